From an optimization exercise on the open Yosys and OpenROAD flow, aimed at small area, a short achievable clock period and few clock cycles; shortcuts taken in it are not production practice. In this exercise RTL edits were held to simulation tests only and were not proved equivalent to the original. Order is by start time. A run may have started before the one above it ended, and the first run may already hold edits. The series may have gaps, and a smaller design here may also do less where the tests do not look. Power and IR drop assume default switching activity.

==> config.mk <==
export PLATFORM = sky130hd
export DESIGN_NAME = rf_pulse_width_capture
export DESIGN_NICKNAME = rf_pulse_width_capture
export VERILOG_FILES = /design/flow/design.v
export SDC_FILE = /design/flow/constraint.sdc
export NUM_CORES = 4
export LEC_CHECK = 0
export CAP_MARGIN = 20
export CORE_MARGIN = 2
export CORE_UTILIZATION = 40
export SLEW_MARGIN = 20
==> constraint.sdc <==
create_clock -name core_clock -period 10.0 [get_ports {clk}]
set_input_delay 2.0000 -clock core_clock [delete_from_list [all_inputs] [get_ports {clk}]]
set_output_delay 2.0000 -clock core_clock [all_outputs]
set_load 0.01 [all_outputs]
==> design.v <==
package rfpwc_pkg;
    localparam int PADDR_W = 4;
    localparam int PDATA_W = 32;
    localparam logic [1:0] REG_MIN_WIDTH     = 2'd0;
    localparam logic [1:0] REG_MAX_WIDTH     = 2'd1;
    localparam logic [1:0] REG_SILENCE_LIMIT = 2'd2;
    localparam logic [1:0] REG_MIN_PULSES    = 2'd3;
    localparam logic [11:0] MIN_WIDTH_RST     = 12'd300;
    localparam logic [11:0] MAX_WIDTH_RST     = 12'd2500;
    localparam logic [15:0] SILENCE_LIMIT_RST = 16'd25000;
    localparam logic [9:0]  MIN_PULSES_RST    = 10'd45;
    localparam logic MODE_SAMPLE = 1'b0;
    localparam logic MODE_READ   = 1'b1;
    localparam logic [2:0] KIND_NONE         = 3'd0;
    localparam logic [2:0] KIND_FRAME_READY  = 3'd1;
    localparam logic [2:0] KIND_PULSE        = 3'd2;
    localparam logic [2:0] KIND_FRAME_DROP   = 3'd3;
    localparam logic [2:0] KIND_NOTHING_HELD = 3'd4;
    localparam logic [15:0] TICKS_MAX = 16'hFFFF;
    typedef struct packed {
        logic mode;
        logic pin_level;
    } item_t;
    typedef struct packed {
        logic [2:0]  kind;
        logic [11:0] pulse_width;
        logic        pulse_level;
        logic [9:0]  pulse_count;
        logic        last;
    } result_t;
    typedef struct packed {
        logic [11:0] min_width;
        logic [11:0] max_width;
        logic [15:0] silence_limit;
        logic [9:0]  min_pulses;
    } cfg_t;
    typedef struct packed {
        logic [2:0]  kind;
        logic        wr_en;
        logic        rd_en;
        logic [11:0] width;
        logic        level;
        logic [9:0]  count;
        logic        last;
    } cmd_t;
endpackage
module rfpwc_front #(
    parameter int MAX_PULSES = 512,
    parameter int ADDR_W     = 9,
    parameter int CNT_W      = 10
) (
    input  logic                 clk,
    input  logic                 rst_n,
    input  logic                 accept,
    input  rfpwc_pkg::item_t     item,
    input  rfpwc_pkg::cfg_t      cfg,
    output rfpwc_pkg::cmd_t      cmd,
    output logic [ADDR_W-1:0]    cmd_addr
);
    localparam int CMP_W = (CNT_W > 10) ? CNT_W : 10;
    logic             prev_level_reg, prev_level_next;
    logic [15:0]      ticks_reg, ticks_next;
    logic [CNT_W-1:0] stored_count_reg, stored_count_next;
    logic             frame_held_reg, frame_held_next;
    logic [CNT_W-1:0] read_index_reg, read_index_next;
    logic [15:0]      t_inc;
    logic [CNT_W-1:0] read_index_inc;
    logic             in_window;
    logic             has_room;
    assign t_inc = (ticks_reg == rfpwc_pkg::TICKS_MAX) ? ticks_reg : ticks_reg + 16'd1;
    assign read_index_inc = read_index_reg + CNT_W'(1);
    assign in_window = (t_inc > {4'd0, cfg.min_width}) && (t_inc < {4'd0, cfg.max_width});
    assign has_room = (stored_count_reg < CNT_W'(MAX_PULSES));
    always_comb
    begin
        prev_level_next   = prev_level_reg;
        ticks_next        = ticks_reg;
        stored_count_next = stored_count_reg;
        frame_held_next   = frame_held_reg;
        read_index_next   = read_index_reg;
        cmd               = '0;
        cmd.kind          = rfpwc_pkg::KIND_NONE;
        cmd_addr          = '0;
        if (item.mode == rfpwc_pkg::MODE_READ)
        begin
            if (!frame_held_reg || (read_index_reg >= stored_count_reg))
            begin
                cmd.kind = rfpwc_pkg::KIND_NOTHING_HELD;
            end
            else
            begin
                cmd.kind        = rfpwc_pkg::KIND_PULSE;
                cmd.rd_en       = 1'b1;
                cmd_addr        = read_index_reg[ADDR_W-1:0];
                cmd.count       = 10'(stored_count_reg);
                cmd.last        = (read_index_inc == stored_count_reg);
                read_index_next = read_index_inc;
                if (cmd.last)
                begin
                    frame_held_next   = 1'b0;
                    stored_count_next = '0;
                    read_index_next   = '0;
                end
            end
        end
        else if (!frame_held_reg)
        begin
            if (item.pin_level != prev_level_reg)
            begin
                if (in_window && has_room)
                begin
                    cmd.wr_en         = 1'b1;
                    cmd_addr          = stored_count_reg[ADDR_W-1:0];
                    cmd.width         = t_inc[11:0];
                    cmd.level         = prev_level_reg;
                    stored_count_next = stored_count_reg + CNT_W'(1);
                end
                prev_level_next = item.pin_level;
                ticks_next      = '0;
            end
            else
            begin
                ticks_next = t_inc;
            end
            if ((stored_count_next != '0) && (ticks_next > cfg.silence_limit))
            begin
                cmd.count = 10'(stored_count_next);
                if (CMP_W'(stored_count_next) >= CMP_W'(cfg.min_pulses))
                begin
                    cmd.kind        = rfpwc_pkg::KIND_FRAME_READY;
                    frame_held_next = 1'b1;
                    read_index_next = '0;
                end
                else
                begin
                    cmd.kind          = rfpwc_pkg::KIND_FRAME_DROP;
                    stored_count_next = '0;
                end
            end
        end
    end
    always_ff @(posedge clk or negedge rst_n)
    begin
        if (!rst_n)
        begin
            prev_level_reg   <= 1'b0;
            ticks_reg        <= '0;
            stored_count_reg <= '0;
            frame_held_reg   <= 1'b0;
            read_index_reg   <= '0;
        end
        else if (accept)
        begin
            prev_level_reg   <= prev_level_next;
            ticks_reg        <= ticks_next;
            stored_count_reg <= stored_count_next;
            frame_held_reg   <= frame_held_next;
            read_index_reg   <= read_index_next;
        end
    end
endmodule
module rfpwc_queue #(
    parameter int WIDTH = 32
) (
    input  logic             clk,
    input  logic             rst_n,
    input  logic             push,
    input  logic [WIDTH-1:0] push_data,
    output logic             full,
    input  logic             pop,
    output logic             valid,
    output logic [WIDTH-1:0] pop_data
);
    localparam int DEPTH = 4;
    localparam int PTR_W = 2;
    logic [WIDTH-1:0] slot_reg [DEPTH];
    logic [PTR_W-1:0] wr_ptr_reg, rd_ptr_reg;
    logic [PTR_W:0]   count_reg, count_next;
    assign full     = (count_reg == (PTR_W+1)'(DEPTH));
    assign valid    = (count_reg != '0);
    assign pop_data = slot_reg[rd_ptr_reg];
    always_comb
    begin
        count_next = count_reg;
        if (push && !pop)
        begin
            count_next = count_reg + (PTR_W+1)'(1);
        end
        else if (pop && !push)
        begin
            count_next = count_reg - (PTR_W+1)'(1);
        end
    end
    always_ff @(posedge clk)
    begin
        if (push)
        begin
            slot_reg[wr_ptr_reg] <= push_data;
        end
    end
    always_ff @(posedge clk or negedge rst_n)
    begin
        if (!rst_n)
        begin
            wr_ptr_reg <= '0;
            rd_ptr_reg <= '0;
            count_reg  <= '0;
        end
        else
        begin
            if (push)
            begin
                wr_ptr_reg <= wr_ptr_reg + PTR_W'(1);
            end
            if (pop)
            begin
                rd_ptr_reg <= rd_ptr_reg + PTR_W'(1);
            end
            count_reg <= count_next;
        end
    end
endmodule
module rfpwc_back #(
    parameter int MAX_PULSES = 512,
    parameter int ADDR_W     = 9
) (
    input  logic                   clk,
    input  logic                   rst_n,
    input  logic                   q_valid,
    input  rfpwc_pkg::cmd_t        q_cmd,
    input  logic [ADDR_W-1:0]      q_addr,
    output logic                   q_pop,
    output logic                   result_valid,
    input  logic                   result_stall,
    output rfpwc_pkg::result_t     result
);
    logic [12:0]     store_mem [MAX_PULSES];
    logic [12:0]     rd_data_reg;
    rfpwc_pkg::cmd_t out_cmd_reg;
    logic            out_valid_reg;
    logic            is_pulse;
    assign q_pop = q_valid && (!out_valid_reg || !result_stall);
    always_ff @(posedge clk)
    begin
        if (q_pop && q_cmd.wr_en)
        begin
            store_mem[q_addr] <= {q_cmd.width, q_cmd.level};
        end
        if (q_pop && q_cmd.rd_en)
        begin
            rd_data_reg <= store_mem[q_addr];
        end
        if (q_pop)
        begin
            out_cmd_reg <= q_cmd;
        end
    end
    always_ff @(posedge clk or negedge rst_n)
    begin
        if (!rst_n)
        begin
            out_valid_reg <= 1'b0;
        end
        else if (q_pop)
        begin
            out_valid_reg <= 1'b1;
        end
        else if (!result_stall)
        begin
            out_valid_reg <= 1'b0;
        end
    end
    assign is_pulse = (out_cmd_reg.kind == rfpwc_pkg::KIND_PULSE);
    assign result_valid       = out_valid_reg;
    assign result.kind        = out_cmd_reg.kind;
    assign result.pulse_width = is_pulse ? rd_data_reg[12:1] : 12'd0;
    assign result.pulse_level = is_pulse ? rd_data_reg[0] : 1'b0;
    assign result.pulse_count = out_cmd_reg.count;
    assign result.last        = out_cmd_reg.last;
endmodule
module rf_pulse_width_capture #(
    parameter int MAX_PULSES = 128
) (
    input  logic                              clk,
    input  logic                              rst_n,
    input  logic                              item_valid,
    output logic                              item_stall,
    input  rfpwc_pkg::item_t                  item,
    output logic                              result_valid,
    input  logic                              result_stall,
    output rfpwc_pkg::result_t                result,
    input  logic                              psel,
    input  logic                              penable,
    input  logic                              pwrite,
    input  logic [rfpwc_pkg::PADDR_W-1:0]     paddr,
    input  logic [rfpwc_pkg::PDATA_W-1:0]     pwdata,
    output logic [rfpwc_pkg::PDATA_W-1:0]     prdata,
    output logic                              pready
);
    localparam int ADDR_W = (MAX_PULSES > 1) ? $clog2(MAX_PULSES) : 1;
    localparam int CNT_W  = $clog2(MAX_PULSES + 1);
    localparam int CMD_W  = 29;  
    localparam int Q_W    = ADDR_W + CMD_W;
    rfpwc_pkg::cfg_t cfg_reg;
    logic            cfg_wr;
    logic [1:0]      reg_sel;
    logic            accept;
    rfpwc_pkg::cmd_t f_cmd;
    logic [ADDR_W-1:0] f_addr;
    logic            q_full;
    logic            q_valid;
    logic            q_pop;
    logic [Q_W-1:0]  q_data;
    assign pready  = 1'b1;
    assign reg_sel = paddr[3:2];
    assign cfg_wr  = psel && penable && pwrite && pready;
    always_ff @(posedge clk or negedge rst_n)
    begin
        if (!rst_n)
        begin
            cfg_reg.min_width     <= rfpwc_pkg::MIN_WIDTH_RST;
            cfg_reg.max_width     <= rfpwc_pkg::MAX_WIDTH_RST;
            cfg_reg.silence_limit <= rfpwc_pkg::SILENCE_LIMIT_RST;
            cfg_reg.min_pulses    <= rfpwc_pkg::MIN_PULSES_RST;
        end
        else if (cfg_wr)
        begin
            case (reg_sel)
                rfpwc_pkg::REG_MIN_WIDTH:     cfg_reg.min_width     <= pwdata[11:0];
                rfpwc_pkg::REG_MAX_WIDTH:     cfg_reg.max_width     <= pwdata[11:0];
                rfpwc_pkg::REG_SILENCE_LIMIT: cfg_reg.silence_limit <= pwdata[15:0];
                rfpwc_pkg::REG_MIN_PULSES:    cfg_reg.min_pulses    <= pwdata[9:0];
                default: ;
            endcase
        end
    end
    always_comb
    begin
        case (reg_sel)
            rfpwc_pkg::REG_MIN_WIDTH:     prdata = {20'd0, cfg_reg.min_width};
            rfpwc_pkg::REG_MAX_WIDTH:     prdata = {20'd0, cfg_reg.max_width};
            rfpwc_pkg::REG_SILENCE_LIMIT: prdata = {16'd0, cfg_reg.silence_limit};
            rfpwc_pkg::REG_MIN_PULSES:    prdata = {22'd0, cfg_reg.min_pulses};
            default:                      prdata = '0;
        endcase
    end
    assign item_stall = q_full;
    assign accept     = item_valid && !q_full;
    rfpwc_front #(
        .MAX_PULSES (MAX_PULSES),
        .ADDR_W     (ADDR_W),
        .CNT_W      (CNT_W)
    ) u_front (
        .clk      (clk),
        .rst_n    (rst_n),
        .accept   (accept),
        .item     (item),
        .cfg      (cfg_reg),
        .cmd      (f_cmd),
        .cmd_addr (f_addr)
    );
    rfpwc_queue #(
        .WIDTH (Q_W)
    ) u_queue (
        .clk       (clk),
        .rst_n     (rst_n),
        .push      (accept),
        .push_data ({f_addr, f_cmd}),
        .full      (q_full),
        .pop       (q_pop),
        .valid     (q_valid),
        .pop_data  (q_data)
    );
    rfpwc_back #(
        .MAX_PULSES (MAX_PULSES),
        .ADDR_W     (ADDR_W)
    ) u_back (
        .clk          (clk),
        .rst_n        (rst_n),
        .q_valid      (q_valid),
        .q_cmd        (q_data[CMD_W-1:0]),
        .q_addr       (q_data[Q_W-1:CMD_W]),
        .q_pop        (q_pop),
        .result_valid (result_valid),
        .result_stall (result_stall),
        .result       (result)
    );
endmodule
==> run.sh <==
#!/bin/bash
# synth_recipe.tcl (not shown) runs the flow's synth.tcl, then flattens the netlist and writes it again
# the make line also repeats each setting of config.mk as NAME=value (left out here)
make -C /OpenROAD-flow-scripts/flow DESIGN_CONFIG=/design/flow/config.mk WORK_HOME=/design/flow/orfs CLKGATE_MAP_FILE= SYNTH_SCRIPT=/design/flow/synth_recipe.tcl finish
==> metrics.md, run 1 <==
| Metric | Value |
|---|---|
| Commonest non-fill, non-tap cells in the layout | `1825 x edfxtp_1, 502 x a22oi_1, 189 x clkbuf_16` |
| Max Clk Rate | `135 MHz` |
| Share of layout cells above drive strength 1 | `12.9%` |
| Synth Instances | `4230` |
| CP arrival | `7.95 ns` |
| Hold_ws | `0.492 ns` |
| Commonest non-fill, non-tap cell in the layout | `edfxtp_1` |
| Die area | `0.186 mm^2` |
| # resized after CTS | `0` |
| Routed vias | `41558` |
| Slowest CP cell | `or4_1` |
| Gr usage total | `21.4%` |
| Reg2reg path depth | `27` |
| Period utilisation layout | `74.1%` |
| Synth Cell Area | `0.0729 mm^2` |
| Drt drc | `0` |
| RSZ-0062 raised after global routing | `no` |
| Final hold violations | `0` |
| Synth area leaders | `edfxtp_1 75%, a22oi_1 5.2%, dfrtp_1 2.5%, a221oi_1 2.0%, a22o_1 2.0%` |
| Worst path required time | `10.54 ns` |
| Critical Path End Type | `flop` |
| Seq pwr share | `42.3%` |
| CP top delay family | `simple AND/OR/NAND/NOR gates` |
| # clock sinks | `1917` |
| Comb pwr share | `31.5%` |
| # diodes | `0` |
| Hold path depth | `1` |
| Netlist cell types | `76` |
| Largest register FFs | `1664` |
| Top_reg_cell synth | `edfxtp_1` |
| WL met3 | `17.5 mm` |
| Post-synth top area share | `75.2%` |
| Die width | `431 um` |
| Maximum clock path buffer count | `3` |
| Synthesis-to-finish area growth | `13.6%` |
| Post-route ant nets | `0` |
| Final min period | `7.41 ns` |
| WP depth | `27` |
| GP Congestion | `0.838` |
| Clk pin slew, worst setup/hold paths | `0.06 ns` |
| Design Area, Final | `0.0829 mm^2` |
| # IOs | `107` |
| Yosys reg bits | `1917` |
| HP Class | `flop to flop` |
| Nets | `4498` |
| Tot Pwr | `0.0255 W` |
| Htree depth | `4` |
| Rel. slew slack | `25.9%` |
| Final TNS setup | `0 ns` |
| Vias in the first global route | `40213` |
| Final setup violation count | `0` |
| Drt pass-1 iters | `6` |
| Clk root buf | `clkbuf_16` |
| Largest net degree at the start of global routing | `105` |
| Sw frac | `35.6%` |
| EDFF count, synth | `1825` |
| Post-CTS setup buffers | `0` |
| Core Box Area | `0.181 mm^2` |
| Area leader, netlist | `edfxtp_1` |
| Post-DP Area | `0.0771 mm^2` |
| Number of port buffers | `69` |
| Avg WL per Cell | `29.2 um` |
| Initial DRC Count | `5760` |
| Pleak | `26.1 nW` |
| Worst slew pin tran | `1.11 ns` |
| Yosys synthesis warning count | `4` |
| Slowest stage delay, CP | `0.67 ns` |
| Startpoint types | `flop` |
| Register area share after synthesis | `78.3%` |
| Number of vias per cell | `6.02` |
| Crit Path Max Fanout | `11` |
| Grt ovf | `0` |
| Met2 WL | `95.1 mm` |
| Status | `timing/DRC/antenna clean` |
| Global-route wire length before repair | `290 mm` |
| CP bufs+invs | `2` |
| Antenna violations before repair | `3` |
| Synthesized area per cell | `17.2 um^2` |
| Effective utilization at floorplan | `40.3%` |
| Final wirelength | `202 mm` |
| Top cell by count, worst path | `ha_1` |
| Final Max Slew Viols | `0` |
| Pwr per Cell Area | `308 mW/mm^2` |
| Asr flop ratio synth | `4.80%` |
| Std-Cell Rows | `156` |
| Wl on met1 | `83.1 mm` |
| Highest Signal Layer | `met4` |
| Worst setup path class | `flop to flop` |
| Num CTS Buffers | `186` |
| Hold-fix buffers, CTS | `0` |
| Clock share of power | `26.2%` |
| Latest clock arrival within the worst-skew pair | `0.83 ns` |
| Sw Pwr | `0.00910 W` |
| Internal | `0.0164 W` |
| CTS tree | `built` |
| Max-cap viol count | `0` |
| Max VDD drop | `0.259 mV` |
| Die Y | `431 um` |
| Dpl hpwl | `115 mm` |
| Skew final | `0.0572 ns` |
-- synth_stat cells, types with 60 or more instances --
library cell,number
a221oi_1,169
a22o_1,169
a22oi_1,502
a31oi_1,148
buf_1,60
clkbuf_1,178
dfrtp_1,73
edfxtp_1,1825
ha_1,63
inv_1,82
nand2_1,126
nand4_1,74
nor2_1,190
o21ai_0,88
-- power by group through the flow --
stage	clock (W)	combinational, W	sequential [W]
3_3_place_gp	0	0.00787	0.0110
2_1_floorplan	0	0.00435	0.0109
4_1_cts	0.00676	0.00799	0.0108
6_report	0.00668	0.00804	0.0108
3_5_place_dp	0	0.00796	0.0110
5_1_grt	0.00707	0.00847	0.0108
-- logic make-up after synthesis --
logic type	count (synthesis)	share of synthesized area (%)
muxes	78	1.85
xor gates and xnor gates	35	0.439
adders and majority gates	64	1.11
AOI/OAI and AO/OA	1188	12.2
buffers and inverters	370	2.06
and+or+nand+nor	576	3.95
other	2	0.0103
DFF	1917	78.3
-- stage by stage --
step	util (%)	setup WS, ns	instances
2_1_floorplan	-	3.91	4247
3_3_place_gp	42.6	2.67	6570
3_5_place_dp	42.6	2.61	6570
4_1_cts	45.8	2.57	6904
5_1_grt	45.8	1.93	6905
6_report	45.8	2.59	6905
-- per-layer routing --
metal,vias up,global-route usage (%)
met1,21491,30.3
li1,17724,-
met2,2069,33.5
met3,274,3.83
met5,-,0
met4,0,6.76
-- path summary, 6_finish.rpt --
kind                                       from  slack [ns]                      end
min in group asynchronous                 rst_n        1.18              cfg_reg[26]
min reg2reg                u_queue.count_reg[2]        0.49     u_queue.count_reg[2]
max                        u_front.ticks_reg[0]        2.59  u_queue.slot_reg[1][27]
max reg2reg                u_front.ticks_reg[0]        2.59  u_queue.slot_reg[1][27]
min                        u_queue.count_reg[2]        0.49     u_queue.count_reg[2]
max in group asynchronous                 rst_n        7.63    u_queue.rd_ptr_reg[0]
-- cell type report --
type / count / area, um^2
Fill cell: 15235 / 98100
Timing Repair Buffer: 242 / 2110
Sequential cell: 1917 / 57100
Tap cell: 2370 / 2970
Clock inverter: 97 / 820
Clock buffer: 237 / 4950
Multi-Input combinational cell: 1960 / 14600
Inverter: 82 / 308
Testbench counts, summed over its fixed seeds: cycles 178,884.
==> run 2: changes to the inputs <==
==> design.v (replaced) <==
package rfpwc_pkg;
    localparam int PADDR_W = 4;
    localparam int PDATA_W = 32;
    localparam logic [1:0] REG_MIN_WIDTH     = 2'd0;
    localparam logic [1:0] REG_MAX_WIDTH     = 2'd1;
    localparam logic [1:0] REG_SILENCE_LIMIT = 2'd2;
    localparam logic [1:0] REG_MIN_PULSES    = 2'd3;
    localparam logic [11:0] MIN_WIDTH_RST     = 12'd300;
    localparam logic [11:0] MAX_WIDTH_RST     = 12'd2500;
    localparam logic [15:0] SILENCE_LIMIT_RST = 16'd25000;
    localparam logic [9:0]  MIN_PULSES_RST    = 10'd45;
    localparam logic MODE_SAMPLE = 1'b0;
    localparam logic MODE_READ   = 1'b1;
    localparam logic [2:0] KIND_NONE         = 3'd0;
    localparam logic [2:0] KIND_FRAME_READY  = 3'd1;
    localparam logic [2:0] KIND_PULSE        = 3'd2;
    localparam logic [2:0] KIND_FRAME_DROP   = 3'd3;
    localparam logic [2:0] KIND_NOTHING_HELD = 3'd4;
    localparam logic [15:0] TICKS_MAX = 16'hFFFF;
    typedef struct packed {
        logic mode;
        logic pin_level;
    } item_t;
    typedef struct packed {
        logic [2:0]  kind;
        logic [11:0] pulse_width;
        logic        pulse_level;
        logic [9:0]  pulse_count;
        logic        last;
    } result_t;
    typedef struct packed {
        logic [11:0] min_width;
        logic [11:0] max_width;
        logic [15:0] silence_limit;
        logic [9:0]  min_pulses;
    } cfg_t;
    typedef struct packed {
        logic [2:0]  kind;
        logic        wr_en;
        logic        rd_en;
        logic [11:0] width;
        logic        level;
        logic [9:0]  count;
        logic        last;
    } cmd_t;
endpackage
module rfpwc_front #(
    parameter int MAX_PULSES = 128,
    parameter int ADDR_W     = 7
) (
    input  logic               clk,
    input  logic               rst_n,
    input  logic               valid,
    input  logic               go,
    input  rfpwc_pkg::item_t   item,
    input  rfpwc_pkg::cfg_t    cfg,
    output logic               st_we,
    output logic [7:0]         st_lo,
    output logic [15:0]        st_hi,
    output logic [12:0]        st_wdata,
    input  logic [12:0]        st_rdata,
    output logic               res_valid,
    output rfpwc_pkg::result_t res
);
    logic              level_reg;
    logic [15:0]       t_reg, t_next;
    logic [ADDR_W:0]   count_reg;
    logic [ADDR_W-1:0] ptr_reg, ptr_next;   
    logic [7:0]        lo_reg;       
    logic [15:0]       hi_reg;       
    logic              level_next, held_next;
    logic [ADDR_W:0]   count_next;
    logic              held_reg;
    logic              gt_min_reg;   
    logic              lt_max_reg;   
    logic              gt_sil_reg;   
    logic              sample;
    logic              edge_s;
    logic              in_window;
    logic              has_room;
    logic              frame_end;
    logic              enough;
    logic              last;
    logic [ADDR_W-1:0] ptr_inc;
    assign sample    = valid && (item.mode == rfpwc_pkg::MODE_SAMPLE) && !held_reg;
    assign edge_s    = (item.pin_level != level_reg);
    assign in_window = gt_min_reg && lt_max_reg;
    assign has_room  = !count_reg[ADDR_W];
    assign frame_end = (count_reg != '0) && gt_sil_reg;
    assign enough    = ({2'd0, count_reg} >= cfg.min_pulses);
    assign ptr_inc   = ptr_reg + ADDR_W'(1);
    assign last      = ({1'b0, ptr_reg} + (ADDR_W+1)'(1) == count_reg);
    assign st_lo    = lo_reg;
    assign st_hi    = hi_reg;
    assign st_wdata = {t_reg[11:0], level_reg};
    assign st_we    = sample && edge_s && in_window && has_room;
    assign res_valid = valid;
    always_comb
    begin
        res = '0;
        if (item.mode == rfpwc_pkg::MODE_READ)
        begin
            if (!held_reg)
            begin
                res.kind = rfpwc_pkg::KIND_NOTHING_HELD;
            end
            else
            begin
                res.kind        = rfpwc_pkg::KIND_PULSE;
                res.pulse_width = st_rdata[12:1];
                res.pulse_level = st_rdata[0];
                res.pulse_count = 10'(count_reg);
                res.last        = last;
            end
        end
        else if (!held_reg && !edge_s && frame_end)
        begin
            res.kind        = enough ? rfpwc_pkg::KIND_FRAME_READY : rfpwc_pkg::KIND_FRAME_DROP;
            res.pulse_count = 10'(count_reg);
        end
    end
    always_comb
    begin
        t_next = t_reg;
        if (sample)
        begin
            if (edge_s)
            begin
                t_next = 16'd1;
            end
            else if (t_reg != rfpwc_pkg::TICKS_MAX)
            begin
                t_next = t_reg + 16'd1;
            end
        end
    end
    always_ff @(posedge clk or negedge rst_n)
    begin
        if (!rst_n)
        begin
            t_reg      <= 16'd1;
            gt_min_reg <= 1'b0;
            lt_max_reg <= 1'b1;
            gt_sil_reg <= 1'b0;
        end
        else if (go)
        begin
            t_reg      <= t_next;
            gt_min_reg <= (t_next > {4'd0, cfg.min_width});
            lt_max_reg <= (t_next < {4'd0, cfg.max_width});
            gt_sil_reg <= (t_next > cfg.silence_limit);
        end
    end
    always_comb
    begin
        level_next = level_reg;
        count_next = count_reg;
        ptr_next   = ptr_reg;
        held_next  = held_reg;
        if (valid)
        begin
            if (item.mode == rfpwc_pkg::MODE_READ)
            begin
                if (held_reg)
                begin
                    ptr_next = ptr_inc;
                    if (last)
                    begin
                        held_next  = 1'b0;
                        count_next = '0;
                        ptr_next   = '0;
                    end
                end
            end
            else if (!held_reg)
            begin
                if (edge_s)
                begin
                    level_next = item.pin_level;
                    if (in_window && has_room)
                    begin
                        count_next = count_reg + (ADDR_W+1)'(1);
                        ptr_next   = ptr_inc;
                    end
                end
                else if (frame_end)
                begin
                    ptr_next = '0;
                    if (enough)
                    begin
                        held_next = 1'b1;
                    end
                    else
                    begin
                        count_next = '0;
                    end
                end
            end
        end
    end
    always_ff @(posedge clk or negedge rst_n)
    begin
        if (!rst_n)
        begin
            level_reg <= 1'b0;
            count_reg <= '0;
            ptr_reg   <= '0;
            lo_reg    <= 8'd1;
            hi_reg    <= 16'd1;
            held_reg  <= 1'b0;
        end
        else if (go)
        begin
            level_reg <= level_next;
            count_reg <= count_next;
            ptr_reg   <= ptr_next;
            lo_reg    <= 8'd1 << ptr_next[2:0];
            hi_reg    <= 16'd1 << ptr_next[6:3];
            held_reg  <= held_next;
        end
    end
endmodule
module rfpwc_queue (
    input  logic             clk,
    input  logic             rst_n,
    input  logic             item_valid,
    input  rfpwc_pkg::item_t item,
    output logic             item_stall,
    input  logic             pop,
    output logic             head_valid,
    output rfpwc_pkg::item_t head
);
    logic             hv_reg, sv_reg;
    rfpwc_pkg::item_t h_reg, s_reg;
    logic             push;
    logic             take;
    assign item_stall = sv_reg;
    assign push       = item_valid && !sv_reg;
    assign take       = pop && hv_reg;
    assign head_valid = hv_reg;
    assign head       = h_reg;
    always_ff @(posedge clk or negedge rst_n)
    begin
        if (!rst_n)
        begin
            hv_reg    <= 1'b0;
            sv_reg    <= 1'b0;
        end
        else
        begin
            if (!hv_reg || take)
            begin
                hv_reg <= sv_reg || push;
                sv_reg <= sv_reg && push;
            end
            else
            begin
                sv_reg <= sv_reg || push;
            end
        end
    end
    always_ff @(posedge clk)
    begin
        if (!hv_reg || take)
        begin
            h_reg <= sv_reg ? s_reg : item;
        end
        if (!sv_reg || ((!hv_reg || take) && sv_reg))
        begin
            s_reg <= item;
        end
    end
endmodule
module rfpwc_back #(
    parameter int MAX_PULSES = 128,
    parameter int LO_N       = 8,
    parameter int HI_N       = 16
) (
    input  logic                   clk,
    input  logic                   rst_n,
    input  logic                   st_we,
    input  logic [LO_N-1:0]        st_lo,
    input  logic [HI_N-1:0]        st_hi,
    input  logic [12:0]            st_wdata,
    output logic [12:0]            st_rdata,
    input  logic                   res_valid,
    input  rfpwc_pkg::result_t     res,
    output logic                   go,
    output logic                   result_valid,
    input  logic                   result_stall,
    output rfpwc_pkg::result_t     result
);
    logic [12:0]        store_mem [MAX_PULSES];
    logic [MAX_PULSES-1:0] sel;
    rfpwc_pkg::result_t out_reg;
    logic               out_valid_reg;
    always_comb
    begin
        for (int i = 0; i < MAX_PULSES; i++)
        begin
            sel[i] = st_hi[i / LO_N] && st_lo[i % LO_N];
        end
    end
    always_ff @(posedge clk)
    begin
        for (int i = 0; i < MAX_PULSES; i++)
        begin
            if (st_we && sel[i])
            begin
                store_mem[i] <= st_wdata;
            end
        end
    end
    always_comb
    begin
        st_rdata = '0;
        for (int i = 0; i < MAX_PULSES; i++)
        begin
            st_rdata = st_rdata | (store_mem[i] & {13{sel[i]}});
        end
    end
    assign go = !(out_valid_reg && result_stall);
    always_ff @(posedge clk or negedge rst_n)
    begin
        if (!rst_n)
        begin
            out_valid_reg <= 1'b0;
            out_reg       <= '0;
        end
        else if (go)
        begin
            out_valid_reg <= res_valid;
            out_reg       <= res;
        end
    end
    assign result_valid = out_valid_reg;
    assign result       = out_reg;
endmodule
module rf_pulse_width_capture #(
    parameter int MAX_PULSES = 128
) (
    input  logic                              clk,
    input  logic                              rst_n,
    input  logic                              item_valid,
    output logic                              item_stall,
    input  rfpwc_pkg::item_t                  item,
    output logic                              result_valid,
    input  logic                              result_stall,
    output rfpwc_pkg::result_t                result,
    input  logic                              psel,
    input  logic                              penable,
    input  logic                              pwrite,
    input  logic [rfpwc_pkg::PADDR_W-1:0]     paddr,
    input  logic [rfpwc_pkg::PDATA_W-1:0]     pwdata,
    output logic [rfpwc_pkg::PDATA_W-1:0]     prdata,
    output logic                              pready
);
    localparam int ADDR_W = $clog2(MAX_PULSES);
    rfpwc_pkg::cfg_t   cfg_reg;
    logic              cfg_wr;
    logic [1:0]        reg_sel;
    logic [15:0]       rd_sel;
    logic [15:0]       prdata_reg;
    logic              go;
    logic              f_valid;
    rfpwc_pkg::item_t  f_item;
    logic              res_valid;
    rfpwc_pkg::result_t res;
    logic              st_we;
    logic [7:0]        st_lo;
    logic [15:0]       st_hi;
    logic [12:0]       st_wdata;
    logic [12:0]       st_rdata;
    assign pready  = 1'b1;
    assign reg_sel = paddr[3:2];
    assign cfg_wr  = psel && penable && pwrite;
    always_ff @(posedge clk or negedge rst_n)
    begin
        if (!rst_n)
        begin
            cfg_reg.min_width     <= rfpwc_pkg::MIN_WIDTH_RST;
            cfg_reg.max_width     <= rfpwc_pkg::MAX_WIDTH_RST;
            cfg_reg.silence_limit <= rfpwc_pkg::SILENCE_LIMIT_RST;
            cfg_reg.min_pulses    <= rfpwc_pkg::MIN_PULSES_RST;
        end
        else if (cfg_wr)
        begin
            case (reg_sel)
                rfpwc_pkg::REG_MIN_WIDTH:     cfg_reg.min_width     <= pwdata[11:0];
                rfpwc_pkg::REG_MAX_WIDTH:     cfg_reg.max_width     <= pwdata[11:0];
                rfpwc_pkg::REG_SILENCE_LIMIT: cfg_reg.silence_limit <= pwdata[15:0];
                rfpwc_pkg::REG_MIN_PULSES:    cfg_reg.min_pulses    <= pwdata[9:0];
                default: ;
            endcase
        end
    end
    always_comb
    begin
        case (reg_sel)
            rfpwc_pkg::REG_MIN_WIDTH:     rd_sel = {4'd0, cfg_reg.min_width};
            rfpwc_pkg::REG_MAX_WIDTH:     rd_sel = {4'd0, cfg_reg.max_width};
            rfpwc_pkg::REG_SILENCE_LIMIT: rd_sel = cfg_reg.silence_limit;
            default:                      rd_sel = {6'd0, cfg_reg.min_pulses};
        endcase
    end
    always_ff @(posedge clk)
    begin
        prdata_reg <= rd_sel;
    end
    assign prdata = {16'd0, prdata_reg};
    rfpwc_queue u_in (
        .clk        (clk),
        .rst_n      (rst_n),
        .item_valid (item_valid),
        .item       (item),
        .item_stall (item_stall),
        .pop        (go),
        .head_valid (f_valid),
        .head       (f_item)
    );
    rfpwc_front #(
        .MAX_PULSES (MAX_PULSES),
        .ADDR_W     (ADDR_W)
    ) u_front (
        .clk       (clk),
        .rst_n     (rst_n),
        .valid     (f_valid),
        .go        (go),
        .item      (f_item),
        .cfg       (cfg_reg),
        .st_we     (st_we),
        .st_lo     (st_lo),
        .st_hi     (st_hi),
        .st_wdata  (st_wdata),
        .st_rdata  (st_rdata),
        .res_valid (res_valid),
        .res       (res)
    );
    rfpwc_back #(
        .MAX_PULSES (MAX_PULSES),
        .LO_N       (8),
        .HI_N       (16)
    ) u_back (
        .clk          (clk),
        .rst_n        (rst_n),
        .st_we        (st_we),
        .st_lo        (st_lo),
        .st_hi        (st_hi),
        .st_wdata     (st_wdata),
        .st_rdata     (st_rdata),
        .res_valid    (res_valid),
        .res          (res),
        .go           (go),
        .result_valid (result_valid),
        .result_stall (result_stall),
        .result       (result)
    );
endmodule
--- a/config.mk
+++ b/config.mk
@@ -6,6 +6,8 @@
 export NUM_CORES = 4
 export LEC_CHECK = 0
+export ABC_CLOCK_PERIOD_IN_PS = 3000
 export CAP_MARGIN = 20
 export CORE_MARGIN = 2
-export CORE_UTILIZATION = 40
+export CORE_UTILIZATION = 50
+export SETUP_SLACK_MARGIN = 5
 export SLEW_MARGIN = 20
==> run 2 against run 1 <==
Net effect:
- still clean
- cell count is 6.7% lower
- register-to-register slack better by 2.2 ns
- sequential power is 15% lower
- worst setup slack better by 2.2 ns
- critical endpoint is now u_back.out_reg[23]
==> metrics.md, run 2 <==
| Metric | Value |
|---|---|
| Initial DRC Count | `12248 (+110%)` |
| Max-cap viol count | `0 (unchanged)` |
| Grt ovf | `0 (unchanged)` |
| Core Box Area | `0.139 mm^2 (-23%)` |
| Period utilisation layout | `51.7% (-22 points)` |
| Die area | `0.143 mm^2 (-23%)` |
| # IOs | `107 (unchanged)` |
| Share of layout cells above drive strength 1 | `16.3% (+3.4 points)` |
| Area of the multi-input gates | `0.0147 mm^2 (+0.95%)` |
| Cell with the most instances after synthesis | `edfxtp_1` |
| Final hold violations | `0 (unchanged)` |
| Htree depth | `4 (unchanged)` |
| Area leader, netlist | `edfxtp_1` |
| Top cells by count, synth | `1668 x edfxtp_1, 277 x a22o_1, 266 x a22oi_1` |
| Yosys synthesis warning count | `5 (+1)` |
| Register area share after synthesis | `77.2% (-1.1 points)` |
| Top cell by count, worst path | `buf_4` |
| EDFF count, synth | `1668 (-8.6%)` |
| Final min period | `5.17 ns (-2.23 ns)` |
| CP top delay family | `simple AND/OR/NAND/NOR gates` |
| Rel. slew slack | `7.17% (-19 points)` |
| Std-Cell Rows | `137 (-12%)` |
| Tot Pwr | `0.0195 W (-24%)` |
| # clock sinks | `1822 (-5.0%)` |
| Nets | `4463 (-0.78%)` |
| CP arrival | `5.85 ns (-2.10 ns)` |
| Num CTS Buffers | `185 (-0.54%)` |
| Die width | `378 um (-12%)` |
| Vias in the first global route | `43714 (+8.7%)` |
| Reg area | `0.0540 mm^2 (-5.5%)` |
| Clk pin slew, worst setup/hold paths | `0.06 ns (about the same)` |
| GP Congestion | `1.06 (+27%)` |
| CP bufs+invs | `3 (+1)` |
| Largest register FFs | `1664 (unchanged)` |
| Design Area, Final | `0.0800 mm^2 (-3.5%)` |
| Final TNS setup | `0 ns (unchanged)` |
| Drt drc | `0 (unchanged)` |
| Die Y | `378 um (-12%)` |
| Maximum clock path buffer count | `3 (unchanged)` |
| Post-DP Area | `0.0738 mm^2 (-4.2%)` |
| Max Clk Rate | `193 MHz (+43%)` |
| Post-route ant nets | `0 (unchanged)` |
| RSZ-0062 raised after global routing | `no` |
| Worst setup path class | `flop to flop` |
| Final Max Slew Viols | `0 (unchanged)` |
| Latest clock arrival within the worst-skew pair | `0.86 ns (+0.03 ns)` |
| Hold-fix buffers, CTS | `0 (unchanged)` |
| Slowest stage delay, CP | `0.93 ns (+0.26 ns)` |
| Layout fillers | `10599 (-30%)` |
| Top_reg_cell synth | `edfxtp_1` |
| Worst path required time | `10.68 ns (+0.14 ns)` |
| Drt pass-1 iters | `7 (+1)` |
| Yosys reg bits | `1822 (-5.0%)` |
| Global-route wire length before repair | `425 mm (+47%)` |
| Antenna violations before repair | `49 (+46)` |
| Max VDD drop | `0.229 mV (-12%)` |
| Netlist cell types | `87 (+14%)` |
| Synth Instances | `4148 (-1.9%)` |
| Gr usage total | `46.4% (+25 points)` |
| Crit Path Max Fanout | `27 (+16)` |
| Effective utilization at floorplan | `50.2% (+9.9 points)` |
| Post-CTS setup buffers | `0 (unchanged)` |
| Dpl hpwl | `206 mm (+79%)` |
| Synthesis-to-finish area growth | `14.6%` |
| Pwr per Cell Area | `244 mW/mm^2 (-21%)` |
| Final wirelength | `333 mm (+65%)` |
| Synth area leaders | `edfxtp_1 72%, dfrtp_1 4.1%, a22o_1 3.5%, a22oi_1 2.9%, a221oi_1 2.4%` |
| HP Class | `flop to flop` |
| Status | `timing/DRC/antenna clean` |
| Commonest non-fill, non-tap cells in the layout | `1668 x edfxtp_1, 277 x a22o_1, 266 x a22oi_1` |
| Slowest CP cell | `a221oi_1` |
| Synthesized area per cell | `16.8 um^2 (-2.4%)` |
| Asr flop ratio synth | `7.57% (+2.8 points)` |
| Critical Path End Type | `flop` |
| Routed vias | `50190 (+21%)` |
| Avg WL per Cell | `51.7 um (+77%)` |
| Final setup violation count | `0 (unchanged)` |
| Pleak | `27.3 nW (+4.3%)` |
| Worst slew pin tran | `1.39 ns (+0.280 ns)` |
| Skew final | `0.0471 ns (-0.0101 ns)` |
| Clk root buf | `clkbuf_16` |
| Number of port buffers | `69 (unchanged)` |
| Post-synth top area share | `71.7% (-3.4 points)` |
| Synth Cell Area | `0.0698 mm^2 (-4.3%)` |
| Startpoint types | `flop` |
| Crit-path cells | `buf_4 > and2_1 > buf_4 > a221oi_1 > nand4_1 > nor3_2 > nand4_1 > a2111oi_0 > buf_4 > o31ai_1` |
| Number of vias per cell | `7.79 (+29%)` |
| Largest net degree at the start of global routing | `84 (-20%)` |
| CTS tree | `built` |
| Commonest non-fill, non-tap cell in the layout | `edfxtp_1` |
## run 2: cell types whose count changed after synthesis, moves of 85 or more
cell / previous run / this run
and2_1: 29 / 114
edfxtp_1: 1825 / 1668
a22oi_1: 502 / 266
a31oi_1: 148 / 6
and3_1: 9 / 111
a22o_1: 169 / 277
nor2_1: 190 / 80
## run 2: worst paths after layout
check	start	end	slack [ns]	cells past startpoint
setup / recovery	u_front.lo_reg[0]	u_back.out_reg[23]	4.83	10
hold / removal	u_back.out_reg[17]	u_back.out_reg[17]	0.47	1
setup reg to reg	u_front.lo_reg[0]	u_back.out_reg[23]	4.83	10
hold reg to reg	u_back.out_reg[17]	u_back.out_reg[17]	0.47	1
max in group asynchronous	rst_n	u_front.hi_reg[15]	7.44	2
min in group asynchronous	rst_n	cfg_reg[20]	1.21	1
## run 2: metrics by stage
stage	std cells	setup WS [ns]	util (%)	hold WS, ns
after global routing	6398	5.17	57.5	0.481
after detailed placement	6052	5.11	53.1	0.465
after floorplan	4165	5.25	-	0.442
final	6441	4.83	57.5	0.475
after global placement	6050	5.15	53.1	0.461
after CTS	6393	5.10	57.4	0.478
## run 2: cell families after synthesis
| kind of cell | share of synthesized area (%) |
|---|---|
| compound gates | 13.2 |
| flops | 77.2 |
| mux | 0.801 |
| other cells | 0.0108 |
| simple gates | 5.39 |
| buf+inv | 2.27 |
| xor+xnor | 0.251 |
| fa+ha+maj | 0.914 |
## run 2: timing repair
action / 4_1_cts / 5_1_grt
resized for setup: 0 / 1
endpoints found under the hold margin: 0 / 0
endpoints found under the setup margin: 0 / 1
## run 2: report_power, final
group / switching [W] / total [W] / internal (W)
clock network: 0.00304 / 0.00701 / 0.00397
registers: 0.000459 / 0.00919 / 0.00873
logic: 0.00249 / 0.00331 / 0.000819
## run 2: per-layer routing
metal	part of all wire [%]	global-route usage [%]	routed length (um)	vias up
li1	-	-	-	17664
met5	0.056	0	185	-
met2	40	62.2	133000	6011
met1	32	56.6	107000	24942
met3	18	23.8	60400	1549
met4	9.7	35.0	32300	24
## run 2: area by class of cell
| type | count | area share, % |
|---|---|---|
| antenna | 44 | 0.138 |
| tap | 1876 | 2.93 |
| inverter | 69 | 0.324 |
| sequential | 1822 | 67.5 |
| clock inverter | 104 | 1.21 |
| clock buffer | 237 | 6.29 |
| multi-input combinational | 1968 | 18.4 |
| timing repair buffer | 321 | 3.24 |
Testbench counts for the RTL of run 2, summed over its fixed seeds: cycles 178,936.
==> run 3: changes to the inputs <==
--- a/design.v
+++ b/design.v
@@ -292,19 +292,14 @@
 );
     logic [12:0]        store_mem [MAX_PULSES];
-    logic [MAX_PULSES-1:0] sel;
+    logic [HI_N-1:0]    we_hi;
+    logic [12:0]        col [LO_N];
     rfpwc_pkg::result_t out_reg;
     logic               out_valid_reg;
-    always_comb
-    begin
-        for (int i = 0; i < MAX_PULSES; i++)
-        begin
-            sel[i] = st_hi[i / LO_N] && st_lo[i % LO_N];
-        end
-    end
+    assign we_hi = st_hi & {HI_N{st_we}};
     always_ff @(posedge clk)
     begin
         for (int i = 0; i < MAX_PULSES; i++)
         begin
-            if (st_we && sel[i])
+            if (we_hi[i / LO_N] && st_lo[i % LO_N])
             begin
                 store_mem[i] <= st_wdata;
@@ -315,7 +310,12 @@
     begin
         st_rdata = '0;
-        for (int i = 0; i < MAX_PULSES; i++)
+        for (int k = 0; k < LO_N; k++)
         begin
-            st_rdata = st_rdata | (store_mem[i] & {13{sel[i]}});
+            col[k] = '0;
+            for (int j = 0; j < HI_N; j++)
+            begin
+                col[k] = col[k] | (store_mem[LO_N * j + k] & {13{st_hi[j]}});
+            end
+            st_rdata = st_rdata | (col[k] & {13{st_lo[k]}});
         end
     end
==> flow/run.sh (new file) <==
#!/bin/bash
# The standard layout, with timing repair aimed at a tighter setup target
# than the 10 ns clock: the flow's SDC and clock are left as they are.
set -euo pipefail
bash standard.sh SETUP_SLACK_MARGIN=6.5 finish > flow.log 2>&1
==> standard.sh (new file) <==
#!/bin/bash
# synth_recipe.tcl (not shown) runs the flow's synth.tcl, then flattens the netlist and writes it again
# the make line also repeats each setting of config.mk as NAME=value (left out here)
make -C /OpenROAD-flow-scripts/flow DESIGN_CONFIG=/design/flow/config.mk WORK_HOME=/design/flow/orfs CLKGATE_MAP_FILE= SYNTH_SCRIPT=/design/flow/synth_recipe.tcl "${@:-finish}"
--- a/config.mk
+++ b/config.mk
@@ -6,8 +6,9 @@
 export NUM_CORES = 4
 export LEC_CHECK = 0
-export ABC_CLOCK_PERIOD_IN_PS = 3000
 export CAP_MARGIN = 20
 export CORE_MARGIN = 2
 export CORE_UTILIZATION = 50
-export SETUP_SLACK_MARGIN = 5
+export CTS_BUF_LIST = sky130_fd_sc_hd__clkbuf_16
+export CTS_CLUSTER_DIAMETER = 100
+export CTS_CLUSTER_SIZE = 20
 export SLEW_MARGIN = 20
removed: run.sh
==> run 3 against run 2 <==
Net effect:
- still clean
- sequential share of layout area up 3.1 points
- worst setup slack improved by 1.6 ns
- utilization decreased by 1.7 points
- count of clock-buffer cells in the layout is 135 lower
- critical path depth down 3
- critical endpoint is now u_back.out_reg[19]
- largest cell class unchanged
==> metrics.md, run 3 <==
| Metric | Value |
|---|---|
| Pre-CTS setup slack | `4.77 ns (-0.338 ns)` |
| Top_reg_cell synth | `edfxtp_1` |
| Drt pass-1 iters | `6 (-1)` |
| Synth area leaders | `edfxtp_1 73%, a22o_1 4.7%, a221oi_1 4.5%, dfrtp_1 4.2%, a22oi_1 1.9%` |
| Avg WL per Cell | `36.3 um (-30%)` |
| Startpoint types | `flop` |
| Share of layout cells above drive strength 1 | `14.4% (-1.9 points)` |
| Yosys reg bits | `1822 (unchanged)` |
| Final worst slack | `6.43 ns (+1.61 ns)` |
| Drt drc | `0 (unchanged)` |
| Register area share after synthesis | `78.3% (+1.1 points)` |
| Status | `timing/DRC/antenna clean` |
| Asr flop ratio synth | `7.57% (unchanged)` |
| Number of port buffers | `69 (unchanged)` |
| Synth Instances | `3946 (-4.9%)` |
| FF-to-FF Start | `u_front.hi_reg[14]` |
| Dpl hpwl | `106 mm (-49%)` |
| Hold path start | `u_front.lo_reg[3]` |
| Hold_ws | `0.492 ns (+0.0176 ns)` |
| Max VDD drop | `0.201 mV (-12%)` |
| Num CTS Buffers | `101 (-45%)` |
| Inst Count DP | `5603 (-7.4%)` |
| Layout fillers | `10422 (-1.7%)` |
| Die area | `0.141 mm^2 (-1.4%)` |
| Top cell by count, worst path | `a22o_1` |
| Final setup violation count | `0 (unchanged)` |
| Design Area, Final | `0.0765 mm^2 (-4.4%)` |
| Final min period | `3.57 ns (-1.61 ns)` |
| R2R setup slack | `6.43 ns (+1.61 ns)` |
| Max Clk Rate | `280 MHz (+45%)` |
| Post-synth top area share | `72.8% (+1.0 points)` |
| Clk pin slew, worst setup/hold paths | `0.09 ns (+0.03 ns)` |
| Largest net degree at the start of global routing | `123 (+46%)` |
| Initial DRC Count | `6116 (-50%)` |
| Pwr per Cell Area | `215 mW/mm^2 (-12%)` |
| Critical Path End Type | `flop` |
| Pleak | `26.6 nW (-2.3%)` |
| Std-Cell Rows | `136 (-0.73%)` |
| Reg2reg path depth | `7 (-3)` |
| Final hold violations | `0 (unchanged)` |
| Effective utilization at floorplan | `50.2% (about the same)` |
| Maximum clock path buffer count | `3 (unchanged)` |
| Post-DP Area | `0.0714 mm^2 (-3.3%)` |
| Rel. slew slack | `21.0% (+14 points)` |
| Worst slew pin tran | `1.18 ns (-0.207 ns)` |
| Crit Path Max Fanout | `36 (+33%)` |
| Commonest non-fill, non-tap cells in the layout | `1668 x edfxtp_1, 372 x a22o_1, 338 x a221oi_1` |
| Core Box Area | `0.137 mm^2 (-1.5%)` |
| # IOs | `107 (unchanged)` |
| Die Y | `375 um (-0.71%)` |
| Hold Path End | `u_front.lo_reg[3]` |
| Worst r2r dst | `u_back.out_reg[19]` |
| Routed vias | `40813 (-19%)` |
| Fin cells | `5878 (-8.7%)` |
| CP arrival | `4.22 ns (-1.63 ns)` |
| EDFF count, synth | `1668 (unchanged)` |
| Worst path required time | `10.66 ns (-0.02 ns)` |
| Period utilisation layout | `35.7% (-16 points)` |
| Hold path depth | `2 (+1)` |
| Latest clock arrival within the worst-skew pair | `0.76 ns (-0.10 ns)` |
| Worst setup path class | `flop to flop` |
| Crit-path cells | `buf_6 > a22o_1 > a221oi_1 > nand3_1 > o21ai_0 > nand4_1 > a22o_1` |
| Slowest CP cell | `o21ai_0` |
| Commonest non-fill, non-tap cell in the layout | `edfxtp_1` |
| Nets | `4119 (-7.7%)` |
| Max-cap viol count | `0 (unchanged)` |
| Cell with the most instances after synthesis | `edfxtp_1` |
| Number of vias per cell | `6.94 (-11%)` |
| Skew final | `0.0333 ns (-0.0138 ns)` |
| CTS tree | `built` |
| Antenna violations before repair | `11 (-78%)` |
| RSZ-0062 raised after global routing | `yes` |
| Final wirelength | `213 mm (-36%)` |
| Slowest stage delay, CP | `0.90 ns (-0.03 ns)` |
| Final TNS setup | `0 ns (unchanged)` |
| Global-route wire length before repair | `295 mm (-31%)` |
| Synthesis-to-finish area growth | `11.2%` |
| Gr usage total | `29.6% (-17 points)` |
| Area leader, netlist | `edfxtp_1` |
| # clock sinks | `1822 (unchanged)` |
| Synthesized area per cell | `17.4 um^2 (+3.6%)` |
| Clk root buf | `clkbuf_16` |
| Die width | `375 um (-0.71%)` |
| Final Max Slew Viols | `0 (unchanged)` |
| Largest register FFs | `1664 (unchanged)` |
| Netlist cell types | `89 (+2.3%)` |
| Synth Cell Area | `0.0688 mm^2 (-1.4%)` |
| HP Class | `flop to flop` |
| Htree depth | `3 (-1)` |
| Vias in the first global route | `38666 (-12%)` |
| Grt ovf | `0 (unchanged)` |
| Top cells by count, synth | `1668 x edfxtp_1, 373 x a22o_1, 352 x a221oi_1` |
| GP Congestion | `0.814 (-24%)` |
| Yosys synthesis warning count | `6 (+1)` |
| Post-route ant nets | `0 (unchanged)` |
-- run 3: metrics by stage --
step	power, W	util (%)
floorplan	0.0104	-
global placement	0.0117	52.1
detailed placement	0.0117	52.1
CTS	0.0162	55.4
global route	0.0169	55.8
finish	0.0164	55.8
-- run 3: cell type report --
| cell class | instances | area, um^2 | area share (%) |
|---|---|---|---|
| clock buffers | 102 | 2550 | 3.34 |
| repair buffers | 252 | 2970 | 3.88 |
| well taps | 1794 | 2240 | 2.93 |
| multi-input cells | 1786 | 14200 | 18.5 |
| flip-flops and latches | 1822 | 54000 | 70.6 |
| diodes | 3 | 7.51 | 0.00981 |
| clock inverters | 59 | 303 | 0.396 |
| inverters | 60 | 225 | 0.294 |
-- run 3: worst max-delay path by stage --
stage,startpoint,to,slack (ns),cells past startpoint
floorplan,u_front.t_reg[0],u_front.gt_min_reg,6.15,14
global placement,paddr[3],cfg_reg[10],4.80,5
detailed placement,paddr[3],cfg_reg[10],4.77,5
CTS,u_front.t_reg[0],u_front.gt_min_reg,6.39,14
global route,u_front.t_reg[0],u_front.gt_min_reg,6.33,15
finish,u_front.hi_reg[14],u_back.out_reg[19],6.43,7
-- run 3: kinds of logic (layout without fill, tap and decap cells) --
family	count (synthesis)	count (layout)	share of synthesized area (%)
AO/OA/AOI/OAI	1130	1130	13.3
XOR/XNOR	21	21	0.267
adder cells (fa/ha/maj)	52	52	0.942
buffers and inverters	355	473	2.25
flip-flops	1822	1822	78.3
multiplexers	32	32	0.678
other	2	22	0.0109
AND/OR/NAND/NOR	532	532	4.23
-- run 3: layer usage --
| metal | global-route usage, % | vias up | wire length, um |
|---|---|---|---|
| met4 | 8.79 | 8 | 6720 |
| li1 | - | 16590 | - |
| met5 | 0 | - | 59 |
| met3 | 5.79 | 317 | 22600 |
| met2 | 46.4 | 2453 | 100000 |
| met1 | 42.5 | 21445 | 83800 |
-- run 3: critical path, delay by kind of cell, from the launching register on --
| family | cells | cell delay (ns) |
|---|---|---|
| AO/OA/AOI/OAI | 4 | 1.73 |
| buffers and inverters | 1 | 0.34 |
| flip-flops | 1 | 0.69 |
| AND/OR/NAND/NOR | 2 | 0.67 |
-- run 3: repair_timing --
| item | in CTS | in global routing |
|---|---|---|
| pin swaps | 24 | 50 |
| setup buffers | 67 | 34 |
| endpoints found under the setup margin | 1721 | 42 |
| gates cloned | 7 | 3 |
| gates resized for setup | 271 | 58 |
| hold buffers | 0 | 0 |
| endpoints found under the hold margin | 0 | 0 |
-- run 3: report_power, final --
part,internal [W],leakage [nW],switching [W]
combinational,0.000998,6.58,0.00221
sequential,0.00871,18.5,0.000223
clock,0.00186,1.58,0.00244
Testbench counts for the RTL of run 3, summed over its fixed seeds: cycles 178,936.
==> run 4: changes to the inputs <==
--- a/design.v
+++ b/design.v
@@ -361,5 +361,4 @@
     logic [1:0]        reg_sel;
     logic [15:0]       rd_sel;
-    logic [15:0]       prdata_reg;
     logic              go;
     logic              f_valid;
@@ -404,9 +403,5 @@
         endcase
     end
-    always_ff @(posedge clk)
-    begin
-        prdata_reg <= rd_sel;
-    end
-    assign prdata = {16'd0, prdata_reg};
+    assign prdata = {16'd0, rd_sel};
     rfpwc_queue u_in (
         .clk        (clk),
==> flow/run.sh (replaced) <==
#!/bin/bash
# The standard layout, with timing repair aimed at a tighter setup target
# than the 10 ns clock: the flow's SDC and clock are left as they are.
set -euo pipefail
bash standard.sh SETUP_SLACK_MARGIN=5.4 finish > flow.log 2>&1
--- a/config.mk
+++ b/config.mk
@@ -8,5 +8,5 @@
 export CAP_MARGIN = 20
 export CORE_MARGIN = 2
-export CORE_UTILIZATION = 50
+export CORE_UTILIZATION = 40
 export CTS_BUF_LIST = sky130_fd_sc_hd__clkbuf_16
 export CTS_CLUSTER_DIAMETER = 100
==> run 4 against run 3 <==
Net effect:
- still clean on timing, DRC and antenna
- sequential power increased by 1%
- count of clock-buffer cells in the layout decreased by 2
- critical path depth decreased by 4
- cell area decreased by 2.3%
- fmax down 26%
- flip-flop and latch count down 16
- register-to-register slack got worse by 0.88 ns
- critical endpoint is now prdata[6]
==> metrics.md, run 4 <==
| Metric | Value |
|---|---|
| Number of port buffers | `69 (unchanged)` |
| Netlist cell types | `83 (-6.7%)` |
| Hold path depth | `2 (unchanged)` |
| Post-synth top area share | `73.1% (+0.28 points)` |
| CP bufs+invs | `2 (+1)` |
| Crit Path Max Fanout | `7 (-81%)` |
| Maximum clock path buffer count | `3 (unchanged)` |
| Sw Pwr | `0.00516 W (+5.8%)` |
| Largest register FFs | `1664 (unchanged)` |
| Largest net degree at the start of global routing | `102 (-17%)` |
| Startpoint types | `input port` |
| Seq pwr share | `54.4% (about the same)` |
| Std-Cell Rows | `151 (+11%)` |
| Final Max Slew Viols | `0 (unchanged)` |
| Status | `timing/DRC/antenna clean` |
| Die Y | `418 um (+11%)` |
| Max Clk Rate | `208 MHz (-26%)` |
| Routed vias | `39483 (-3.3%)` |
| Area leader, netlist | `edfxtp_1` |
| Drt drc | `0 (unchanged)` |
| Layout fillers | `14672 (+41%)` |
| Rel. slew slack | `18.0% (-3.1 points)` |
| Inst Count DP | `6019 (+7.4%)` |
| Clk pin slew, worst setup/hold paths | `0.08 ns (about the same)` |
| RSZ-0062 raised after global routing | `yes` |
| Met2 Usage GRT | `34.7% (-12 points)` |
| EDFF count, synth | `1668 (unchanged)` |
| Slowest stage delay, CP | `0.54 ns (-0.36 ns)` |
| Internal | `0.0115 W (-0.92%)` |
| Slowest CP cell | `mux4_2` |
| Die width | `418 um (+11%)` |
| Most Crowded Layer GR | `met2` |
| Clock share of power | `25.8% (-0.4 points)` |
| Sw frac | `31.1% (+1.4 points)` |
| GP Congestion | `0.799 (-1.9%)` |
| CP arrival | `2.81 ns (-1.41 ns)` |
| CTS tree | `built` |
| Final min period | `4.81 ns (+1.24 ns)` |
| Layout Utilization | `44.0% (-12 points)` |
| Skew final | `0.0623 ns (+0.0290 ns)` |
| Core Box Area | `0.170 mm^2 (+24%)` |
| Clk root buf | `clkbuf_16` |
| Period utilisation layout | `48.1% (+12 points)` |
| Top_reg_cell synth | `edfxtp_1` |
| Met1 Use GR | `32.0% (-10 points)` |
| Pleak | `25.2 nW (-5.5%)` |
| Num CTS Buffers | `100 (-0.99%)` |
| Critical Path End Type | `output pin` |
| # clock sinks | `1806 (-0.88%)` |
| Effective utilization at floorplan | `40.4% (-9.9 points)` |
| Final wirelength | `197 mm (-7.8%)` |
| Cell with the most instances after synthesis | `edfxtp_1` |
| Commonest non-fill, non-tap cells in the layout | `1668 x edfxtp_1, 379 x a22o_1, 356 x a221oi_1` |
| Drt pass-1 iters | `5 (-1)` |
| Nets | `4013 (-2.6%)` |
| Number of vias per cell | `6.37 (-8.3%)` |
| Post-DP Area | `0.0716 mm^2 (+0.38%)` |
| Pwr per Cell Area | `222 mW/mm^2 (+3.5%)` |
| Commonest non-fill, non-tap cell in the layout | `edfxtp_1` |
| Die area | `0.175 mm^2 (+24%)` |
| Fin cells | `6199 (+5.5%)` |
| Design Area, Final | `0.0747 mm^2 (-2.3%)` |
| # IOs | `107 (unchanged)` |
| Share of layout cells above drive strength 1 | `8.34% (-6.1 points)` |
| Worst slew pin tran | `1.23 ns (+0.0459 ns)` |
| Htree depth | `3 (unchanged)` |
| Dpl hpwl | `106 mm (+0.37%)` |
| Register area share after synthesis | `78.2% (-0.17 points)` |
| Max VDD drop | `0.182 mV (-9.6%)` |
| Antenna violations before repair | `4 (-7)` |
| Synth Instances | `3942 (-0.10%)` |
| Max-cap viol count | `0 (unchanged)` |
| Initial DRC Count | `4682 (-23%)` |
| Final TNS setup | `0 ns (unchanged)` |
| Met3 Use GR | `3.62% (-2.2 points)` |
| Final setup violation count | `0 (unchanged)` |
| Worst setup path class | `input port to output pin` |
| Asr flop ratio synth | `7.64% (+0.067 points)` |
| Synth area leaders | `edfxtp_1 73%, a22o_1 4.8%, a221oi_1 4.5%, dfrtp_1 4.2%, a22oi_1 1.8%` |
| Latest clock arrival within the worst-skew pair | `0.79 ns (+0.03 ns)` |
| Top cells by count, synth | `1668 x edfxtp_1, 379 x a22o_1, 356 x a221oi_1` |
| Avg WL per Cell | `31.7 um (-13%)` |
| Final hold violations | `0 (unchanged)` |
| Comb pwr share | `19.9% (+0.4 points)` |
| Vias in the first global route | `37891 (-2.0%)` |
| Synth Cell Area | `0.0685 mm^2 (-0.38%)` |
| Synthesis-to-finish area growth | `9.02%` |
| CP top delay family | `multiplexers` |
| Crit-path cells | `buf_16 > mux4_2 > buf_6` |
| Grt ovf | `0 (unchanged)` |
| WP depth | `3 (-4)` |
| Gr usage total | `22.0% (-7.6 points)` |
| Reg2reg path depth | `6 (-1)` |
| Yosys reg bits | `1806 (-0.88%)` |
| Worst path required time | `8.00 ns (-2.66 ns)` |
| Yosys synthesis warning count | `6 (unchanged)` |
| Global-route wire length before repair | `280 mm (-5.3%)` |
| Post-route ant nets | `0 (unchanged)` |
| Synthesized area per cell | `17.4 um^2 (-0.28%)` |
| HP Class | `flop to flop` |
## run 4: cell types whose count changed after synthesis, sizes merged, moves of 8 or more
cell,before,now
a32o,16,1
dfxtp,16,0
nor3,21,7
a22oi,172,160
a21oi,25,41
and2,3,11
buf,85,93
o21ai,109,87
mux2,17,27
o31ai,14,33
## run 4: through the flow
| step | power, W | setup WS (ns) | hold slack (ns) |
|---|---|---|---|
| after floorplan | 0.0108 | 5.22 | 0.486 |
| after global placement | 0.0124 | 3.74 | 0.465 |
| after detailed placement | 0.0124 | 3.78 | 0.476 |
| after CTS | 0.0166 | 5.20 | 0.496 |
| after global routing | 0.0171 | 5.18 | 0.536 |
| final | 0.0166 | 5.19 | 0.494 |
## run 4: layout make-up
class | count | area [um^2] | share of cell area (%)
Tap cell | 2218 | 2780 | 3.71
Clock inverter | 64 | 355 | 0.475
Multi-Input combinational cell | 1798 | 13700 | 18.3
Inverter | 54 | 203 | 0.271
Clock buffer | 100 | 2500 | 3.35
Timing Repair Buffer | 157 | 1560 | 2.08
Antenna cell | 2 | 5.00 | 0.00670
Sequential cell | 1806 | 53700 | 71.8
## run 4: timing repair
| action | CTS | global route |
|---|---|---|
| setup buffers | 9 | 3 |
| hold buffers | 0 | 0 |
| cloned | 2 | 0 |
| gates resized for setup | 104 | 6 |
| endpoints found under the hold margin | 0 | 0 |
| endpoints found under the setup margin | 17 | 22 |
| pin swaps | 0 | 1 |
## run 4: power groups by stage
stage	clock, W	combinational (W)	sequential (W)
CTS	0.00430	0.00326	0.00902
floorplan	0	0.00183	0.00893
global route	0.00456	0.00347	0.00905
finish	0.00428	0.00330	0.00903
detailed placement	0	0.00324	0.00919
global placement	0	0.00321	0.00918
## run 4: cells by family after synthesis
logic type / synth area share [%]
xor+xnor: 0.256
mux: 0.845
compound gates: 13.5
simple gates: 4.23
fa+ha+maj: 0.931
other cells: 0.0110
buf+inv: 2.08
flops: 78.2
## run 4: worst register-to-register path, cell delays in order (launching register included)
cell and delay, ns:
dfrtp_4 0.69, xor2_1 0.51, nand2_1 0.40, nor2_4 0.17, buf_4 0.58, buf_4 0.65
and3_1 1.07
## run 4: path summary, 6_finish.rpt
| path | slack [ns] | to | start |
|---|---|---|---|
| max | 5.19 | prdata[6] | paddr[2] |
| max reg2reg | 5.55 | u_back.store_mem[52][6] | u_front.level_reg |
| min reg2reg | 0.49 | u_front.lo_reg[2] | u_front.lo_reg[2] |
| max in group asynchronous | 7.26 | u_front.t_reg[5] | rst_n |
| min in group asynchronous | 1.32 | u_in.hv_reg | rst_n |
| min | 0.49 | u_front.lo_reg[2] | u_front.lo_reg[2] |
## run 4: metal layers
metal	part of all wire, %	up-vias
met5	0.015	-
met4	2.5	4
met3	8.9	222
met2	46	2001
met1	42	20882
li1	-	16374
Testbench counts for the RTL of run 4, summed over its fixed seeds: cycles 178,936.
==> run 5: changes to the inputs <==
--- a/design.v
+++ b/design.v
@@ -361,4 +361,5 @@
     logic [1:0]        reg_sel;
     logic [15:0]       rd_sel;
+    logic [15:0]       prdata_reg;
     logic              go;
     logic              f_valid;
@@ -403,5 +404,9 @@
         endcase
     end
-    assign prdata = {16'd0, rd_sel};
+    always_ff @(posedge clk)
+    begin
+        prdata_reg <= rd_sel;
+    end
+    assign prdata = {16'd0, prdata_reg};
     rfpwc_queue u_in (
         .clk        (clk),
==> flow/run.sh (replaced) <==
#!/bin/bash
# The standard layout, with timing repair aimed at a tighter setup target
# than the 10 ns clock: the flow's SDC and clock are left as they are.
set -euo pipefail
bash standard.sh SETUP_SLACK_MARGIN=6.8 finish > flow.log 2>&1
--- a/config.mk
+++ b/config.mk
@@ -8,5 +8,5 @@
 export CAP_MARGIN = 20
 export CORE_MARGIN = 2
-export CORE_UTILIZATION = 40
+export CORE_UTILIZATION = 50
 export CTS_BUF_LIST = sky130_fd_sc_hd__clkbuf_16
 export CTS_CLUSTER_DIAMETER = 100
==> run 5 against run 4 <==
Net effect:
- via count increased by 4.4%
- largest cell class unchanged
- worst hold slack improved by 0.0064 ns
- sequential power decreased by 0.4%
- highest routed layer unchanged
- clock power about the same
- first-iteration DRC count increased by 34%
- still clean
==> metrics.md, run 5 <==
| Metric | Value |
|---|---|
| Status | `timing/DRC/antenna clean` |
| Final Max Slew Viols | `0 (unchanged)` |
| FF-to-FF Start | `u_front.t_reg[0]` |
| Critical Path End Type | `flop` |
| Post-route ant nets | `0 (unchanged)` |
| Register area share after synthesis | `78.3% (+0.17 points)` |
| Asr flop ratio synth | `7.57% (-0.067 points)` |
| Layout fillers | `10368 (-29%)` |
| Crit path from | `u_front.t_reg[0]` |
| Die width | `375 um (-10%)` |
| Crit Path Max Fanout | `4 (-3)` |
| Worst slew pin tran | `1.14 ns (-0.0941 ns)` |
| Comb pwr share | `19.4% (-0.5 points)` |
| Final setup violation count | `0 (unchanged)` |
| Die Y | `375 um (-10%)` |
| Htree depth | `3 (unchanged)` |
| Internal | `0.0116 W (+1.6%)` |
| # IOs | `107 (unchanged)` |
| Synth Instances | `3946 (+0.10%)` |
| Synth Cell Area | `0.0688 mm^2 (+0.38%)` |
| Top cells by count, synth | `1668 x edfxtp_1, 373 x a22o_1, 352 x a221oi_1` |
| Core Box Area | `0.137 mm^2 (-19%)` |
| CP arrival | `4.23 ns (+1.42 ns)` |
| Hold_ws | `0.500 ns (+0.00645 ns)` |
| RSZ-0062 raised after global routing | `yes` |
| HP Class | `flop to flop` |
| Commonest non-fill, non-tap cells in the layout | `1668 x edfxtp_1, 372 x a22o_1, 307 x a221oi_1` |
| Clock share of power | `26.1% (+0.3 points)` |
| Drt drc | `0 (unchanged)` |
| Synth area leaders | `edfxtp_1 73%, a22o_1 4.7%, a221oi_1 4.5%, dfrtp_1 4.2%, a22oi_1 1.9%` |
| Avg WL per Cell | `37.4 um (+18%)` |
| Worst r2r dst | `u_front.gt_min_reg` |
| Yosys reg bits | `1822 (+0.89%)` |
| Period utilisation layout | `36.1% (-12 points)` |
| Netlist cell types | `89 (+7.2%)` |
| Final wirelength | `221 mm (+12%)` |
| Pleak | `27.1 nW (+7.5%)` |
| Area leader, netlist | `edfxtp_1` |
| Latest clock arrival within the worst-skew pair | `0.77 ns (-0.02 ns)` |
| Yosys synthesis warning count | `6 (unchanged)` |
| Drt pass-1 iters | `7 (+2)` |
| Commonest non-fill, non-tap cell in the layout | `edfxtp_1` |
| Pre-CTS setup slack | `4.90 ns (+1.12 ns)` |
| Post-synth top area share | `72.8% (-0.28 points)` |
| Synthesis-to-finish area growth | `12.6%` |
| Final worst slack | `6.39 ns (+1.20 ns)` |
| Maximum clock path buffer count | `3 (unchanged)` |
| Final TNS setup | `0 ns (unchanged)` |
| Nets | `4165 (+3.8%)` |
| Sw frac | `29.3% (-1.7 points)` |
| Startpoint types | `flop` |
| EDFF count, synth | `1668 (unchanged)` |
| Crit path to | `u_front.gt_min_reg` |
| Worst path required time | `10.62 ns (+2.62 ns)` |
| Antenna violations before repair | `13 (+9)` |
| Number of vias per cell | `6.97 (+9.5%)` |
| Max Clk Rate | `277 MHz (+33%)` |
| Pwr per Cell Area | `213 mW/mm^2 (-4.4%)` |
| Max VDD drop | `0.177 mV (-2.3%)` |
| Final hold violations | `0 (unchanged)` |
| Initial DRC Count | `6263 (+34%)` |
| Number of port buffers | `69 (unchanged)` |
| Grt ovf | `0 (unchanged)` |
| Num CTS Buffers | `101 (+1.0%)` |
| Cell with the most instances after synthesis | `edfxtp_1` |
| Clk pin slew, worst setup/hold paths | `0.09 ns (about the same)` |
| Largest register FFs | `1664 (unchanged)` |
| Rel. slew slack | `23.4% (+5.5 points)` |
| Std-Cell Rows | `136 (-9.9%)` |
| Die area | `0.141 mm^2 (-20%)` |
| Max-cap viol count | `0 (unchanged)` |
| Global-route wire length before repair | `304 mm (+8.9%)` |
| Largest net degree at the start of global routing | `113 (+11%)` |
| Dpl hpwl | `105 mm (-1.2%)` |
| Vias in the first global route | `38842 (+2.5%)` |
| Clk root buf | `clkbuf_16` |
| Gr usage total | `30.8% (+8.8 points)` |
| Routed vias | `41231 (+4.4%)` |
| Reg2reg path depth | `17 (+11)` |
| Top_reg_cell synth | `edfxtp_1` |
| GP Congestion | `0.807 (+1.1%)` |
| Skew final | `0.0454 ns (-0.0168 ns)` |
| R2R setup slack | `6.39 ns (+0.84 ns)` |
| Sw Pwr | `0.00483 W (-6.4%)` |
| Worst setup path class | `flop to flop` |
| Effective utilization at floorplan | `50.2% (+9.9 points)` |
| Share of layout cells above drive strength 1 | `17.4% (+9.1 points)` |
| Synthesized area per cell | `17.4 um^2 (+0.28%)` |
| Seq pwr share | `54.5% (about the same)` |
| Final min period | `3.61 ns (-1.20 ns)` |
| CTS tree | `built` |
| # clock sinks | `1822 (+0.89%)` |
## run 5: area by class of cell
class                           count  area (um^2)  share of cell area (%)
Sequential cell                  1822        54000                    69.7
Clock inverter                     46          220                   0.284
Clock buffer                      104         2600                    3.36
Multi-Input combinational cell   1787        14400                    18.5
Inverter                           60          225                   0.291
Tap cell                         1794         2240                    2.90
Timing Repair Buffer              297         3790                    4.90
Antenna cell                        2         5.00                 0.00646
## run 5: worst min-delay path by stage
stage	startpoint	endpoint	slack, ns	cells past startpoint
after detailed placement	u_front.lo_reg[5]	u_front.lo_reg[5]	0.48	2
after global placement	u_front.lo_reg[3]	u_front.lo_reg[3]	0.46	2
after CTS	u_front.lo_reg[5]	u_front.lo_reg[5]	0.50	2
after global routing	u_front.lt_max_reg	u_front.lt_max_reg	0.54	2
after floorplan	cfg_reg[36]	prdata_reg[10]	0.44	2
final	u_back.out_reg[26]	u_back.out_reg[26]	0.50	2
## run 5: metal layers
layer | global-route usage, % | vias to the layer above | share of wire [%]
met5 | 0 | - | 0.029
met4 | 10.7 | 10 | 3.8
li1 | - | 16661 | -
met1 | 43.9 | 21583 | 39
met2 | 47.8 | 2599 | 46
met3 | 6.03 | 378 | 11
## run 5: kinds of logic (layout without fill, tap and decap cells)
family,Yosys count,in the layout,synth area share [%]
flip-flops,1822,1822,78.3
AO/OA/AOI/OAI,1130,1130,13.3
AND/OR/NAND/NOR,532,533,4.23
buffers and inverters,355,507,2.25
adder cells (fa/ha/maj),52,52,0.942
multiplexers,32,32,0.678
XOR/XNOR,21,21,0.267
other,2,21,0.0109
## run 5: worst max-delay path: stages (launching register included)
cell and delay [ns]:
dfstp_4 0.67, buf_16 0.12, ha_4 0.14, nand3_4 0.09, or3_4 0.43, o21ai_4 0.20, buf_12 0.14, mux2i_4 0.23
nor2_4 0.07, ha_4 0.23, nor2b_1 0.13, o21a_1 0.16, o21a_1 0.17, o21bai_1 0.13, a21oi_1 0.08, a211o_1 0.29
o31ai_2 0.07, a31oi_1 0.12
## run 5: stage by stage
step / util, % / instance area [um^2] / instances / total power (W)
2_1_floorplan: - / 69000 / 3963 / 0.0104
3_3_place_gp: 52.0 / 71300 / 5597 / 0.0116
3_5_place_dp: 52.0 / 71300 / 5597 / 0.0116
4_1_cts: 55.9 / 76600 / 5881 / 0.0162
5_1_grt: 56.6 / 77500 / 5910 / 0.0169
6_report: 56.6 / 77500 / 5912 / 0.0165
## run 5: what timing repair did
| item | CTS | global route |
|---|---|---|
| cloned | 17 | 3 |
| gates resized for setup | 447 | 103 |
| hold buffers | 0 | 0 |
| pin swaps | 41 | 55 |
| setup buffers | 117 | 26 |
| setup endpoints to repair | 1785 | 188 |
## run 5: power groups by stage
stage	combinational [W]	clock, W	sequential, W
floorplan	0.00130	0	0.00912
global placement	0.00230	0	0.00932
detailed placement	0.00232	0	0.00932
CTS	0.00297	0.00431	0.00896
global route	0.00332	0.00455	0.00900
finish	0.00319	0.00430	0.00899
Testbench counts for the RTL of run 5, summed over its fixed seeds: cycles 178,936.
==> run 6: changes to the inputs <==
==> flow/run.sh (replaced) <==
#!/bin/bash
# The standard layout, with timing repair aimed at a tighter setup target
# than the 10 ns clock: the flow's SDC and clock are left as they are.
set -euo pipefail
bash standard.sh SETUP_SLACK_MARGIN=6.5 finish > flow.log 2>&1
--- a/config.mk
+++ b/config.mk
@@ -8,7 +8,7 @@
 export CAP_MARGIN = 20
 export CORE_MARGIN = 2
-export CORE_UTILIZATION = 50
+export CORE_UTILIZATION = 60
 export CTS_BUF_LIST = sky130_fd_sc_hd__clkbuf_16
 export CTS_CLUSTER_DIAMETER = 100
-export CTS_CLUSTER_SIZE = 20
+export CTS_CLUSTER_SIZE = 25
 export SLEW_MARGIN = 20
==> run 6 against run 5 <==
Net effect:
- critical path type unchanged
- sequential power fell by 0.4%
- highest routed layer unchanged
- clock power fell by 12%
- non-clock buffer count fell by 58
- die area fell by 16%
- cell area fell by 3.1%
- critical path depth fell by 9
- synthesized cell count did not move
- via count rose by 0.11%
- register-to-register slack improved by 0.04 ns
- cell count fell by 6.1%
- largest cell class unchanged
- sequential share of layout area rose by 2.2 points
- total power fell by 4.0%
==> metrics.md, run 6 <==
| Metric | Value |
|---|---|
| Status | `timing/DRC/antenna clean` |
| Die Y | `343 um (-8.6%)` |
| Dpl hpwl | `107 mm (+1.9%)` |
| Maximum clock path buffer count | `3 (unchanged)` |
| # clock sinks | `1822 (unchanged)` |
| Netlist cell types | `89 (unchanged)` |
| Top cells by count, synth | `1668 x edfxtp_1, 373 x a22o_1, 352 x a221oi_1` |
| Worst setup path class | `flop to flop` |
| Period utilisation layout | `35.7% (-0.39 points)` |
| Clk root buf | `clkbuf_16` |
| Vias in the first global route | `39203 (+0.93%)` |
| Rel. slew slack | `22.9% (-0.54 points)` |
| Gr usage total | `36.0% (+5.1 points)` |
| Slowest stage delay, CP | `0.67 ns (about the same)` |
| Nets | `4090 (-1.8%)` |
| Top_reg_cell synth | `edfxtp_1` |
| Yosys synthesis warning count | `6 (unchanged)` |
| Pre-CTS setup slack | `4.83 ns (-0.0732 ns)` |
| Skew final | `0.0326 ns (-0.0128 ns)` |
| Share of layout cells above drive strength 1 | `13.3% (-4.1 points)` |
| Register area share after synthesis | `78.3% (unchanged)` |
| Final hold violations | `0 (unchanged)` |
| Hold_ws | `0.505 ns (+0.00444 ns)` |
| Final setup violation count | `0 (unchanged)` |
| Routed vias | `41276 (+0.11%)` |
| Die width | `343 um (-8.6%)` |
| CTS tree | `built` |
| Core Box Area | `0.114 mm^2 (-17%)` |
| Initial DRC Count | `5927 (-5.4%)` |
| Final TNS setup | `0 ns (unchanged)` |
| Cell with the most instances after synthesis | `edfxtp_1` |
| Synthesized area per cell | `17.4 um^2 (unchanged)` |
| Synth Instances | `3946 (unchanged)` |
| Post-synth top area share | `72.8% (unchanged)` |
| Clk pin slew, worst setup/hold paths | `0.11 ns (+0.02 ns)` |
| CP top delay family | `compound AO/OA/AOI/OAI gates` |
| Num CTS Buffers | `82 (-19%)` |
| GP Congestion | `0.855 (+5.9%)` |
| Effective utilization at floorplan | `60.3% (+10 points)` |
| RSZ-0062 raised after global routing | `yes` |
| Yosys reg bits | `1822 (unchanged)` |
| Antenna violations before repair | `6 (-7)` |
| Synth area leaders | `edfxtp_1 73%, a22o_1 4.7%, a221oi_1 4.5%, dfrtp_1 4.2%, a22oi_1 1.9%` |
| Std-Cell Rows | `124 (-8.8%)` |
| CP arrival | `4.15 ns (-0.08 ns)` |
| Number of port buffers | `69 (unchanged)` |
| Worst path required time | `10.58 ns (-0.04 ns)` |
| # IOs | `107 (unchanged)` |
| Number of vias per cell | `7.44 (+6.6%)` |
| Max VDD drop | `0.172 mV (-3.0%)` |
| Synthesis-to-finish area growth | `9.17%` |
| Grt ovf | `0 (unchanged)` |
| Final worst slack | `6.43 ns (+0.0388 ns)` |
| Startpoint types | `flop` |
| Largest net degree at the start of global routing | `97 (-14%)` |
| Post-route ant nets | `0 (unchanged)` |
| Largest register FFs | `1664 (unchanged)` |
| Final Max Slew Viols | `0 (unchanged)` |
| Final wirelength | `216 mm (-2.2%)` |
| Htree depth | `3 (unchanged)` |
| Max-cap viol count | `0 (unchanged)` |
| Crit-path cells | `buf_4 > a22o_1 > a221oi_1 > nand4_1 > a22o_4 > a221oi_4 > nand4_1 > a22o_1` |
| Final min period | `3.57 ns (-0.0388 ns)` |
| Commonest non-fill, non-tap cells in the layout | `1668 x edfxtp_1, 371 x a22o_1, 344 x a221oi_1` |
| Critical Path End Type | `flop` |
| Die area | `0.117 mm^2 (-16%)` |
| Drt drc | `0 (unchanged)` |
| Avg WL per Cell | `38.9 um (+4.2%)` |
| Pleak | `26.3 nW (-2.9%)` |
| Drt pass-1 iters | `8 (+1)` |
| Slowest CP cell | `dfrtp_4` |
| Commonest non-fill, non-tap cell in the layout | `edfxtp_1` |
| EDFF count, synth | `1668 (unchanged)` |
| CP bufs+invs | `1 (-1)` |
| Crit Path Max Fanout | `27 (+23)` |
| Area leader, netlist | `edfxtp_1` |
| Max Clk Rate | `280 MHz (+1.1%)` |
| HP Class | `flop to flop` |
| Pwr per Cell Area | `211 mW/mm^2 (-0.95%)` |
| Global-route wire length before repair | `295 mm (-3.2%)` |
| Asr flop ratio synth | `7.57% (unchanged)` |
| Latest clock arrival within the worst-skew pair | `0.70 ns (-0.07 ns)` |
| Synth Cell Area | `0.0688 mm^2 (unchanged)` |
| Worst slew pin tran | `1.16 ns (+0.0201 ns)` |
-- run 6: worst paths after layout --
path                            cells after the start               start  slack, ns                 end
worst max-delay path                                8  u_front.hi_reg[10]       6.43  u_back.out_reg[15]
worst min register to register                      2  u_back.out_reg[26]       0.50  u_back.out_reg[26]
worst max register to register                      8  u_front.hi_reg[10]       6.43  u_back.out_reg[15]
max in group asynchronous                           2               rst_n       7.54   u_front.hi_reg[4]
min in group asynchronous                           1               rst_n       1.28         u_in.sv_reg
worst min-delay path                                2  u_back.out_reg[26]       0.50  u_back.out_reg[26]
-- run 6: per-stage QoR --
| step | std cells | cell area [um^2] | utilization (%) | power (W) |
|---|---|---|---|---|
| after floorplan | 3963 | 69000 | - | 0.0104 |
| after global placement | 5316 | 70900 | 62.2 | 0.0116 |
| after detailed placement | 5316 | 70900 | 62.2 | 0.0116 |
| after CTS | 5517 | 74600 | 65.5 | 0.0156 |
| after global routing | 5547 | 75100 | 65.9 | 0.0162 |
| final | 5550 | 75100 | 65.9 | 0.0158 |
-- run 6: kinds of logic after synthesis --
| kind of cell | after synthesis | share of synthesized area (%) |
|---|---|---|
| multiplexers | 32 | 0.678 |
| buffers and inverters | 355 | 2.25 |
| XOR/XNOR | 21 | 0.267 |
| flip-flops | 1822 | 78.3 |
| AND/OR/NAND/NOR | 532 | 4.23 |
| AO/OA/AOI/OAI | 1130 | 13.3 |
| other | 2 | 0.0109 |
| adder cells (fa/ha/maj) | 52 | 0.942 |
-- run 6: final cells by class --
class | instances | area (um^2)
antenna | 3 | 7.51
tap | 1512 | 1890
fill | 7615 | 38900
clock buffer | 84 | 2100
clock inverter | 41 | 171
timing repair buffer | 239 | 2760
multi-input combinational | 1789 | 13900
sequential | 1822 | 54000
inverter | 60 | 225
-- run 6: power by group --
part	internal (W)	leakage [nW]	switching, W	total, W
registers	0.00871	18.5	0.000238	0.00895
logic	0.000955	6.57	0.00213	0.00308
clock network	0.00153	1.25	0.00226	0.00379
-- run 6: worst min-delay path: stages (launching register included) --
cell and delay (ns):
dfrtp_1 0.36, nand2_1 0.05, o21ai_0 0.07
-- run 6: routing by layer --
metal	vias to the layer above	wire length (um)	track usage, %
met5	-	41	0
li1	16488	-	-
met1	21434	79800	50.9
met2	2913	103000	57.5
met3	435	25000	6.27
met4	6	8780	12.1
-- run 6: what timing repair did --
action	in CTS	in global routing
cloned	9	3
pin swaps	18	22
resized for setup	229	29
endpoints found under the setup margin	1789	1434
hold buffers	0	0
setup buffers	67	27
==> run 7: changes to the inputs <==
==> flow/run.sh (replaced) <==
#!/bin/bash
# The standard layout, with timing repair aimed at a tighter setup target
# than the 10 ns clock: the flow's SDC and clock are left as they are.
set -euo pipefail
bash standard.sh SETUP_SLACK_MARGIN=6.2 finish > flow.log 2>&1
--- a/config.mk
+++ b/config.mk
@@ -8,5 +8,5 @@
 export CAP_MARGIN = 20
 export CORE_MARGIN = 2
-export CORE_UTILIZATION = 60
+export CORE_UTILIZATION = 55
 export CTS_BUF_LIST = sky130_fd_sc_hd__clkbuf_16
 export CTS_CLUSTER_DIAMETER = 100
==> run 7 against run 6 <==
Net effect:
- area after synthesis stayed put
- cell count rose by 1.5%
- critical endpoint is now u_back.out_reg[17]
- die area up 9.0%
- highest routed layer unchanged
- sequential power is 0.6% higher
- critical path depth is the same
- cell area fell by 0.84%
- routed wire length shrank 6.1%
- largest cell class unchanged
- synthesized cell count unchanged
- count of clock-buffer cells in the layout is the same
- register-to-register slack got worse by 0.26 ns
- worst hold slack got worse by 0.0014 ns
==> metrics.md, run 7 <==
| Metric | Value |
|---|---|
| Synthesized area per cell | `17.4 um^2 (unchanged)` |
| Synth Cell Area | `0.0688 mm^2 (unchanged)` |
| Cell with the most instances after synthesis | `edfxtp_1` |
| Startpoint types | `flop` |
| Slowest stage delay, CP | `0.65 ns (-0.02 ns)` |
| Std-Cell Rows | `129 (+4.0%)` |
| Area leader, netlist | `edfxtp_1` |
| Maximum clock path buffer count | `3 (unchanged)` |
| Vias in the first global route | `38611 (-1.5%)` |
| Die width | `358 um (+4.4%)` |
| GP Congestion | `0.845 (-1.1%)` |
| Clk pin slew, worst setup/hold paths | `0.10 ns (about the same)` |
| Crit-path cells | `buf_4 > buf_6 > a22o_1 > a221oi_1 > nand4_1 > a221oi_4 > nand4_1 > a22o_1` |
| Max VDD drop | `0.204 mV (+19%)` |
| Die area | `0.128 mm^2 (+9.0%)` |
| Dpl hpwl | `105 mm (-1.6%)` |
| Max Clk Rate | `261 MHz (-6.7%)` |
| Hold_ws | `0.503 ns (-0.00135 ns)` |
| CP top delay family | `compound AO/OA/AOI/OAI gates` |
| Rel. slew slack | `22.6% (-0.32 points)` |
| Drt drc | `0 (unchanged)` |
| Final setup violation count | `0 (unchanged)` |
| R2R setup slack | `6.17 ns (-0.26 ns)` |
| Grt ovf | `0 (unchanged)` |
| Inst Count DP | `5436 (+2.3%)` |
| # IOs | `107 (unchanged)` |
| Worst setup path class | `flop to flop` |
| Antenna violations before repair | `9 (+3)` |
| Hold path depth | `2 (unchanged)` |
| Synth Instances | `3946 (unchanged)` |
| Number of vias per cell | `7.08 (-4.8%)` |
| Crit path from | `u_front.hi_reg[1]` |
| Period utilisation layout | `38.3% (+2.6 points)` |
| Core Box Area | `0.124 mm^2 (+8.7%)` |
| Hold-fix buffers, CTS | `0 (unchanged)` |
| Synth area leaders | `edfxtp_1 73%, a22o_1 4.7%, a221oi_1 4.5%, dfrtp_1 4.2%, a22oi_1 1.9%` |
| Final worst slack | `6.17 ns (-0.258 ns)` |
| Final min period | `3.83 ns (+0.258 ns)` |
| Final hold violations | `0 (unchanged)` |
| Pwr per Cell Area | `209 mW/mm^2 (-0.85%)` |
| Netlist cell types | `89 (unchanged)` |
| Fin cells | `5634 (+1.5%)` |
| Pleak | `25.8 nW (-2.0%)` |
| Routed vias | `39909 (-3.3%)` |
| Commonest non-fill, non-tap cell in the layout | `edfxtp_1` |
| Yosys synthesis warning count | `6 (unchanged)` |
| Nets | `4038 (-1.3%)` |
| Top cells by count, synth | `1668 x edfxtp_1, 373 x a22o_1, 352 x a221oi_1` |
| Final Max Slew Viols | `0 (unchanged)` |
| Clk root buf | `clkbuf_16` |
| Die Y | `358 um (+4.4%)` |
| Hold path start | `u_front.lo_reg[5]` |
| Effective utilization at floorplan | `55.5% (-4.8 points)` |
| Synthesis-to-finish area growth | `8.25%` |
| Register area share after synthesis | `78.3% (unchanged)` |
| Num CTS Buffers | `82 (unchanged)` |
| CP arrival | `4.42 ns (+0.27 ns)` |
| Slowest CP cell | `dfrtp_4` |
| Avg WL per Cell | `36.0 um (-7.5%)` |
| Status | `timing/DRC/antenna clean` |
| Gr usage total | `31.3% (-4.7 points)` |
| Drt pass-1 iters | `8 (unchanged)` |
| CTS tree | `built` |
| FF-to-FF Start | `u_front.hi_reg[1]` |
| Number of port buffers | `69 (unchanged)` |
| CP bufs+invs | `2 (+1)` |
| Pre-CTS setup slack | `4.86 ns (+0.0339 ns)` |
| Initial DRC Count | `5499 (-7.2%)` |
| Commonest non-fill, non-tap cells in the layout | `1668 x edfxtp_1, 373 x a22o_1, 345 x a221oi_1` |
| Skew final | `0.0244 ns (-0.00820 ns)` |
| Top_reg_cell synth | `edfxtp_1` |
| Hold Path End | `u_front.lo_reg[5]` |
| Global-route wire length before repair | `283 mm (-4.1%)` |
| Worst path required time | `10.59 ns (about the same)` |
| Max-cap viol count | `0 (unchanged)` |
| Asr flop ratio synth | `7.57% (unchanged)` |
| Yosys reg bits | `1822 (unchanged)` |
| Critical Path End Type | `flop` |
| EDFF count, synth | `1668 (unchanged)` |
| Reg2reg path depth | `8 (unchanged)` |
| Crit Path Max Fanout | `41 (+52%)` |
| HP Class | `flop to flop` |
| Share of layout cells above drive strength 1 | `10.2% (-3.1 points)` |
| Final TNS setup | `0 ns (unchanged)` |
| Latest clock arrival within the worst-skew pair | `0.71 ns (about the same)` |
| Largest register FFs | `1664 (unchanged)` |
| Htree depth | `3 (unchanged)` |
| Post-route ant nets | `0 (unchanged)` |
| # clock sinks | `1822 (unchanged)` |
| RSZ-0062 raised after global routing | `yes` |
| Worst slew pin tran | `1.16 ns (+0.00487 ns)` |
| Post-synth top area share | `72.8% (unchanged)` |
| Largest net degree at the start of global routing | `113 (+16%)` |
| Final wirelength | `203 mm (-6.1%)` |
| Worst r2r dst | `u_back.out_reg[17]` |
==> run 7: area by class of cell <==
type	instances	area, um^2
fillers	9017	49500
repair buffers	189	2030
clock buffers	84	2100
flip-flops and latches	1822	54000
well taps	1637	2050
diodes	1	2.50
clock inverters	54	246
inverters	60	229
multi-input cells	1787	13800
==> run 7: power by group <==
group	switching, W	internal, W
combinational	0.00189	0.000827
clock	0.00229	0.00155
sequential	0.000301	0.00870
==> run 7: logic make-up after synthesis <==
kind of cell | count (synthesis) | synth area share (%)
AO/OA/AOI/OAI | 1130 | 13.3
XOR/XNOR | 21 | 0.267
adder cells (fa/ha/maj) | 52 | 0.942
buffers and inverters | 355 | 2.25
flip-flops | 1822 | 78.3
multiplexers | 32 | 0.678
other | 2 | 0.0109
AND/OR/NAND/NOR | 532 | 4.23
==> run 7: layer usage <==
layer | global-route usage, % | vias up | share of wire [%]
met5 | 0 | - | 0.017
met4 | 10.4 | 6 | 3.7
met3 | 5.83 | 304 | 10
met2 | 49.6 | 2306 | 47
met1 | 44.3 | 20905 | 39
li1 | - | 16388 | -
==> run 7: what timing repair did <==
item | 4_1_cts | 5_1_grt
endpoints found under the setup margin | 1641 | 723
gates cloned | 1 | 0
gates resized for setup | 98 | 24
setup buffers | 26 | 29
pin swaps | 4 | 5
==> run 7: worst reg2reg max path: stages, from the launching register on <==
cell	delay (ns)
dfrtp_4	0.65
buf_4	0.35
buf_6	0.35
a22o_1	0.32
a221oi_1	0.22
nand4_1	0.49
a221oi_4	0.59
nand4_1	0.41
a22o_1	0.35
==> run 7: metrics by stage <==
step           total power [W]  cell area [um^2]  util (%)
2_1_floorplan           0.0104             69000         -
3_3_place_gp            0.0116             71000      57.3
3_5_place_dp            0.0116             71000      57.3
4_1_cts                 0.0155             74000      59.7
5_1_grt                 0.0160             74500      60.1
6_report                0.0156             74500      60.1
==> run 7: how the worst max path moves through the flow <==
stage	endpoint	slack [ns]	cells past startpoint
floorplan	u_front.gt_min_reg	6.15	14
global placement	u_front.count_reg[6]	4.87	8
detailed placement	u_front.count_reg[6]	4.86	8
CTS	u_front.gt_min_reg	6.22	14
global route	u_front.gt_sil_reg	6.11	15
finish	u_back.out_reg[17]	6.17	8
==> run 8: changes to the inputs <==
--- a/design.v
+++ b/design.v
@@ -64,7 +64,9 @@
 );
     logic              level_reg;
-    logic [15:0]       t_reg, t_next;
+    logic [15:0]       t_reg, t_next, t_inc;
+    logic              t_sat;
     logic [ADDR_W:0]   count_reg;
     logic [ADDR_W-1:0] ptr_reg, ptr_next;   
+    logic              ptr_step, ptr_clear;
     logic [7:0]        lo_reg;       
     logic [15:0]       hi_reg;       
@@ -120,4 +122,6 @@
         end
     end
+    assign t_sat = (t_reg == rfpwc_pkg::TICKS_MAX);
+    assign t_inc = t_reg + 16'd1;
     always_comb
     begin
@@ -129,7 +133,7 @@
                 t_next = 16'd1;
             end
-            else if (t_reg != rfpwc_pkg::TICKS_MAX)
+            else if (!t_sat)
             begin
-                t_next = t_reg + 16'd1;
+                t_next = t_inc;
             end
         end
@@ -146,8 +150,23 @@
         else if (go)
         begin
-            t_reg      <= t_next;
-            gt_min_reg <= (t_next > {4'd0, cfg.min_width});
-            lt_max_reg <= (t_next < {4'd0, cfg.max_width});
-            gt_sil_reg <= (t_next > cfg.silence_limit);
+            t_reg <= t_next;
+            if (sample && edge_s)
+            begin
+                gt_min_reg <= (cfg.min_width == 12'd0);
+                lt_max_reg <= (cfg.max_width > 12'd1);
+                gt_sil_reg <= (cfg.silence_limit == 16'd0);
+            end
+            else if (sample && !t_sat)
+            begin
+                gt_min_reg <= (t_reg >= {4'd0, cfg.min_width});
+                lt_max_reg <= (t_inc < {4'd0, cfg.max_width});
+                gt_sil_reg <= (t_reg >= cfg.silence_limit);
+            end
+            else
+            begin
+                gt_min_reg <= (t_reg > {4'd0, cfg.min_width});
+                lt_max_reg <= (t_reg < {4'd0, cfg.max_width});
+                gt_sil_reg <= (t_reg > cfg.silence_limit);
+            end
         end
     end
@@ -157,4 +176,6 @@
         count_next = count_reg;
         ptr_next   = ptr_reg;
+        ptr_step   = 1'b0;
+        ptr_clear  = 1'b0;
         held_next  = held_reg;
         if (valid)
@@ -165,4 +186,5 @@
                 begin
                     ptr_next = ptr_inc;
+                    ptr_step = 1'b1;
                     if (last)
                     begin
@@ -170,4 +192,5 @@
                         count_next = '0;
                         ptr_next   = '0;
+                        ptr_clear  = 1'b1;
                     end
                 end
@@ -182,9 +205,11 @@
                         count_next = count_reg + (ADDR_W+1)'(1);
                         ptr_next   = ptr_inc;
+                        ptr_step   = 1'b1;
                     end
                 end
                 else if (frame_end)
                 begin
-                    ptr_next = '0;
+                    ptr_next  = '0;
+                    ptr_clear = 1'b1;
                     if (enough)
                     begin
@@ -215,6 +240,17 @@
             count_reg <= count_next;
             ptr_reg   <= ptr_next;
-            lo_reg    <= 8'd1 << ptr_next[2:0];
-            hi_reg    <= 16'd1 << ptr_next[6:3];
+            if (ptr_clear)
+            begin
+                lo_reg <= 8'd1;
+                hi_reg <= 16'd1;
+            end
+            else if (ptr_step)
+            begin
+                lo_reg <= {lo_reg[6:0], lo_reg[7]};
+                if (lo_reg[7])
+                begin
+                    hi_reg <= {hi_reg[14:0], hi_reg[15]};
+                end
+            end
             held_reg  <= held_next;
         end
==> flow/run.sh (replaced) <==
#!/bin/bash
# The standard layout, with timing repair aimed at a tighter setup target
# than the 10 ns clock: the flow's SDC and clock are left as they are.
set -euo pipefail
bash standard.sh SETUP_SLACK_MARGIN=6.5 finish > flow.log 2>&1
--- a/config.mk
+++ b/config.mk
@@ -8,7 +8,7 @@
 export CAP_MARGIN = 20
 export CORE_MARGIN = 2
-export CORE_UTILIZATION = 55
+export CORE_UTILIZATION = 50
 export CTS_BUF_LIST = sky130_fd_sc_hd__clkbuf_16
 export CTS_CLUSTER_DIAMETER = 100
-export CTS_CLUSTER_SIZE = 25
+export CTS_CLUSTER_SIZE = 20
 export SLEW_MARGIN = 20
==> run 8 against run 7 <==
Net effect:
- die area is 9.8% higher
- critical path depth is 7 lower
- utilization is 5.4 points lower
- flip-flop and latch count stayed put
- cell area is 0.57% higher
- fmax is 6.9% higher
- critical endpoint is now result_valid
- global-route usage is 3.8 points lower
- first-iteration DRC count is 10% lower
- clock power is 11% higher
- still clean
- total power is 2.9% lower
- routed wire length is 3.1% lower
==> metrics.md, run 8 <==
| Metric | Value |
|---|---|
| Status | `timing/DRC/antenna clean` |
| RSZ-0062 raised after global routing | `yes` |
| Final wirelength | `197 mm (-3.1%)` |
| Slowest stage delay, CP | `0.54 ns (-0.11 ns)` |
| Worst path required time | `8.00 ns (-2.59 ns)` |
| Number of vias per cell | `6.82 (-3.8%)` |
| Top_reg_cell synth | `edfxtp_1` |
| Area of the multi-input gates | `0.0141 mm^2 (+2.0%)` |
| Layout fillers | `10644 (+18%)` |
| Slowest CP cell | `dfrtp_1` |
| Grt ovf | `0 (unchanged)` |
| Gr usage total | `27.5% (-3.8 points)` |
| Clk pin slew, worst setup/hold paths | `0.09 ns (about the same)` |
| Synth area leaders | `edfxtp_1 73%, a22o_1 5.9%, a221oi_1 5.3%, dfrtp_1 4.2%, clkbuf_1 1.3%` |
| Synthesized area per cell | `17.7 um^2 (+1.5%)` |
| Synthesis-to-finish area growth | `8.91%` |
| Pwr per Cell Area | `202 mW/mm^2 (-3.5%)` |
| Hold path depth | `2 (unchanged)` |
| Wl on met1 | `82.0 mm (+2.5%)` |
| Commonest non-fill, non-tap cell in the layout | `edfxtp_1` |
| Drt pass-1 iters | `5 (-3)` |
| Yosys synthesis warning count | `6 (unchanged)` |
| Cell with the most instances after synthesis | `edfxtp_1` |
| Register area share after synthesis | `78.4% (about the same)` |
| HP Class | `flop to flop` |
| Sw Pwr | `0.00407 W (-9.0%)` |
| CTS tree | `built` |
| Avg WL per Cell | `34.5 um (-4.4%)` |
| Share of layout cells above drive strength 1 | `12.0% (+1.8 points)` |
| Antenna violations before repair | `5 (-4)` |
| CP top delay family | `flip-flops` |
| Htree depth | `3 (unchanged)` |
| Crit-path cells | `dlygate4sd2_1` |
| Core Box Area | `0.137 mm^2 (+11%)` |
| Period utilisation layout | `35.8% (-2.5 points)` |
| R2R setup slack | `6.59 ns (+0.42 ns)` |
| Synth Instances | `3886 (-1.5%)` |
| Drt drc | `0 (unchanged)` |
| Final min period | `3.58 ns (-0.248 ns)` |
| Clock share of power | `28.1% (+3.5 points)` |
| Die area | `0.141 mm^2 (+9.8%)` |
| Sw frac | `27.0% (-1.8 points)` |
| Met2 WL | `92.5 mm (-2.8%)` |
| Netlist cell types | `73 (-18%)` |
| Startpoint types | `flop` |
| Internal | `0.0110 W (-0.45%)` |
| Asr flop ratio synth | `7.57% (unchanged)` |
| Hold Path End | `u_back.out_reg[26]` |
| Post-route ant nets | `0 (unchanged)` |
| Largest net degree at the start of global routing | `115 (+1.8%)` |
| Rel. slew slack | `16.9% (-5.7 points)` |
| Worst slew pin tran | `1.25 ns (+0.0848 ns)` |
| Seq pwr share | `59.0% (+1.1 points)` |
| CP bufs+invs | `1 (-1)` |
| Worst setup path class | `flop to output pin` |
| Largest register FFs | `1664 (unchanged)` |
| Final Max Slew Viols | `0 (unchanged)` |
| Comb pwr share | `12.8% (-4.7 points)` |
| Pleak | `25.1 nW (-2.5%)` |
| # clock sinks | `1822 (unchanged)` |
| Num CTS Buffers | `101 (+23%)` |
| Final hold violations | `0 (unchanged)` |
| Max Clk Rate | `280 MHz (+6.9%)` |
| Critical Path End Type | `output pin` |
| CP arrival | `1.58 ns (-2.84 ns)` |
| EDFF count, synth | `1668 (unchanged)` |
| Effective utilization at floorplan | `50.2% (-5.3 points)` |
| Worst r2r dst | `u_back.out_reg[16]` |
| Yosys reg bits | `1822 (unchanged)` |
| Maximum clock path buffer count | `3 (unchanged)` |
| Max-cap viol count | `0 (unchanged)` |
| Hold-fix buffers, CTS | `0 (unchanged)` |
| Routed vias | `38928 (-2.5%)` |
| Final setup violation count | `0 (unchanged)` |
| Std-Cell Rows | `136 (+5.4%)` |
| Reg2reg path depth | `8 (unchanged)` |
| Die width | `375 um (+4.8%)` |
| Post-synth top area share | `72.8% (about the same)` |
| Final TNS setup | `0 ns (unchanged)` |
| Die Y | `375 um (+4.8%)` |
| Global-route wire length before repair | `277 mm (-2.1%)` |
| WL met3 | `16.7 mm (-17%)` |
| Latest clock arrival within the worst-skew pair | `0.75 ns (+0.04 ns)` |
| Max VDD drop | `0.162 mV (-21%)` |
| Nets | `3968 (-1.7%)` |
| # IOs | `107 (unchanged)` |
| Reg area | `0.0540 mm^2 (about the same)` |
| Area leader, netlist | `edfxtp_1` |
| Commonest non-fill, non-tap cells in the layout | `1668 x edfxtp_1, 464 x a22o_1, 417 x a221oi_1` |
| Hold path start | `u_back.out_reg[26]` |
| Highest Signal Layer | `met5` |
| Vias in the first global route | `37440 (-3.0%)` |
| Skew final | `0.0257 ns (+0.00128 ns)` |
| FF-to-FF Start | `u_front.hi_reg[11]` |
| Synth Cell Area | `0.0688 mm^2 (about the same)` |
| Clk root buf | `clkbuf_16` |
| Crit Path Max Fanout | `4 (-90%)` |
| Number of port buffers | `69 (unchanged)` |
| Dpl hpwl | `102 mm (-2.9%)` |
| GP Congestion | `0.789 (-6.7%)` |
| Initial DRC Count | `4925 (-10%)` |
| Top cells by count, synth | `1668 x edfxtp_1, 464 x a22o_1, 417 x a221oi_1` |
| Tot Pwr | `0.0151 W (-2.9%)` |
run 8: cell count changes in the layout (fill, tap and decap cells not counted), sizes merged, moves of 29 or more:
cell	change
dlygate4sd2	+29
nand2	-29
o21ai	-38
a22o	+90
clkdlybuf4s50	-42
a22oi	-118
a221oi	+65
run 8: how the worst max path moves through the flow:
stage                               from                      to  cells after the start
finish              u_back.out_valid_reg            result_valid                      1
detailed placement          result_stall       u_front.hi_reg[3]                      7
CTS                         result_stall      u_front.lt_max_reg                      7
global placement            result_stall      u_front.hi_reg[12]                      8
global route            u_front.t_reg[0]      u_front.lt_max_reg                     11
floorplan              u_front.level_reg  u_back.store_mem[0][0]                      3
run 8: cells by family after synthesis:
kind of cell,Yosys count,share of synthesized area (%)
AO/OA/AOI/OAI,1097,13.4
flip-flops,1822,78.4
buffers and inverters,362,2.13
multiplexers,41,0.835
adder cells (fa/ha/maj),64,1.16
AND/OR/NAND/NOR,478,3.90
XOR/XNOR,20,0.255
other,2,0.0109
run 8: repair_timing:
action	CTS	global route
endpoints found under the setup margin	1681	1400
setup buffers	14	7
resized for setup	221	114
pin swaps	1	4
gates cloned	2	1
run 8: layer usage:
metal,track usage [%],up-vias
met5,0,-
met4,8.11,4
met3,4.12,253
met2,43.4,1846
met1,39.9,20636
li1,-,16189
run 8: cell type report:
type	instances	share of cell area, %
repair buffers	153	2.01
well taps	1794	3.00
diodes	1	0.00334
inverters	59	0.296
multi-input cells	1722	18.8
clock buffers	102	3.41
flip-flops and latches	1822	72.1
clock inverters	57	0.362
run 8: power by group through the flow:
stage               Clock, W  Sequential, W  Combinational [W]
floorplan                  0        0.00891            0.00102
global placement           0        0.00907            0.00185
detailed placement         0        0.00908            0.00187
CTS                  0.00429        0.00889            0.00190
global route         0.00454        0.00892            0.00205
finish               0.00425        0.00891            0.00194
run 8: worst min-delay path, stage by stage (launching register included):
cell	delay (ns)
dfrtp_1	0.34
nand2_1	0.05
nand2_1	0.05
run 8: per-stage QoR:
step / cell area [um^2] / cells / hold slack [ns] / utilization (%) / setup slack, ns
finish: 74900 / 5710 / 0.468 / 54.7 / 6.42
global route: 74900 / 5709 / 0.519 / 54.7 / 6.32
CTS: 74400 / 5700 / 0.471 / 54.3 / 6.49
detailed placement: 71200 / 5525 / 0.457 / 52.0 / 5.33
global placement: 71200 / 5525 / 0.456 / 52.0 / 5.39
floorplan: 68900 / 3903 / 0.464 / - / 6.40
Testbench counts for the RTL of run 8, summed over its fixed seeds: cycles 178,936.
==> run 9: changes to the inputs <==
--- a/config.mk
+++ b/config.mk
@@ -8,7 +8,7 @@
 export CAP_MARGIN = 20
 export CORE_MARGIN = 2
-export CORE_UTILIZATION = 50
+export CORE_UTILIZATION = 60
 export CTS_BUF_LIST = sky130_fd_sc_hd__clkbuf_16
 export CTS_CLUSTER_DIAMETER = 100
-export CTS_CLUSTER_SIZE = 20
+export CTS_CLUSTER_SIZE = 25
 export SLEW_MARGIN = 20
==> run 9 against run 8 <==
Net effect:
- sequential share of layout area up 1.0 points
- global-route usage up 5.3 points
- utilization up 10 points
- fmax down 0.53%
- total power down 3.0%
- cell area down 1.4%
- worst setup slack worse by 0.019 ns
- cell count down 5.5%
- clock skew up 0.016 ns
- combinational power about the same
- die area down 16%
==> metrics.md, run 9 <==
| Metric | Value |
|---|---|
| Status | `timing/DRC/antenna clean` |
| Synth Cell Area | `0.0688 mm^2 (unchanged)` |
| Worst slew pin tran | `1.10 ns (-0.144 ns)` |
| HP Class | `flop to flop` |
| Asr flop ratio synth | `7.57% (unchanged)` |
| # clock sinks | `1822 (unchanged)` |
| Post-DP Area | `0.0709 mm^2 (-0.43%)` |
| Std-Cell Rows | `124 (-8.8%)` |
| Top_reg_cell synth | `edfxtp_1` |
| Startpoint types | `input port` |
| Synth area leaders | `edfxtp_1 73%, a22o_1 5.9%, a221oi_1 5.3%, dfrtp_1 4.2%, clkbuf_1 1.3%` |
| Skew final | `0.0419 ns (+0.0163 ns)` |
| Final setup violation count | `0 (unchanged)` |
| Synthesized area per cell | `17.7 um^2 (unchanged)` |
| Number of port buffers | `69 (unchanged)` |
| Crit path from | `result_stall` |
| R2R setup slack | `6.44 ns (-0.15 ns)` |
| Clk root buf | `clkbuf_16` |
| Die width | `343 um (-8.6%)` |
| Worst r2r dst | `u_front.lt_max_reg` |
| Reg2reg path depth | `11 (+3)` |
| Netlist cell types | `73 (unchanged)` |
| Clk pin slew, worst setup/hold paths | `0.11 ns (+0.02 ns)` |
| Synthesis-to-finish area growth | `7.38%` |
| Effective utilization at floorplan | `60.3% (+10 points)` |
| Final TNS setup | `0 ns (unchanged)` |
| Rel. slew slack | `26.5% (+9.6 points)` |
| Nets | `3950 (-0.45%)` |
| Design Area, Final | `0.0739 mm^2 (-1.4%)` |
| Max-cap viol count | `0 (unchanged)` |
| Core Box Area | `0.114 mm^2 (-17%)` |
| Post-synth top area share | `72.8% (unchanged)` |
| Final min period | `3.60 ns (+0.0189 ns)` |
| Die Y | `343 um (-8.6%)` |
| Dpl hpwl | `103 mm (+0.23%)` |
| Final hold violations | `0 (unchanged)` |
| Crit Path Max Fanout | `38 (+34)` |
| Gr usage total | `32.8% (+5.3 points)` |
| Layout fillers | `7843 (-26%)` |
| Global-route wire length before repair | `274 mm (-1.1%)` |
| Period utilisation layout | `36.0% (+0.19 points)` |
| Top cells by count, synth | `1668 x edfxtp_1, 464 x a22o_1, 417 x a221oi_1` |
| Drt pass-1 iters | `6 (+1)` |
| Initial DRC Count | `5606 (+14%)` |
| Num CTS Buffers | `82 (-19%)` |
| FF-to-FF Start | `u_front.t_reg[4]` |
| Area leader, netlist | `edfxtp_1` |
| Worst setup path class | `input port to flop` |
| Max Clk Rate | `278 MHz (-0.53%)` |
| Post-route ant nets | `0 (unchanged)` |
| Maximum clock path buffer count | `3 (unchanged)` |
| Cell with the most instances after synthesis | `edfxtp_1` |
| GP Congestion | `0.864 (+9.6%)` |
| Critical Path End Type | `flop` |
| Latest clock arrival within the worst-skew pair | `0.71 ns (-0.04 ns)` |
| Largest net degree at the start of global routing | `98 (-15%)` |
| Pleak | `24.9 nW (-1.1%)` |
| # IOs | `107 (unchanged)` |
| Share of layout cells above drive strength 1 | `10.4% (-1.6 points)` |
| Worst path required time | `10.64 ns (+2.64 ns)` |
| CP arrival | `4.24 ns (+2.66 ns)` |
| Final wirelength | `194 mm (-1.2%)` |
| Pwr per Cell Area | `198 mW/mm^2 (-1.6%)` |
| Die area | `0.117 mm^2 (-16%)` |
| Register area share after synthesis | `78.4% (unchanged)` |
| Yosys synthesis warning count | `6 (unchanged)` |
| Grt ovf | `0 (unchanged)` |
| Vias in the first global route | `38263 (+2.2%)` |
| Yosys reg bits | `1822 (unchanged)` |
| Final Max Slew Viols | `0 (unchanged)` |
| Commonest non-fill, non-tap cell in the layout | `edfxtp_1` |
| Avg WL per Cell | `36.0 um (+4.5%)` |
| Largest register FFs | `1664 (unchanged)` |
| Synth Instances | `3886 (unchanged)` |
| Max VDD drop | `0.217 mV (+34%)` |
| Antenna violations before repair | `2 (-3)` |
| Routed vias | `39467 (+1.4%)` |
| Commonest non-fill, non-tap cells in the layout | `1668 x edfxtp_1, 464 x a22o_1, 417 x a221oi_1` |
| Drt drc | `0 (unchanged)` |
| Hold-fix buffers, CTS | `0 (unchanged)` |
| Number of vias per cell | `7.32 (+7.3%)` |
| Htree depth | `3 (unchanged)` |
| EDFF count, synth | `1668 (unchanged)` |
| CTS tree | `built` |
| RSZ-0062 raised after global routing | `yes` |
| Crit path to | `u_front.lt_max_reg` |
[run 9: cell counts after synthesis]
No cell type changed its count.
[run 9: layout make-up]
type / instances / area, um^2 / area share, %
tap: 1512 / 1890 / 2.56
clock buffer: 84 / 2100 / 2.85
clock inverter: 40 / 169 / 0.229
sequential: 1822 / 54000 / 73.1
antenna: 2 / 5.00 / 0.00678
multi-input combinational: 1720 / 13900 / 18.8
timing repair buffer: 156 / 1550 / 2.10
inverter: 59 / 221 / 0.300
[run 9: cell families (layout without fill, tap and decap cells)]
kind of cell             count (synthesis)  after routing  share of synthesized area [%]
other                                    2             21                         0.0109
buffers and inverters                  362            339                           2.13
flip-flops                            1822           1822                           78.4
AO/OA/AOI/OAI                         1097           1097                           13.4
XOR/XNOR                                20             20                          0.255
AND/OR/NAND/NOR                        478            479                           3.90
multiplexers                            41             41                          0.835
adder cells (fa/ha/maj)                 64             64                           1.16
[run 9: per-layer routing]
metal / global-route usage, % / share of wire, %
met1: 47.9 / 40
met2: 52.1 / 47
met3: 5.70 / 11
met4: 8.44 / 2.5
met5: 0 / 0.0067
[run 9: how the worst min path moves through the flow]
stage	start	end	cells past startpoint
after global routing	u_back.out_reg[0]	u_back.out_reg[0]	2
after CTS	u_back.out_reg[24]	u_back.out_reg[24]	2
after global placement	u_back.out_reg[25]	u_back.out_reg[25]	2
final	u_back.out_reg[24]	u_back.out_reg[24]	2
after floorplan	cfg_reg[20]	prdata_reg[10]	2
after detailed placement	u_back.out_reg[24]	u_back.out_reg[24]	2
[run 9: stage by stage]
step	std cells	util (%)	setup slack [ns]	hold slack, ns	total power, W
finish	5395	64.8	6.40	0.496	0.0146
global route	5393	64.8	6.32	0.540	0.0150
CTS	5386	64.5	6.28	0.500	0.0146
detailed placement	5248	62.2	5.41	0.477	0.0110
global placement	5248	62.2	5.41	0.477	0.0109
floorplan	3903	-	6.40	0.464	0.00993
[run 9: worst max-delay path: stages]
cell and delay [ns]:
clkdlybuf4s50_1 0.49, and2_4 0.50, o31ai_1 0.22, a2111oi_0 0.42, nand3_1 0.12, or4_1 0.41, nand2_1 0.07
[run 9: what timing repair did]
| action | in CTS | in global routing |
|---|---|---|
| setup endpoints to repair | 1510 | 971 |
| gates resized for setup | 175 | 67 |
| setup buffers | 13 | 6 |
| gates cloned | 1 | 1 |
| pin swaps | 1 | 1 |
[run 9: power by group]
| part | switching (W) | leakage (nW) | internal (W) |
|---|---|---|---|
| logic | 0.00133 | 5.87 | 0.000640 |
| registers | 0.000347 | 17.8 | 0.00855 |
| clock network | 0.00224 | 1.25 | 0.00153 |
==> run 10: changes to the inputs <==
--- a/config.mk
+++ b/config.mk
@@ -8,5 +8,5 @@
 export CAP_MARGIN = 20
 export CORE_MARGIN = 2
-export CORE_UTILIZATION = 60
+export CORE_UTILIZATION = 65
 export CTS_BUF_LIST = sky130_fd_sc_hd__clkbuf_16
 export CTS_CLUSTER_DIAMETER = 100
==> run 10 against run 9 <==
Net effect:
- still clean on timing, DRC and antenna
- clock power is essentially flat
- flip-flop and latch count did not move
- global-route usage is 1.9 points higher
- first-iteration DRC count grew 6.0%
- synthesized cell count unchanged
- count of clock-buffer cells in the layout did not move
- total power grew 0.20%
- critical path type is now flop to flop
- highest routed layer is now met4
==> metrics.md, run 10 <==
| Metric | Value |
|---|---|
| Status | `timing/DRC/antenna clean` |
| EDFF count, synth | `1668 (unchanged)` |
| Effective utilization at floorplan | `65.4% (+5.1 points)` |
| Die Y | `329 um (-3.9%)` |
| Post-synthesis xor/xnor area fraction | `0.255% (unchanged)` |
| Share of layout cells above drive strength 1 | `11.0% (+0.57 points)` |
| CTS tree | `built` |
| Complex-gate fraction of the synthesized area | `13.4% (unchanged)` |
| Netlist cell types | `73 (unchanged)` |
| Synth Cell Area | `0.0688 mm^2 (unchanged)` |
| Asr flop ratio synth | `7.57% (unchanged)` |
| Register area share after synthesis | `78.4% (unchanged)` |
| # IOs | `107 (unchanged)` |
| GP Congestion | `0.861 (-0.32%)` |
| Num CTS Buffers | `82 (unchanged)` |
| Nets | `3948 (-0.051%)` |
| Synth area leaders | `edfxtp_1 73%, a22o_1 5.9%, a221oi_1 5.3%, dfrtp_1 4.2%, clkbuf_1 1.3%` |
| Final wirelength | `190 mm (-2.2%)` |
| Synthesis-to-finish area growth | `7.02%` |
| Vias in the first global route | `38211 (-0.14%)` |
| Antenna violations before repair | `5 (+3)` |
| Yosys synthesis warning count | `6 (unchanged)` |
| Die area | `0.108 mm^2 (-7.6%)` |
| Drt pass-1 iters | `7 (+1)` |
| Commonest non-fill, non-tap cells in the layout | `1668 x edfxtp_1, 464 x a22o_1, 414 x a221oi_1` |
| Startpoint types | `flop` |
| Crit Path Max Fanout | `42 (+11%)` |
| Global-route wire length before repair | `269 mm (-1.9%)` |
| Final Max Slew Viols | `0 (unchanged)` |
| Pwr per Cell Area | `199 mW/mm^2 (+0.54%)` |
| Main combinational cell family by area after synthesis | `compound AO/OA/AOI/OAI gates` |
| Clock share of power | `25.7% (about the same)` |
| Worst slew pin tran | `1.11 ns (+0.00304 ns)` |
| Core Box Area | `0.105 mm^2 (-7.8%)` |
| Adder-Cell Fraction of Synth Area | `1.16% (unchanged)` |
| Cell with the most instances after synthesis | `edfxtp_1` |
| Clk pin slew, worst setup/hold paths | `0.11 ns (about the same)` |
| Htree depth | `3 (unchanged)` |
| Final setup violation count | `0 (unchanged)` |
| CP arrival | `4.17 ns (-0.07 ns)` |
| Top cells by count, synth | `1668 x edfxtp_1, 464 x a22o_1, 417 x a221oi_1` |
| Latest clock arrival within the worst-skew pair | `0.70 ns (about the same)` |
| Commonest non-fill, non-tap cell in the layout | `edfxtp_1` |
| Final min period | `3.53 ns (-0.0677 ns)` |
| Largest net degree at the start of global routing | `129 (+32%)` |
| Dpl hpwl | `100 mm (-2.4%)` |
| Maximum clock path buffer count | `3 (unchanged)` |
| Routed vias | `39808 (+0.86%)` |
| Final hold violations | `0 (unchanged)` |
| Comb pwr share | `13.7% (+0.2 points)` |
| Post-synth top area share | `72.8% (unchanged)` |
| Hold-fix buffers, CTS | `0 (unchanged)` |
| Number of port buffers | `69 (unchanged)` |
| Critical Path End Type | `flop` |
| Sw frac | `26.8% (about the same)` |
| Largest register FFs | `1664 (unchanged)` |
| Drt drc | `0 (unchanged)` |
| RSZ-0062 raised after global routing | `yes` |
| Gr usage total | `34.7% (+1.9 points)` |
| # clock sinks | `1822 (unchanged)` |
| Initial DRC Count | `5943 (+6.0%)` |
| Skew final | `0.0296 ns (-0.0124 ns)` |
| Yosys reg bits | `1822 (unchanged)` |
| Die width | `329 um (-3.9%)` |
| Area leader, netlist | `edfxtp_1` |
| Clk root buf | `clkbuf_16` |
| Synth Instances | `3886 (unchanged)` |
| Internal | `0.0107 W (+0.18%)` |
| Max-cap viol count | `0 (unchanged)` |
| Final TNS setup | `0 ns (unchanged)` |
| HP Class | `flop to flop` |
| Sw Pwr | `0.00393 W (+0.26%)` |
| Synthesized area per cell | `17.7 um^2 (unchanged)` |
| Grt ovf | `0 (unchanged)` |
| Max Clk Rate | `283 MHz (+1.9%)` |
| Max VDD drop | `0.160 mV (-26%)` |
| Pleak | `25.0 nW (+0.44%)` |
| Design Area, Final | `0.0736 mm^2 (-0.34%)` |
| Top_reg_cell synth | `edfxtp_1` |
| Std-Cell Rows | `119 (-4.0%)` |
| Simple-gate share of the synthesized area | `3.90% (unchanged)` |
| Post-route ant nets | `0 (unchanged)` |
| Seq pwr share | `60.7% (about the same)` |
| Rel. slew slack | `26.3% (-0.20 points)` |
| Post-DP Area | `0.0707 mm^2 (-0.34%)` |
| Avg WL per Cell | `36.1 um (about the same)` |
| Mux cell area share after synthesis | `0.835% (unchanged)` |
| Period utilisation layout | `35.3% (-0.68 points)` |
| Number of vias per cell | `7.55 (+3.2%)` |
| Worst path required time | `10.64 ns (about the same)` |
| Worst setup path class | `flop to flop` |
## run 10: changes by cell type in the layout (fill, tap and decap cells not counted), sizes merged
cell,delta
clkdlybuf4s50,-2
clkbuf,+3
buf,-3
clkdlybuf4s15,-6
dlygate4sd2,+6
diode,-1
inv,+1
## run 10: logic make-up (layout without fill, tap and decap cells)
family / Yosys count / count (layout)
flops: 1822 / 1822
fa+ha+maj: 64 / 64
compound gates: 1097 / 1097
buf+inv: 362 / 338
mux: 41 / 41
other cells: 2 / 20
xor+xnor: 20 / 20
simple gates: 478 / 479
## run 10: layout make-up
type                    instances  area (um^2)
clock inverters                41          173
clock buffers                  84         2100
fillers                      6651        31500
well taps                    1391         1740
multi-input cells            1720        13800
inverters                      59          221
flip-flops and latches       1822        54000
repair buffers                154         1540
diodes                          1         2.50
## run 10: final timing paths
path,startpoint,end,slack [ns],depth (start not counted)
min in group asynchronous,rst_n,cfg_reg[29],1.27,1
max in group asynchronous,rst_n,u_back.out_reg[6],7.31,2
setup reg to reg,u_front.hi_reg[0],u_back.out_reg[18],6.47,7
hold reg to reg,u_back.out_reg[25],u_back.out_reg[25],0.51,2
hold / removal,u_back.out_reg[25],u_back.out_reg[25],0.51,2
setup / recovery,u_front.hi_reg[0],u_back.out_reg[18],6.47,7
## run 10: power groups by stage
stage	clock [W]	combinational, W	sequential [W]
final	0.00377	0.00201	0.00890
after detailed placement	0	0.00182	0.00909
after floorplan	0	0.00102	0.00891
after CTS	0.00378	0.00192	0.00888
after global placement	0	0.00179	0.00908
after global routing	0.00402	0.00209	0.00891
## run 10: stage by stage
stage / instances / total power, W / util, % / setup slack, ns / hold slack (ns)
floorplan: 3903 / 0.00993 / - / 6.40 / 0.464
global placement: 5122 / 0.0109 / 67.2 / 5.43 / 0.480
detailed placement: 5122 / 0.0109 / 67.2 / 5.29 / 0.482
CTS: 5262 / 0.0146 / 69.7 / 6.26 / 0.517
global route: 5271 / 0.0150 / 70.0 / 6.35 / 0.539
finish: 5272 / 0.0147 / 70.0 / 6.47 / 0.515
## run 10: worst max-delay path: stages (launching register included)
cell and delay, ns:
dfstp_4 0.98, buf_6 0.50, buf_4 0.65, a221oi_1 0.23, nand4_1 0.44, a22oi_1 0.23
nand4_1 0.15, a22o_1 0.14
## run 10: timing repair
item | 4_1_cts | 5_1_grt
gates resized for setup | 173 | 48
setup endpoints to repair | 1517 | 250
cloned | 1 | 2
setup buffers | 14 | 7
pin swaps | 1 | 2
## run 10: metal layers
layer	up-vias	global-route usage (%)	wire length [um]
met3	351	6.10	21700
li1	16135	-	-
met2	2740	54.6	89500
met1	20582	50.5	72100
met4	0	11.1	6770
met5	-	0	0
==> run 11: changes to the inputs <==
==> flow/run.sh (replaced) <==
#!/bin/bash
# The standard layout, with timing repair aimed at a tighter setup target
# than the 10 ns clock: the flow's SDC and clock are left as they are.
set -euo pipefail
bash standard.sh SETUP_SLACK_MARGIN=6.65 finish > flow.log 2>&1
--- a/config.mk
+++ b/config.mk
@@ -8,5 +8,5 @@
 export CAP_MARGIN = 20
 export CORE_MARGIN = 2
-export CORE_UTILIZATION = 65
+export CORE_UTILIZATION = 60
 export CTS_BUF_LIST = sky130_fd_sc_hd__clkbuf_16
 export CTS_CLUSTER_DIAMETER = 100
==> run 11 against run 10 <==
Net effect:
- still clean
- worst setup slack gained 0.043 ns
- critical path depth grew 5
- total power shrank 0.30%
- utilization shrank 5.0 points
- area after synthesis is the same
- via count shrank 1.0%
- cell area grew 0.67%
- count of clock-buffer cells in the layout is the same
- clock power is essentially flat
- non-clock buffer count grew 5
==> metrics.md, run 11 <==
| Metric | Value |
|---|---|
| Status | `timing/DRC/antenna clean` |
| Clk root buf | `clkbuf_16` |
| Yosys reg bits | `1822 (unchanged)` |
| Sw frac | `26.7% (-0.12 points)` |
| Worst slew pin tran | `1.17 ns (+0.0607 ns)` |
| Worst path required time | `10.64 ns (about the same)` |
| CP arrival | `4.13 ns (-0.04 ns)` |
| Comb pwr share | `13.3% (-0.4 points)` |
| Startpoint types | `flop` |
| Clock share of power | `25.8% (about the same)` |
| Vias in the first global route | `37988 (-0.58%)` |
| Number of port buffers | `69 (unchanged)` |
| Final wirelength | `195 mm (+2.3%)` |
| Maximum clock path buffer count | `3 (unchanged)` |
| Pre-CTS setup slack | `5.35 ns (+0.0591 ns)` |
| HP Class | `flop to flop` |
| Yosys synthesis warning count | `6 (unchanged)` |
| Core Box Area | `0.114 mm^2 (+8.5%)` |
| Worst setup path class | `flop to flop` |
| Asr flop ratio synth | `7.57% (unchanged)` |
| Period utilisation layout | `34.9% (-0.43 points)` |
| Final min period | `3.49 ns (-0.0430 ns)` |
| Sw Pwr | `0.00390 W (-0.74%)` |
| Max-cap viol count | `0 (unchanged)` |
| Post-route ant nets | `0 (unchanged)` |
| Gr usage total | `32.6% (-2.1 points)` |
| Largest register FFs | `1664 (unchanged)` |
| Top_reg_cell synth | `edfxtp_1` |
| Commonest non-fill, non-tap cell in the layout | `edfxtp_1` |
| Post-synth top area share | `72.8% (unchanged)` |
| Die width | `343 um (+4.0%)` |
| Max Clk Rate | `287 MHz (+1.2%)` |
| Max VDD drop | `0.128 mV (-20%)` |
| Htree depth | `3 (unchanged)` |
| Grt ovf | `0 (unchanged)` |
| Die area | `0.117 mm^2 (+8.2%)` |
| Dpl hpwl | `102 mm (+2.1%)` |
| CP top delay family | `simple AND/OR/NAND/NOR gates` |
| Share of layout cells above drive strength 1 | `11.9% (+0.94 points)` |
| Largest net degree at the start of global routing | `113 (-12%)` |
| Netlist cell types | `73 (unchanged)` |
| EDFF count, synth | `1668 (unchanged)` |
| Critical Path End Type | `flop` |
| Synthesis-to-finish area growth | `7.73%` |
| Synth area leaders | `edfxtp_1 73%, a22o_1 5.9%, a221oi_1 5.3%, dfrtp_1 4.2%, clkbuf_1 1.3%` |
| Number of vias per cell | `7.30 (-3.4%)` |
| Top cells by count, synth | `1668 x edfxtp_1, 464 x a22o_1, 417 x a221oi_1` |
| Effective utilization at floorplan | `60.3% (-5.1 points)` |
| Final hold violations | `0 (unchanged)` |
| Nets | `3955 (+0.18%)` |
| Clk pin slew, worst setup/hold paths | `0.11 ns (about the same)` |
| Slowest stage delay, CP | `0.60 ns (-0.38 ns)` |
| Antenna violations before repair | `2 (-3)` |
| Num CTS Buffers | `82 (unchanged)` |
| # clock sinks | `1822 (unchanged)` |
| Die Y | `343 um (+4.0%)` |
| Final setup violation count | `0 (unchanged)` |
| Slowest CP cell | `dfrtp_4` |
| Pleak | `24.8 nW (-0.52%)` |
| Cell with the most instances after synthesis | `edfxtp_1` |
| Crit Path Max Fanout | `37 (-12%)` |
| Drt drc | `0 (unchanged)` |
| Drt pass-1 iters | `5 (-2)` |
| Rel. slew slack | `22.3% (-4.0 points)` |
| Avg WL per Cell | `36.0 um (about the same)` |
| Global-route wire length before repair | `272 mm (+1.3%)` |
| Seq pwr share | `61.0% (+0.3 points)` |
| Final TNS setup | `0 ns (unchanged)` |
| Initial DRC Count | `5697 (-4.1%)` |
| Area leader, netlist | `edfxtp_1` |
| Final Max Slew Viols | `0 (unchanged)` |
| Register area share after synthesis | `78.4% (unchanged)` |
| # IOs | `107 (unchanged)` |
| Synth Cell Area | `0.0688 mm^2 (unchanged)` |
| CTS tree | `built` |
| Skew final | `0.0252 ns (-0.00439 ns)` |
| RSZ-0062 raised after global routing | `yes` |
| Commonest non-fill, non-tap cells in the layout | `1668 x edfxtp_1, 464 x a22o_1, 417 x a221oi_1` |
| GP Congestion | `0.879 (+2.0%)` |
| Final worst slack | `6.51 ns (+0.0430 ns)` |
| Internal | `0.0107 W (-0.14%)` |
| Std-Cell Rows | `124 (+4.2%)` |
| Pwr per Cell Area | `197 mW/mm^2 (-0.96%)` |
| Crit-path cells | `buf_16 > nand4_1 > nor2_2 > nand2_1 > xnor2_1 > ha_1 > a21o_1 > a21o_1 > a2111oi_1 > nand3_1 > or4_1 > nand2_1` |
| Synthesized area per cell | `17.7 um^2 (unchanged)` |
| Routed vias | `39400 (-1.0%)` |
| CP bufs+invs | `1 (-1)` |
| Latest clock arrival within the worst-skew pair | `0.71 ns (about the same)` |
| Synth Instances | `3886 (unchanged)` |
-- run 11: per-layer routing --
layer / GRT usage (%) / vias up / part of all wire (%) / routed length (um)
met5: 0 / - / 0 / 0
met4: 8.67 / 0 / 2.7 / 5210
met3: 6.13 / 299 / 10 / 20200
met2: 51.1 / 2296 / 47 / 90800
met1: 47.9 / 20637 / 40 / 78300
li1: - / 16168 / - / -
-- run 11: logic make-up after synthesis --
logic type,synth area share (%)
simple gates,3.90
fa+ha+maj,1.16
compound gates,13.4
flops,78.4
xor+xnor,0.255
buf+inv,2.13
other cells,0.0109
mux,0.835
-- run 11: repair_timing --
action | 4_1_cts | 5_1_grt
setup buffers | 13 | 12
hold buffers | 0 | 0
setup endpoints to repair | 1751 | 792
gates resized for setup | 296 | 77
pin swaps | 2 | 3
cloned | 3 | 1
-- run 11: area by class of cell --
class | instances | area, um^2
Sequential cell | 1822 | 54000
Fill cell | 7808 | 39900
Multi-Input combinational cell | 1722 | 14100
Clock buffer | 84 | 2100
Tap cell | 1512 | 1890
Timing Repair Buffer | 159 | 1620
Inverter | 59 | 221
Clock inverter | 40 | 169
Antenna cell | 2 | 5.00
-- run 11: worst min-delay path, cell delays in order, from the launching register on --
cell and delay [ns]:
dfrtp_1 0.36, nand2_1 0.05, nand2_1 0.05
-- run 11: metrics by stage --
step / instances / util (%) / hold slack (ns) / instance area, um^2 / power, W
floorplan: 3903 / - / 0.464 / 68900 / 0.00993
CTS: 5385 / 64.6 / 0.497 / 73700 / 0.0146
global placement: 5245 / 62.2 / 0.465 / 70900 / 0.0109
finish: 5400 / 65.0 / 0.490 / 74100 / 0.0146
detailed placement: 5245 / 62.2 / 0.464 / 70900 / 0.0109
global route: 5398 / 65.0 / 0.535 / 74100 / 0.0150
-- run 11: power by group through the flow --
stage / Sequential (W) / Clock (W) / Combinational [W]
2_1_floorplan: 0.00890 / 0 / 0.00102
3_3_place_gp: 0.00906 / 0 / 0.00181
3_5_place_dp: 0.00907 / 0 / 0.00184
4_1_cts: 0.00890 / 0.00380 / 0.00189
5_1_grt: 0.00893 / 0.00405 / 0.00205
6_report: 0.00892 / 0.00377 / 0.00194
-- run 11: final timing paths --
| check | from | endpoint | slack (ns) | cells after the start |
|---|---|---|---|---|
| setup / recovery | u_front.t_reg[3] | u_front.lt_max_reg | 6.51 | 12 |
| hold / removal | u_back.out_reg[26] | u_back.out_reg[26] | 0.49 | 2 |
| setup reg to reg | u_front.t_reg[3] | u_front.lt_max_reg | 6.51 | 12 |
| hold reg to reg | u_back.out_reg[26] | u_back.out_reg[26] | 0.49 | 2 |
| max in group asynchronous | rst_n | u_front.hi_reg[7] | 7.20 | 2 |
| min in group asynchronous | rst_n | cfg_reg[12] | 1.33 | 1 |
==> run 12: changes to the inputs <==
--- a/design.v
+++ b/design.v
@@ -397,5 +397,4 @@
     logic [1:0]        reg_sel;
     logic [15:0]       rd_sel;
-    logic [15:0]       prdata_reg;
     logic              go;
     logic              f_valid;
@@ -440,9 +439,5 @@
         endcase
     end
-    always_ff @(posedge clk)
-    begin
-        prdata_reg <= rd_sel;
-    end
-    assign prdata = {16'd0, prdata_reg};
+    assign prdata = {16'd0, rd_sel};
     rfpwc_queue u_in (
         .clk        (clk),
==> flow/run.sh (replaced) <==
#!/bin/bash
# The standard layout, with timing repair aimed at a tighter setup target
# than the 10 ns clock: the flow's SDC and clock are left as they are.
set -euo pipefail
bash standard.sh SETUP_SLACK_MARGIN=5.5 finish > flow.log 2>&1
==> run 12 against run 11 <==
Net effect:
- register-to-register slack got worse by 0.51 ns
- worst hold slack improved by 0.013 ns
- utilization down 0.29 points
- highest routed layer is now met5
- largest cell class unchanged
- sequential power decreased by 0.8%
- cell area shrank 1.5%
- non-clock buffer count shrank 20
- worst setup slack got worse by 1.3 ns
- still clean on timing, DRC and antenna
- flip-flop and latch count decreased by 16
==> metrics.md, run 12 <==
| Metric | Value |
|---|---|
| Crit-path cells | `buf_16 > mux4_2 > buf_6` |
| Number of port buffers | `69 (unchanged)` |
| Rel. slew slack | `26.3% (+4.0 points)` |
| CP arrival | `2.81 ns (-1.32 ns)` |
| Synth Cell Area | `0.0684 mm^2 (-0.55%)` |
| Gr usage total | `33.0% (+0.36 points)` |
| Antenna violations before repair | `7 (+5)` |
| Area leader, netlist | `edfxtp_1` |
| Synthesized area per cell | `17.5 um^2 (-0.86%)` |
| Commonest non-fill, non-tap cell in the layout | `edfxtp_1` |
| Netlist cell types | `73 (unchanged)` |
| Asr flop ratio synth | `7.64% (+0.067 points)` |
| Clk pin slew, worst setup/hold paths | `0.10 ns (about the same)` |
| Synthesis-to-finish area growth | `6.69%` |
| Avg WL per Cell | `36.0 um (about the same)` |
| Clk root buf | `clkbuf_16` |
| Routed vias | `39487 (+0.22%)` |
| EDFF count, synth | `1668 (unchanged)` |
| Synth area leaders | `edfxtp_1 73%, a22o_1 5.8%, a221oi_1 5.3%, dfrtp_1 4.2%, clkbuf_1 1.3%` |
| Worst slew pin tran | `1.11 ns (-0.0603 ns)` |
| Post-route ant nets | `0 (unchanged)` |
| Final min period | `4.81 ns (+1.32 ns)` |
| Top cells by count, synth | `1668 x edfxtp_1, 452 x a22o_1, 416 x a221oi_1` |
| Num CTS Buffers | `82 (unchanged)` |
| Grt ovf | `0 (unchanged)` |
| Worst setup path class | `input port to output pin` |
| Global-route wire length before repair | `274 mm (+0.81%)` |
| Core Box Area | `0.113 mm^2 (-1.1%)` |
| Sw Pwr | `0.00383 W (-2.0%)` |
| Die area | `0.117 mm^2 (-0.55%)` |
| Synth Instances | `3898 (+0.31%)` |
| Register area share after synthesis | `78.3% (about the same)` |
| Reg2reg path depth | `7 (-5)` |
| Latest clock arrival within the worst-skew pair | `0.70 ns (about the same)` |
| Final wirelength | `194 mm (-0.37%)` |
| Die Y | `342 um (-0.27%)` |
| Initial DRC Count | `5788 (+1.6%)` |
| Hold_ws | `0.503 ns (+0.0127 ns)` |
| Period utilisation layout | `48.1% (+13 points)` |
| Status | `timing/DRC/antenna clean` |
| Startpoint types | `input port` |
| CTS tree | `built` |
| Worst path required time | `8.00 ns (-2.64 ns)` |
| Nets | `3949 (-0.15%)` |
| Number of vias per cell | `7.34 (+0.57%)` |
| Skew final | `0.0303 ns (+0.00516 ns)` |
| Max VDD drop | `0.189 mV (+48%)` |
| Drt drc | `0 (unchanged)` |
| Final TNS setup | `0 ns (unchanged)` |
| Hold path depth | `2 (unchanged)` |
| # clock sinks | `1806 (-0.88%)` |
| GP Congestion | `0.855 (-2.7%)` |
| Final Max Slew Viols | `0 (unchanged)` |
| Comb pwr share | `13.5% (+0.2 points)` |
| FF-to-FF Start | `u_front.t_reg[0]` |
| Final hold violations | `0 (unchanged)` |
| Std-Cell Rows | `123 (-0.81%)` |
| Crit Path Max Fanout | `7 (-81%)` |
| Hold path start | `u_back.out_reg[26]` |
| Yosys reg bits | `1806 (-0.88%)` |
| Effective utilization at floorplan | `60.6% (+0.32 points)` |
| Sw frac | `26.2% (-0.45 points)` |
| HP Class | `flop to flop` |
| Inst Count DP | `5245 (unchanged)` |
| Final setup violation count | `0 (unchanged)` |
| Slowest CP cell | `mux4_2` |
| Slowest stage delay, CP | `0.55 ns (-0.05 ns)` |
| Top_reg_cell synth | `edfxtp_1` |
| Drt pass-1 iters | `6 (+1)` |
| Largest register FFs | `1664 (unchanged)` |
| Seq pwr share | `60.6% (-0.4 points)` |
| Die width | `342 um (-0.27%)` |
| Internal | `0.0108 W (+0.30%)` |
| Cell with the most instances after synthesis | `edfxtp_1` |
| # diodes | `0 (-2)` |
| Critical Path End Type | `output pin` |
| Pleak | `23.7 nW (-4.8%)` |
| Dpl hpwl | `103 mm (+0.59%)` |
| Htree depth | `3 (unchanged)` |
| Largest net degree at the start of global routing | `113 (unchanged)` |
| Fin cells | `5381 (-0.35%)` |
| # IOs | `107 (unchanged)` |
| Share of layout cells above drive strength 1 | `7.27% (-4.6 points)` |
| Maximum clock path buffer count | `3 (unchanged)` |
| Max Clk Rate | `208 MHz (-28%)` |
| Tot Pwr | `0.0146 W (-0.30%)` |
| RSZ-0062 raised after global routing | `yes` |
| Max-cap viol count | `0 (unchanged)` |
| Pwr per Cell Area | `200 mW/mm^2 (+1.2%)` |
| Yosys synthesis warning count | `6 (unchanged)` |
| Clock share of power | `25.8% (about the same)` |
| Crit path from | `paddr[2]` |
| Post-synth top area share | `73.2% (+0.41 points)` |
| Vias in the first global route | `38098 (+0.29%)` |
| Commonest non-fill, non-tap cells in the layout | `1668 x edfxtp_1, 452 x a22o_1, 416 x a221oi_1` |
## run 12: what timing repair did
action | CTS | global route
gates resized for setup | 110 | 7
gates cloned | 1 | 0
hold buffers | 0 | 0
setup endpoints to repair | 73 | 16
pin swaps | 2 | 2
setup buffers | 8 | 1
## run 12: power groups by stage
stage               clock [W]  combinational [W]  sequential (W)
finish                0.00377            0.00197         0.00885
detailed placement          0            0.00193         0.00901
floorplan                   0            0.00110         0.00894
global route          0.00404            0.00210         0.00887
CTS                   0.00379            0.00194         0.00884
global placement            0            0.00188         0.00899
## run 12: critical path: cells and delay by family
kind     cells  cell delay (ns)
buf+inv      2             0.26
mux          1             0.55
## run 12: cell families (layout without fill, tap and decap cells)
group           after synthesis  after routing  share of synthesized area [%]
buf+inv                     360            326                           2.11
other cells                   2             19                         0.0110
fa+ha+maj                    64             64                           1.17
flops                      1806           1806                           78.3
mux                          28             28                          0.620
compound gates             1099           1099                           13.3
xor+xnor                     20             20                          0.256
simple gates                519            519                           4.23
## run 12: path summary, 6_finish.rpt
kind	endpoint	slack [ns]
setup / recovery	prdata[3]	5.19
min in group asynchronous	cfg_reg[25]	1.32
setup reg to reg	u_front.t_reg[9]	6.00
hold reg to reg	u_back.out_reg[26]	0.50
max in group asynchronous	u_front.hi_reg[4]	7.20
hold / removal	u_back.out_reg[26]	0.50
## run 12: metrics by stage
stage | area (um^2) | utilization, % | worst slack (ns)
2_1_floorplan | 68500 | - | 5.22
3_3_place_gp | 70500 | 62.5 | 3.73
3_5_place_dp | 70500 | 62.5 | 3.63
4_1_cts | 72900 | 64.6 | 5.18
5_1_grt | 73000 | 64.7 | 5.17
6_report | 73000 | 64.7 | 5.19
## run 12: layout make-up
type,count,area [um^2]
flip-flops and latches,1806,53700
fillers,7769,39800
multi-input cells,1749,13500
clock buffers,84,2100
well taps,1500,1880
repair buffers,139,1390
inverters,62,233
clock inverters,41,188
## run 12: metal layers
layer | GRT usage [%] | part of all wire (%)
met5 | 0 | 0.044
met2 | 52.6 | 47
met4 | 9.05 | 2.9
met3 | 6.42 | 11
met1 | 47.2 | 39
Testbench counts for the RTL of run 12, summed over its fixed seeds: cycles 178,936.
==> run 13: changes to the inputs <==
--- a/design.v
+++ b/design.v
@@ -397,4 +397,5 @@
     logic [1:0]        reg_sel;
     logic [15:0]       rd_sel;
+    logic [15:0]       prdata_reg;
     logic              go;
     logic              f_valid;
@@ -439,5 +440,9 @@
         endcase
     end
-    assign prdata = {16'd0, rd_sel};
+    always_ff @(posedge clk)
+    begin
+        prdata_reg <= rd_sel;
+    end
+    assign prdata = {16'd0, prdata_reg};
     rfpwc_queue u_in (
         .clk        (clk),
==> flow/run.sh (replaced) <==
#!/bin/bash
# The standard layout, with timing repair aimed at a tighter setup target
# than the 10 ns clock: the flow's SDC and clock are left as they are.
set -euo pipefail
bash standard.sh SETUP_SLACK_MARGIN=6.65 finish > flow.log 2>&1
--- a/config.mk
+++ b/config.mk
@@ -8,5 +8,5 @@
 export CAP_MARGIN = 20
 export CORE_MARGIN = 2
-export CORE_UTILIZATION = 60
+export CORE_UTILIZATION = 65
 export CTS_BUF_LIST = sky130_fd_sc_hd__clkbuf_16
 export CTS_CLUSTER_DIAMETER = 100
==> run 13 against run 12 <==
Net effect:
- still clean
- non-clock buffer count is 25 higher
- worst setup slack improved by 1.5 ns
- count of clock-buffer cells in the layout rose by 1
- critical path depth rose by 3
- register-to-register slack gained 0.67 ns
- sequential share of layout area shrank 0.40 points
- synthesized cell count is 0.31% lower
- worst hold slack got worse by 0.017 ns
- total power is 0.40% higher
- largest cell class unchanged
==> metrics.md, run 13 <==
| Metric | Value |
|---|---|
| Commonest non-fill, non-tap cell in the layout | `edfxtp_1` |
| Clk pin slew, worst setup/hold paths | `0.10 ns (about the same)` |
| Worst slew pin tran | `1.11 ns (+0.000140 ns)` |
| Die width | `329 um (-3.6%)` |
| Gr usage total | `35.0% (+2.0 points)` |
| Met3 Use GR | `7.22% (+0.80 points)` |
| Hold path start | `u_back.out_reg[26]` |
| Share of layout cells above drive strength 1 | `12.1% (+4.8 points)` |
| Skew final | `0.0343 ns (+0.00396 ns)` |
| Slowest stage delay, CP | `0.87 ns (+0.32 ns)` |
| Die area | `0.108 mm^2 (-7.1%)` |
| Clk root buf | `clkbuf_16` |
| Largest register FFs | `1664 (unchanged)` |
| Status | `timing/DRC/antenna clean` |
| Clock share of power | `25.7% (about the same)` |
| Final wirelength | `189 mm (-2.5%)` |
| Seq pwr share | `60.9% (+0.3 points)` |
| Startpoint types | `flop` |
| Met1 Use GR | `50.6% (+3.4 points)` |
| Max VDD drop | `0.175 mV (-7.4%)` |
| Yosys reg bits | `1822 (+0.89%)` |
| Most Crowded Layer GR | `met2` |
| Internal | `0.0108 W (about the same)` |
| Worst path required time | `10.31 ns (+2.31 ns)` |
| Met2 Usage GRT | `54.9% (+2.3 points)` |
| Max-cap viol count | `0 (unchanged)` |
| Drt drc | `0 (unchanged)` |
| Initial DRC Count | `6305 (+8.9%)` |
| Number of vias per cell | `7.47 (+1.8%)` |
| # clock sinks | `1822 (+0.89%)` |
| EDFF count, synth | `1668 (unchanged)` |
| Max Clk Rate | `300 MHz (+44%)` |
| Top_reg_cell synth | `edfxtp_1` |
| Vias in the first global route | `37631 (-1.2%)` |
| Hold-fix buffers, CTS | `0 (unchanged)` |
| CP top delay family | `simple AND/OR/NAND/NOR gates` |
| Yosys synthesis warning count | `6 (unchanged)` |
| GP Congestion | `0.879 (+2.8%)` |
| Antenna violations before repair | `3 (-4)` |
| Nets | `3959 (+0.25%)` |
| Die Y | `329 um (-3.6%)` |
| Design Area, Final | `0.0738 mm^2 (+1.2%)` |
| Crit-path cells | `xor2_1 > buf_4 > nand3_2 > nor2_4 > buf_4 > and3_1` |
| FF-to-FF Start | `u_front.level_reg` |
| Top cells by count, synth | `1668 x edfxtp_1, 464 x a22o_1, 417 x a221oi_1` |
| Synthesized area per cell | `17.7 um^2 (+0.87%)` |
| Effective utilization at floorplan | `65.4% (+4.8 points)` |
| CP arrival | `3.64 ns (+0.83 ns)` |
| Dpl hpwl | `99.4 mm (-3.3%)` |
| Pwr per Cell Area | `198 mW/mm^2 (-0.78%)` |
| Post-route ant nets | `0 (unchanged)` |
| Netlist cell types | `73 (unchanged)` |
| Global-route wire length before repair | `268 mm (-2.2%)` |
| Top cell by count, worst path | `buf_4` |
| Tot Pwr | `0.0146 W (+0.40%)` |
| Std-Cell Rows | `119 (-3.3%)` |
| Cell with the most instances after synthesis | `edfxtp_1` |
| CP bufs+invs | `2 (unchanged)` |
| # IOs | `107 (unchanged)` |
| Largest net degree at the start of global routing | `115 (+1.8%)` |
| Register area share after synthesis | `78.4% (about the same)` |
| Htree depth | `3 (unchanged)` |
| Rel. slew slack | `26.3% (about the same)` |
| Final TNS setup | `0 ns (unchanged)` |
| Num CTS Buffers | `82 (unchanged)` |
| Routed vias | `39484 (-0.0076%)` |
| # diodes | `0 (unchanged)` |
| Crit path from | `u_front.level_reg` |
| Final hold violations | `0 (unchanged)` |
| Slowest CP cell | `and3_1` |
| Critical Path End Type | `flop` |
| Layout Utilization | `70.2% (+5.6 points)` |
| Synth area leaders | `edfxtp_1 73%, a22o_1 5.9%, a221oi_1 5.3%, dfrtp_1 4.2%, clkbuf_1 1.3%` |
| Sw Pwr | `0.00389 W (+1.7%)` |
| Crit Path Max Fanout | `36 (+29)` |
| Core Box Area | `0.105 mm^2 (-6.8%)` |
| Synthesis-to-finish area growth | `7.36%` |
| Final min period | `3.33 ns (-1.48 ns)` |
| Area leader, netlist | `edfxtp_1` |
| Avg WL per Cell | `35.8 um (-0.68%)` |
| Final setup violation count | `0 (unchanged)` |
| Commonest non-fill, non-tap cells in the layout | `1668 x edfxtp_1, 464 x a22o_1, 417 x a221oi_1` |
| Post-synth top area share | `72.8% (-0.41 points)` |
| Worst setup path class | `flop to flop` |
| Latest clock arrival within the worst-skew pair | `0.71 ns (about the same)` |
| Asr flop ratio synth | `7.57% (-0.067 points)` |
| Synth Cell Area | `0.0688 mm^2 (+0.56%)` |
| Maximum clock path buffer count | `3 (unchanged)` |
| Comb pwr share | `13.5% (about the same)` |
| Number of port buffers | `69 (unchanged)` |
| Pleak | `24.9 nW (+5.3%)` |
| Period utilisation layout | `33.3% (-15 points)` |
| Grt ovf | `0 (unchanged)` |
| Final Max Slew Viols | `0 (unchanged)` |
| Drt pass-1 iters | `8 (+2)` |
| CTS tree | `built` |
| Post-DP Area | `0.0707 mm^2 (+0.28%)` |
| RSZ-0062 raised after global routing | `yes` |
| Synth Instances | `3886 (-0.31%)` |
| Sw frac | `26.6% (+0.34 points)` |
| HP Class | `flop to flop` |
-- run 13: metrics by stage --
stage	setup WS, ns	hold slack (ns)	cells
3_5_place_dp	5.44	0.462	5123
4_1_cts	6.65	0.491	5278
6_report	6.67	0.486	5283
5_1_grt	6.47	0.522	5283
3_3_place_gp	5.40	0.466	5123
2_1_floorplan	6.46	0.464	3903
-- run 13: worst paths after layout --
check | to | slack (ns) | cells past startpoint
hold reg to reg | u_back.out_reg[26] | 0.49 | 2
min in group asynchronous | u_back.out_reg[0] | 1.27 | 1
setup reg to reg | u_back.store_mem[48][0] | 6.67 | 6
setup / recovery | u_back.store_mem[48][0] | 6.67 | 6
hold / removal | u_back.out_reg[26] | 0.49 | 2
max in group asynchronous | u_front.t_reg[2] | 7.15 | 2
-- run 13: layout make-up --
cell class / instances / area (um^2)
clock buffers: 85 / 2130
multi-input cells: 1721 / 14000
fillers: 6604 / 31300
repair buffers: 164 / 1610
well taps: 1391 / 1740
flip-flops and latches: 1822 / 54000
clock inverters: 41 / 165
inverters: 59 / 221
-- run 13: what timing repair did --
item,4_1_cts,5_1_grt
endpoints found under the hold margin,0,0
resized for setup,290,76
setup endpoints to repair,1701,1295
pin swaps,8,7
setup buffers,27,5
gates cloned,2,0
-- run 13: power groups by stage --
| stage | clock [W] | combinational (W) | sequential [W] |
|---|---|---|---|
| 4_1_cts | 0.00377 | 0.00191 | 0.00889 |
| 2_1_floorplan | 0 | 0.00102 | 0.00890 |
| 3_5_place_dp | 0 | 0.00181 | 0.00910 |
| 3_3_place_gp | 0 | 0.00178 | 0.00908 |
| 6_report | 0.00376 | 0.00197 | 0.00891 |
| 5_1_grt | 0.00403 | 0.00206 | 0.00893 |
-- run 13: kinds of logic after synthesis --
group | share of synthesized area [%]
buf+inv | 2.13
mux | 0.835
other cells | 0.0109
xor+xnor | 0.255
fa+ha+maj | 1.16
compound gates | 13.4
flops | 78.4
simple gates | 3.90
-- run 13: layer usage --
layer | wire length (um) | share of wire [%] | up-vias
met2 | 89400 | 47 | 2642
met1 | 71700 | 38 | 20427
met3 | 22600 | 12 | 258
li1 | - | - | 16155
met5 | 11 | 0.0058 | -
met4 | 5210 | 2.8 | 2
-- run 13: worst register-to-register path, cell delays in order, from the launching register on --
cell	delay (ns)
dfrtp_4	0.69
xor2_1	0.20
buf_4	0.26
nand3_2	0.41
nor2_4	0.27
buf_4	0.25
and3_1	0.88
Testbench counts for the RTL of run 13, summed over its fixed seeds: cycles 178,936.

-- separate check: timing with driven ports --
In the flow no input, the clock included, has a driving cell. The finished layouts below were timed again as built, in two steps.
Step 1 assumes that a clkbuf_16 drives the clock port and a buf_2 every other input.
Step 2 moves the port delays by t, midway between the first and last clock arrival at a register: inputs arrive t later, outputs are due t later. That takes back most of the time a late clock gives input paths.
a / b / c = ideal ports / drivers / drivers and shift; a / b = the first two.
run | t (ns) | slack for setup (ns) | clock arrival spread, ns
run 1 | 0.875 | 2.594 / 2.594 / 2.594 | 0.067 / 0.067
run 2 | 0.908 | 4.825 / 4.825 / 4.825 | 0.061 / 0.061
run 3 | 0.821 | 6.435 / 6.435 / 5.942 | 0.040 / 0.040
run 4 | 0.837 | 5.192 / 5.012 / 5.012 | 0.069 / 0.069
run 5 | 0.829 | 6.393 / 6.393 / 6.042 | 0.051 / 0.051
run 6 | 0.764 | 6.432 / 6.432 / 5.949 | 0.037 / 0.038
run 7 | 0.781 | 6.174 / 6.159 / 5.821 | 0.030 / 0.030
run 8 | 0.818 | 6.423 / 6.341 / 5.989 | 0.032 / 0.032
run 9 | 0.771 | 6.404 / 6.439 / 5.692 | 0.046 / 0.046
run 10 | 0.770 | 6.471 / 6.435 / 5.796 | 0.031 / 0.030
run 11 | 0.769 | 6.514 / 6.514 / 6.028 | 0.031 / 0.030
run 12 | 0.766 | 5.192 / 5.028 / 5.028 | 0.030 / 0.031
run 13 | 0.762 | 6.668 / 6.604 / 6.015 | 0.036 / 0.036
After both steps setup and hold are still met in every run listed. The setup slack of run 9, which loses most, moves by +0.035 ns with the drivers and by -0.712 ns with both steps.
